What follows belongs to an exercise in optimizing a design on an open flow for small area and a short achievable clock period; a production flow would make more cautious choices. RTL that was checked went through simulation tests only; none was proved equivalent to the original. Order is by start time. A run may have started before the one above it ended, and the first run may already hold edits. The series may have gaps, and a smaller design here may also do less where the tests do not look. The RTL of runs 2 to 4 and 7 to 10 was laid out without a check of its function.

`flow/run.sh`:
```
#!/bin/bash
# synth_recipe.tcl (not shown) runs the flow's synth.tcl, then flattens the netlist and writes it again
# the make line also repeats each setting of config.mk as NAME=value (left out here)
make -C /OpenROAD-flow-scripts/flow DESIGN_CONFIG=/design/flow/config.mk WORK_HOME=/design/flow/orfs CLKGATE_MAP_FILE= SYNTH_SCRIPT=/design/flow/synth_recipe.tcl finish
```
`flow/config.mk`:
```
export PLATFORM = sky130hd
export DESIGN_NAME = sensor_min_max_avg_tracker
export DESIGN_NICKNAME = sensor_min_max_avg_tracker
export VERILOG_FILES = /design/flow/design.v
export SDC_FILE = /design/flow/constraint.sdc
export NUM_CORES = 4
export LEC_CHECK = 0
export CAP_MARGIN = 20
export CORE_MARGIN = 2
export CORE_UTILIZATION = 40
export SLEW_MARGIN = 20
```
`flow/constraint.sdc`:
```
create_clock -name core_clock -period 6.5 [get_ports {clock}]
set_input_delay 1.3000 -clock core_clock [delete_from_list [all_inputs] [get_ports {clock}]]
set_output_delay 1.3000 -clock core_clock [all_outputs]
set_load 0.01 [all_outputs]
```
`flow/design.v`:
```
package smmat_pkg;
   localparam int QUEUE_DEPTH = 4;
   localparam int PERIOD_W    = 24;
   localparam int STAMP_W     = 25;
   localparam int VALUE_W     = 17;
   localparam int NUM_CH      = 3;
   localparam logic [1:0] CSR_FULL_STATS    = 2'd0;
   localparam logic [1:0] CSR_SAMPLE_PERIOD = 2'd1;
   localparam logic [1:0] CSR_REPORT_PERIOD = 2'd2;
   localparam logic [1:0] CH_TEMP = 2'd0;
   localparam logic [1:0] CH_VIS  = 2'd1;
   localparam logic [1:0] CH_IR   = 2'd2;
   localparam logic [PERIOD_W-1:0] SAMPLE_PERIOD_RESET = 24'd3600;
   localparam logic [PERIOD_W-1:0] REPORT_PERIOD_RESET = 24'd86400;
   localparam logic signed [7:0]         TEMP_HIGH_RESET  = 8'sh80;
   localparam logic signed [7:0]         TEMP_LOW_RESET   = 8'sh7F;
   localparam logic [15:0]               LIGHT_TOP        = 16'hFFFF;
   localparam logic [15:0]               LIGHT_HIGH_RESET = 16'h0000;
   localparam logic signed [STAMP_W-1:0] STAMP_NONE       = 25'h1FFFFFF;
   localparam int TICK_W = 8 + 16 + 16 + STAMP_W + 1 + 1;
   localparam int REP_W = 4 * VALUE_W + 2 * STAMP_W;
endpackage
module smmat_queue #(
   parameter int DEPTH = smmat_pkg::QUEUE_DEPTH,
   parameter int WIDTH = smmat_pkg::TICK_W
) (
   input  logic             clock,
   input  logic             reset,
   input  logic             push,
   input  logic [WIDTH-1:0] wdata,
   input  logic             pop,
   output logic [WIDTH-1:0] rdata,
   output logic             full,
   output logic             empty
);
   localparam int PTR_W = (DEPTH > 1) ? $clog2(DEPTH) : 1;
   localparam int CNT_W = $clog2(DEPTH + 1);
   logic [DEPTH-1:0][WIDTH-1:0] entry_ff;
   logic [PTR_W-1:0]            wr_ptr_ff;
   logic [PTR_W-1:0]            rd_ptr_ff;
   logic [CNT_W-1:0]            count_ff;
   logic                        do_push;
   logic                        do_pop;
   assign full    = (count_ff == CNT_W'(DEPTH));
   assign empty   = (count_ff == '0);
   assign do_push = push && !full;
   assign do_pop  = pop && !empty;
   assign rdata   = entry_ff[rd_ptr_ff];
   always_ff @(posedge clock) begin
      if (do_push) begin
         entry_ff[wr_ptr_ff] <= wdata;
      end
   end
   always_ff @(posedge clock) begin
      if (reset) begin
         wr_ptr_ff <= '0;
         rd_ptr_ff <= '0;
         count_ff  <= '0;
      end else begin
         if (do_push) begin
            wr_ptr_ff <= (wr_ptr_ff == PTR_W'(DEPTH - 1)) ? '0 : wr_ptr_ff + 1'b1;
         end
         if (do_pop) begin
            rd_ptr_ff <= (rd_ptr_ff == PTR_W'(DEPTH - 1)) ? '0 : rd_ptr_ff + 1'b1;
         end
         if (do_push && !do_pop) begin
            count_ff <= count_ff + 1'b1;
         end else if (!do_push && do_pop) begin
            count_ff <= count_ff - 1'b1;
         end
      end
   end
endmodule
module smmat_front (
   input  logic                                 clock,
   input  logic                                 reset,
   input  logic                                 req_push,
   output logic                                 req_full,
   input  logic                                 req_func,
   input  logic signed [7:0]                    req_temp_sample,
   input  logic [15:0]                          req_visible_sample,
   input  logic [15:0]                          req_infrared_sample,
   input  logic                                 full_stats,
   input  logic [smmat_pkg::PERIOD_W-1:0]       sample_period,
   input  logic [smmat_pkg::PERIOD_W-1:0]       report_period,
   input  logic                                 q_full,
   output logic                                 tick_push,
   output logic [smmat_pkg::TICK_W-1:0]         tick
);
   logic signed [smmat_pkg::STAMP_W-1:0] countdown_ff;
   logic signed [smmat_pkg::STAMP_W-1:0] countdown_in;
   logic signed [smmat_pkg::STAMP_W-1:0] cd_next;
   logic signed [smmat_pkg::STAMP_W-1:0] reload;
   logic                                 accept;
   logic                                 report;
   assign req_full  = q_full;
   assign accept    = req_push && !q_full;
   assign reload    = $signed({1'b0, report_period});
   assign cd_next   = countdown_ff - $signed({1'b0, sample_period});
   assign report    = cd_next[smmat_pkg::STAMP_W-1] || (cd_next == '0);
   assign tick_push = accept && !req_func;
   assign tick = {req_temp_sample, req_visible_sample, req_infrared_sample,
                  cd_next, report, full_stats};
   always_comb begin
      countdown_in = countdown_ff;
      if (accept) begin
         if (req_func || report) begin
            countdown_in = reload;
         end else begin
            countdown_in = cd_next;
         end
      end
   end
   always_ff @(posedge clock) begin
      if (reset) begin
         countdown_ff <= $signed({1'b0, smmat_pkg::REPORT_PERIOD_RESET});
      end else begin
         countdown_ff <= countdown_in;
      end
   end
endmodule
module smmat_back (
   input  logic                                     clock,
   input  logic                                     reset,
   input  logic [smmat_pkg::TICK_W-1:0]             head,
   input  logic                                     q_empty,
   output logic                                     q_pop,
   output logic                                     rsp_empty,
   input  logic                                     rsp_pop,
   output logic [1:0]                               rsp_channel,
   output logic signed [smmat_pkg::VALUE_W-1:0]     rsp_current,
   output logic signed [smmat_pkg::VALUE_W-1:0]     rsp_average,
   output logic signed [smmat_pkg::VALUE_W-1:0]     rsp_maximum,
   output logic signed [smmat_pkg::STAMP_W-1:0]     rsp_max_time,
   output logic signed [smmat_pkg::VALUE_W-1:0]     rsp_minimum,
   output logic signed [smmat_pkg::STAMP_W-1:0]     rsp_min_time,
   output logic                                     rsp_last
);
   localparam int SW = smmat_pkg::STAMP_W;
   localparam int RW = smmat_pkg::REP_W;
   logic signed [7:0]    head_temp;
   logic [15:0]          head_vis;
   logic [15:0]          head_ir;
   logic signed [SW-1:0] head_stamp;
   logic                 head_report;
   logic                 head_full;
   assign {head_temp, head_vis, head_ir, head_stamp, head_report, head_full} = head;
   logic signed [7:0]    temp_now_ff, temp_mean_ff, temp_high_ff, temp_low_ff;
   logic signed [SW-1:0] temp_hi_t_ff, temp_lo_t_ff;
   logic signed [7:0]    temp_now_in, temp_mean_in, temp_high_in, temp_low_in;
   logic signed [SW-1:0] temp_hi_t_in, temp_lo_t_in;
   logic [1:0][15:0]     light_now_ff, light_mean_ff, light_high_ff, light_low_ff;
   logic [1:0][SW-1:0]   light_hi_t_ff, light_lo_t_ff;
   logic [1:0][15:0]     light_now_in, light_mean_in, light_high_in, light_low_in;
   logic [1:0][SW-1:0]   light_hi_t_in, light_lo_t_in;
   logic [RW-1:0]        rep_t_ff, rep_v_ff, rep_i_ff;
   logic [RW-1:0]        rep_t_in, rep_v_in, rep_i_in;
   logic [RW-1:0]        rep_sel;
   logic                 rep_valid_ff;
   logic [1:0]           beat_ff;
   logic signed [8:0]    tsum;
   logic signed [8:0]    tsum_adj;
   logic [1:0][15:0]     sample;
   logic [1:0][16:0]     lsum;
   logic                 out_take;
   logic                 out_done;
   logic                 load_ok;
   assign sample[0] = head_vis;
   assign sample[1] = head_ir;
   assign out_take  = rsp_pop && rep_valid_ff;
   assign out_done  = out_take && (beat_ff == smmat_pkg::CH_IR);
   assign load_ok   = !rep_valid_ff || out_done;
   assign q_pop     = !q_empty && (!head_report || load_ok);
   assign tsum     = {head_temp[7], head_temp} + {temp_now_ff[7], temp_now_ff};
   assign tsum_adj = tsum + {8'd0, tsum[8] & tsum[0]};
   always_comb begin
      temp_now_in  = head_temp;
      temp_mean_in = temp_mean_ff;
      temp_high_in = temp_high_ff;
      temp_low_in  = temp_low_ff;
      temp_hi_t_in = temp_hi_t_ff;
      temp_lo_t_in = temp_lo_t_ff;
      if (head_full) begin
         temp_mean_in = tsum_adj[8:1];
         if (head_temp > temp_high_ff) begin
            temp_high_in = head_temp;
            temp_hi_t_in = head_stamp;
         end
         if (head_temp < temp_low_ff) begin
            temp_low_in  = head_temp;
            temp_lo_t_in = head_stamp;
         end
      end
   end
   for (genvar i = 0; i < 2; i++) begin : g_light
      assign lsum[i] = {1'b0, sample[i]} + {1'b0, light_now_ff[i]};
      always_comb begin
         light_now_in[i]  = sample[i];
         light_mean_in[i] = light_mean_ff[i];
         light_high_in[i] = light_high_ff[i];
         light_low_in[i]  = light_low_ff[i];
         light_hi_t_in[i] = light_hi_t_ff[i];
         light_lo_t_in[i] = light_lo_t_ff[i];
         if (head_full) begin
            light_mean_in[i] = lsum[i][16:1];
            if (sample[i] > light_high_ff[i]) begin
               light_high_in[i] = sample[i];
               light_hi_t_in[i] = head_stamp;
            end
            if (sample[i] < light_low_ff[i]) begin
               light_low_in[i]  = sample[i];
               light_lo_t_in[i] = head_stamp;
            end
         end
      end
   end
   assign rep_t_in = {{{9{temp_now_in[7]}}, temp_now_in},
                      {{9{temp_mean_in[7]}}, temp_mean_in},
                      {{9{temp_high_in[7]}}, temp_high_in},
                      temp_hi_t_in,
                      {{9{temp_low_in[7]}}, temp_low_in},
                      temp_lo_t_in};
   assign rep_v_in = {{1'b0, light_now_in[0]},
                      {1'b0, light_mean_in[0]},
                      {1'b0, light_high_in[0]},
                      light_hi_t_in[0],
                      {1'b0, light_low_in[0]},
                      light_lo_t_in[0]};
   assign rep_i_in = {{1'b0, light_now_in[1]},
                      {1'b0, light_mean_in[1]},
                      {1'b0, light_high_in[1]},
                      light_hi_t_in[1],
                      {1'b0, light_low_in[1]},
                      light_lo_t_in[1]};
   always_ff @(posedge clock) begin
      if (reset || (q_pop && head_report)) begin
         temp_now_ff  <= smmat_pkg::TEMP_LOW_RESET;
         temp_mean_ff <= smmat_pkg::TEMP_LOW_RESET;
         temp_high_ff <= smmat_pkg::TEMP_HIGH_RESET;
         temp_low_ff  <= smmat_pkg::TEMP_LOW_RESET;
         temp_hi_t_ff <= smmat_pkg::STAMP_NONE;
         temp_lo_t_ff <= smmat_pkg::STAMP_NONE;
         for (int i = 0; i < 2; i++) begin
            light_now_ff[i]  <= smmat_pkg::LIGHT_TOP;
            light_mean_ff[i] <= smmat_pkg::LIGHT_TOP;
            light_high_ff[i] <= smmat_pkg::LIGHT_HIGH_RESET;
            light_low_ff[i]  <= smmat_pkg::LIGHT_TOP;
            light_hi_t_ff[i] <= smmat_pkg::STAMP_NONE;
            light_lo_t_ff[i] <= smmat_pkg::STAMP_NONE;
         end
      end else if (q_pop) begin
         temp_now_ff   <= temp_now_in;
         temp_mean_ff  <= temp_mean_in;
         temp_high_ff  <= temp_high_in;
         temp_low_ff   <= temp_low_in;
         temp_hi_t_ff  <= temp_hi_t_in;
         temp_lo_t_ff  <= temp_lo_t_in;
         light_now_ff  <= light_now_in;
         light_mean_ff <= light_mean_in;
         light_high_ff <= light_high_in;
         light_low_ff  <= light_low_in;
         light_hi_t_ff <= light_hi_t_in;
         light_lo_t_ff <= light_lo_t_in;
      end
   end
   always_ff @(posedge clock) begin
      if (q_pop && head_report) begin
         rep_t_ff <= rep_t_in;
         rep_v_ff <= rep_v_in;
         rep_i_ff <= rep_i_in;
      end
   end
   always_ff @(posedge clock) begin
      if (reset) begin
         rep_valid_ff <= 1'b0;
         beat_ff      <= smmat_pkg::CH_TEMP;
      end else if (q_pop && head_report) begin
         rep_valid_ff <= 1'b1;
         beat_ff      <= smmat_pkg::CH_TEMP;
      end else if (out_done) begin
         rep_valid_ff <= 1'b0;
         beat_ff      <= smmat_pkg::CH_TEMP;
      end else if (out_take) begin
         beat_ff      <= beat_ff + 1'b1;
      end
   end
   always_comb begin
      case (beat_ff)
         smmat_pkg::CH_TEMP: rep_sel = rep_t_ff;
         smmat_pkg::CH_VIS:  rep_sel = rep_v_ff;
         default:            rep_sel = rep_i_ff;
      endcase
   end
   assign rsp_empty = !rep_valid_ff;
   assign rsp_channel = beat_ff;
   assign {rsp_current, rsp_average, rsp_maximum, rsp_max_time, rsp_minimum, rsp_min_time} =
      rep_sel;
   assign rsp_last = (beat_ff == smmat_pkg::CH_IR);
endmodule
module sensor_min_max_avg_tracker #(
   parameter int QUEUE_DEPTH = smmat_pkg::QUEUE_DEPTH
) (
   input  logic                                 clock,
   input  logic                                 reset,
   input  logic                                 req_push,
   output logic                                 req_full,
   input  logic                                 req_func,
   input  logic signed [7:0]                    req_temp_sample,
   input  logic [15:0]                          req_visible_sample,
   input  logic [15:0]                          req_infrared_sample,
   output logic                                 rsp_empty,
   input  logic                                 rsp_pop,
   output logic [1:0]                           rsp_channel,
   output logic signed [smmat_pkg::VALUE_W-1:0] rsp_current,
   output logic signed [smmat_pkg::VALUE_W-1:0] rsp_average,
   output logic signed [smmat_pkg::VALUE_W-1:0] rsp_maximum,
   output logic signed [smmat_pkg::STAMP_W-1:0] rsp_max_time,
   output logic signed [smmat_pkg::VALUE_W-1:0] rsp_minimum,
   output logic signed [smmat_pkg::STAMP_W-1:0] rsp_min_time,
   output logic                                 rsp_last,
   input  logic                                 csr_valid,
   output logic                                 csr_ready,
   input  logic [1:0]                           csr_index,
   input  logic [smmat_pkg::PERIOD_W-1:0]       csr_data
);
   logic                                full_stats_ff;
   logic [smmat_pkg::PERIOD_W-1:0]      sample_period_ff;
   logic [smmat_pkg::PERIOD_W-1:0]      report_period_ff;
   logic                                csr_write;
   logic                                tick_push;
   logic                                q_pop;
   logic [smmat_pkg::TICK_W-1:0]        tick;
   logic [smmat_pkg::TICK_W-1:0]        head;
   logic                                q_full;
   logic                                q_empty;
   assign csr_ready = 1'b1;
   assign csr_write = csr_valid && csr_ready;
   always_ff @(posedge clock) begin
      if (reset) begin
         full_stats_ff    <= 1'b1;
         sample_period_ff <= smmat_pkg::SAMPLE_PERIOD_RESET;
         report_period_ff <= smmat_pkg::REPORT_PERIOD_RESET;
      end else if (csr_write) begin
         unique case (csr_index)
            smmat_pkg::CSR_FULL_STATS:    full_stats_ff    <= csr_data[0];
            smmat_pkg::CSR_SAMPLE_PERIOD: sample_period_ff <= csr_data;
            smmat_pkg::CSR_REPORT_PERIOD: report_period_ff <= csr_data;
            default: ;
         endcase
      end
   end
   smmat_front u_front (
      .clock               (clock),
      .reset               (reset),
      .req_push            (req_push),
      .req_full            (req_full),
      .req_func            (req_func),
      .req_temp_sample     (req_temp_sample),
      .req_visible_sample  (req_visible_sample),
      .req_infrared_sample (req_infrared_sample),
      .full_stats          (full_stats_ff),
      .sample_period       (sample_period_ff),
      .report_period       (report_period_ff),
      .q_full              (q_full),
      .tick_push           (tick_push),
      .tick                (tick)
   );
   smmat_queue #(
      .DEPTH (QUEUE_DEPTH),
      .WIDTH (smmat_pkg::TICK_W)
   ) u_queue (
      .clock  (clock),
      .reset  (reset),
      .push   (tick_push),
      .wdata  (tick),
      .pop    (q_pop),
      .rdata  (head),
      .full   (q_full),
      .empty  (q_empty)
   );
   smmat_back u_back (
      .clock        (clock),
      .reset        (reset),
      .head         (head),
      .q_empty      (q_empty),
      .q_pop        (q_pop),
      .rsp_empty    (rsp_empty),
      .rsp_pop      (rsp_pop),
      .rsp_channel  (rsp_channel),
      .rsp_current  (rsp_current),
      .rsp_average  (rsp_average),
      .rsp_maximum  (rsp_maximum),
      .rsp_max_time (rsp_max_time),
      .rsp_minimum  (rsp_minimum),
      .rsp_min_time (rsp_min_time),
      .rsp_last     (rsp_last)
   );
endmodule
```
==> flow_summary_export.csv, run 1 <==
group,metric,value,unit
status,status,"timing/DRC/antenna clean",
placement,gp_congestion,0.840,
critical_path,crit_arrival,3.89,ns
min_path,holdPathEnd,"report_period_ff[2]",
critical_path,r2r_end,"u_back.light_hi_t_ff[32]",
critical_path,worstReg2RegStart,"u_queue.rd_ptr_ff[0]",
finish,layout-drive-gt1-share,0.114,
job,cap_violations,0,
clocking,cts_made_buffers,104,
synthesis,async_reset_ff_frac,0,
global_route,grt_pass1_wl,199000,um
global_route,global_route.usage.met1,0.305,
min_path,hold_path_class,"reg -> reg",
critical_path,critPathBufInv,3,
synthesis,synth.yosys.seq_area_share,0.540,
critical_path,worstPathCellList,"inv_1 -> ha_4 -> buf_4 -> a22oi_1 -> nand2_1 -> clkdlybuf4s50_1",
critical_path,slowest_delay,0.78,ns
global_route,gr-usage-met3,0.0349,
min_path,hp-start,"report_period_ff[2]",
route,drt-initial-drc-count,2926,
sta,setup_tns,0,ns
critical_path,rr_worst_depth,15,
synthesis,yosysTopAreaCell,"edfxtp_1",
clocking,cts_buffer_depth,3,
synthesis,syn_inst,4601,
clocking,cts_setup_buffers,0,
sta,min_period,5.19,ns
critical_path,critPathTopFamily,"buffers and inverters",
synthesis,synth_ff_type,"edfxtp_1",
synthesis,synth.area.top_cells,"edfxtp_1, dfxtp_1, nand2_1",
min_path,hold_depth,2,
synthesis,avgSynthCellArea,10.2,sq um
critical_path,cp-end-kind,"output pin",
sta,finalSetupViolCount,0,
route,wl_per_cell,20.6,um
synthesis,yosysTopAreaCellShare,0.371,
critical_path,rrSetupSlack,1.71,ns
global_route,grt_pass1_vias,32900,
route,wirelength,129000,um
floorplanning,fp.dieH,346,um
floorplanning,core-area,116000,sq um
sta,finalHoldViolations,0,
sta,fin_skew,0.0515,ns
sta,slew_headroom,0.203,
synthesis,yosys_warnings,4,
global_route,track_usage,0.210,
clocking,h-tree-depth,3,
sta,fmax,193,MHz
synthesis,syn-cell-area,46700,sq um
sta,whs,0.453,ns
floorplanning,io_pins,196,
finish,final_area,53600,sq um
clocking,cts.reportedPaths.clkPinSlew,0.06,ns
route,vias_per_cell,5.45,
global_route,grt_overflow_total,0,
clocking,post_cts_resize_count,0,
sta,drv_slew,0,
floorplanning,placementRows,125,
global_route,use_met2,0.328,
critical_path,worstSetupStartpointType,"flop",
route,drc,0,
synthesis,synth_nets,4827,
floorplanning,initial_core_util,0.403,
global_route,grt_antenna_before_repair,12,
placement,dp_hpwl,81000,um
critical_path,worstPathMaxFanout,62,
floorplanning,die_area,120000,sq um
route,drtAntennaViolNets,0,
critical_path,cp_slowest_cell,"buf_4",
clocking,cts.sinks,972,
clocking,cts_tree,"built",
synthesis,synth_edf_count,578,
route,drt_first_pass_iters,5,
global_route,grt_start_max_net_pins,186,
placement,port_buffers,194,
critical_path,crit_required,5.20,ns
floorplanning,die_w,346,um
sta,rsz0062_at_grt,"no",
critical_path,path_class,"reg -> out",
clocking,clk_latency,0.71,ns
placement,placed_area,50000,sq um
finish,final_nets,4860,
sta,tightest_slew,1.20,ns
synthesis,synth-seq-cells,972,
clocking,holdBufCountCts,0,
route,num_vias,34100,
finish,areaGrowthSynthToFinish,14.8,%
clocking,root_buffer,"clkbuf_16",
synthesis,ys_types,80,
global_route,grt-busiest-layer,"met2",
sta,fin_crit_sh,0.798,
[cells by family after synthesis]
kind of cell	share of synthesized area
flip-flops	0.540
XOR/XNOR	0.00768
buffers and inverters	0.0593
AO/OA/AOI/OAI	0.128
multiplexers	0.0883
AND/OR/NAND/NOR	0.135
adder cells (fa/ha/maj)	0.0420
other	0.0000802
[layout by cell type, fill, tap and decap left out, types with 21 or more instances in the layout]
cell type and count:
nand4_1 22, edfxtp_1 578, inv_1 406, o211ai_1 53
xnor2_1 21, clkbuf_16 104, mux2i_1 43, nor3_1 47
a21oi_1 175, nand2_1 912, a211o_1 40, ha_1 143
a22oi_1 78, o21ai_0 280, mux2_2 196, and2_1 36
a221o_1 38, nor2_1 132, buf_4 50, clkdlybuf4s50_1 193
dfxtp_1 392, o22ai_1 109, mux4_2 66, nand3_1 187
a21o_1 40
[cell type report]
class                      instances  area, sq um
clock buffer                     136         2870
sequential                       972        25300
multi-input combinational       2898        18900
fill                           10800        62400
clock inverter                    57          712
timing repair buffer             251         2460
antenna                            1         2.50
tap                             1524         1910
inverter                         407         1530
[worst max-delay path by stage]
stage / end / depth (start not counted) / from
after CTS: rsp_average[0] / 6 / u_back.beat_ff[1]
after global placement: u_back.light_low_ff[11] / 14 / u_queue.rd_ptr_ff[0]
after floorplan: u_queue.count_ff[2] / 9 / req_push
after global routing: rsp_average[3] / 7 / u_back.beat_ff[1]
after detailed placement: u_back.light_low_ff[15] / 14 / u_queue.rd_ptr_ff[0]
final: rsp_average[0] / 6 / u_back.beat_ff[1]
[cell usage after synthesis, types with 41 or more instances]
library cell and instances:
o21ai_0 280, a211o_1 41, mux4_2 66, mux2i_1 43, inv_1 407, ha_1 149
clkbuf_1 277, a21oi_1 175, mux2_2 196, nor2_1 137, a22oi_1 78, nand3_1 187
o22ai_1 109, dfxtp_1 394, nor3_1 48, edfxtp_1 578, nand2_1 915, o211ai_1 53
[tightest hold or removal path, cell delays in order, from the launching register on]
cell and delay [ns]:
dfxtp_1 0.31, nand2_1 0.05, a21oi_1 0.05
[routing by layer]
metal  vias to the layer above  share of wire
met5                         -        0.00082
met4                        16          0.020
met3                       180          0.057
met2                       934           0.45
met1                     16600           0.47
li1                      16300              -
[flip-flops by register name, summed over array words and instances (netlist names), 32 cells and up]
name	count
u_back.light_hi_t_ff	50
u_back.light_high_ff	32
u_back.light_lo_t_ff	50
u_back.light_low_ff	32
u_back.light_mean_ff	32
u_back.light_now_ff	32
u_back.rep_i_ff	114
u_back.rep_t_ff	82
u_back.rep_v_ff	114
u_queue.entry_ff	268
[metrics by stage]
step / worst slack [ns] / utilization / instances
CTS: 1.22 / 0.462 / 6244
finish: 1.31 / 0.462 / 6246
floorplan: -0.543 / - / 4601
detailed placement: 1.39 / 0.431 / 6051
global route: 1.10 / 0.462 / 6245
global placement: 1.40 / 0.431 / 6051
Power of run 1 is not shown: the default activity estimate is doubtful for this run.
==> run 2: changes to the inputs <==
==> flow/design.v (replaced) <==
package smmat_pkg;
   localparam int QUEUE_DEPTH = 4;
   localparam int PERIOD_W    = 24;
   localparam int STAMP_W     = 25;
   localparam int VALUE_W     = 17;
   localparam int NUM_CH      = 3;
   localparam logic [1:0] CSR_FULL_STATS    = 2'd0;
   localparam logic [1:0] CSR_SAMPLE_PERIOD = 2'd1;
   localparam logic [1:0] CSR_REPORT_PERIOD = 2'd2;
   localparam logic [1:0] CH_TEMP = 2'd0;
   localparam logic [1:0] CH_VIS  = 2'd1;
   localparam logic [1:0] CH_IR   = 2'd2;
   localparam logic [PERIOD_W-1:0] SAMPLE_PERIOD_RESET = 24'd3600;
   localparam logic [PERIOD_W-1:0] REPORT_PERIOD_RESET = 24'd86400;
   localparam logic signed [7:0]         TEMP_HIGH_RESET  = 8'sh80;
   localparam logic signed [7:0]         TEMP_LOW_RESET   = 8'sh7F;
   localparam logic [15:0]               LIGHT_TOP        = 16'hFFFF;
   localparam logic [15:0]               LIGHT_HIGH_RESET = 16'h0000;
   localparam logic signed [STAMP_W-1:0] STAMP_NONE       = 25'h1FFFFFF;
   localparam int TICK_W = 8 + 16 + 16 + STAMP_W + 1 + 1;
   localparam int REP_W = 4 * VALUE_W + 2 * STAMP_W;
endpackage
module smmat_queue #(
   parameter int DEPTH = smmat_pkg::QUEUE_DEPTH,
   parameter int WIDTH = smmat_pkg::TICK_W
) (
   input  logic             clock,
   input  logic             reset,
   input  logic             push,
   input  logic [WIDTH-1:0] wdata,
   input  logic             pop,
   output logic [WIDTH-1:0] rdata,
   output logic             full,
   output logic             empty
);
   logic [DEPTH-1:0][WIDTH-1:0] entry_ff;
   logic [DEPTH-1:0]            v_ff;
   assign full  = v_ff[DEPTH-1];
   assign empty = !v_ff[0];
   assign rdata = entry_ff[0];
   for (genvar i = 0; i < DEPTH; i++) begin : g_entry
      logic prev_v;
      logic next_v;
      logic take_next;
      logic load;
      if (i == 0) begin : g_first
         assign prev_v = 1'b1;
      end else begin : g_mid
         assign prev_v = v_ff[i-1];
      end
      if (i == DEPTH - 1) begin : g_last
         assign next_v = 1'b0;
         assign take_next = 1'b0;
      end else begin : g_nlast
         assign next_v = v_ff[i+1];
         assign take_next = next_v;
      end
      assign load = pop ? 1'b1 : (push && prev_v && !v_ff[i]);
      always_ff @(posedge clock) begin
         if (load) begin
            entry_ff[i] <= (pop && take_next) ? entry_ff[(i == DEPTH - 1) ? i : i + 1] : wdata;
         end
      end
      always_ff @(posedge clock) begin
         if (reset) begin
            v_ff[i] <= 1'b0;
         end else if (push && !pop) begin
            v_ff[i] <= prev_v;
         end else if (pop && !push) begin
            v_ff[i] <= next_v;
         end
      end
   end
endmodule
module smmat_front (
   input  logic                                 clock,
   input  logic                                 reset,
   input  logic                                 req_push,
   output logic                                 req_full,
   input  logic                                 req_func,
   input  logic signed [7:0]                    req_temp_sample,
   input  logic [15:0]                          req_visible_sample,
   input  logic [15:0]                          req_infrared_sample,
   input  logic                                 full_stats,
   input  logic [smmat_pkg::PERIOD_W-1:0]       sample_period,
   input  logic [smmat_pkg::PERIOD_W-1:0]       report_period,
   input  logic                                 q_full,
   output logic                                 tick_push,
   output logic [smmat_pkg::TICK_W-1:0]         tick
);
   localparam int PW = smmat_pkg::PERIOD_W;
   logic [PW-1:0]                        countdown_ff;
   logic signed [smmat_pkg::STAMP_W-1:0] cd_next;
   logic                                 accept;
   logic                                 report;
   assign req_full  = q_full;
   assign accept    = req_push && !q_full;
   assign cd_next   = $signed({1'b0, countdown_ff}) - $signed({1'b0, sample_period});
   assign report    = (countdown_ff <= sample_period);
   assign tick_push = accept && !req_func;
   assign tick = {req_temp_sample, req_visible_sample, req_infrared_sample,
                  cd_next, report, full_stats};
   always_ff @(posedge clock) begin
      if (reset) begin
         countdown_ff <= smmat_pkg::REPORT_PERIOD_RESET;
      end else if (accept) begin
         countdown_ff <= (req_func || report) ? report_period : cd_next[PW-1:0];
      end
   end
endmodule
module smmat_back (
   input  logic                                     clock,
   input  logic                                     reset,
   input  logic [smmat_pkg::TICK_W-1:0]             head,
   input  logic                                     q_empty,
   output logic                                     q_pop,
   output logic                                     rsp_empty,
   input  logic                                     rsp_pop,
   output logic [1:0]                               rsp_channel,
   output logic signed [smmat_pkg::VALUE_W-1:0]     rsp_current,
   output logic signed [smmat_pkg::VALUE_W-1:0]     rsp_average,
   output logic signed [smmat_pkg::VALUE_W-1:0]     rsp_maximum,
   output logic signed [smmat_pkg::STAMP_W-1:0]     rsp_max_time,
   output logic signed [smmat_pkg::VALUE_W-1:0]     rsp_minimum,
   output logic signed [smmat_pkg::STAMP_W-1:0]     rsp_min_time,
   output logic                                     rsp_last
);
   localparam int SW = smmat_pkg::STAMP_W;
   logic signed [7:0]    head_temp;
   logic [15:0]          head_vis;
   logic [15:0]          head_ir;
   logic signed [SW-1:0] head_stamp;
   logic                 head_report;
   logic                 head_full;
   assign {head_temp, head_vis, head_ir, head_stamp, head_report, head_full} = head;
   logic rep_valid_ff;
   logic sel_t_ff, sel_v_ff, sel_i_ff;
   logic out_done;
   logic load_ok;
   logic rep_load;    
   logic clr;         
   assign out_done = rsp_pop && rep_valid_ff && sel_i_ff;
   assign load_ok  = !rep_valid_ff || out_done;
   assign q_pop    = !q_empty && (!head_report || load_ok);
   assign rep_load = !q_empty && head_report && load_ok;
   assign clr      = reset || rep_load;
   always_ff @(posedge clock) begin
      if (reset) begin
         rep_valid_ff <= 1'b0;
         sel_t_ff     <= 1'b1;
         sel_v_ff     <= 1'b0;
         sel_i_ff     <= 1'b0;
      end else if (rep_load) begin
         rep_valid_ff <= 1'b1;
         sel_t_ff     <= 1'b1;
         sel_v_ff     <= 1'b0;
         sel_i_ff     <= 1'b0;
      end else if (rsp_pop && rep_valid_ff) begin
         rep_valid_ff <= !sel_i_ff;
         sel_t_ff     <= sel_i_ff;
         sel_v_ff     <= sel_t_ff;
         sel_i_ff     <= sel_v_ff;
      end
   end
   logic signed [7:0]    t_cur_ff, t_avg_ff, t_max_ff, t_min_ff;
   logic [SW-1:0]        t_maxt_ff, t_mint_ff;
   logic signed [8:0]    tsum;
   logic signed [7:0]    t_avg_new;
   logic                 t_gt, t_lt;
   assign tsum      = {head_temp[7], head_temp} + {t_cur_ff[7], t_cur_ff};
   assign t_avg_new = tsum[8:1] + {7'd0, tsum[8] & tsum[0]};
   assign t_gt      = head_temp > t_max_ff;
   assign t_lt      = head_temp < t_min_ff;
   logic [1:0][15:0]     r_l_cur_ff, r_l_avg_ff, r_l_max_ff, r_l_min_ff;
   logic [1:0][SW-1:0]   r_l_maxt_ff, r_l_mint_ff;
   for (genvar i = 0; i < 2; i++) begin : g_light
      logic [15:0]   s;
      logic [15:0]   cur_ff, avg_ff, max_ff, min_ff;
      logic [SW-1:0] maxt_ff, mint_ff;
      logic [16:0]   lsum;
      logic          gt, lt;
      assign s    = (i == 0) ? head_vis : head_ir;
      assign lsum = {1'b0, s} + {1'b0, cur_ff};
      assign gt   = s > max_ff;
      assign lt   = s < min_ff;
      always_ff @(posedge clock) begin
         if (clr) begin
            cur_ff  <= smmat_pkg::LIGHT_TOP;
            avg_ff  <= smmat_pkg::LIGHT_TOP;
            max_ff  <= smmat_pkg::LIGHT_HIGH_RESET;
            min_ff  <= smmat_pkg::LIGHT_TOP;
            maxt_ff <= smmat_pkg::STAMP_NONE;
            mint_ff <= smmat_pkg::STAMP_NONE;
         end else if (q_pop) begin
            cur_ff <= s;
            if (head_full) begin
               avg_ff <= lsum[16:1];
               if (gt) begin
                  max_ff  <= s;
                  maxt_ff <= head_stamp;
               end
               if (lt) begin
                  min_ff  <= s;
                  mint_ff <= head_stamp;
               end
            end
         end
      end
      always_ff @(posedge clock) begin
         if (rep_load) begin
            r_l_cur_ff[i]  <= s;
            r_l_avg_ff[i]  <= head_full ? lsum[16:1] : avg_ff;
            r_l_max_ff[i]  <= (head_full && gt) ? s : max_ff;
            r_l_maxt_ff[i] <= (head_full && gt) ? head_stamp : maxt_ff;
            r_l_min_ff[i]  <= (head_full && lt) ? s : min_ff;
            r_l_mint_ff[i] <= (head_full && lt) ? head_stamp : mint_ff;
         end
      end
   end
   always_ff @(posedge clock) begin
      if (clr) begin
         t_cur_ff  <= smmat_pkg::TEMP_LOW_RESET;
         t_avg_ff  <= smmat_pkg::TEMP_LOW_RESET;
         t_max_ff  <= smmat_pkg::TEMP_HIGH_RESET;
         t_min_ff  <= smmat_pkg::TEMP_LOW_RESET;
         t_maxt_ff <= smmat_pkg::STAMP_NONE;
         t_mint_ff <= smmat_pkg::STAMP_NONE;
      end else if (q_pop) begin
         t_cur_ff <= head_temp;
         if (head_full) begin
            t_avg_ff <= t_avg_new;
            if (t_gt) begin
               t_max_ff  <= head_temp;
               t_maxt_ff <= head_stamp;
            end
            if (t_lt) begin
               t_min_ff  <= head_temp;
               t_mint_ff <= head_stamp;
            end
         end
      end
   end
   logic signed [7:0]    r_t_cur_ff, r_t_avg_ff, r_t_max_ff, r_t_min_ff;
   logic [SW-1:0]        r_t_maxt_ff, r_t_mint_ff;
   always_ff @(posedge clock) begin
      if (rep_load) begin
         r_t_cur_ff  <= head_temp;
         r_t_avg_ff  <= head_full ? t_avg_new : t_avg_ff;
         r_t_max_ff  <= (head_full && t_gt) ? head_temp : t_max_ff;
         r_t_maxt_ff <= (head_full && t_gt) ? head_stamp : t_maxt_ff;
         r_t_min_ff  <= (head_full && t_lt) ? head_temp : t_min_ff;
         r_t_mint_ff <= (head_full && t_lt) ? head_stamp : t_mint_ff;
      end
   end
   logic [16:0] m_t, m_v, m_i;
   logic [SW-1:0] s_t, s_v, s_i;
   assign m_t = {17{sel_t_ff}};
   assign m_v = {17{sel_v_ff}};
   assign m_i = {17{sel_i_ff}};
   assign s_t = {SW{sel_t_ff}};
   assign s_v = {SW{sel_v_ff}};
   assign s_i = {SW{sel_i_ff}};
   assign rsp_empty    = !rep_valid_ff;
   assign rsp_channel  = {sel_i_ff, sel_v_ff};
   assign rsp_last     = sel_i_ff;
   assign rsp_current = ({{9{r_t_cur_ff[7]}}, r_t_cur_ff} & m_t) | ({1'b0, r_l_cur_ff[0]} & m_v) | ({1'b0, r_l_cur_ff[1]} & m_i);
   assign rsp_average = ({{9{r_t_avg_ff[7]}}, r_t_avg_ff} & m_t) | ({1'b0, r_l_avg_ff[0]} & m_v) | ({1'b0, r_l_avg_ff[1]} & m_i);
   assign rsp_maximum = ({{9{r_t_max_ff[7]}}, r_t_max_ff} & m_t) | ({1'b0, r_l_max_ff[0]} & m_v) | ({1'b0, r_l_max_ff[1]} & m_i);
   assign rsp_minimum = ({{9{r_t_min_ff[7]}}, r_t_min_ff} & m_t) | ({1'b0, r_l_min_ff[0]} & m_v) | ({1'b0, r_l_min_ff[1]} & m_i);
   assign rsp_max_time = (r_t_maxt_ff & s_t) | (r_l_maxt_ff[0] & s_v) | (r_l_maxt_ff[1] & s_i);
   assign rsp_min_time = (r_t_mint_ff & s_t) | (r_l_mint_ff[0] & s_v) | (r_l_mint_ff[1] & s_i);
endmodule
module sensor_min_max_avg_tracker #(
   parameter int QUEUE_DEPTH = smmat_pkg::QUEUE_DEPTH
) (
   input  logic                                 clock,
   input  logic                                 reset,
   input  logic                                 req_push,
   output logic                                 req_full,
   input  logic                                 req_func,
   input  logic signed [7:0]                    req_temp_sample,
   input  logic [15:0]                          req_visible_sample,
   input  logic [15:0]                          req_infrared_sample,
   output logic                                 rsp_empty,
   input  logic                                 rsp_pop,
   output logic [1:0]                           rsp_channel,
   output logic signed [smmat_pkg::VALUE_W-1:0] rsp_current,
   output logic signed [smmat_pkg::VALUE_W-1:0] rsp_average,
   output logic signed [smmat_pkg::VALUE_W-1:0] rsp_maximum,
   output logic signed [smmat_pkg::STAMP_W-1:0] rsp_max_time,
   output logic signed [smmat_pkg::VALUE_W-1:0] rsp_minimum,
   output logic signed [smmat_pkg::STAMP_W-1:0] rsp_min_time,
   output logic                                 rsp_last,
   input  logic                                 csr_valid,
   output logic                                 csr_ready,
   input  logic [1:0]                           csr_index,
   input  logic [smmat_pkg::PERIOD_W-1:0]       csr_data
);
   logic                                full_stats_ff;
   logic [smmat_pkg::PERIOD_W-1:0]      sample_period_ff;
   logic [smmat_pkg::PERIOD_W-1:0]      report_period_ff;
   logic                                csr_write;
   logic                                tick_push;
   logic                                q_pop;
   logic [smmat_pkg::TICK_W-1:0]        tick;
   logic [smmat_pkg::TICK_W-1:0]        head;
   logic                                q_full;
   logic                                q_empty;
   assign csr_ready = 1'b1;
   assign csr_write = csr_valid && csr_ready;
   always_ff @(posedge clock) begin
      if (reset) begin
         full_stats_ff    <= 1'b1;
         sample_period_ff <= smmat_pkg::SAMPLE_PERIOD_RESET;
         report_period_ff <= smmat_pkg::REPORT_PERIOD_RESET;
      end else if (csr_write) begin
         unique case (csr_index)
            smmat_pkg::CSR_FULL_STATS:    full_stats_ff    <= csr_data[0];
            smmat_pkg::CSR_SAMPLE_PERIOD: sample_period_ff <= csr_data;
            smmat_pkg::CSR_REPORT_PERIOD: report_period_ff <= csr_data;
            default: ;
         endcase
      end
   end
   smmat_front u_front (
      .clock               (clock),
      .reset               (reset),
      .req_push            (req_push),
      .req_full            (req_full),
      .req_func            (req_func),
      .req_temp_sample     (req_temp_sample),
      .req_visible_sample  (req_visible_sample),
      .req_infrared_sample (req_infrared_sample),
      .full_stats          (full_stats_ff),
      .sample_period       (sample_period_ff),
      .report_period       (report_period_ff),
      .q_full              (q_full),
      .tick_push           (tick_push),
      .tick                (tick)
   );
   smmat_queue #(
      .DEPTH (QUEUE_DEPTH),
      .WIDTH (smmat_pkg::TICK_W)
   ) u_queue (
      .clock  (clock),
      .reset  (reset),
      .push   (tick_push),
      .wdata  (tick),
      .pop    (q_pop),
      .rdata  (head),
      .full   (q_full),
      .empty  (q_empty)
   );
   smmat_back u_back (
      .clock        (clock),
      .reset        (reset),
      .head         (head),
      .q_empty      (q_empty),
      .q_pop        (q_pop),
      .rsp_empty    (rsp_empty),
      .rsp_pop      (rsp_pop),
      .rsp_channel  (rsp_channel),
      .rsp_current  (rsp_current),
      .rsp_average  (rsp_average),
      .rsp_maximum  (rsp_maximum),
      .rsp_max_time (rsp_max_time),
      .rsp_minimum  (rsp_minimum),
      .rsp_min_time (rsp_min_time),
      .rsp_last     (rsp_last)
   );
endmodule
--- a/flow/config.mk
+++ b/flow/config.mk
@@ -10,2 +10,3 @@
 export CORE_UTILIZATION = 40
+export SETUP_SLACK_MARGIN = 4.0
 export SLEW_MARGIN = 20
==> run 2 against run 1 <==
Net effect: still clean on timing, DRC and antenna; die area shrank 5.6%; sequential share of layout area shrank 5.9 points; clock skew shrank 0.013 ns; clock-buffer cell count grew 17; sequential cell count shrank 3; global-route usage grew 3.3 points; register-to-register slack gained 1.5 ns; via count grew 3.9%; critical path depth shrank 2; critical path type unchanged; critical endpoint is now rsp_maximum[3].
==> flow_summary_export.csv, run 2 <==
group,metric,value,unit
status,status,"timing/DRC/antenna clean",
route,wl_met1,61100,um
clocking,cts_tree,"built",
job,cap_violations,0,
sta,finalSetupViolCount,0,
synthesis,synth_comb_area_leader,"simple AND/OR/NAND/NOR gates",
sta,rsz0062_at_grt,"yes",
placement,port_buffers,194,
sta,tightest_slew,1.26,ns
global_route,grt_pass1_wl,207000,um
synthesis,ys_types,78,
global_route,track_usage,0.243,
synthesis,synth.most_common_cell,"nand2_1",
finish,fin_util,0.561,
route,num_vias,35400,
floorplanning,die_w,336,um
clocking,cts.sinks,969,
route,drc,0,
route,drt_first_pass_iters,8,
placement,gp_congestion,0.830,
route,wl_per_cell,25.0,um
synthesis,synth_compound_area_frac,0.0981,
synthesis,ys_top_cells_by_count,"nand2_1, edfxtp_1, dfxtp_1",
critical_path,crit_required,5.20,ns
critical_path,worstPathMaxFanout,28,
critical_path,cp-end-kind,"output pin",
clocking,root_buffer,"clkbuf_16",
synthesis,synth_ff_type,"edfxtp_1",
finish,nFillCells,8687,
sta,min_period,3.94,ns
floorplanning,core-area,109000,sq um
clocking,h-tree-depth,3,
synthesis,yosysTopAreaCellShare,0.394,
finish,areaGrowthSynthToFinish,38.8,%
floorplanning,fp.dieH,336,um
synthesis,synth.area.top_cells,"edfxtp_1, dfxtp_1, nand2_1",
sta,fin_skew,0.0381,ns
synthesis,synth_simple_gate_area_frac,0.133,
sta,setup_tns,0,ns
global_route,grt_overflow_total,0,
synthesis,yosys_warnings,4,
clocking,cts_buffer_depth,3,
synthesis,synth_nets,4275,
sta,drv_slew,0,
critical_path,crit_arrival,2.64,ns
clocking,cts_made_buffers,104,
finish,largest_reg_flops,268,
placement,dp_hpwl,71900,um
synthesis,async_reset_ff_frac,0,
route,dr_wl_met3,13100,um
floorplanning,placementRows,121,
sta,fin_crit_sh,0.606,
route,drtAntennaViolNets,0,
clocking,cts.reportedPaths.clkPinSlew,0.06,ns
synthesis,synth-adder-area-share,0.0421,
synthesis,avgSynthCellArea,10.9,sq um
floorplanning,io_pins,196,
finish,layout-drive-gt1-share,0.339,
floorplanning,initial_core_util,0.404,
clocking,clk_latency,0.69,ns
global_route,grt_pass1_vias,32200,
route,wirelength,156000,um
sta,fmax,254,MHz
route,vias_per_cell,5.69,
synthesis,synth_xor_area_frac,0.0105,
finish,final_nets,4857,
floorplanning,die_area,113000,sq um
synthesis,yosysTopAreaCell,"edfxtp_1",
route,wl_met2,73100,um
finish,layout_common_cells,"nand2_1, edfxtp_1, dfxtp_1, inv_1, buf_4",
synthesis,synth-seq-cells,969,
synthesis,synth_edf_count,578,
finish,final_common_cell,"nand2_1",
min_path,hold_path_class,"reg -> reg",
finish,regMostFlops,"u_queue.entry_ff",
global_route,grt_start_max_net_pins,107,
route,drt-initial-drc-count,3928,
synthesis,muxShareOfSynthArea,0.102,
synthesis,synth.yosys.seq_area_share,0.571,
route,top_layer_used,"met5",
synthesis,syn-cell-area,44100,sq um
sta,finalHoldViolations,0,
critical_path,worstSetupStartpointType,"flop",
critical_path,path_class,"reg -> out",
sta,slew_headroom,0.162,
synthesis,syn_inst,4057,
global_route,grt_antenna_before_repair,8,
run 2: cell families (layout without fill, tap and decap cells):
group,after synthesis,count (layout)
DFF,969,969
AOI/OAI and AO/OA,609,614
other,1,10
adders and majority gates,146,146
and+or+nand+nor,1385,1425
buffers and inverters,493,1122
muxes,401,401
xor gates and xnor gates,53,53
run 2: final timing paths:
check                                     startpoint  slack [ns]                   end  depth (start not counted)
worst min register to register   report_period_ff[9]        0.45   report_period_ff[9]                          2
worst max-delay path                 u_back.sel_t_ff        2.56        rsp_maximum[3]                          4
worst min-delay path             report_period_ff[9]        0.45   report_period_ff[9]                          2
worst max register to register  u_queue.entry_ff[59]        3.19  u_back.r_t_avg_ff[7]                         15
run 2: final cells by class:
class / instances / area (sq um) / share of cell area
Clock inverter: 45 / 297 / 0.00484
Tap cell: 1476 / 1850 / 0.0302
Antenna cell: 9 / 22.5 / 0.000368
Clock buffer: 153 / 3070 / 0.0502
Timing Repair Buffer: 700 / 8580 / 0.140
Inverter: 224 / 886 / 0.0145
Multi-Input combinational cell: 2640 / 21300 / 0.348
Sequential cell: 969 / 25200 / 0.412
run 2: worst max-delay path, cell delays in order (launching register included):
cell	delay [ns]
dfxtp_4	0.39
buf_12	0.19
a222oi_1	1.08
inv_1	0.08
buf_2	0.19
run 2: repair_timing:
item                                     CTS  global route
hold buffers                               0             0
cloned                                    78            49
gates resized for setup                  886           629
endpoints found under the setup margin  1522          1124
setup buffers                            235           130
pin swaps                                308           343
run 2: layer usage:
| layer | up-vias | GRT usage |
|---|---|---|
| met5 | - | 0 |
| li1 | 15800 | - |
| met1 | 17400 | 0.327 |
| met4 | 2 | 0.0879 |
| met2 | 1742 | 0.397 |
| met3 | 406 | 0.0388 |
run 2: through the flow:
| step | setup WS [ns] | hold slack [ns] | instance area (sq um) | cells |
|---|---|---|---|---|
| floorplan | -0.772 | 0.428 | 44900 | 4057 |
| global placement | 1.89 | 0.440 | 47900 | 5517 |
| detailed placement | 1.89 | 0.444 | 47900 | 5517 |
| CTS | 2.71 | 0.454 | 57200 | 6028 |
| global route | 2.62 | 0.478 | 61200 | 6212 |
| finish | 2.56 | 0.454 | 61200 | 6216 |
Power of run 2 is not shown: the default activity estimate is doubtful for this run.
==> run 3: changes to the inputs <==
--- a/flow/design.v
+++ b/flow/design.v
@@ -128,2 +128,3 @@
    localparam int SW = smmat_pkg::STAMP_W;
+   localparam int VW = smmat_pkg::VALUE_W;
    logic signed [7:0]    head_temp;
@@ -131,3 +132,3 @@
    logic [15:0]          head_ir;
-   logic signed [SW-1:0] head_stamp;
+   logic [SW-1:0]        head_stamp;
    logic                 head_report;
@@ -136,12 +137,15 @@
    logic rep_valid_ff;
-   logic sel_t_ff, sel_v_ff, sel_i_ff;
-   logic out_done;
-   logic load_ok;
-   logic rep_load;    
-   logic clr;         
-   assign out_done = rsp_pop && rep_valid_ff && sel_i_ff;
-   assign load_ok  = !rep_valid_ff || out_done;
-   assign q_pop    = !q_empty && (!head_report || load_ok);
-   assign rep_load = !q_empty && head_report && load_ok;
-   assign clr      = reset || rep_load;
+   logic sel_t_ff, sel_v_ff, sel_i_ff;    
+   logic fresh_ff;                        
+   logic head_rep;                        
+   logic pop_tick;                        
+   logic rep_load;                        
+   logic vi_load;                         
+   logic out_load;                        
+   assign head_rep = !q_empty && head_report;
+   assign pop_tick = !q_empty && !head_report;
+   assign rep_load = head_rep && (!rep_valid_ff || (rsp_pop && sel_i_ff));
+   assign q_pop    = pop_tick || rep_load;
+   assign vi_load  = head_rep && (!rep_valid_ff || sel_i_ff);
+   assign out_load = (rsp_pop && rep_valid_ff) || (head_rep && !rep_valid_ff);
    always_ff @(posedge clock) begin
@@ -164,13 +168,62 @@
    end
+   always_ff @(posedge clock) begin
+      if (reset || rep_load) begin
+         fresh_ff <= 1'b1;
+      end else if (pop_tick) begin
+         fresh_ff <= 1'b0;
+      end
+   end
+   localparam logic [7:0] T_MIN = 8'h80;
+   localparam logic [7:0] T_MAX = 8'h7F;
    logic signed [7:0]    t_cur_ff, t_avg_ff, t_max_ff, t_min_ff;
    logic [SW-1:0]        t_maxt_ff, t_mint_ff;
-   logic signed [8:0]    tsum;
+   logic signed [7:0]    t_cur, t_avg, t_max, t_min;    
+   logic [SW-1:0]        t_maxt, t_mint;
+   logic signed [8:0]    tsum0, tsum1;
    logic signed [7:0]    t_avg_new;
    logic                 t_gt, t_lt;
-   assign tsum      = {head_temp[7], head_temp} + {t_cur_ff[7], t_cur_ff};
-   assign t_avg_new = tsum[8:1] + {7'd0, tsum[8] & tsum[0]};
-   assign t_gt      = head_temp > t_max_ff;
-   assign t_lt      = head_temp < t_min_ff;
-   logic [1:0][15:0]     r_l_cur_ff, r_l_avg_ff, r_l_max_ff, r_l_min_ff;
-   logic [1:0][SW-1:0]   r_l_maxt_ff, r_l_mint_ff;
+   logic                 t_max_upd, t_min_upd;
+   assign t_cur  = fresh_ff ? T_MAX : t_cur_ff;
+   assign t_avg  = fresh_ff ? T_MAX : t_avg_ff;
+   assign t_max  = fresh_ff ? T_MIN : t_max_ff;
+   assign t_min  = fresh_ff ? T_MAX : t_min_ff;
+   assign t_maxt = fresh_ff ? '1 : t_maxt_ff;
+   assign t_mint = fresh_ff ? '1 : t_mint_ff;
+   assign tsum0     = {head_temp[7], head_temp} + {t_cur[7], t_cur};
+   assign tsum1     = {head_temp[7], head_temp} + {t_cur[7], t_cur} + 9'sd1;
+   assign t_avg_new = tsum0[8] ? tsum1[8:1] : tsum0[8:1];
+   assign t_gt      = fresh_ff ? (head_temp != T_MIN) : (head_temp > t_max_ff);
+   assign t_lt      = fresh_ff ? (head_temp != T_MAX) : (head_temp < t_min_ff);
+   assign t_max_upd = head_full && t_gt;
+   assign t_min_upd = head_full && t_lt;
+   always_ff @(posedge clock) begin
+      if (pop_tick) begin
+         t_cur_ff <= head_temp;
+         if (head_full || fresh_ff) begin
+            t_avg_ff <= head_full ? t_avg_new : T_MAX;
+         end
+         if (t_max_upd || fresh_ff) begin
+            t_max_ff  <= head_full ? head_temp : T_MIN;
+            t_maxt_ff <= t_max_upd ? head_stamp : '1;
+         end
+         if (t_min_upd || fresh_ff) begin
+            t_min_ff  <= head_full ? head_temp : T_MAX;
+            t_mint_ff <= t_min_upd ? head_stamp : '1;
+         end
+      end
+   end
+   logic [VW-1:0] tr_cur, tr_avg, tr_max, tr_min;
+   logic [SW-1:0] tr_maxt, tr_mint;
+   logic [7:0]    tr_avg8, tr_max8, tr_min8;
+   assign tr_avg8 = head_full ? t_avg_new : t_avg;
+   assign tr_max8 = t_max_upd ? head_temp : t_max;
+   assign tr_min8 = t_min_upd ? head_temp : t_min;
+   assign tr_cur  = {{9{head_temp[7]}}, head_temp};
+   assign tr_avg  = {{9{tr_avg8[7]}}, tr_avg8};
+   assign tr_max  = {{9{tr_max8[7]}}, tr_max8};
+   assign tr_min  = {{9{tr_min8[7]}}, tr_min8};
+   assign tr_maxt = t_max_upd ? head_stamp : t_maxt;
+   assign tr_mint = t_min_upd ? head_stamp : t_mint;
+   logic [1:0][VW-1:0] lr_cur, lr_avg, lr_max, lr_min;
+   logic [1:0][SW-1:0] lr_maxt, lr_mint;
    for (genvar i = 0; i < 2; i++) begin : g_light
@@ -179,28 +232,31 @@
       logic [SW-1:0] maxt_ff, mint_ff;
+      logic [15:0]   cur, avg, max, min;
+      logic [SW-1:0] maxt, mint;
       logic [16:0]   lsum;
-      logic          gt, lt;
+      logic          gt, lt, max_upd, min_upd;
       assign s    = (i == 0) ? head_vis : head_ir;
-      assign lsum = {1'b0, s} + {1'b0, cur_ff};
-      assign gt   = s > max_ff;
-      assign lt   = s < min_ff;
+      assign cur  = fresh_ff ? 16'hFFFF : cur_ff;
+      assign avg  = fresh_ff ? 16'hFFFF : avg_ff;
+      assign max  = fresh_ff ? 16'h0000 : max_ff;
+      assign min  = fresh_ff ? 16'hFFFF : min_ff;
+      assign maxt = fresh_ff ? '1 : maxt_ff;
+      assign mint = fresh_ff ? '1 : mint_ff;
+      assign lsum = {1'b0, s} + {1'b0, cur};
+      assign gt   = fresh_ff ? (s != 16'h0000) : (s > max_ff);
+      assign lt   = fresh_ff ? (s != 16'hFFFF) : (s < min_ff);
+      assign max_upd = head_full && gt;
+      assign min_upd = head_full && lt;
       always_ff @(posedge clock) begin
-         if (clr) begin
-            cur_ff  <= smmat_pkg::LIGHT_TOP;
-            avg_ff  <= smmat_pkg::LIGHT_TOP;
-            max_ff  <= smmat_pkg::LIGHT_HIGH_RESET;
-            min_ff  <= smmat_pkg::LIGHT_TOP;
-            maxt_ff <= smmat_pkg::STAMP_NONE;
-            mint_ff <= smmat_pkg::STAMP_NONE;
-         end else if (q_pop) begin
+         if (pop_tick) begin
             cur_ff <= s;
-            if (head_full) begin
-               avg_ff <= lsum[16:1];
-               if (gt) begin
-                  max_ff  <= s;
-                  maxt_ff <= head_stamp;
-               end
-               if (lt) begin
-                  min_ff  <= s;
-                  mint_ff <= head_stamp;
-               end
+            if (head_full || fresh_ff) begin
+               avg_ff <= head_full ? lsum[16:1] : 16'hFFFF;
+            end
+            if (max_upd || fresh_ff) begin
+               max_ff  <= head_full ? s : 16'h0000;
+               maxt_ff <= max_upd ? head_stamp : '1;
+            end
+            if (min_upd || fresh_ff) begin
+               min_ff  <= head_full ? s : 16'hFFFF;
+               mint_ff <= min_upd ? head_stamp : '1;
             end
@@ -208,33 +264,49 @@
       end
-      always_ff @(posedge clock) begin
-         if (rep_load) begin
-            r_l_cur_ff[i]  <= s;
-            r_l_avg_ff[i]  <= head_full ? lsum[16:1] : avg_ff;
-            r_l_max_ff[i]  <= (head_full && gt) ? s : max_ff;
-            r_l_maxt_ff[i] <= (head_full && gt) ? head_stamp : maxt_ff;
-            r_l_min_ff[i]  <= (head_full && lt) ? s : min_ff;
-            r_l_mint_ff[i] <= (head_full && lt) ? head_stamp : mint_ff;
-         end
+      assign lr_cur[i]  = {1'b0, s};
+      assign lr_avg[i]  = {1'b0, head_full ? lsum[16:1] : avg};
+      assign lr_max[i]  = {1'b0, max_upd ? s : max};
+      assign lr_min[i]  = {1'b0, min_upd ? s : min};
+      assign lr_maxt[i] = max_upd ? head_stamp : maxt;
+      assign lr_mint[i] = min_upd ? head_stamp : mint;
+   end
+   logic [1:0][15:0]   vi_cur_ff, vi_avg_ff, vi_max_ff, vi_min_ff;
+   logic [1:0][SW-1:0] vi_maxt_ff, vi_mint_ff;
+   always_ff @(posedge clock) begin
+      if (vi_load) begin
+         vi_cur_ff[0]  <= lr_cur[0][15:0];
+         vi_avg_ff[0]  <= lr_avg[0][15:0];
+         vi_max_ff[0]  <= lr_max[0][15:0];
+         vi_min_ff[0]  <= lr_min[0][15:0];
+         vi_maxt_ff[0] <= lr_maxt[0];
+         vi_mint_ff[0] <= lr_mint[0];
+         vi_cur_ff[1]  <= lr_cur[1][15:0];
+         vi_avg_ff[1]  <= lr_avg[1][15:0];
+         vi_max_ff[1]  <= lr_max[1][15:0];
+         vi_min_ff[1]  <= lr_min[1][15:0];
+         vi_maxt_ff[1] <= lr_maxt[1];
+         vi_mint_ff[1] <= lr_mint[1];
       end
    end
+   logic [VW-1:0] out_cur_ff, out_avg_ff, out_max_ff, out_min_ff;
+   logic [SW-1:0] out_maxt_ff, out_mint_ff;
+   logic          next_is_t;    
+   logic          next_vi;      
+   assign next_is_t = !rep_valid_ff || sel_i_ff;
+   assign next_vi   = sel_v_ff;
    always_ff @(posedge clock) begin
-      if (clr) begin
-         t_cur_ff  <= smmat_pkg::TEMP_LOW_RESET;
-         t_avg_ff  <= smmat_pkg::TEMP_LOW_RESET;
-         t_max_ff  <= smmat_pkg::TEMP_HIGH_RESET;
-         t_min_ff  <= smmat_pkg::TEMP_LOW_RESET;
-         t_maxt_ff <= smmat_pkg::STAMP_NONE;
-         t_mint_ff <= smmat_pkg::STAMP_NONE;
-      end else if (q_pop) begin
-         t_cur_ff <= head_temp;
-         if (head_full) begin
-            t_avg_ff <= t_avg_new;
-            if (t_gt) begin
-               t_max_ff  <= head_temp;
-               t_maxt_ff <= head_stamp;
-            end
-            if (t_lt) begin
-               t_min_ff  <= head_temp;
-               t_mint_ff <= head_stamp;
-            end
+      if (out_load) begin
+         if (next_is_t) begin
+            out_cur_ff  <= tr_cur;
+            out_avg_ff  <= tr_avg;
+            out_max_ff  <= tr_max;
+            out_min_ff  <= tr_min;
+            out_maxt_ff <= tr_maxt;
+            out_mint_ff <= tr_mint;
+         end else begin
+            out_cur_ff  <= {1'b0, vi_cur_ff[next_vi]};
+            out_avg_ff  <= {1'b0, vi_avg_ff[next_vi]};
+            out_max_ff  <= {1'b0, vi_max_ff[next_vi]};
+            out_min_ff  <= {1'b0, vi_min_ff[next_vi]};
+            out_maxt_ff <= vi_maxt_ff[next_vi];
+            out_mint_ff <= vi_mint_ff[next_vi];
          end
@@ -242,22 +314,2 @@
    end
-   logic signed [7:0]    r_t_cur_ff, r_t_avg_ff, r_t_max_ff, r_t_min_ff;
-   logic [SW-1:0]        r_t_maxt_ff, r_t_mint_ff;
-   always_ff @(posedge clock) begin
-      if (rep_load) begin
-         r_t_cur_ff  <= head_temp;
-         r_t_avg_ff  <= head_full ? t_avg_new : t_avg_ff;
-         r_t_max_ff  <= (head_full && t_gt) ? head_temp : t_max_ff;
-         r_t_maxt_ff <= (head_full && t_gt) ? head_stamp : t_maxt_ff;
-         r_t_min_ff  <= (head_full && t_lt) ? head_temp : t_min_ff;
-         r_t_mint_ff <= (head_full && t_lt) ? head_stamp : t_mint_ff;
-      end
-   end
-   logic [16:0] m_t, m_v, m_i;
-   logic [SW-1:0] s_t, s_v, s_i;
-   assign m_t = {17{sel_t_ff}};
-   assign m_v = {17{sel_v_ff}};
-   assign m_i = {17{sel_i_ff}};
-   assign s_t = {SW{sel_t_ff}};
-   assign s_v = {SW{sel_v_ff}};
-   assign s_i = {SW{sel_i_ff}};
    assign rsp_empty    = !rep_valid_ff;
@@ -265,8 +317,8 @@
    assign rsp_last     = sel_i_ff;
-   assign rsp_current = ({{9{r_t_cur_ff[7]}}, r_t_cur_ff} & m_t) | ({1'b0, r_l_cur_ff[0]} & m_v) | ({1'b0, r_l_cur_ff[1]} & m_i);
-   assign rsp_average = ({{9{r_t_avg_ff[7]}}, r_t_avg_ff} & m_t) | ({1'b0, r_l_avg_ff[0]} & m_v) | ({1'b0, r_l_avg_ff[1]} & m_i);
-   assign rsp_maximum = ({{9{r_t_max_ff[7]}}, r_t_max_ff} & m_t) | ({1'b0, r_l_max_ff[0]} & m_v) | ({1'b0, r_l_max_ff[1]} & m_i);
-   assign rsp_minimum = ({{9{r_t_min_ff[7]}}, r_t_min_ff} & m_t) | ({1'b0, r_l_min_ff[0]} & m_v) | ({1'b0, r_l_min_ff[1]} & m_i);
-   assign rsp_max_time = (r_t_maxt_ff & s_t) | (r_l_maxt_ff[0] & s_v) | (r_l_maxt_ff[1] & s_i);
-   assign rsp_min_time = (r_t_mint_ff & s_t) | (r_l_mint_ff[0] & s_v) | (r_l_mint_ff[1] & s_i);
+   assign rsp_current  = out_cur_ff;
+   assign rsp_average  = out_avg_ff;
+   assign rsp_maximum  = out_max_ff;
+   assign rsp_minimum  = out_min_ff;
+   assign rsp_max_time = out_maxt_ff;
+   assign rsp_min_time = out_mint_ff;
 endmodule
--- a/flow/config.mk
+++ b/flow/config.mk
@@ -9,4 +9,3 @@
 export CORE_MARGIN = 2
-export CORE_UTILIZATION = 40
-export SETUP_SLACK_MARGIN = 4.0
+export CORE_UTILIZATION = 60
 export SLEW_MARGIN = 20
==> run 3 against run 2 <==
Net effect: still clean; register-to-register slack got worse by 0.48 ns; sequential share of layout area grew 15 points; final cell count shrank 21%; global-route usage rose by 3.6 points; utilization grew 13 points; first-iteration DRC count shrank 19%; hold slack gained 0.0012 ns; via count down 15%; setup slack gained 0.15 ns; final area down 15%.
==> flow_summary_export.csv, run 3 <==
group,metric,value,unit
clocking,cts_setup_buffers,0,
sta,slew_headroom,0.252,
critical_path,worstSetupStartpointType,"flop",
route,num_vias,29900,
sta,finalHoldViolations,0,
clocking,cts_tree,"built",
finish,final_common_cell,"edfxtp_1",
synthesis,synth.area.top_cells,"edfxtp_1, nand2_1, ha_1",
clocking,holdBufCountCts,0,
synthesis,synth.yosys.seq_area_share,0.644,
floorplanning,die_area,78300,sq um
floorplanning,placementRows,101,
global_route,track_usage,0.280,
sta,fin_crit_sh,0.582,
floorplanning,die_w,280,um
synthesis,syn_inst,3733,
global_route,grt_overflow_total,0,
global_route,grt_pass1_wl,169000,um
sta,fmax,264,MHz
synthesis,async_reset_ff_frac,0,
finish,final_nets,4092,
clocking,post_cts_resize_count,0,
clocking,cts.reportedPaths.clkPinSlew,0.06,ns
synthesis,syn-cell-area,45700,sq um
critical_path,cp_slowest_cell,"a211oi_4",
route,drc,0,
synthesis,synth_nets,3951,
synthesis,synth_ff_type,"edfxtp_1",
sta,min_period,3.79,ns
critical_path,rr_worst_depth,13,
status,status,"timing/DRC/antenna clean",
clocking,clk_latency,0.67,ns
finish,largest_reg_flops,268,
route,wirelength,110000,um
floorplanning,initial_core_util,0.603,
finish,layout-drive-gt1-share,0.108,
route,vias_per_cell,6.06,
sta,rsz0062_at_grt,"no",
critical_path,worstPathCellList,"buf_4 -> or2_2 -> ha_1 -> inv_1 -> fa_1 -> nor2b_1 -> o21a_1 -> or3_1 -> nand4_1 -> or2_1 -> o311a_1 -> a211oi_4 -> a21oi_1",
placement,gp_congestion,0.921,
synthesis,synth_edf_count,924,
critical_path,slowest_delay,0.51,ns
critical_path,cp-end-kind,"flop",
clocking,root_buffer,"clkbuf_16",
clocking,cts_buffer_depth,3,
critical_path,crit_arrival,4.15,ns
synthesis,yosys_warnings,4,
sta,drv_slew,0,
synthesis,avgSynthCellArea,12.2,sq um
finish,regMostFlops,"u_queue.entry_ff",
critical_path,path_class,"reg -> reg",
clocking,cts.sinks,1006,
clocking,h-tree-depth,3,
sta,finalSetupViolCount,0,
synthesis,ys_types,87,
job,cap_violations,0,
sta,setup_tns,0,ns
synthesis,synth.most_common_cell,"edfxtp_1",
critical_path,worstPathMaxFanout,47,
route,wl_per_cell,22.2,um
placement,dp_hpwl,70800,um
global_route,grt_pass1_vias,29300,
floorplanning,fp.dieH,280,um
finish,layout_common_cells,"edfxtp_1, nand2_1, clkdlybuf4s50_1, o21ai_0, a21oi_1",
synthesis,ys_top_cells_by_count,"edfxtp_1, nand2_1, o21ai_0",
finish,areaGrowthSynthToFinish,13.7,%
sta,fin_skew,0.0248,ns
floorplanning,io_pins,196,
route,drt_first_pass_iters,6,
synthesis,yosysTopAreaCellShare,0.608,
route,drtAntennaViolNets,0,
critical_path,crit_required,6.87,ns
sta,tightest_slew,1.12,ns
route,drt-initial-drc-count,3197,
global_route,grt_antenna_before_repair,1,
synthesis,yosysTopAreaCell,"edfxtp_1",
min_path,hold_path_class,"reg -> reg",
finish,nFillCells,5378,
synthesis,synth-seq-cells,1006,
floorplanning,core-area,75700,sq um
min_path,hold_depth,2,
clocking,cts_made_buffers,102,
global_route,grt_start_max_net_pins,96,
placement,port_buffers,194,
-- run 3: routing by layer --
layer  vias to the layer above  wire length (um)  track usage  part of all wire
met2                      1103             50100        0.435              0.46
met1                     14800             49500        0.414              0.45
met3                       154              7840       0.0399             0.071
li1                      13900                 -            -                 -
met4                         2              2340       0.0788             0.021
met5                         -                12            0           0.00011
-- run 3: worst max-delay path: cells and delay by family, from the launching register on --
family | cells | cell delay (ns)
AND/OR/NAND/NOR | 5 | 0.86
flip-flops | 1 | 0.35
buffers and inverters | 2 | 0.52
AO/OA/AOI/OAI | 4 | 1.13
adder cells (fa/ha/maj) | 2 | 0.61
-- run 3: kinds of logic (layout without fill, tap and decap cells) --
kind of cell	count (synthesis)	count (layout)	synth area share
AO/OA/AOI/OAI	749	749	0.115
XOR/XNOR	50	50	0.0101
adder cells (fa/ha/maj)	146	146	0.0407
buffers and inverters	366	593	0.0323
flip-flops	1006	1006	0.644
multiplexers	133	133	0.0293
other	1	3	0.0000821
AND/OR/NAND/NOR	1282	1282	0.129
-- run 3: area by class of cell --
type / instances / area [sq um] / share of cell area
clock buffer: 124 / 2730 / 0.0526
inverter: 145 / 544 / 0.0105
tap: 978 / 1220 / 0.0236
multi-input combinational: 2361 / 14900 / 0.288
timing repair buffer: 258 / 2450 / 0.0473
sequential: 1006 / 29400 / 0.566
antenna: 2 / 5.00 / 0.0000964
clock inverter: 66 / 637 / 0.0123
-- run 3: worst paths after layout --
check / from / to / slack, ns
setup / recovery: u_back.fresh_ff / u_back.out_avg_ff[8] / 2.71
hold / removal: report_period_ff[22] / report_period_ff[22] / 0.46
setup reg to reg: u_back.fresh_ff / u_back.out_avg_ff[8] / 2.71
hold reg to reg: report_period_ff[22] / report_period_ff[22] / 0.46
-- run 3: metrics by stage --
step            util  cells  hold slack [ns]  cell area [sq um]  setup WS, ns
3_3_place_gp   0.641   4746            0.445              48500          2.24
5_1_grt        0.686   4938            0.477              51900          2.51
2_1_floorplan      -   3733            0.436              45700          1.41
6_report       0.686   4940            0.455              51900          2.71
4_1_cts        0.686   4938            0.457              51900          2.50
3_5_place_dp   0.641   4748            0.448              48600          2.17
Power of run 3 is not shown: the default activity estimate is doubtful for this run.
==> run 4: changes to the inputs <==
--- a/flow/config.mk
+++ b/flow/config.mk
@@ -10,2 +10,3 @@
 export CORE_UTILIZATION = 60
+export SETUP_SLACK_MARGIN = 3.5
 export SLEW_MARGIN = 20
==> run 4 against run 3 <==
Net effect: die area did not move; largest cell class unchanged; hold slack got worse by 0.00072 ns; fmax rose by 19%; area after synthesis did not move.
==> flow_summary_export.csv, run 4 <==
group,metric,value,unit
status,status,"timing/DRC/antenna clean",
placement,dp_hpwl,69500,um
route,drt_first_pass_iters,8,
critical_path,slowest_delay,0.39,ns
finish,final_common_cell,"edfxtp_1",
route,drtAntennaViolNets,0,
finish,layout_common_cells,"edfxtp_1, nand2_1, clkdlybuf4s50_1, buf_4, inv_1",
route,wirelength,123000,um
clocking,cts_buffer_depth,3,
finish,largest_reg_flops,268,
placement,gp_congestion,0.896,
critical_path,cp-end-kind,"flop",
sta,setup_tns,0,ns
floorplanning,io_pins,196,
finish,final_area,55000,sq um
synthesis,synth-seq-cells,1006,
sta,drv_slew,0,
floorplanning,die_w,280,um
finish,layout-drive-gt1-share,0.183,
synthesis,ys_top_cells_by_count,"edfxtp_1, nand2_1, o21ai_0",
sta,finalSetupViolCount,0,
floorplanning,placementRows,101,
placement,placed_area,48700,sq um
placement,port_buffers,194,
global_route,grt_antenna_before_repair,4,
global_route,track_usage,0.294,
floorplanning,core-area,75700,sq um
critical_path,worstSetupStartpointType,"flop",
synthesis,syn-cell-area,45700,sq um
synthesis,synth.yosys.seq_area_share,0.644,
job,cap_violations,0,
synthesis,synth_nets,3951,
synthesis,synth_ff_type,"edfxtp_1",
floorplanning,fp.dieH,280,um
sta,min_period,3.17,ns
clocking,cts_tree,"built",
critical_path,crit_arrival,3.53,ns
sta,fmax,315,MHz
synthesis,synth.most_common_cell,"edfxtp_1",
synthesis,yosysTopAreaCellShare,0.608,
finish,regMostFlops,"u_queue.entry_ff",
global_route,grt_pass1_wl,175000,um
critical_path,worstPathMaxFanout,7,
route,drt-initial-drc-count,3564,
global_route,grt_start_max_net_pins,119,
route,vias_per_cell,6.17,
min_path,hold_path_class,"reg -> reg",
sta,rsz0062_at_grt,"yes",
critical_path,worstPathCellList,"buf_6 -> buf_4 -> or2_4 -> ha_4 -> a21oi_4 -> xnor2_1 -> nand4_1 -> or2_1 -> o311a_4 -> a211oi_4 -> buf_4 -> buf_12 -> a21oi_1",
synthesis,async_reset_ff_frac,0,
critical_path,path_class,"reg -> reg",
route,num_vias,31600,
synthesis,ys_types,87,
synthesis,syn_inst,3733,
critical_path,cpMostUsedCell,"buf_4",
sta,finalHoldViolations,0,
floorplanning,initial_core_util,0.603,
critical_path,cp_slowest_cell,"dfxtp_4",
finish,nFillCells,5071,
synthesis,yosys_warnings,4,
synthesis,synth_edf_count,924,
global_route,grt_pass1_vias,29700,
clocking,cts_made_buffers,102,
critical_path,crit_required,6.86,ns
synthesis,avgSynthCellArea,12.2,sq um
sta,fin_crit_sh,0.488,
sta,fin_skew,0.0236,ns
clocking,h-tree-depth,3,
synthesis,yosysTopAreaCell,"edfxtp_1",
global_route,grt_overflow_total,0,
floorplanning,die_area,78300,sq um
clocking,root_buffer,"clkbuf_16",
clocking,cts.sinks,1006,
sta,slew_headroom,0.203,
sta,tightest_slew,1.20,ns
clocking,clk_latency,0.67,ns
clocking,cts.reportedPaths.clkPinSlew,0.06,ns
finish,areaGrowthSynthToFinish,20.5,%
synthesis,synth.area.top_cells,"edfxtp_1, nand2_1, ha_1",
finish,final_nets,4268,
route,drc,0,
clocking,holdBufCountCts,0,
route,wl_per_cell,24.1,um
-- run 4: cell counts after synthesis --
Identical to the previous run, type by type.
-- run 4: per-layer routing --
| layer | vias to the layer above | GRT usage | wire length (um) |
|---|---|---|---|
| li1 | 14300 | - | - |
| met1 | 15600 | 0.417 | 50200 |
| met2 | 1477 | 0.469 | 58700 |
| met3 | 234 | 0.0469 | 10500 |
| met4 | 4 | 0.0927 | 3770 |
| met5 | - | 0 | 26 |
-- run 4: critical path: cells and delay by family, from the launching register on --
| kind | cells | cell delay, ns |
|---|---|---|
| flip-flops | 1 | 0.39 |
| adder cells (fa/ha/maj) | 1 | 0.27 |
| XOR/XNOR | 1 | 0.16 |
| AND/OR/NAND/NOR | 3 | 0.69 |
| buffers and inverters | 4 | 0.59 |
| AO/OA/AOI/OAI | 4 | 0.77 |
-- run 4: timing repair --
item | in CTS | in global routing
setup buffers | 56 | 85
gates resized for setup | 89 | 246
pin swaps | 15 | 74
gates cloned | 13 | 26
setup endpoints to repair | 1011 | 1060
-- run 4: final timing paths --
check                       startpoint                   end  slack, ns  cells after the start
hold / removal    sample_period_ff[14]  sample_period_ff[14]       0.45                      2
hold reg to reg   sample_period_ff[14]  sample_period_ff[14]       0.45                      2
setup / recovery       u_back.fresh_ff  u_back.out_avg_ff[7]       3.33                     13
setup reg to reg       u_back.fresh_ff  u_back.out_avg_ff[7]       3.33                     13
-- run 4: kinds of logic (layout without fill, tap and decap cells) --
| family | count (synthesis) | count (layout) | share of synthesized area |
|---|---|---|---|
| other cells | 1 | 4 | 0.0000821 |
| mux | 133 | 133 | 0.0293 |
| flops | 1006 | 1006 | 0.644 |
| fa+ha+maj | 146 | 146 | 0.0407 |
| xor+xnor | 50 | 50 | 0.0101 |
| buf+inv | 366 | 747 | 0.0323 |
| simple gates | 1282 | 1297 | 0.129 |
| compound gates | 749 | 755 | 0.115 |
-- run 4: stage by stage --
step / hold WS (ns) / utilization / instances / setup slack [ns]
detailed placement: 0.448 / 0.643 / 4744 / 2.64
CTS: 0.457 / 0.699 / 5002 / 3.35
floorplan: 0.436 / - / 3733 / 1.92
finish: 0.455 / 0.727 / 5116 / 3.33
global route: 0.478 / 0.727 / 5113 / 3.28
global placement: 0.444 / 0.643 / 4744 / 2.70
-- run 4: final cells by class --
class	instances	area, sq um	share of cell area
flip-flops and latches	1006	29400	0.534
repair buffers	413	4230	0.0769
well taps	978	1220	0.0222
clock buffers	121	2660	0.0484
inverters	145	558	0.0101
clock inverters	68	559	0.0102
diodes	3	7.51	0.000136
multi-input cells	2382	16400	0.298
Power of run 4 is not shown: the default activity estimate is doubtful for this run.
==> run 5: changes to the inputs <==
--- a/flow/design.v
+++ b/flow/design.v
@@ -57,6 +57,6 @@
       end
-      assign load = pop ? 1'b1 : (push && prev_v && !v_ff[i]);
+      assign load = pop || !v_ff[i];
       always_ff @(posedge clock) begin
          if (load) begin
-            entry_ff[i] <= (pop && take_next) ? entry_ff[(i == DEPTH - 1) ? i : i + 1] : wdata;
+            entry_ff[i] <= take_next ? entry_ff[(i == DEPTH - 1) ? i : i + 1] : wdata;
          end
@@ -181,3 +181,2 @@
    logic [SW-1:0]        t_maxt, t_mint;
-   logic signed [8:0]    tsum0, tsum1;
    logic signed [7:0]    t_avg_new;
@@ -191,5 +190,9 @@
    assign t_mint = fresh_ff ? '1 : t_mint_ff;
-   assign tsum0     = {head_temp[7], head_temp} + {t_cur[7], t_cur};
-   assign tsum1     = {head_temp[7], head_temp} + {t_cur[7], t_cur} + 9'sd1;
-   assign t_avg_new = tsum0[8] ? tsum1[8:1] : tsum0[8:1];
+   function automatic logic [7:0] t_half(input logic [7:0] a, input logic [7:0] b);
+      logic [9:0] s0, s1;
+      s0 = {a[7], a, 1'b0} + {b[7], b, 1'b0};
+      s1 = {a[7], a, 1'b1} + {b[7], b, 1'b1};
+      t_half = s0[9] ? s1[9:2] : s0[9:2];
+   endfunction
+   assign t_avg_new = fresh_ff ? t_half(head_temp, T_MAX) : t_half(head_temp, t_cur_ff);
    assign t_gt      = fresh_ff ? (head_temp != T_MIN) : (head_temp > t_max_ff);
@@ -243,3 +246,3 @@
       assign mint = fresh_ff ? '1 : mint_ff;
-      assign lsum = {1'b0, s} + {1'b0, cur};
+      assign lsum = fresh_ff ? ({1'b0, s} + 17'h0FFFF) : ({1'b0, s} + {1'b0, cur_ff});
       assign gt   = fresh_ff ? (s != 16'h0000) : (s > max_ff);
--- a/flow/config.mk
+++ b/flow/config.mk
@@ -10,3 +10,3 @@
 export CORE_UTILIZATION = 60
-export SETUP_SLACK_MARGIN = 3.5
+export SETUP_SLACK_MARGIN = 4.0
 export SLEW_MARGIN = 20
==> run 5 against run 4 <==
Net effect: still clean; first-iteration DRC count grew 29%; sequential cell count is the same; fmax grew 0.12%; final area grew 13%; hold slack gained 0.0018 ns; critical path type unchanged; highest routed layer unchanged.
==> flow_summary_export.csv, run 5 <==
group,metric,value,unit
critical_path,path_class,"reg -> reg",
sta,finalSetupViolCount,0,
synthesis,synth_ff_type,"edfxtp_1",
min_path,holdPathEnd,"sample_period_ff[21]",
route,drtAntennaViolNets,0,
clocking,holdBufCountCts,0,
route,wl_per_cell,30.0,um
min_path,hold_depth,2,
critical_path,worstPathMaxFanout,7,
sta,min_period,3.17,ns
global_route,grt_overflow_total,0,
sta,tightest_slew,0.929,ns
synthesis,ys_types,79,
route,num_vias,34600,
critical_path,worstSetupStartpointType,"flop",
route,wirelength,155000,um
critical_path,rr_worst_depth,13,
synthesis,synth.yosys.seq_area_share,0.643,
global_route,gr-usage-met3,0.0761,
clocking,cts.reportedPaths.clkPinSlew,0.06,ns
floorplanning,die_w,280,um
sta,rsz0062_at_grt,"yes",
sta,fmax,316,MHz
sta,finalHoldViolations,0,
min_path,hp-start,"sample_period_ff[21]",
synthesis,syn_inst,3492,
sta,fin_crit_sh,0.487,
synthesis,synth.area.top_cells,"edfxtp_1, ha_1, dfxtp_1",
finish,fin_util,0.822,
clocking,clk_latency,0.68,ns
placement,dp_hpwl,70900,um
route,vias_per_cell,6.67,
global_route,grt_antenna_before_repair,7,
floorplanning,io_pins,196,
sta,setup_tns,0,ns
synthesis,async_reset_ff_frac,0,
finish,layout-drive-gt1-share,0.396,
global_route,grt_start_max_net_pins,119,
placement,port_buffers,194,
floorplanning,core-area,75700,sq um
floorplanning,die_area,78400,sq um
global_route,track_usage,0.355,
placement,gp_congestion,0.887,
synthesis,yosysTopAreaCellShare,0.607,
status,status,"timing/DRC/antenna clean",
critical_path,crit_required,6.91,ns
finish,regMostFlops,"u_queue.entry_ff",
route,drt_first_pass_iters,6,
placement,dp_slack,2.52,ns
floorplanning,placementRows,101,
critical_path,rrSetupSlack,3.33,ns
critical_path,cp-end-kind,"flop",
synthesis,synth-seq-cells,1006,
synthesis,yosysTopAreaCell,"edfxtp_1",
finish,areaGrowthSynthToFinish,36.3,%
global_route,global_route.usage.met1,0.488,
floorplanning,initial_core_util,0.604,
route,drt-initial-drc-count,4592,
critical_path,crit_arrival,3.58,ns
synthesis,synth_edf_count,924,
synthesis,avgSynthCellArea,13.1,sq um
sta,timing.final.ws_setup,3.33,ns
synthesis,synth.most_common_cell,"edfxtp_1",
finish,layout_common_cells,"edfxtp_1, nand2_1, buf_4, buf_6, mux2_2",
synthesis,yosys_warnings,4,
job,cap_violations,0,
global_route,grt_pass1_wl,207000,um
synthesis,synth_nets,3711,
critical_path,r2r_end,"u_back.vi_maxt_ff[32]",
clocking,h-tree-depth,3,
floorplanning,fp.dieH,280,um
sta,slew_headroom,0.381,
finish,final_common_cell,"edfxtp_1",
clocking,cts_made_buffers,103,
critical_path,worstReg2RegStart,"u_queue.entry_ff[28]",
clocking,cts.sinks,1006,
global_route,use_met2,0.549,
global_route,grt-busiest-layer,"met2",
sta,fin_skew,0.0239,ns
route,drc,0,
finish,largest_reg_flops,268,
clocking,root_buffer,"clkbuf_16",
finish,final_nets,4343,
sta,drv_slew,0,
synthesis,syn-cell-area,45700,sq um
global_route,grt_pass1_vias,32600,
clocking,cts_buffer_depth,3,
clocking,cts_tree,"built",
synthesis,ys_top_cells_by_count,"edfxtp_1, nand2_1, o21ai_0",
min_path,hold_path_class,"reg -> reg",
==> run 5: cell types whose count changed after synthesis, moves of 13 or more <==
cell / change
a31o_2: +24
buf_1: +13
or3_1: +21
o21ai_0: +34
mux2_2: +133
nand2_1: -430
o211ai_1: -22
buf_2: -18
==> run 5: worst max path at each step <==
stage | startpoint | to | slack, ns | cells after the start
global placement | u_queue.entry_ff[42] | u_back.g_light[1].maxt_ff[10] | 2.53 | 10
detailed placement | u_queue.entry_ff[64] | u_back.out_max_ff[14] | 2.52 | 8
global route | u_queue.entry_ff[28] | u_back.vi_maxt_ff[32] | 3.34 | 13
CTS | u_queue.entry_ff[41] | u_back.vi_maxt_ff[44] | 3.56 | 12
floorplan | u_back.rep_valid_ff | u_queue.v_ff[2] | 1.35 | 11
finish | u_queue.entry_ff[28] | u_back.vi_maxt_ff[32] | 3.33 | 13
==> run 5: critical path, cell delays in order, from the launching register on <==
cell and delay, ns:
edfxtp_1 0.43, buf_4 0.18, ha_1 0.32, nor2b_1 0.15, o21a_1 0.18, o21a_1 0.19
o21a_1 0.19, o21ai_2 0.21, a21oi_4 0.10, buf_6 0.14, buf_6 0.11, buf_8 0.14
or2_4 0.32, o22a_1 0.25
==> run 5: cell families (layout without fill, tap and decap cells) <==
logic type,Yosys count,count (layout),synth area share
and+or+nand+nor,877,901,0.0967
other,1,2,0.0000821
adders and majority gates,147,147,0.0411
muxes,260,260,0.0607
xor gates and xnor gates,42,42,0.00805
DFF,1006,1006,0.643
buffers and inverters,373,1057,0.0314
AOI/OAI and AO/OA,786,791,0.119
==> run 5: layer usage <==
metal	wire (um)	part of all wire
met3	17400	0.11
met2	69700	0.45
met1	57400	0.37
met5	43	0.00028
met4	10900	0.070
==> run 5: metrics by stage <==
stage / instances / instance area, sq um / hold slack (ns)
2_1_floorplan: 3492 / 45800 / 0.432
3_3_place_gp: 4498 / 48600 / 0.444
3_5_place_dp: 4498 / 48600 / 0.446
4_1_cts: 5040 / 58800 / 0.458
5_1_grt: 5183 / 62300 / 0.476
6_report: 5184 / 62300 / 0.456
==> run 5: timing repair <==
item | 4_1_cts | 5_1_grt
setup buffers | 281 | 118
endpoints found under the setup margin | 1331 | 1181
resized for setup | 1277 | 452
cloned | 75 | 24
pin swaps | 223 | 252
==> run 5: cell type report <==
type / count / area (sq um)
repair inverters: 1 / 7.51
multi-input cells: 2142 / 19700
diodes: 1 / 2.50
inverters: 159 / 623
well taps: 978 / 1220
clock inverters: 54 / 469
fillers: 3780 / 13400
flip-flops and latches: 1006 / 29400
clock buffers: 132 / 2810
repair buffers: 711 / 7980
Power of run 5 is not shown: the default activity estimate is doubtful for this run.
==> run 6: changes to the inputs <==
--- a/flow/config.mk
+++ b/flow/config.mk
@@ -10,3 +10,3 @@
 export CORE_UTILIZATION = 60
-export SETUP_SLACK_MARGIN = 4.0
+export SETUP_SLACK_MARGIN = 3.5
 export SLEW_MARGIN = 20
==> run 6 against run 5 <==
Net effect: sequential share of layout area up 7.5 points; hold slack worse by 0.0038 ns; area after synthesis unchanged; highest routed layer unchanged.
==> flow_summary_export.csv, run 6 <==
group,metric,value,unit
status,status,"timing/DRC/antenna clean",
min_path,hold_path_class,"reg -> reg",
sta,finalSetupViolCount,0,
critical_path,crit_required,7.03,ns
finish,final_common_cell,"edfxtp_1",
clocking,cts.sinks,1006,
global_route,track_usage,0.293,
global_route,grt_antenna_before_repair,11,
clocking,cts_buffer_depth,3,
job,cap_violations,0,
synthesis,syn-cell-area,45700,sq um
sta,finalHoldViolations,0,
synthesis,yosysTopAreaCell,"edfxtp_1",
synthesis,synth-seq-cells,1006,
clocking,root_buffer,"clkbuf_16",
critical_path,critPathBufInv,1,
floorplanning,die_w,280,um
finish,largest_reg_flops,268,
sta,min_period,3.02,ns
finish,layout_common_cells,"edfxtp_1, nand2_1, o21ai_0, clkdlybuf4s50_1, inv_1",
critical_path,path_class,"reg -> reg",
global_route,grt_pass1_wl,175000,um
floorplanning,initial_core_util,0.604,
placement,port_buffers,194,
synthesis,synth_nets,3711,
global_route,grt_pass1_vias,29100,
synthesis,yosysTopAreaCellShare,0.607,
sta,fin_crit_sh,0.465,
route,drc,0,
floorplanning,core-area,75700,sq um
floorplanning,placementRows,101,
critical_path,slowest_delay,0.44,ns
synthesis,synth.yosys.seq_area_share,0.643,
critical_path,worstPathMaxFanout,13,
global_route,grt_overflow_total,0,
route,wl_per_cell,24.5,um
floorplanning,die_area,78400,sq um
route,drt_first_pass_iters,5,
sta,fin_skew,0.0318,ns
global_route,grt_start_max_net_pins,103,
route,num_vias,30000,
critical_path,cp_slowest_cell,"ha_2",
route,wirelength,118000,um
route,drt-initial-drc-count,3300,
route,vias_per_cell,6.25,
finish,final_area,53600,sq um
placement,dp_hpwl,72300,um
sta,rsz0062_at_grt,"yes",
critical_path,crit_arrival,3.55,ns
route,drtAntennaViolNets,0,
sta,drv_slew,0,
sta,slew_headroom,0.227,
clocking,h-tree-depth,3,
finish,layout-drive-gt1-share,0.189,
synthesis,synth_ff_type,"edfxtp_1",
synthesis,synth.area.top_cells,"edfxtp_1, ha_1, dfxtp_1",
sta,setup_tns,0,ns
sta,fmax,331,MHz
floorplanning,io_pins,196,
sta,tightest_slew,1.16,ns
synthesis,synth_edf_count,924,
finish,final_nets,3953,
clocking,cts_made_buffers,101,
clocking,cts.reportedPaths.clkPinSlew,0.06,ns
synthesis,ys_types,79,
synthesis,async_reset_ff_frac,0,
synthesis,avgSynthCellArea,13.1,sq um
placement,placed_area,48600,sq um
finish,areaGrowthSynthToFinish,17.4,%
synthesis,ys_top_cells_by_count,"edfxtp_1, nand2_1, o21ai_0",
floorplanning,fp.dieH,280,um
finish,fin_util,0.709,
synthesis,syn_inst,3492,
placement,gp_congestion,0.905,
finish,regMostFlops,"u_queue.entry_ff",
clocking,cts_tree,"built",
clocking,clk_latency,0.68,ns
critical_path,worstSetupStartpointType,"flop",
synthesis,yosys_warnings,4,
finish,nFillCells,5184,
critical_path,critPathTopFamily,"compound AO/OA/AOI/OAI gates",
critical_path,cp-end-kind,"flop",
synthesis,synth.most_common_cell,"edfxtp_1",
critical_path,worstPathCellList,"buf_4 -> ha_2 -> nand2b_1 -> and3_1 -> a311oi_2 -> a31oi_2 -> o31a_1 -> o21a_1 -> o311ai_2 -> a31o_2",
-- run 6: stage by stage --
stage | worst slack [ns] | hold slack (ns) | std cells
6_report | 3.48 | 0.453 | 4797
5_1_grt | 3.31 | 0.472 | 4796
4_1_cts | 3.19 | 0.454 | 4732
3_5_place_dp | 2.41 | 0.445 | 4495
3_3_place_gp | 2.65 | 0.444 | 4495
2_1_floorplan | 1.35 | 0.432 | 3492
-- run 6: worst register-to-register path: cells and delay by family (launching register included) --
kind            cells  cell delay, ns
compound gates      6            1.50
fa+ha+maj           1            0.44
buf+inv             1            0.21
flops               1            0.35
simple gates        2            0.40
-- run 6: layout make-up --
type / count / area (sq um) / area share
inverters: 159 / 606 / 0.0113
flip-flops and latches: 1006 / 29400 / 0.548
clock inverters: 41 / 448 / 0.00835
multi-input cells: 2120 / 15700 / 0.292
repair buffers: 346 / 3440 / 0.0641
diodes: 1 / 2.50 / 0.0000467
clock buffers: 146 / 2830 / 0.0528
well taps: 978 / 1220 / 0.0228
-- run 6: cell families after synthesis --
group | synth area share
AO/OA/AOI/OAI | 0.119
XOR/XNOR | 0.00805
adder cells (fa/ha/maj) | 0.0411
buffers and inverters | 0.0314
flip-flops | 0.643
multiplexers | 0.0607
other | 0.0000821
AND/OR/NAND/NOR | 0.0967
-- run 6: worst paths after layout --
check                           cells after the start  slack, ns                    start                       to
worst min-delay path                                2       0.45  u_front.countdown_ff[0]  u_front.countdown_ff[0]
worst max-delay path                               10       3.48     u_queue.entry_ff[66]     u_back.out_avg_ff[5]
worst max register to register                     10       3.48     u_queue.entry_ff[66]     u_back.out_avg_ff[5]
worst min register to register                      2       0.45  u_front.countdown_ff[0]  u_front.countdown_ff[0]
-- run 6: layer usage --
metal | wire, um | up-vias | track usage
li1 | - | 13600 | -
met1 | 51900 | 14900 | 0.438
met2 | 53500 | 1285 | 0.451
met3 | 9290 | 197 | 0.0474
met4 | 2930 | 2 | 0.0754
met5 | 8 | - | 0
-- run 6: timing repair --
action,4_1_cts,5_1_grt
pin swaps,8,24
cloned,7,3
setup buffers,43,60
setup endpoints to repair,757,534
gates resized for setup,98,82
hold buffers,0,0
hold endpoints to repair,0,0
Power of run 6 is not shown: the default activity estimate is doubtful for this run.
==> run 7: changes to the inputs <==
--- a/flow/design.v
+++ b/flow/design.v
@@ -197,4 +197,9 @@
    assign t_avg_new = fresh_ff ? t_half(head_temp, T_MAX) : t_half(head_temp, t_cur_ff);
-   assign t_gt      = fresh_ff ? (head_temp != T_MIN) : (head_temp > t_max_ff);
-   assign t_lt      = fresh_ff ? (head_temp != T_MAX) : (head_temp < t_min_ff);
+   logic t_gt_raw, t_lt_raw;
+   smmat_gt #(.W(8)) u_t_gt (.a({!head_temp[7], head_temp[6:0]}), .b({!t_max_ff[7], t_max_ff[6:0]}),
+                             .gt(t_gt_raw));
+   smmat_gt #(.W(8)) u_t_lt (.a({!t_min_ff[7], t_min_ff[6:0]}), .b({!head_temp[7], head_temp[6:0]}),
+                             .gt(t_lt_raw));
+   assign t_gt      = fresh_ff ? (head_temp != T_MIN) : t_gt_raw;
+   assign t_lt      = fresh_ff ? (head_temp != T_MAX) : t_lt_raw;
    assign t_max_upd = head_full && t_gt;
@@ -247,4 +252,7 @@
       assign lsum = fresh_ff ? ({1'b0, s} + 17'h0FFFF) : ({1'b0, s} + {1'b0, cur_ff});
-      assign gt   = fresh_ff ? (s != 16'h0000) : (s > max_ff);
-      assign lt   = fresh_ff ? (s != 16'hFFFF) : (s < min_ff);
+      logic gt_raw, lt_raw;
+      smmat_gt #(.W(16)) u_gt (.a(s), .b(max_ff), .gt(gt_raw));
+      smmat_gt #(.W(16)) u_lt (.a(min_ff), .b(s), .gt(lt_raw));
+      assign gt   = fresh_ff ? (s != 16'h0000) : gt_raw;
+      assign lt   = fresh_ff ? (s != 16'hFFFF) : lt_raw;
       assign max_upd = head_full && gt;
@@ -327,2 +335,28 @@
 endmodule
+module smmat_gt #(
+   parameter int W = 16
+) (
+   input  logic [W-1:0] a,
+   input  logic [W-1:0] b,
+   output logic         gt
+);
+   localparam int L = $clog2(W);
+   logic [L:0][W-1:0] g;    
+   logic [L:0][W-1:0] e;    
+   for (genvar i = 0; i < W; i++) begin : g_bit
+      assign g[0][i] = a[i] & !b[i];
+      assign e[0][i] = !(a[i] ^ b[i]);
+   end
+   for (genvar l = 0; l < L; l++) begin : g_lvl
+      for (genvar j = 0; j < (W >> (l + 1)); j++) begin : g_grp
+         assign g[l+1][j] = g[l][2*j+1] | (e[l][2*j+1] & g[l][2*j]);
+         assign e[l+1][j] = e[l][2*j+1] & e[l][2*j];
+      end
+      for (genvar j = (W >> (l + 1)); j < W; j++) begin : g_pad
+         assign g[l+1][j] = 1'b0;
+         assign e[l+1][j] = 1'b0;
+      end
+   end
+   assign gt = g[L][0];
+endmodule
 module sensor_min_max_avg_tracker #(
==> run 7 against run 6 <==
Net effect: setup slack got worse by 0.071 ns; first-iteration DRC count decreased by 4.5%; hold slack improved by 0.0064 ns; register-to-register slack got worse by 0.07 ns; utilization increased by 2.2 points; die area decreased by 0.73%.
==> flow_summary_export.csv, run 7 <==
group,metric,value,unit
synthesis,synth.area.top_cells,"edfxtp_1, ha_1, dfxtp_1",
finish,final_common_cell,"edfxtp_1",
finish,layout-drive-gt1-share,0.220,
synthesis,avgSynthCellArea,13.1,sq um
global_route,global_route.usage.met1,0.452,
global_route,grt_antenna_before_repair,6,
critical_path,worstPathCellList,"buf_6 -> buf_12 -> or2_4 -> ha_4 -> or3_4 -> o32ai_4 -> o21ai_2 -> a211o_1 -> o31ai_4 -> mux2_4 -> o21a_1",
finish,largest_reg_flops,268,
global_route,track_usage,0.301,
sta,finalHoldViolations,0,
synthesis,synth-adder-area-share,0.0406,
sta,tightest_slew,1.13,ns
critical_path,cp-end-kind,"flop",
synthesis,synth.most_common_cell,"edfxtp_1",
finish,nFillCells,4932,
synthesis,synth-seq-cells,1006,
sta,rsz0062_at_grt,"yes",
sta,setup_tns,0,ns
synthesis,synth_simple_gate_area_frac,0.100,
synthesis,synth_edf_count,924,
route,drt-initial-drc-count,3153,
synthesis,synth_ff_type,"edfxtp_1",
synthesis,ys_types,73,
synthesis,muxShareOfSynthArea,0.0641,
route,num_vias,30100,
clocking,cts_made_buffers,101,
synthesis,synth_comb_area_leader,"compound AO/OA/AOI/OAI gates",
synthesis,synth_compound_area_frac,0.109,
critical_path,slowest_delay,0.40,ns
global_route,grt_pass1_vias,29300,
critical_path,worstPathMaxFanout,14,
route,wl_per_cell,24.6,um
critical_path,path_class,"reg -> reg",
sta,min_period,3.09,ns
sta,fin_skew,0.0249,ns
critical_path,rr_worst_depth,11,
clocking,cts_buffer_depth,3,
synthesis,async_reset_ff_frac,0,
synthesis,synth_xor_area_frac,0.00831,
finish,regArea,29400,sq um
synthesis,syn_inst,3473,
sta,finalSetupViolCount,0,
global_route,grt_pass1_wl,177000,um
placement,gp_congestion,0.905,
job,cap_violations,0,
placement,port_buffers,194,
clocking,cts.sinks,1006,
finish,layout_common_cells,"edfxtp_1, nand2_1, clkdlybuf4s50_1, o21ai_0, buf_4",
synthesis,yosysTopAreaCell,"edfxtp_1",
synthesis,yosys_warnings,4,
min_path,hold_path_class,"reg -> reg",
placement,place_inst,4478,
global_route,grt-busiest-layer,"met1",
clocking,clk_latency,0.67,ns
global_route,grt_overflow_total,0,
floorplanning,die_w,279,um
sta,fmax,324,MHz
status,status,"timing/DRC/antenna clean",
synthesis,synth.yosys.seq_area_share,0.648,
finish,multi_input_area,16100,sq um
sta,drv_slew,0,
global_route,grt_start_max_net_pins,119,
floorplanning,initial_core_util,0.608,
global_route,use_met2,0.449,
min_path,hp-start,"sample_period_ff[14]",
route,wirelength,119000,um
clocking,cts.reportedPaths.clkPinSlew,0.06,ns
placement,dp_hpwl,73000,um
critical_path,cp_slowest_cell,"or3_4",
finish,regMostFlops,"u_queue.entry_ff",
critical_path,crit_arrival,3.51,ns
finish,areaGrowthSynthToFinish,20.2,%
min_path,hold_depth,2,
global_route,gr-usage-met3,0.0679,
synthesis,syn-cell-area,45300,sq um
critical_path,worstSetupStartpointType,"flop",
route,drtAntennaViolNets,0,
floorplanning,core-area,74600,sq um
route,drc,0,
clocking,cts_tree,"built",
floorplanning,fp.dieH,279,um
sta,slew_headroom,0.245,
clocking,holdBufCountCts,0,
sta,whs,0.459,ns
finish,stdcell_count,4841,
synthesis,ys_top_cells_by_count,"edfxtp_1, nand2_1, o21ai_0",
finish,final_nets,4003,
route,vias_per_cell,6.21,
floorplanning,die_area,77800,sq um
synthesis,synth_nets,3689,
critical_path,crit_required,6.91,ns
floorplanning,placementRows,100,
clocking,root_buffer,"clkbuf_16",
floorplanning,io_pins,196,
critical_path,crit_start,"u_back.fresh_ff",
critical_path,worstReg2RegStart,"u_back.fresh_ff",
sta,fin_crit_sh,0.476,
route,drt_first_pass_iters,6,
clocking,h-tree-depth,3,
synthesis,yosysTopAreaCellShare,0.612,
-- run 7: changes by cell type after synthesis, moves of 24 or more --
cell / before / now
nor2_1: 119 / 151
a22o_1: 27 / 2
nand2b_1: 103 / 76
o221ai_1: 30 / 5
nand2_1: 288 / 333
o221a_2: 1 / 25
o22a_1: 130 / 25
o21a_1: 48 / 130
-- run 7: worst paths after layout --
| path | end | slack, ns |
|---|---|---|
| worst max-delay path | u_back.vi_avg_ff[14] | 3.41 |
| worst min-delay path | sample_period_ff[14] | 0.46 |
| worst max register to register | u_back.vi_avg_ff[14] | 3.41 |
| worst min register to register | sample_period_ff[14] | 0.46 |
-- run 7: per-layer routing --
| metal | routed length [um] | share of wire |
|---|---|---|
| met2 | 53400 | 0.45 |
| met4 | 2600 | 0.022 |
| met5 | 27 | 0.00023 |
| met3 | 12200 | 0.10 |
| met1 | 50900 | 0.43 |
-- run 7: layout make-up --
type	count	area share
sequential	1006	0.540
multi-input combinational	2135	0.295
timing repair buffer	393	0.0738
clock buffer	115	0.0477
tap	969	0.0222
inverter	150	0.0106
clock inverter	71	0.0104
antenna	2	0.0000918
-- run 7: what timing repair did --
action / in CTS / in global routing
pin swaps: 27 / 71
endpoints found under the setup margin: 1035 / 688
resized for setup: 140 / 181
setup buffers: 96 / 59
gates cloned: 14 / 6
hold endpoints to repair: 0 / 0
-- run 7: stage by stage --
step / worst slack [ns] / area, sq um / util
3_3_place_gp: 2.16 / 48200 / 0.646
3_5_place_dp: 2.07 / 48200 / 0.647
4_1_cts: 3.23 / 53000 / 0.711
2_1_floorplan: 1.32 / 45500 / -
6_report: 3.41 / 54500 / 0.731
5_1_grt: 3.33 / 54500 / 0.731
-- run 7: worst max-delay path, delay by kind of cell, from the launching register on --
kind	cells	cell delay, ns
simple gates	2	0.64
flops	1	0.37
mux	1	0.33
fa+ha+maj	1	0.17
buf+inv	2	0.27
compound gates	5	1.05
-- run 7: logic make-up (layout without fill, tap and decap cells) --
family          Yosys count  after routing
compound gates          738            741
simple gates            924            932
fa+ha+maj               144            144
xor+xnor                 43             43
buf+inv                 343            729
flops                  1006           1006
mux                     274            274
other cells               1              3
Power of run 7 is not shown: the default activity estimate is doubtful for this run.
==> run 8: changes to the inputs <==
--- a/flow/config.mk
+++ b/flow/config.mk
@@ -9,3 +9,3 @@
 export CORE_MARGIN = 2
-export CORE_UTILIZATION = 60
+export CORE_UTILIZATION = 70
 export SETUP_SLACK_MARGIN = 3.5
==> run 8 against run 7 <==
Net effect: still clean; via count increased by 3.3%; synthesized cell count unchanged; hold slack got worse by 0.0070 ns; setup slack got worse by 0.028 ns; clock skew about the same; sequential cell count unchanged; largest cell class unchanged.
==> flow_summary_export.csv, run 8 <==
group,metric,value,unit
status,status,"timing/DRC/antenna clean",
route,wirelength,122000,um
finish,regMostFlops,"u_queue.entry_ff",
job,cap_violations,0,
critical_path,slowest_delay,0.40,ns
sta,finalHoldViolations,0,
clocking,cts_made_buffers,99,
synthesis,syn-cell-area,45300,sq um
placement,gp_congestion,0.931,
global_route,track_usage,0.346,
critical_path,crit_arrival,3.54,ns
route,num_vias,31100,
finish,final_common_cell,"edfxtp_1",
critical_path,cp-end-kind,"flop",
synthesis,synth.most_common_cell,"edfxtp_1",
route,vias_per_cell,6.60,
route,drt-initial-drc-count,4234,
sta,slew_headroom,0.180,
global_route,grt_pass1_wl,176000,um
clocking,h-tree-depth,3,
global_route,grt_overflow_total,0,
route,drt_first_pass_iters,10,
critical_path,worstSetupStartpointType,"flop",
synthesis,synth.yosys.seq_area_share,0.648,
global_route,global_route.usage.met1,0.504,
floorplanning,fp.dieH,259,um
global_route,grt_start_max_net_pins,191,
floorplanning,die_w,259,um
finish,nFillCells,3259,
placement,dp_slack,2.51,ns
finish,largest_reg_flops,268,
floorplanning,initial_core_util,0.706,
global_route,grt_antenna_before_repair,7,
critical_path,worstPathMaxFanout,6,
critical_path,crit_required,6.92,ns
synthesis,yosys_warnings,4,
synthesis,synth_nets,3689,
clocking,cts_tree,"built",
placement,port_buffers,194,
global_route,use_met2,0.536,
min_path,hold_path_class,"reg -> reg",
sta,min_period,3.12,ns
floorplanning,die_area,66800,sq um
finish,final_nets,3986,
sta,tightest_slew,1.23,ns
sta,rsz0062_at_grt,"yes",
sta,setup_tns,0,ns
floorplanning,io_pins,196,
finish,fin_util,0.839,
finish,areaGrowthSynthToFinish,18.9,%
clocking,holdBufCountCts,0,
sta,whs,0.452,ns
synthesis,avgSynthCellArea,13.1,sq um
global_route,grt-busiest-layer,"met2",
finish,multi_input_area,15900,sq um
global_route,gr-usage-met3,0.0682,
synthesis,ys_types,73,
sta,drv_slew,0,
synthesis,synth_ff_type,"edfxtp_1",
critical_path,worstPathCellList,"buf_8 -> or2_4 -> ha_4 -> or3_4 -> o32ai_4 -> o21ai_2 -> a211o_1 -> o31ai_4 -> mux2_4 -> o21a_1",
route,drc,0,
sta,timing.final.ws_setup,3.38,ns
clocking,cts.sinks,1006,
floorplanning,placementRows,93,
global_route,grt_pass1_vias,29700,
finish,layout_common_cells,"edfxtp_1, nand2_1, clkdlybuf4s50_1, o21ai_0, nor2_1",
synthesis,ys_top_cells_by_count,"edfxtp_1, nand2_1, o21ai_0",
route,drtAntennaViolNets,0,
synthesis,synth.area.top_cells,"edfxtp_1, ha_1, dfxtp_1",
synthesis,synth-seq-cells,1006,
critical_path,path_class,"reg -> reg",
sta,finalSetupViolCount,0,
clocking,clk_latency,0.67,ns
clocking,cts_buffer_depth,3,
placement,dp_hpwl,71400,um
synthesis,synth_edf_count,924,
finish,layout-drive-gt1-share,0.212,
clocking,root_buffer,"clkbuf_16",
synthesis,yosysTopAreaCell,"edfxtp_1",
synthesis,async_reset_ff_frac,0,
sta,fin_crit_sh,0.480,
synthesis,syn_inst,3473,
synthesis,yosysTopAreaCellShare,0.612,
sta,fin_skew,0.0252,ns
critical_path,cp_slowest_cell,"or3_4",
sta,fmax,321,MHz
floorplanning,core-area,64200,sq um
route,wl_per_cell,26.0,um
clocking,cts.reportedPaths.clkPinSlew,0.06,ns
finish,regArea,29400,sq um
==> run 8: cell count changes in the layout (fill, tap and decap cells not counted), sizes merged, moves of 2 or more <==
| cell | before | now |
|---|---|---|
| clkbuf | 118 | 137 |
| clkinv | 59 | 45 |
| buf | 192 | 179 |
| bufbuf | 5 | 0 |
| dlygate4sd2 | 9 | 4 |
| clkdlybuf4s50 | 183 | 186 |
| clkinvlp | 4 | 2 |
| dlymetal6s2s | 1 | 3 |
| nor2 | 153 | 151 |
==> run 8: routing by layer <==
metal / vias up / share of wire
li1: 13500 / -
met1: 15200 / 0.38
met2: 2008 / 0.46
met3: 375 / 0.11
met4: 6 / 0.040
met5: - / 0.00034
==> run 8: cells by family after synthesis <==
logic type	synth area share
mux	0.0641
xor+xnor	0.00831
buf+inv	0.0295
compound gates	0.109
other cells	0.0000827
simple gates	0.100
flops	0.648
fa+ha+maj	0.0406
==> run 8: worst paths after layout <==
| kind | start | depth (start not counted) | slack (ns) | end |
|---|---|---|---|---|
| hold reg to reg | report_period_ff[0] | 2 | 0.45 | report_period_ff[0] |
| setup / recovery | u_back.fresh_ff | 10 | 3.38 | u_back.vi_avg_ff[14] |
| hold / removal | report_period_ff[0] | 2 | 0.45 | report_period_ff[0] |
| setup reg to reg | u_back.fresh_ff | 10 | 3.38 | u_back.vi_avg_ff[14] |
==> run 8: worst max-delay path, delay by kind of cell (launching register included) <==
kind | cells | cell delay, ns
buffers and inverters | 1 | 0.15
AO/OA/AOI/OAI | 5 | 1.18
AND/OR/NAND/NOR | 2 | 0.66
multiplexers | 1 | 0.35
flip-flops | 1 | 0.37
adder cells (fa/ha/maj) | 1 | 0.17
==> run 8: final cells by class <==
type / instances / share of cell area
flip-flops and latches: 1006 / 0.546
multi-input cells: 2132 / 0.294
repair buffers: 381 / 0.0718
clock buffers: 128 / 0.0488
well taps: 855 / 0.0198
inverters: 150 / 0.0107
clock inverters: 54 / 0.00889
diodes: 1 / 0.0000464
==> run 8: what timing repair did <==
| action | 4_1_cts | 5_1_grt |
|---|---|---|
| pin swaps | 20 | 69 |
| gates cloned | 10 | 12 |
| setup endpoints to repair | 624 | 572 |
| setup buffers | 71 | 61 |
| resized for setup | 92 | 180 |
| hold endpoints to repair | 0 | 0 |
==> run 8: metrics by stage <==
step	instance area, sq um	instances
2_1_floorplan	45500	3473
3_3_place_gp	48100	4370
3_5_place_dp	48100	4370
4_1_cts	52400	4633
5_1_grt	53900	4707
6_report	53900	4707
Power of run 8 is not shown: the default activity estimate is doubtful for this run.
==> run 9: changes to the inputs <==
--- a/flow/design.v
+++ b/flow/design.v
@@ -179,3 +179,3 @@
    logic [SW-1:0]        t_maxt_ff, t_mint_ff;
-   logic signed [7:0]    t_cur, t_avg, t_max, t_min;    
+   logic signed [7:0]    t_avg, t_max, t_min;    
    logic [SW-1:0]        t_maxt, t_mint;
@@ -184,3 +184,2 @@
    logic                 t_max_upd, t_min_upd;
-   assign t_cur  = fresh_ff ? T_MAX : t_cur_ff;
    assign t_avg  = fresh_ff ? T_MAX : t_avg_ff;
@@ -196,3 +195,3 @@
    endfunction
-   assign t_avg_new = fresh_ff ? t_half(head_temp, T_MAX) : t_half(head_temp, t_cur_ff);
+   assign t_avg_new = t_half(head_temp, t_cur_ff);
    logic t_gt_raw, t_lt_raw;
@@ -207,4 +206,8 @@
    always_ff @(posedge clock) begin
+      if (reset || q_pop) begin
+         t_cur_ff <= (reset || head_report) ? T_MAX : head_temp;
+      end
+   end
+   always_ff @(posedge clock) begin
       if (pop_tick) begin
-         t_cur_ff <= head_temp;
          if (head_full || fresh_ff) begin
@@ -240,3 +243,3 @@
       logic [SW-1:0] maxt_ff, mint_ff;
-      logic [15:0]   cur, avg, max, min;
+      logic [15:0]   avg, max, min;
       logic [SW-1:0] maxt, mint;
@@ -245,3 +248,2 @@
       assign s    = (i == 0) ? head_vis : head_ir;
-      assign cur  = fresh_ff ? 16'hFFFF : cur_ff;
       assign avg  = fresh_ff ? 16'hFFFF : avg_ff;
@@ -251,3 +253,3 @@
       assign mint = fresh_ff ? '1 : mint_ff;
-      assign lsum = fresh_ff ? ({1'b0, s} + 17'h0FFFF) : ({1'b0, s} + {1'b0, cur_ff});
+      assign lsum = {1'b0, s} + {1'b0, cur_ff};
       logic gt_raw, lt_raw;
@@ -260,4 +262,8 @@
       always_ff @(posedge clock) begin
+         if (reset || q_pop) begin
+            cur_ff <= (reset || head_report) ? 16'hFFFF : s;
+         end
+      end
+      always_ff @(posedge clock) begin
          if (pop_tick) begin
-            cur_ff <= s;
             if (head_full || fresh_ff) begin
--- a/flow/config.mk
+++ b/flow/config.mk
@@ -9,3 +9,3 @@
 export CORE_MARGIN = 2
-export CORE_UTILIZATION = 70
+export CORE_UTILIZATION = 60
 export SETUP_SLACK_MARGIN = 3.5
==> run 9 against run 8 <==
Net effect: still clean; area after synthesis down 0.72%; sequential cell count stayed put; hold slack improved by 0.0027 ns; via count shrank 4.3%; clock-buffer cell count is 1 higher; synthesized cell count fell by 0.35%; global-route usage shrank 5.4 points; sequential share of layout area is 0.76 points higher; register-to-register slack improved by 0.02 ns; first-iteration DRC count down 26%; largest cell class unchanged.
==> flow_summary_export.csv, run 9 <==
group,metric,value,unit
finish,areaGrowthSynthToFinish,18.1,%
critical_path,crit_required,6.89,ns
clocking,cts.sinks,1006,
sta,tightest_slew,1.11,ns
synthesis,yosys_warnings,4,
finish,stdcell_count,4785,
floorplanning,die_area,77200,sq um
finish,layout_common_cells,"edfxtp_1, nand2_1, o21ai_0, clkdlybuf4s50_1, o21a_1",
global_route,grt_antenna_before_repair,2,
synthesis,synth_ff_type,"edfxtp_1",
finish,largest_reg_flops,268,
route,wl_met1,50500,um
sta,slew_headroom,0.262,
synthesis,async_reset_ff_frac,0,
synthesis,synth_nets,3674,
job,cap_violations,0,
clocking,cts.reportedPaths.clkPinSlew,0.06,ns
clocking,cts_buffer_depth,3,
finish,final_common_cell,"edfxtp_1",
min_path,hold_depth,2,
critical_path,path_class,"reg -> reg",
critical_path,cp-end-kind,"flop",
min_path,hp-start,"sample_period_ff[13]",
sta,finalHoldViolations,0,
clocking,holdBufCountCts,0,
min_path,hold_path_class,"reg -> reg",
critical_path,rrSetupSlack,3.40,ns
critical_path,r2r_end,"u_back.vi_min_ff[20]",
synthesis,synth.most_common_cell,"edfxtp_1",
global_route,grt_pass1_wl,172000,um
critical_path,critPathBufInv,4,
route,dr_wl_met3,10400,um
sta,fmax,323,MHz
critical_path,worstPathCellList,"inv_2 -> ha_1 -> and3b_1 -> o21a_1 -> o21a_1 -> o211ai_1 -> a2111oi_4 -> o21ai_4 -> buf_12 -> buf_4 -> buf_12 -> o21ai_0",
floorplanning,io_pins,196,
synthesis,ys_top_cells_by_count,"edfxtp_1, o21ai_0, nand2_1",
critical_path,slowest_delay,0.47,ns
clocking,cts_tree,"built",
synthesis,yosysTopAreaCellShare,0.616,
route,vias_per_cell,6.21,
floorplanning,die_w,278,um
route,drc,0,
route,top_layer_used,"met4",
critical_path,cp_slowest_cell,"o21ai_0",
synthesis,synth_edf_count,924,
finish,regMostFlops,"u_queue.entry_ff",
route,drtAntennaViolNets,0,
global_route,grt_pass1_vias,28600,
sta,fin_crit_sh,0.477,
critical_path,worstReg2RegStart,"u_queue.entry_ff[28]",
floorplanning,core-area,74300,sq um
sta,drv_slew,0,
sta,min_period,3.10,ns
route,wl_per_cell,24.2,um
global_route,grt_overflow_total,0,
route,wl_met2,52700,um
placement,dp_hpwl,72100,um
global_route,track_usage,0.292,
floorplanning,placementRows,100,
placement,gp_congestion,0.902,
clocking,root_buffer,"clkbuf_16",
synthesis,synth-seq-cells,1006,
status,status,"timing/DRC/antenna clean",
critical_path,critPathTopFamily,"compound AO/OA/AOI/OAI gates",
route,wirelength,116000,um
critical_path,rr_worst_depth,12,
route,drt_first_pass_iters,6,
sta,fin_skew,0.0267,ns
clocking,h-tree-depth,3,
critical_path,worstPathMaxFanout,29,
critical_path,worstSetupStartpointType,"flop",
synthesis,syn_inst,3461,
min_path,holdPathEnd,"sample_period_ff[13]",
synthesis,avgSynthCellArea,13.0,sq um
critical_path,crit_arrival,3.49,ns
synthesis,yosysTopAreaCell,"edfxtp_1",
synthesis,ys_types,72,
clocking,clk_latency,0.67,ns
sta,setup_tns,0,ns
sta,finalSetupViolCount,0,
global_route,grt_start_max_net_pins,146,
finish,nFillCells,5070,
finish,final_nets,3945,
synthesis,synth.yosys.seq_area_share,0.653,
sta,whs,0.455,ns
sta,rsz0062_at_grt,"yes",
finish,layout-drive-gt1-share,0.192,
placement,port_buffers,194,
clocking,cts_made_buffers,102,
placement,place_inst,4460,
floorplanning,initial_core_util,0.606,
route,drt-initial-drc-count,3118,
placement,placed_area,47900,sq um
floorplanning,fp.dieH,278,um
route,num_vias,29700,
synthesis,syn-cell-area,45000,sq um
synthesis,synth.area.top_cells,"edfxtp_1, ha_1, dfxtp_1",
finish,final_area,53200,sq um
[run 9: what timing repair did]
action | in CTS | in global routing
setup endpoints to repair | 649 | 707
gates cloned | 8 | 18
resized for setup | 105 | 137
setup buffers | 52 | 57
pin swaps | 32 | 47
[run 9: area by class of cell]
cell class / instances / area [sq um] / area share
clock buffer: 129 / 2780 / 0.0523
antenna: 2 / 5.00 / 0.0000941
clock inverter: 57 / 425 / 0.00800
timing repair buffer: 348 / 3510 / 0.0660
multi-input combinational: 2136 / 15300 / 0.288
sequential: 1006 / 29400 / 0.553
inverter: 138 / 528 / 0.00993
tap: 969 / 1210 / 0.0228
[run 9: worst max-delay path by stage]
stage | from | end | slack (ns) | depth (start not counted)
finish | u_queue.entry_ff[28] | u_back.vi_min_ff[20] | 3.40 | 12
global route | u_queue.entry_ff[59] | u_back.out_avg_ff[6] | 3.32 | 11
CTS | u_queue.entry_ff[55] | u_back.g_light[0].maxt_ff[17] | 3.31 | 9
detailed placement | u_queue.entry_ff[44] | u_back.g_light[0].max_ff[10] | 2.19 | 10
global placement | u_queue.entry_ff[28] | u_back.g_light[1].min_ff[0] | 1.93 | 10
floorplan | u_queue.entry_ff[1] | u_queue.v_ff[2] | 1.44 | 9
[run 9: metal layers]
metal | global-route usage | up-vias
li1 | - | 13500
met1 | 0.443 | 14800
met2 | 0.438 | 1282
met3 | 0.0538 | 162
met4 | 0.0726 | 0
met5 | 0 | -
[run 9: per-stage QoR]
step / utilization / setup WS [ns]
after floorplan: - / 1.44
after global placement: 0.644 / 1.93
after detailed placement: 0.644 / 2.19
after CTS: 0.699 / 3.31
after global routing: 0.715 / 3.32
final: 0.715 / 3.40
[run 9: worst reg2reg max path, stage by stage (launching register included)]
cell       delay, ns
edfxtp_1        0.40
inv_2           0.07
ha_1            0.27
and3b_1         0.16
o21a_1          0.15
o21a_1          0.14
o211ai_1        0.16
a2111oi_4       0.44
o21ai_4         0.09
buf_12          0.16
buf_4           0.14
buf_12          0.15
o21ai_0         0.48
[run 9: cells by family after synthesis]
group / share of synthesized area
flip-flops: 0.653
XOR/XNOR: 0.00720
buffers and inverters: 0.0291
other: 0.0000833
adder cells (fa/ha/maj): 0.0400
AO/OA/AOI/OAI: 0.114
multiplexers: 0.0601
AND/OR/NAND/NOR: 0.0965
Power of run 9 is not shown: the default activity estimate is doubtful for this run.
==> run 10: changes to the inputs <==
==> flow/flow/run.sh (new file) <==
#!/bin/bash
# The standard layout, with plain buf_1 cells as the port buffers (the default choice is
# clkdlybuf4s50_1, a slow delay cell of more than twice the area). Every port still gets
# its own buffer; timing repair resizes the ones on critical paths.
set -euo pipefail
export BUFFER_PORTS_ARGS="-buffer_cell sky130_fd_sc_hd__buf_1"
bash standard.sh > standard.log 2>&1
==> flow/standard.sh (new file) <==
#!/bin/bash
# synth_recipe.tcl (not shown) runs the flow's synth.tcl, then flattens the netlist and writes it again
# the make line also repeats each setting of config.mk as NAME=value (left out here)
make -C /OpenROAD-flow-scripts/flow DESIGN_CONFIG=/design/flow/config.mk WORK_HOME=/design/flow/orfs CLKGATE_MAP_FILE= SYNTH_SCRIPT=/design/flow/synth_recipe.tcl "${@:-finish}"
removed: flow/run.sh
==> run 10 against run 9 <==
Net effect: still clean; clock skew increased by 0.0072 ns; critical path depth decreased by 1; global-route usage increased by 0.36 points; die area unchanged; register-to-register slack improved by 0.05 ns; fmax increased by 1.8%; hold slack about the same; clock-buffer cell count increased by 4; setup slack improved by 0.055 ns; final cell count about the same; via count about the same; critical path type unchanged; critical endpoint is now u_back.out_avg_ff[6].
==> flow_summary_export.csv, run 10 <==
group,metric,value,unit
finish,layout-drive-gt1-share,0.187,
clocking,cts.reportedPaths.clkPinSlew,0.06,ns
route,wirelength,118000,um
floorplanning,core-area,74300,sq um
synthesis,synth.area.top_cells,"edfxtp_1, ha_1, dfxtp_1",
clocking,cts_made_buffers,102,
finish,regArea,29400,sq um
floorplanning,placementRows,100,
sta,setup_tns,0,ns
route,vias_per_cell,6.21,
finish,regMostFlops,"u_queue.entry_ff",
route,drtAntennaViolNets,0,
route,dr_wl_met3,11200,um
job,cap_violations,0,
sta,finalHoldViolations,0,
floorplanning,fp.dieH,278,um
synthesis,yosysTopAreaCellShare,0.616,
status,status,"timing/DRC/antenna clean",
floorplanning,io_pins,196,
sta,fin_skew,0.0339,ns
global_route,grt_antenna_before_repair,3,
placement,port_buffers,194,
synthesis,synth_edf_count,924,
route,drc,0,
clocking,root_buffer,"clkbuf_16",
sta,rsz0062_at_grt,"yes",
critical_path,cp-end-kind,"flop",
sta,drv_slew,0,
synthesis,syn_inst,3461,
finish,areaGrowthSynthToFinish,16.0,%
route,drt-initial-drc-count,3159,
route,wl_per_cell,24.7,um
route,wl_met1,51300,um
clocking,h-tree-depth,3,
floorplanning,die_w,278,um
placement,dp_hpwl,72300,um
route,wl_met2,52800,um
synthesis,synth.most_common_cell,"edfxtp_1",
sta,min_period,3.04,ns
global_route,track_usage,0.295,
finish,largest_reg_flops,268,
sta,tightest_slew,1.01,ns
synthesis,ys_top_cells_by_count,"edfxtp_1, o21ai_0, nand2_1",
route,drt_first_pass_iters,5,
critical_path,worstPathMaxFanout,4,
critical_path,crit_arrival,3.42,ns
clocking,cts_tree,"built",
critical_path,worstSetupStartpointType,"flop",
sta,fmax,328,MHz
synthesis,async_reset_ff_frac,0,
placement,gp_congestion,0.888,
finish,final_common_cell,"edfxtp_1",
min_path,hold_path_class,"reg -> reg",
sta,slew_headroom,0.320,
synthesis,synth_ff_type,"edfxtp_1",
synthesis,avgSynthCellArea,13.0,sq um
synthesis,synth_nets,3674,
finish,multi_input_area,15500,sq um
synthesis,yosysTopAreaCell,"edfxtp_1",
clocking,cts_buffer_depth,3,
floorplanning,die_area,77200,sq um
clocking,clk_latency,0.67,ns
synthesis,yosys_warnings,4,
synthesis,ys_types,72,
critical_path,rr_worst_depth,11,
global_route,grt_pass1_vias,28100,
synthesis,synth.yosys.seq_area_share,0.653,
finish,final_nets,3953,
finish,nFillCells,5155,
global_route,grt_overflow_total,0,
global_route,grt_pass1_wl,173000,um
synthesis,syn-cell-area,45000,sq um
critical_path,crit_required,6.88,ns
min_path,hold_depth,2,
route,top_layer_used,"met4",
critical_path,path_class,"reg -> reg",
sta,finalSetupViolCount,0,
global_route,grt_start_max_net_pins,166,
route,num_vias,29700,
synthesis,synth-seq-cells,1006,
finish,layout_common_cells,"edfxtp_1, o21ai_0, nand2_1, buf_1, o21a_1",
sta,fin_crit_sh,0.468,
finish,num_antenna_cells,0,
clocking,cts.sinks,1006,
floorplanning,initial_core_util,0.606,
[run 10: critical path, cell delays in order (launching register included)]
cell	delay (ns)
edfxtp_1	0.38
buf_6	0.16
and2_4	0.15
fa_2	0.38
a21o_1	0.20
a21oi_4	0.22
o21ai_2	0.09
a21oi_2	0.18
mux2i_1	0.19
a41oi_1	0.11
or4_4	0.54
o2bb2ai_2	0.14
[run 10: per-stage QoR]
step / area, sq um / cells / hold slack (ns) / setup slack (ns) / util
floorplan: 45100 / 3461 / 0.421 / 1.44 / -
global placement: 46700 / 4456 / 0.444 / 2.00 / 0.628
detailed placement: 46700 / 4457 / 0.450 / 1.84 / 0.628
CTS: 51100 / 4725 / 0.459 / 3.42 / 0.687
global route: 52200 / 4786 / 0.476 / 3.35 / 0.702
finish: 52200 / 4786 / 0.454 / 3.46 / 0.702
[run 10: worst paths after layout]
path                           to            startpoint  slack, ns
max          u_back.out_avg_ff[6]  u_queue.entry_ff[59]       3.46
min reg2reg  sample_period_ff[22]  sample_period_ff[22]       0.45
max reg2reg  u_back.out_avg_ff[6]  u_queue.entry_ff[59]       3.46
min          sample_period_ff[22]  sample_period_ff[22]       0.45
[run 10: cell type report]
| class | instances | share of cell area |
|---|---|---|
| flip-flops and latches | 1006 | 0.563 |
| repair buffers | 353 | 0.0463 |
| multi-input cells | 2139 | 0.297 |
| well taps | 969 | 0.0232 |
| clock inverters | 48 | 0.00676 |
| clock buffers | 133 | 0.0533 |
| inverters | 138 | 0.0103 |
[run 10: layer usage]
layer,GRT usage,vias up
met2,0.436,1346
li1,-,13500
met4,0.0757,0
met5,0,-
met3,0.0575,179
met1,0.451,14700
[run 10: logic make-up (layout without fill, tap and decap cells)]
kind of cell / after synthesis / after routing / share of synthesized area
compound gates: 826 / 828 / 0.114
xor+xnor: 37 / 37 / 0.00720
fa+ha+maj: 141 / 141 / 0.0400
buf+inv: 338 / 672 / 0.0291
flops: 1006 / 1006 / 0.653
mux: 254 / 254 / 0.0601
other cells: 1 / 1 / 0.0000833
simple gates: 858 / 878 / 0.0965
[run 10: timing repair]
action / 4_1_cts / 5_1_grt
pin swaps: 38 / 46
hold buffers: 0 / 0
setup buffers: 67 / 44
endpoints found under the setup margin: 834 / 644
gates cloned: 20 / 15
gates resized for setup: 137 / 106
Power of run 10 is not shown: the default activity estimate is doubtful for this run.
==> run 11: changes to the inputs <==
--- a/flow/design.v
+++ b/flow/design.v
@@ -237,4 +237,13 @@
    assign tr_mint = t_min_upd ? head_stamp : t_mint;
-   logic [1:0][VW-1:0] lr_cur, lr_avg, lr_max, lr_min;
-   logic [1:0][SW-1:0] lr_maxt, lr_mint;
+   logic               pend_ff;     
+   logic [1:0][15:0]   l_avg, l_max, l_min;
+   logic [1:0][SW-1:0] l_maxt, l_mint;
+   logic [1:0][15:0]   l_s;
+   always_ff @(posedge clock) begin
+      if (reset) begin
+         pend_ff <= 1'b0;
+      end else begin
+         pend_ff <= rep_load;
+      end
+   end
    for (genvar i = 0; i < 2; i++) begin : g_light
@@ -243,4 +252,2 @@
       logic [SW-1:0] maxt_ff, mint_ff;
-      logic [15:0]   avg, max, min;
-      logic [SW-1:0] maxt, mint;
       logic [16:0]   lsum;
@@ -248,7 +255,2 @@
       assign s    = (i == 0) ? head_vis : head_ir;
-      assign avg  = fresh_ff ? 16'hFFFF : avg_ff;
-      assign max  = fresh_ff ? 16'h0000 : max_ff;
-      assign min  = fresh_ff ? 16'hFFFF : min_ff;
-      assign maxt = fresh_ff ? '1 : maxt_ff;
-      assign mint = fresh_ff ? '1 : mint_ff;
       assign lsum = {1'b0, s} + {1'b0, cur_ff};
@@ -267,3 +269,3 @@
       always_ff @(posedge clock) begin
-         if (pop_tick) begin
+         if (q_pop) begin
             if (head_full || fresh_ff) begin
@@ -281,8 +283,8 @@
       end
-      assign lr_cur[i]  = {1'b0, s};
-      assign lr_avg[i]  = {1'b0, head_full ? lsum[16:1] : avg};
-      assign lr_max[i]  = {1'b0, max_upd ? s : max};
-      assign lr_min[i]  = {1'b0, min_upd ? s : min};
-      assign lr_maxt[i] = max_upd ? head_stamp : maxt;
-      assign lr_mint[i] = min_upd ? head_stamp : mint;
+      assign l_s[i]    = s;
+      assign l_avg[i]  = avg_ff;
+      assign l_max[i]  = max_ff;
+      assign l_min[i]  = min_ff;
+      assign l_maxt[i] = maxt_ff;
+      assign l_mint[i] = mint_ff;
    end
@@ -292,14 +294,12 @@
       if (vi_load) begin
-         vi_cur_ff[0]  <= lr_cur[0][15:0];
-         vi_avg_ff[0]  <= lr_avg[0][15:0];
-         vi_max_ff[0]  <= lr_max[0][15:0];
-         vi_min_ff[0]  <= lr_min[0][15:0];
-         vi_maxt_ff[0] <= lr_maxt[0];
-         vi_mint_ff[0] <= lr_mint[0];
-         vi_cur_ff[1]  <= lr_cur[1][15:0];
-         vi_avg_ff[1]  <= lr_avg[1][15:0];
-         vi_max_ff[1]  <= lr_max[1][15:0];
-         vi_min_ff[1]  <= lr_min[1][15:0];
-         vi_maxt_ff[1] <= lr_maxt[1];
-         vi_mint_ff[1] <= lr_mint[1];
+         vi_cur_ff <= l_s;
+      end
+   end
+   always_ff @(posedge clock) begin
+      if (pend_ff) begin
+         vi_avg_ff  <= l_avg;
+         vi_max_ff  <= l_max;
+         vi_min_ff  <= l_min;
+         vi_maxt_ff <= l_maxt;
+         vi_mint_ff <= l_mint;
       end
@@ -321,2 +321,9 @@
             out_mint_ff <= tr_mint;
+         end else if (pend_ff) begin
+            out_cur_ff  <= {1'b0, vi_cur_ff[0]};
+            out_avg_ff  <= {1'b0, l_avg[0]};
+            out_max_ff  <= {1'b0, l_max[0]};
+            out_min_ff  <= {1'b0, l_min[0]};
+            out_maxt_ff <= l_maxt[0];
+            out_mint_ff <= l_mint[0];
          end else begin
==> flow/run.sh (new file) <==
#!/bin/bash
# synth_recipe.tcl (not shown) runs the flow's synth.tcl, then flattens the netlist and writes it again
# the make line also repeats each setting of config.mk as NAME=value (left out here)
make -C /OpenROAD-flow-scripts/flow DESIGN_CONFIG=/design/flow/config.mk WORK_HOME=/design/flow/orfs CLKGATE_MAP_FILE= SYNTH_SCRIPT=/design/flow/synth_recipe.tcl finish
removed: flow/flow/run.sh
removed: flow/standard.sh
==> run 11 against run 10 <==
Net effect: clock-buffer cell count down 5; setup slack better by 0.064 ns; first-iteration DRC count up 5.8%; final area up 1.2%; register-to-register slack better by 0.06 ns; critical path depth down 2; area after synthesis down 1.4%; global-route usage down 0.65 points; via count down 2.9%; fmax up 2.2%; largest cell class unchanged.
==> flow_summary_export.csv, run 11 <==
group,metric,value,unit
critical_path,slowest_delay,0.50,ns
clocking,root_buffer,"clkbuf_16",
clocking,cts_tree,"built",
critical_path,crit_arrival,3.37,ns
synthesis,synth-seq-cells,1007,
placement,port_buffers,194,
route,drt_first_pass_iters,26,
synthesis,syn-cell-area,44400,sq um
route,drc,0,
clocking,h-tree-depth,3,
synthesis,ys_top_cells_by_count,"edfxtp_1, nand2_1, o21ai_0",
clocking,holdBufCountCts,0,
route,vias_per_cell,6.09,
placement,gp_congestion,0.883,
clocking,cts_buffer_depth,3,
sta,finalHoldViolations,0,
sta,finalSetupViolCount,0,
sta,fin_crit_sh,0.458,
sta,timing.final.ws_setup,3.52,ns
sta,tightest_slew,1.14,ns
floorplanning,die_w,276,um
synthesis,yosys_warnings,4,
status,status,"timing/DRC/antenna clean",
placement,dp_hpwl,69300,um
sta,whs,0.412,ns
synthesis,synth.yosys.seq_area_share,0.662,
route,drt-initial-drc-count,3343,
finish,fin_util,0.723,
floorplanning,die_area,76200,sq um
finish,final_common_cell,"edfxtp_1",
critical_path,critPathBufInv,1,
min_path,hold_path_class,"reg -> reg",
finish,layout-drive-gt1-share,0.174,
sta,fin_skew,0.0227,ns
sta,setup_tns,0,ns
critical_path,worstPathCellList,"inv_2 -> ha_4 -> a21o_1 -> or3_4 -> o21a_4 -> a2111o_1 -> a2111oi_4 -> and4bb_4 -> mux2_4",
synthesis,synth_ff_type,"edfxtp_1",
critical_path,path_class,"reg -> reg",
sta,drv_slew,0,
critical_path,cp-end-kind,"flop",
sta,slew_headroom,0.235,
finish,final_nets,3906,
clocking,cts.sinks,1007,
floorplanning,placementRows,99,
global_route,grt_start_max_net_pins,130,
floorplanning,io_pins,196,
critical_path,critPathTopFamily,"compound AO/OA/AOI/OAI gates",
clocking,clk_latency,0.66,ns
synthesis,yosysTopAreaCellShare,0.625,
critical_path,worstPathMaxFanout,6,
global_route,grt_antenna_before_repair,5,
finish,regMostFlops,"u_queue.entry_ff",
sta,min_period,2.98,ns
synthesis,async_reset_ff_frac,0,
synthesis,synth.area.top_cells,"edfxtp_1, ha_1, dfxtp_1",
global_route,grt_pass1_vias,27700,
synthesis,synth_nets,3610,
synthesis,syn_inst,3397,
placement,dp_slack,2.11,ns
route,num_vias,28900,
sta,rsz0062_at_grt,"yes",
global_route,grt_pass1_wl,169000,um
floorplanning,core-area,73100,sq um
sta,fmax,336,MHz
route,wirelength,112000,um
clocking,cts_made_buffers,101,
finish,largest_reg_flops,268,
floorplanning,initial_core_util,0.608,
synthesis,avgSynthCellArea,13.1,sq um
critical_path,cp_slowest_cell,"a2111o_1",
floorplanning,fp.dieH,276,um
clocking,cts.reportedPaths.clkPinSlew,0.07,ns
global_route,grt_overflow_total,0,
synthesis,yosysTopAreaCell,"edfxtp_1",
job,cap_violations,0,
critical_path,crit_required,6.89,ns
finish,areaGrowthSynthToFinish,19.0,%
route,wl_per_cell,23.7,um
synthesis,synth.most_common_cell,"edfxtp_1",
synthesis,ys_types,78,
route,drtAntennaViolNets,0,
synthesis,synth_edf_count,924,
global_route,track_usage,0.289,
critical_path,worstSetupStartpointType,"flop",
finish,layout_common_cells,"edfxtp_1, nand2_1, a21oi_1, o21ai_0, clkdlybuf4s50_1",
## run 11: cell types whose count changed after synthesis, sizes merged, moves of 17 or more
cell,before,now
o21ai,317,217
a211oi,9,26
nand3b,33,3
o21a,152,30
o211ai,49,13
clkbuf,169,148
a21oi,150,213
or2,134,56
nor2,119,163
nand2b,60,120
and2,18,47
mux2i,125,106
o221ai,34,53
nand2,303,339
## run 11: cell families after synthesis
family | after synthesis | synth area share
XOR/XNOR | 41 | 0.00809
buffers and inverters | 326 | 0.0289
other | 1 | 0.0000844
flip-flops | 1007 | 0.662
multiplexers | 245 | 0.0591
adder cells (fa/ha/maj) | 141 | 0.0406
AND/OR/NAND/NOR | 942 | 0.104
AO/OA/AOI/OAI | 694 | 0.0971
## run 11: through the flow
stage | instance area, sq um | instances
2_1_floorplan | 44500 | 3397
3_3_place_gp | 47200 | 4400
3_5_place_dp | 47400 | 4405
4_1_cts | 51900 | 4684
5_1_grt | 52800 | 4740
6_report | 52900 | 4743
## run 11: final timing paths
| kind | from | to | slack [ns] | depth (start not counted) |
|---|---|---|---|---|
| worst min-delay path | u_back.g_light[1].mint_ff[22] | u_back.vi_mint_ff[47] | 0.41 | 0 |
| worst max-delay path | sample_period_ff[4] | u_queue.entry_ff[23] | 3.52 | 9 |
| worst max register to register | sample_period_ff[4] | u_queue.entry_ff[23] | 3.52 | 9 |
| worst min register to register | u_back.g_light[1].mint_ff[22] | u_back.vi_mint_ff[47] | 0.41 | 0 |
## run 11: final cells by class
type                    count  area (sq um)
inverters                 143           537
well taps                 959          1200
multi-input cells        2070         14700
flip-flops and latches   1007         29400
clock buffers             128          2660
clock inverters            63           692
repair buffers            370          3660
fillers                  4913         20200
diodes                      3          7.51
## run 11: layer usage
| layer | share of wire | routed length, um | GRT usage | vias to the layer above |
|---|---|---|---|---|
| li1 | - | - | - | 13200 |
| met1 | 0.43 | 48500 | 0.433 | 14300 |
| met2 | 0.46 | 51700 | 0.445 | 1231 |
| met3 | 0.088 | 9860 | 0.0472 | 158 |
| met4 | 0.021 | 2400 | 0.0715 | 0 |
| met5 | 0 | 0 | 0 | - |
## run 11: timing repair
item | CTS | global route
setup buffers | 82 | 53
setup endpoints to repair | 806 | 601
pin swaps | 19 | 50
gates resized for setup | 80 | 115
gates cloned | 6 | 3
endpoints found under the hold margin | 0 | 0
Power of run 11 is not shown: the default activity estimate is doubtful for this run.
==> run 12: changes to the inputs <==
==> flow/flow/run.sh (new file) <==
#!/bin/bash
# The standard layout, with plain buf_1 cells as the port buffers (the default choice is
# clkdlybuf4s50_1, a slow delay cell of more than twice the area). Every port still gets
# its own buffer; timing repair resizes the ones on critical paths.
set -euo pipefail
export BUFFER_PORTS_ARGS="-buffer_cell sky130_fd_sc_hd__buf_1"
bash standard.sh > standard.log 2>&1
==> flow/standard.sh (new file) <==
#!/bin/bash
# synth_recipe.tcl (not shown) runs the flow's synth.tcl, then flattens the netlist and writes it again
# the make line also repeats each setting of config.mk as NAME=value (left out here)
make -C /OpenROAD-flow-scripts/flow DESIGN_CONFIG=/design/flow/config.mk WORK_HOME=/design/flow/orfs CLKGATE_MAP_FILE= SYNTH_SCRIPT=/design/flow/synth_recipe.tcl "${@:-finish}"
removed: flow/run.sh
==> run 12 against run 11 <==
Net effect: sequential cell count unchanged; synthesized cell count unchanged; hold slack improved by 0.0032 ns; critical path type unchanged; largest cell class unchanged; highest routed layer unchanged.
==> flow_summary_export.csv, run 12 <==
group,metric,value,unit
status,status,"timing/DRC/antenna clean",
critical_path,worstPathCellList,"inv_1 -> ha_4 -> a21o_1 -> or3_4 -> o21a_4 -> a2111o_1 -> a2111oi_4 -> and4bb_4 -> mux2_2",
finish,final_area,51200,sq um
clocking,cts_buffer_depth,3,
floorplanning,fp.dieH,276,um
synthesis,synth-seq-cells,1007,
finish,largest_reg_flops,268,
min_path,holdPathEnd,"u_back.vi_maxt_ff[35]",
synthesis,muxShareOfSynthArea,0.0591,
finish,final_common_cell,"edfxtp_1",
synthesis,syn_inst,3397,
sta,rsz0062_at_grt,"yes",
synthesis,avgSynthCellArea,13.1,sq um
critical_path,worstReg2RegStart,"sample_period_ff[3]",
clocking,clk_latency,0.67,ns
synthesis,synth_xor_area_frac,0.00809,
synthesis,synth_edf_count,924,
global_route,grt-busiest-layer,"met1",
finish,final_nets,3862,
global_route,grt_overflow_total,0,
synthesis,synth_simple_gate_area_frac,0.104,
clocking,cts.sinks,1007,
critical_path,path_class,"reg -> reg",
placement,dp_slack,2.47,ns
route,drt-initial-drc-count,2925,
placement,placed_area,46100,sq um
finish,areaGrowthSynthToFinish,15.3,%
critical_path,cp_slowest_cell,"a2111o_1",
finish,layout-drive-gt1-share,0.164,
synthesis,async_reset_ff_frac,0,
synthesis,yosys_warnings,4,
clocking,holdBufCountCts,0,
min_path,hp-start,"u_back.g_light[1].maxt_ff[10]",
global_route,use_met2,0.430,
sta,finalHoldViolations,0,
placement,port_buffers,194,
sta,tightest_slew,1.16,ns
critical_path,worstSetupStartpointType,"flop",
min_path,hold_path_class,"reg -> reg",
critical_path,critPathBufInv,1,
sta,setup_tns,0,ns
critical_path,worstPathMaxFanout,4,
critical_path,rrSetupSlack,3.56,ns
route,drc,0,
route,drt_first_pass_iters,22,
route,drtAntennaViolNets,0,
global_route,gr-usage-met3,0.0478,
sta,finalSetupViolCount,0,
clocking,cts_made_buffers,100,
route,wl_per_cell,23.4,um
finish,layout_common_cells,"edfxtp_1, nand2_1, o21ai_0, buf_1, a21oi_1",
synthesis,synth.yosys.seq_area_share,0.662,
sta,drv_slew,0,
route,wirelength,110000,um
sta,fin_crit_sh,0.452,
clocking,root_buffer,"clkbuf_16",
critical_path,rr_worst_depth,9,
synthesis,synth-adder-area-share,0.0406,
synthesis,synth.area.top_cells,"edfxtp_1, ha_1, dfxtp_1",
clocking,cts.reportedPaths.clkPinSlew,0.06,ns
sta,min_period,2.94,ns
sta,fmax,340,MHz
global_route,grt_pass1_vias,27800,
critical_path,slowest_delay,0.47,ns
synthesis,yosysTopAreaCellShare,0.625,
global_route,global_route.usage.met1,0.432,
critical_path,crit_required,6.90,ns
floorplanning,die_area,76200,sq um
global_route,track_usage,0.284,
global_route,grt_antenna_before_repair,3,
route,num_vias,28400,
synthesis,synth.most_common_cell,"edfxtp_1",
synthesis,yosysTopAreaCell,"edfxtp_1",
clocking,cts_tree,"built",
synthesis,synth_nets,3610,
floorplanning,core-area,73100,sq um
floorplanning,io_pins,196,
min_path,hold_depth,0,
critical_path,r2r_end,"u_queue.entry_ff[23]",
synthesis,ys_types,78,
critical_path,cp-end-kind,"flop",
sta,timing.final.ws_setup,3.56,ns
job,cap_violations,0,
synthesis,ys_top_cells_by_count,"edfxtp_1, nand2_1, o21ai_0",
critical_path,critPathTopFamily,"compound AO/OA/AOI/OAI gates",
synthesis,synth_compound_area_frac,0.0971,
placement,dp_hpwl,68200,um
route,vias_per_cell,6.06,
finish,regMostFlops,"u_queue.entry_ff",
placement,gp_congestion,0.886,
synthesis,syn-cell-area,44400,sq um
sta,slew_headroom,0.215,
global_route,grt_pass1_wl,167000,um
floorplanning,die_w,276,um
finish,fin_util,0.700,
clocking,h-tree-depth,3,
critical_path,crit_arrival,3.34,ns
synthesis,synth_ff_type,"edfxtp_1",
sta,fin_skew,0.0263,ns
synthesis,synth_comb_area_leader,"simple AND/OR/NAND/NOR gates",
global_route,grt_start_max_net_pins,201,
floorplanning,placementRows,99,
floorplanning,initial_core_util,0.608,
run 12: cell counts after synthesis:
No cell type changed its count.
run 12: how the worst max path moves through the flow:
stage                         start                            end  slack [ns]  depth (start not counted)
2_1_floorplan               rsp_pop          u_queue.entry_ff[100]        2.93                          4
6_report        sample_period_ff[3]           u_queue.entry_ff[23]        3.56                          9
5_1_grt        u_queue.entry_ff[44]  u_back.g_light[0].mint_ff[13]        3.45                         12
3_3_place_gp                rsp_pop          u_queue.entry_ff[148]        2.52                          6
3_5_place_dp                rsp_pop          u_queue.entry_ff[149]        2.47                          6
4_1_cts        u_queue.entry_ff[58]  u_back.g_light[0].maxt_ff[10]        3.39                          6
run 12: metal layers:
metal | vias up | wire, um
met3 | 164 | 8940
met4 | 0 | 2270
met2 | 1108 | 49300
met5 | - | 0
met1 | 14100 | 49200
li1 | 13100 | -
run 12: cells by family (layout without fill, tap and decap cells):
kind of cell | Yosys count | after routing
XOR/XNOR | 41 | 41
buffers and inverters | 326 | 659
adder cells (fa/ha/maj) | 141 | 141
flip-flops | 1007 | 1007
multiplexers | 245 | 245
AO/OA/AOI/OAI | 694 | 699
other | 1 | 3
AND/OR/NAND/NOR | 942 | 943
run 12: area by class of cell:
class                           instances  area, sq um
Antenna cell                            2         5.00
Sequential cell                      1007        29400
Inverter                              143          537
Tap cell                              959         1200
Clock buffer                          122         2730
Fill cell                            5142        21900
Clock inverter                         67          674
Multi-Input combinational cell       2070        14500
Timing Repair Buffer                  327         2060
run 12: what timing repair did:
action                                 CTS  global route
endpoints found under the hold margin    0             0
cloned                                   6             2
pin swaps                               28            38
resized for setup                       84            82
setup endpoints to repair              751           571
setup buffers                           69            29
run 12: through the flow:
step,std cells,hold slack (ns)
4_1_cts,4663,0.415
3_3_place_gp,4398,0.401
3_5_place_dp,4399,0.405
2_1_floorplan,3397,0.400
6_report,4697,0.415
5_1_grt,4696,0.419
Power of run 12 is not shown: the default activity estimate is doubtful for this run.
==> run 13: changes to the inputs <==
--- a/flow/config.mk
+++ b/flow/config.mk
@@ -10,3 +10,3 @@
 export CORE_UTILIZATION = 60
-export SETUP_SLACK_MARGIN = 3.5
+export SETUP_SLACK_MARGIN = 3.8
 export SLEW_MARGIN = 20
==> run 13 against run 12 <==
Net effect: die area is the same; clock-buffer cell count rose by 4; sequential cell count unchanged; area after synthesis is the same; clock skew is 0.00099 ns higher; hold slack better by 0.0020 ns; first-iteration DRC count is 27% higher; critical endpoint is now u_back.g_light[1].maxt_ff[9].
==> flow_summary_export.csv, run 13 <==
group,metric,value,unit
sta,fin_skew,0.0273,ns
route,drt_first_pass_iters,17,
critical_path,worstReg2RegStart,"u_queue.entry_ff[28]",
critical_path,rrSetupSlack,3.53,ns
min_path,hp-start,"u_back.g_light[1].maxt_ff[0]",
route,drtAntennaViolNets,0,
finish,layout-drive-gt1-share,0.265,
clocking,root_buffer,"clkbuf_16",
floorplanning,die_w,276,um
synthesis,synth.most_common_cell,"edfxtp_1",
floorplanning,core-area,73100,sq um
critical_path,critPathTopFamily,"compound AO/OA/AOI/OAI gates",
sta,min_period,2.97,ns
floorplanning,initial_core_util,0.608,
clocking,cts_tree,"built",
route,wirelength,124000,um
finish,largest_reg_flops,268,
synthesis,yosys_warnings,4,
critical_path,crit_arrival,3.39,ns
finish,areaGrowthSynthToFinish,25.2,%
route,drt-initial-drc-count,3712,
sta,rsz0062_at_grt,"yes",
synthesis,synth_ff_type,"edfxtp_1",
critical_path,worstPathMaxFanout,7,
min_path,hold_depth,0,
global_route,grt_pass1_wl,177000,um
placement,port_buffers,194,
global_route,track_usage,0.307,
route,num_vias,30600,
synthesis,avgSynthCellArea,13.1,sq um
job,cap_violations,0,
status,status,"timing/DRC/antenna clean",
clocking,clk_latency,0.67,ns
route,wl_per_cell,25.4,um
critical_path,cp-end-kind,"flop",
synthesis,syn_inst,3397,
min_path,hold_path_class,"reg -> reg",
sta,fin_crit_sh,0.456,
sta,tightest_slew,1.11,ns
critical_path,worstSetupStartpointType,"flop",
floorplanning,die_area,76200,sq um
critical_path,path_class,"reg -> reg",
finish,layout_common_cells,"edfxtp_1, nand2_1, buf_1, a21oi_1, nor2_1",
critical_path,slowest_delay,0.47,ns
critical_path,cp_slowest_cell,"a2111o_2",
critical_path,crit_required,6.92,ns
critical_path,r2r_end,"u_back.g_light[1].maxt_ff[9]",
sta,finalHoldViolations,0,
clocking,cts.sinks,1007,
synthesis,yosysTopAreaCellShare,0.625,
sta,finalSetupViolCount,0,
placement,gp_congestion,0.902,
synthesis,synth_edf_count,924,
synthesis,synth_nets,3610,
synthesis,async_reset_ff_frac,0,
sta,setup_tns,0,ns
finish,fin_util,0.761,
sta,whs,0.417,ns
route,vias_per_cell,6.28,
finish,final_common_cell,"edfxtp_1",
sta,fmax,337,MHz
critical_path,critPathBufInv,4,
finish,regMostFlops,"u_queue.entry_ff",
placement,dp_hpwl,65900,um
synthesis,synth.area.top_cells,"edfxtp_1, ha_1, dfxtp_1",
clocking,h-tree-depth,3,
clocking,cts_made_buffers,102,
floorplanning,fp.dieH,276,um
finish,regArea,29400,sq um
synthesis,synth-seq-cells,1007,
clocking,cts_buffer_depth,3,
floorplanning,placementRows,99,
synthesis,synth.yosys.seq_area_share,0.662,
global_route,grt_start_max_net_pins,201,
sta,slew_headroom,0.257,
global_route,grt_pass1_vias,29000,
global_route,grt_overflow_total,0,
finish,multi_input_area,16400,sq um
synthesis,syn-cell-area,44400,sq um
global_route,grt_antenna_before_repair,7,
floorplanning,io_pins,196,
synthesis,yosysTopAreaCell,"edfxtp_1",
min_path,holdPathEnd,"u_back.vi_maxt_ff[25]",
clocking,cts.reportedPaths.clkPinSlew,0.06,ns
critical_path,rr_worst_depth,13,
finish,nFillCells,4463,
sta,drv_slew,0,
synthesis,ys_top_cells_by_count,"edfxtp_1, nand2_1, o21ai_0",
synthesis,ys_types,78,
route,drc,0,
finish,final_nets,4037,
critical_path,cpMostUsedCell,"o21a_1",
critical_path,worstPathCellList,"buf_6 -> ha_4 -> and3b_1 -> o21a_1 -> o21a_1 -> o21a_1 -> o21ai_2 -> a2111o_2 -> buf_12 -> buf_8 -> a21oi_4 -> buf_12 -> nand2b_4",
[run 13: cell families after synthesis]
group	share of synthesized area
flip-flops	0.662
AND/OR/NAND/NOR	0.104
AO/OA/AOI/OAI	0.0971
buffers and inverters	0.0289
multiplexers	0.0591
adder cells (fa/ha/maj)	0.0406
XOR/XNOR	0.00809
other	0.0000844
[run 13: worst max-delay path by stage]
stage	start	cells past startpoint	to	slack, ns
after floorplan	rsp_pop	2	u_queue.entry_ff[0]	3.41
after global placement	rsp_pop	6	u_back.g_light[0].min_ff[7]	2.75
after detailed placement	rsp_pop	6	u_back.g_light[1].mint_ff[21]	2.70
after CTS	sample_period_ff[4]	9	u_queue.entry_ff[157]	3.55
after global routing	sample_period_ff[8]	12	u_queue.entry_ff[21]	3.48
final	u_queue.entry_ff[28]	13	u_back.g_light[1].maxt_ff[9]	3.53
[run 13: layout make-up]
type                            instances  area share
Clock buffer                          126      0.0483
Antenna cell                            3    0.000135
Tap cell                              959      0.0216
Timing Repair Buffer                  493      0.0815
Clock inverter                         66      0.0139
Sequential cell                      1007       0.529
Multi-Input combinational cell       2077       0.295
Inverter                              143     0.00979
[run 13: metal layers]
layer | vias up | global-route usage | part of all wire
li1 | 13500 | - | -
met1 | 15100 | 0.442 | 0.41
met2 | 1651 | 0.471 | 0.46
met3 | 303 | 0.0575 | 0.097
met4 | 8 | 0.112 | 0.039
met5 | - | 0 | 0.00041
[run 13: repair_timing]
action                     4_1_cts  5_1_grt
cloned                          27       19
resized for setup              359      294
pin swaps                       89      108
setup buffers                  174       49
hold buffers                     0        0
setup endpoints to repair      704      655
[run 13: per-stage QoR]
step	instance area [sq um]	worst slack (ns)	std cells
after floorplan	44700	3.41	3397
after global placement	46200	2.75	4408
after detailed placement	46200	2.70	4409
after CTS	53500	3.55	4802
after global routing	55600	3.48	4873
final	55600	3.53	4874
Power of run 13 is not shown: the default activity estimate is doubtful for this run.
==> run 14: changes to the inputs <==
--- a/flow/config.mk
+++ b/flow/config.mk
@@ -10,3 +10,3 @@
 export CORE_UTILIZATION = 60
-export SETUP_SLACK_MARGIN = 3.8
+export SETUP_SLACK_MARGIN = 3.2
 export SLEW_MARGIN = 20
==> run 14 against run 13 <==
Net effect: still clean; synthesized cell count is the same; final cell count shrank 4.7%; sequential share of layout area grew 5.7 points; fmax fell by 17%; final area decreased by 9.8%; sequential cell count unchanged; largest cell class unchanged.
==> flow_summary_export.csv, run 14 <==
group,metric,value,unit
status,status,"timing/DRC/antenna clean",
synthesis,synth_nets,3610,
sta,fin_skew,0.0247,ns
clocking,h-tree-depth,3,
route,top_layer_used,"met5",
finish,areaGrowthSynthToFinish,12.9,%
route,drtAntennaViolNets,0,
clocking,cts_tree,"built",
route,drt-initial-drc-count,3106,
route,num_vias,28300,
critical_path,worstSetupStartpointType,"input pin",
sta,rsz0062_at_grt,"yes",
synthesis,synth.most_common_cell,"edfxtp_1",
clocking,cts_buffer_depth,3,
clocking,cts.reportedPaths.clkPinSlew,0.06,ns
synthesis,syn-cell-area,44400,sq um
critical_path,cp_slowest_cell,"a21oi_1",
route,drt_first_pass_iters,27,
finish,final_common_cell,"edfxtp_1",
synthesis,yosysTopAreaCellShare,0.625,
sta,whs,0.414,ns
global_route,grt_overflow_total,0,
critical_path,worstPathMaxFanout,39,
clocking,cts.sinks,1007,
finish,largest_reg_flops,268,
floorplanning,io_pins,196,
clocking,root_buffer,"clkbuf_16",
synthesis,yosys_warnings,4,
global_route,grt_pass1_vias,27600,
route,dr_wl_met3,8350,um
synthesis,synth_edf_count,924,
floorplanning,placementRows,99,
synthesis,yosysTopAreaCell,"edfxtp_1",
floorplanning,die_w,276,um
critical_path,critPathTopFamily,"simple AND/OR/NAND/NOR gates",
finish,regMostFlops,"u_queue.entry_ff",
route,vias_per_cell,6.08,
critical_path,critPathBufInv,2,
sta,min_period,3.56,ns
route,drc,0,
critical_path,slowest_delay,0.70,ns
sta,fmax,281,MHz
finish,layout-drive-gt1-share,0.132,
synthesis,synth.area.top_cells,"edfxtp_1, ha_1, dfxtp_1",
sta,finalHoldViolations,0,
global_route,track_usage,0.279,
clocking,clk_latency,0.67,ns
global_route,grt_antenna_before_repair,4,
sta,tightest_slew,1.31,ns
clocking,cts_made_buffers,103,
finish,layout_common_cells,"edfxtp_1, nand2_1, o21ai_0, a21oi_1, buf_1",
clocking,holdBufCountCts,0,
critical_path,worstPathCellList,"buf_1 -> a21oi_1 -> nand2_1 -> nand2_1 -> nand2_2 -> buf_4",
synthesis,ys_types,78,
sta,slew_headroom,0.114,
sta,drv_slew,0,
sta,setup_tns,0,ns
critical_path,cpMostUsedCell,"nand2_1",
route,wl_met1,48600,um
route,wl_per_cell,23.3,um
sta,finalSetupViolCount,0,
finish,final_nets,3809,
floorplanning,core-area,73100,sq um
floorplanning,fp.dieH,276,um
global_route,grt_start_max_net_pins,201,
synthesis,synth-seq-cells,1007,
floorplanning,initial_core_util,0.608,
synthesis,syn_inst,3397,
synthesis,synth.yosys.seq_area_share,0.662,
route,wirelength,108000,um
synthesis,avgSynthCellArea,13.1,sq um
min_path,hold_path_class,"reg -> reg",
critical_path,path_class,"in -> reg",
job,cap_violations,0,
synthesis,synth_ff_type,"edfxtp_1",
critical_path,cp-end-kind,"flop",
placement,port_buffers,194,
placement,gp_congestion,0.871,
synthesis,ys_top_cells_by_count,"edfxtp_1, nand2_1, o21ai_0",
floorplanning,die_area,76200,sq um
sta,fin_crit_sh,0.548,
route,wl_met2,49600,um
global_route,grt_pass1_wl,165000,um
critical_path,crit_arrival,3.92,ns
synthesis,async_reset_ff_frac,0,
critical_path,crit_required,6.86,ns
placement,dp_hpwl,68400,um
==> run 14: final cells by class <==
class | instances | area, sq um
fill | 5228 | 22900
clock buffer | 134 | 2820
timing repair buffer | 274 | 1530
sequential | 1007 | 29400
antenna | 1 | 2.50
clock inverter | 61 | 546
inverter | 143 | 537
tap | 959 | 1200
multi-input combinational | 2067 | 14100
==> run 14: stage by stage <==
stage	instance area (sq um)	setup WS (ns)	cells	util
2_1_floorplan	44500	2.62	3397	-
3_3_place_gp	46100	2.52	4403	0.630
3_5_place_dp	46100	2.38	4405	0.631
4_1_cts	49800	3.10	4623	0.681
5_1_grt	50100	2.95	4645	0.686
6_report	50200	2.94	4646	0.686
==> run 14: worst register-to-register path: cells and delay by family, from the launching register on <==
kind                   cells  cell delay, ns
DFF                        1            0.50
AOI/OAI and AO/OA          1            0.69
buffers and inverters      2            0.71
and+or+nand+nor            3            1.25
==> run 14: final timing paths <==
kind	from	end	slack, ns	cells after the start
worst max-delay path	rsp_pop	u_queue.entry_ff[75]	2.94	6
worst min-delay path	u_back.g_light[1].avg_ff[8]	u_back.vi_avg_ff[24]	0.41	0
worst min register to register	u_back.g_light[1].avg_ff[8]	u_back.vi_avg_ff[24]	0.41	0
worst max register to register	u_back.rep_valid_ff	u_queue.entry_ff[75]	3.04	6
==> run 14: logic make-up after synthesis <==
logic type,count (synthesis),synth area share
fa+ha+maj,141,0.0406
mux,245,0.0591
buf+inv,326,0.0289
other cells,1,0.0000844
xor+xnor,41,0.00809
flops,1007,0.662
simple gates,942,0.104
compound gates,694,0.0971
==> run 14: what timing repair did <==
action                     4_1_cts  5_1_grt
gates cloned                     1        2
hold endpoints to repair         0        0
setup endpoints to repair      312      345
setup buffers                   22       19
resized for setup               16       33
pin swaps                        1        8
==> run 14: layer usage <==
layer  vias to the layer above  global-route usage
met2                      1030               0.434
met1                     14100               0.421
met5                         -                   0
li1                      13000                   -
met4                         2              0.0666
met3                       127              0.0408
Power of run 14 is not shown: the default activity estimate is doubtful for this run.
==> run 15: changes to the inputs <==
--- a/flow/config.mk
+++ b/flow/config.mk
@@ -9,4 +9,4 @@
 export CORE_MARGIN = 2
-export CORE_UTILIZATION = 60
-export SETUP_SLACK_MARGIN = 3.2
+export CORE_UTILIZATION = 65
+export SETUP_SLACK_MARGIN = 3.5
 export SLEW_MARGIN = 20
==> run 15 against run 14 <==
Net effect: synthesized cell count did not move; now fails the layout checks on antenna violations; final cell count shrank 0.26%; register-to-register slack better by 0.46 ns; hold slack gained 0.00095 ns; sequential share of layout area decreased by 1.3 points; critical path type is now reg -> reg; area after synthesis unchanged; routed wire length increased by 4.2%; critical endpoint is now u_back.g_light[0].maxt_ff[7]; utilization is 7.4 points higher; via count increased by 3.4%.
==> flow_summary_export.csv, run 15 <==
group,metric,value,unit
status,status,"complete, but fails checks",
status,so_faults,"antenna violations",
global_route,grt_pass1_wl,168000,um
critical_path,crit_start,"u_queue.entry_ff[44]",
floorplanning,die_area,70400,sq um
finish,largest_reg_flops,268,
route,drtAntennaViolNets,1,
placement,gp_congestion,0.910,
clocking,cts_made_buffers,102,
sta,finalHoldViolations,0,
critical_path,path_class,"reg -> reg",
clocking,cts.reportedPaths.clkPinSlew,0.06,ns
finish,final_nets,3878,
critical_path,worstPathMaxFanout,4,
sta,finalSetupViolCount,0,
route,drt_first_pass_iters,6,
synthesis,synth.area.top_cells,"edfxtp_1, ha_1, dfxtp_1",
min_path,holdPathEnd,"u_back.vi_mint_ff[25]",
floorplanning,fp.dieH,265,um
finish,fin_util,0.761,
synthesis,avgSynthCellArea,13.1,sq um
critical_path,cp-end-kind,"flop",
min_path,hold_path_class,"reg -> reg",
route,drc,0,
critical_path,worstSetupStartpointType,"flop",
synthesis,yosysTopAreaCellShare,0.625,
min_path,hp-start,"u_back.g_light[1].mint_ff[0]",
global_route,track_usage,0.314,
placement,dp_hpwl,68400,um
critical_path,crit_required,6.90,ns
finish,areaGrowthSynthToFinish,15.4,%
synthesis,syn_inst,3397,
synthesis,synth_edf_count,924,
finish,final_common_cell,"edfxtp_1",
floorplanning,initial_core_util,0.659,
critical_path,rr_worst_depth,12,
route,wl_per_cell,24.4,um
global_route,grt_antenna_before_repair,3,
sta,tightest_slew,1.12,ns
finish,regMostFlops,"u_queue.entry_ff",
clocking,cts_buffer_depth,3,
sta,min_period,3.00,ns
sta,slew_headroom,0.254,
clocking,root_buffer,"clkbuf_16",
floorplanning,die_w,265,um
finish,nFillCells,4265,
route,vias_per_cell,6.31,
synthesis,synth_ff_type,"edfxtp_1",
route,num_vias,29200,
route,dr_wl_met3,11100,um
sta,setup_tns,0,ns
clocking,cts_tree,"built",
synthesis,synth_nets,3610,
global_route,grt_overflow_total,0,
min_path,hold_depth,0,
clocking,h-tree-depth,3,
sta,fmax,333,MHz
sta,fin_skew,0.0237,ns
floorplanning,core-area,67400,sq um
route,wl_met1,47300,um
route,top_layer_used,"met4",
synthesis,ys_top_cells_by_count,"edfxtp_1, nand2_1, o21ai_0",
synthesis,synth.most_common_cell,"edfxtp_1",
synthesis,yosysTopAreaCell,"edfxtp_1",
route,wirelength,113000,um
synthesis,synth-seq-cells,1007,
sta,drv_slew,0,
sta,rsz0062_at_grt,"yes",
critical_path,worstReg2RegStart,"u_queue.entry_ff[44]",
synthesis,ys_types,78,
clocking,clk_latency,0.66,ns
floorplanning,placementRows,95,
synthesis,syn-cell-area,44400,sq um
finish,layout_common_cells,"edfxtp_1, nand2_1, o21ai_0, buf_1, a21oi_1",
critical_path,crit_arrival,3.41,ns
sta,fin_crit_sh,0.462,
floorplanning,io_pins,196,
global_route,grt_pass1_vias,28400,
route,drt-initial-drc-count,3330,
global_route,grt_start_max_net_pins,108,
synthesis,async_reset_ff_frac,0,
job,cap_violations,0,
placement,port_buffers,194,
clocking,cts.sinks,1007,
critical_path,rrSetupSlack,3.50,ns
synthesis,synth.yosys.seq_area_share,0.662,
finish,layout-drive-gt1-share,0.166,
route,wl_met2,51800,um
synthesis,yosys_warnings,4,
critical_path,r2r_end,"u_back.g_light[0].maxt_ff[7]",
[run 15: repair_timing]
item | CTS | global route
gates resized for setup | 84 | 71
pin swaps | 34 | 34
gates cloned | 5 | 6
endpoints found under the setup margin | 682 | 364
hold buffers | 0 | 0
setup buffers | 76 | 29
[run 15: area by class of cell]
class                      instances  area, sq um  share of cell area
antenna                            8         20.0            0.000391
clock buffer                     127         2650              0.0516
clock inverter                    65          749              0.0146
inverter                         143          537              0.0105
multi-input combinational       2071        14600               0.284
sequential                      1007        29400               0.574
tap                              873         1090              0.0213
timing repair buffer             340         2220              0.0433
[run 15: critical path: stages, from the launching register on]
cell and delay, ns:
edfxtp_1 0.50, buf_4 0.19, ha_1 0.26, and3b_1 0.15
o21a_1 0.12, o21a_1 0.12, o21a_1 0.11, o21ai_0 0.08
a2111o_2 0.57, buf_12 0.18, a21oi_4 0.19, buf_4 0.17
nand2b_1 0.08
[run 15: layer usage]
| metal | up-vias | global-route usage |
|---|---|---|
| met1 | 14400 | 0.474 |
| met2 | 1472 | 0.477 |
| met4 | 0 | 0.0863 |
| li1 | 13200 | - |
| met3 | 229 | 0.0550 |
| met5 | - | 0 |
[run 15: worst max-delay path by stage]
stage / end / slack (ns) / cells past startpoint
global placement: u_back.g_light[1].max_ff[15] / 2.51 / 6
global route: u_back.g_light[0].maxt_ff[7] / 3.41 / 12
detailed placement: u_back.g_light[1].max_ff[8] / 2.40 / 6
CTS: u_back.g_light[0].cur_ff[0] / 3.44 / 6
finish: u_back.g_light[0].maxt_ff[7] / 3.50 / 12
floorplan: u_queue.entry_ff[100] / 2.93 / 4
[run 15: cell families (layout without fill, tap and decap cells)]
logic type | Yosys count | after routing | synth area share
AO/OA/AOI/OAI | 694 | 700 | 0.0971
XOR/XNOR | 41 | 41 | 0.00809
adder cells (fa/ha/maj) | 141 | 141 | 0.0406
buffers and inverters | 326 | 675 | 0.0289
flip-flops | 1007 | 1007 | 0.662
multiplexers | 245 | 245 | 0.0591
other | 1 | 9 | 0.0000844
AND/OR/NAND/NOR | 942 | 943 | 0.104
[run 15: stage by stage]
stage	hold slack, ns	std cells	worst slack, ns	cell area, sq um
after global placement	0.400	4315	2.51	45900
after detailed placement	0.405	4317	2.40	46000
after CTS	0.417	4590	3.44	50500
after global routing	0.420	4627	3.41	51200
after floorplan	0.400	3397	2.93	44500
final	0.415	4634	3.50	51300
Power of run 15 is not shown: the default activity estimate is doubtful for this run.

what the ideal ports hide:
No port has a modelled driver above. Below, the same layouts with a new extraction and two added sets of constraints. Step 1 sets driving cells, clkbuf_16 on the clock port and buf_2 on the other inputs (assumed; they add their load-dependent delay and slew). Step 2 also shifts input and output timing later by t, the mid clock arrival at the registers, as if the neighbouring blocks saw the same clock. a / b / c = no drivers / after step 1 / after step 2; a / b = the first two.
run | shift t [ns] | setup WS [ns] | worst register clock-pin slew, ns | worst slew at a driven data input, ns
run 1 | 0.767 | 1.310 / 1.232 / 1.711 | 0.06 / 0.06 | 0.13
run 2 | 0.738 | 2.563 / 2.497 / 2.869 | 0.07 / 0.07 | 0.12
run 3 | 0.722 | 2.714 / 2.714 / 2.197 | 0.07 / 0.07 | 0.05
run 4 | 0.724 | 3.330 / 3.330 / 2.819 | 0.07 / 0.07 | 0.04
run 5 | 0.732 | 3.334 / 3.334 / 3.334 | 0.07 / 0.07 | 0.07
run 6 | 0.726 | 3.479 / 3.466 / 2.904 | 0.07 / 0.07 | 0.09
run 7 | 0.728 | 3.409 / 3.409 / 2.954 | 0.06 / 0.06 | 0.07
run 8 | 0.720 | 3.381 / 3.381 / 2.861 | 0.07 / 0.07 | 0.08
run 9 | 0.724 | 3.401 / 3.401 / 3.111 | 0.06 / 0.06 | 0.06
run 10 | 0.727 | 3.456 / 3.456 / 3.456 | 0.07 / 0.07 | 0.05
run 11 | 0.722 | 3.520 / 3.464 / 2.844 | 0.07 / 0.07 | 0.07
run 12 | 0.721 | 3.560 / 3.515 / 3.058 | 0.07 / 0.07 | 0.08
run 13 | 0.730 | 3.534 / 3.534 / 3.070 | 0.07 / 0.07 | 0.09
run 14 | 0.726 | 2.938 / 2.976 / 2.250 | 0.06 / 0.06 | 0.06
run 15 | 0.716 | 3.497 / 3.497 / 2.876 | 0.07 / 0.07 | 0.07
For run 14, which loses most, drivers alone change the setup slack by +0.038 ns; drivers and shift together by -0.688 ns.
